This is an optimization exercise on Yosys and OpenROAD, whose aim is small area and a short achievable clock period, not a production implementation.
At most, simulation tests tie the RTL to the original design; equivalence was not proved.
Order is by start time. A run may have started before the one above it ended, and the first run may already hold edits.
Not every run is shown, and edits may drop behaviour that the tests do not exercise.
Only the layout flow was run in runs 2 to 5; the RTL was not checked for function there.
Power and IR drop assume default switching activity.

### flow/config.mk
export PLATFORM = sky130hd
export DESIGN_NAME = rand_range_mapper
export DESIGN_NICKNAME = rand_range_mapper
export VERILOG_FILES = /design/flow/design.v
export SDC_FILE = /design/flow/constraint.sdc
export NUM_CORES = 4
export LEC_CHECK = 0
export CAP_MARGIN = 20
export CORE_MARGIN = 2
export CORE_UTILIZATION = 40
export SLEW_MARGIN = 20
### flow/constraint.sdc
create_clock -name core_clock -period 10.0 [get_ports {clk}]
set_input_delay 2.0000 -clock core_clock [delete_from_list [all_inputs] [get_ports {clk}]]
set_output_delay 2.0000 -clock core_clock [all_outputs]
set_load 0.01 [all_outputs]
### flow/design.v
module rand_range_mapper #(
   parameter int unsigned FIFO_DEPTH  = 16,
   parameter int unsigned ADDR_SIZE   = 4,
   parameter int unsigned RANGE_WIDTH = 16
) (
   input  logic                   clk,
   input  logic                   reset_n,
   input  logic [31:0]            rand_in,
   input  logic                   rand_in_valid,
   input  logic [RANGE_WIDTH-1:0] range_in,
   input  logic                   range_load,
   output logic                   busy,
   output logic [RANGE_WIDTH-1:0] out_data,
   output logic                   out_valid,
   input  logic                   out_ready,
   output logic [ADDR_SIZE:0]     fifo_level,
   output logic [15:0]            drop_count,
   output logic [15:0]            reject_count
);
   localparam int unsigned ProdW = 32 + RANGE_WIDTH;
   typedef enum logic {StRun, StCalc} state_e;
   state_e                 state_q;
   logic                   busy_q;
   logic [RANGE_WIDTH-1:0] range_q;
   logic [RANGE_WIDTH-1:0] thresh_q;
   logic [RANGE_WIDTH-1:0] rem_q;
   logic [31:0]            dividend_q;
   logic [4:0]             iter_q;
   logic [RANGE_WIDTH-1:0] out_data_q;
   logic                   out_valid_q;
   logic [31:0]            fifo_mem [FIFO_DEPTH];
   logic [ADDR_SIZE:0]     wr_ptr_q;
   logic [ADDR_SIZE:0]     rd_ptr_q;
   logic [ADDR_SIZE:0]     level;
   logic                   full;
   logic                   empty;
   logic                   push;
   logic                   pop;
   logic [31:0]            head;
   logic [ProdW-1:0]       prod;
   logic [RANGE_WIDTH-1:0] result;
   logic                   accept;
   logic [RANGE_WIDTH:0]   rem_shift;
   logic [RANGE_WIDTH:0]   rem_diff;
   logic [RANGE_WIDTH-1:0] rem_next;
   always_comb begin
      level  = wr_ptr_q - rd_ptr_q;
      full   = (level == (ADDR_SIZE+1)'(FIFO_DEPTH));
      empty  = (level == '0);
      head   = fifo_mem[rd_ptr_q[ADDR_SIZE-1:0]];
      pop    = (state_q == StRun) && !range_load && !empty && (!out_valid_q || out_ready);
      push   = rand_in_valid && (!full || pop);
      prod   = ProdW'(head) * ProdW'(range_q);
      if (range_q == '0) begin
         result = head[RANGE_WIDTH-1:0];
         accept = 1'b1;
      end else begin
         result = prod[ProdW-1:32];
         accept = (prod[31:0] >= 32'(thresh_q));
      end
   end
   always_comb begin
      rem_shift = {rem_q, dividend_q[31]};
      rem_diff  = rem_shift - {1'b0, range_q};
      if (rem_shift >= {1'b0, range_q}) begin
         rem_next = rem_diff[RANGE_WIDTH-1:0];
      end else begin
         rem_next = rem_shift[RANGE_WIDTH-1:0];
      end
   end
   always_ff @(posedge clk) begin
      if (push) begin
         fifo_mem[wr_ptr_q[ADDR_SIZE-1:0]] <= rand_in;
      end
   end
   always_ff @(posedge clk or negedge reset_n) begin
      if (!reset_n) begin
         wr_ptr_q <= '0;
         rd_ptr_q <= '0;
      end else begin
         if (push) wr_ptr_q <= wr_ptr_q + 1'b1;
         if (pop)  rd_ptr_q <= rd_ptr_q + 1'b1;
      end
   end
   always_ff @(posedge clk or negedge reset_n) begin
      if (!reset_n) begin
         state_q     <= StRun;
         busy_q      <= 1'b0;
         range_q     <= '0;
         thresh_q    <= '0;
         rem_q       <= '0;
         dividend_q  <= '0;
         iter_q      <= '0;
         out_data_q  <= '0;
         out_valid_q <= 1'b0;
      end else begin
         unique case (state_q)
            StRun: begin
               if (range_load) begin
                  state_q     <= StCalc;
                  busy_q      <= 1'b1;
                  range_q     <= range_in;
                  dividend_q  <= 32'd0 - 32'(range_in);
                  rem_q       <= '0;
                  iter_q      <= '0;
                  out_valid_q <= 1'b0;
               end else if (pop && accept) begin
                  out_data_q  <= result;
                  out_valid_q <= 1'b1;
               end else if (out_ready) begin
                  out_valid_q <= 1'b0;
               end
            end
            StCalc: begin
               if (range_load) begin
                  range_q    <= range_in;
                  dividend_q <= 32'd0 - 32'(range_in);
                  rem_q      <= '0;
                  iter_q     <= '0;
               end else begin
                  rem_q      <= rem_next;
                  dividend_q <= {dividend_q[30:0], 1'b0};
                  iter_q     <= iter_q + 5'd1;
                  if (iter_q == 5'd31) begin
                     state_q  <= StRun;
                     busy_q   <= 1'b0;
                     thresh_q <= (range_q <= RANGE_WIDTH'(1)) ? '0 : rem_next;
                  end
               end
            end
            default: state_q <= StRun;
         endcase
      end
   end
   logic [15:0] drop_q;
   logic [15:0] reject_q;
   always_ff @(posedge clk or negedge reset_n) begin
      if (!reset_n) begin
         drop_q   <= '0;
         reject_q <= '0;
      end else begin
         if (rand_in_valid && !push && (drop_q != 16'hFFFF)) drop_q <= drop_q + 16'd1;
         if (pop && !accept && (reject_q != 16'hFFFF)) reject_q <= reject_q + 16'd1;
      end
   end
   assign drop_count   = drop_q;
   assign reject_count = reject_q;
   assign busy       = busy_q;
   assign out_data   = out_data_q;
   assign out_valid  = out_valid_q;
   assign fifo_level = level;
endmodule
### flow/run.sh
#!/bin/bash
# synth_recipe.tcl (not shown) runs the flow's synth.tcl, then flattens the netlist and writes it again
# the make line also repeats each setting of config.mk as NAME=value (left out here)
make -C /OpenROAD-flow-scripts/flow DESIGN_CONFIG=/design/flow/config.mk WORK_HOME=/design/flow/orfs CLKGATE_MAP_FILE= SYNTH_SCRIPT=/design/flow/synth_recipe.tcl finish
==> results of run 1 <==
cell usage after synthesis (8+ instances only):
master / n
a31oi_1: 20
nor2_1: 109
clkbuf_1: 137
nand2b_1: 16
edfxtp_1: 512
o211ai_1: 8
xnor2_1: 67
dfrtp_1: 146
ha_1: 166
a21oi_1: 71
fa_1: 420
nor4_1: 13
nand4_1: 26
and2_1: 177
a211oi_1: 20
nand3_1: 38
xor2_1: 28
or3_1: 12
mux4_2: 160
o21a_1: 14
inv_1: 508
nor3_1: 27
nand2_1: 477
mux2i_1: 43
a21o_1: 29
buf_1: 26
o21ai_0: 99
and3_1: 17
through the flow:
stage / setup slack (ps) / util / cell area, um2 / hold WS (ps)
finish: 541 / 0.451 / 48900 / 485
global route: 105 / 0.451 / 48900 / 504
CTS: 362 / 0.450 / 48800 / 488
detailed placement: 358 / 0.430 / 46600 / 475
global placement: 461 / 0.430 / 46600 / 463
floorplan: 680 / - / 43600 / 449
state kept, by name (all words and copies together), names as in the netlist, 5 cells and up:
signal	count
out_data_q	16
thresh_q	16
reject_q	16
dividend_q	32
rd_ptr_q	5
range_q	16
fifo_mem	512
iter_q	5
rem_q	16
drop_q	16
wr_ptr_q	5
logic make-up (layout without fill, tap and decap cells):
kind of cell,after synthesis,count (layout),synth area share
AND/OR/NAND/NOR,943,943,0.102
flip-flops,658,658,0.437
buffers and inverters,685,838,0.0600
adder cells (fa/ha/maj),586,586,0.241
XOR/XNOR,95,95,0.0191
other,0,2,0
AO/OA/AOI/OAI,320,320,0.0470
multiplexers,209,209,0.0942
layout make-up:
type                    instances  area (um2)  area share
diodes                          2        5.00    0.000102
clock buffers                  98        1910      0.0390
clock inverters                27         329     0.00673
inverters                     509        1910      0.0391
multi-input cells            2153       22100       0.451
flip-flops and latches        658       19000       0.389
well taps                    1414        1770      0.0362
repair buffers                204        1900      0.0388
cells in the final DEF (no fill, tap or decap), drive strengths merged, types with 29 or more instances in the layout:
cell,Yosys,final
fa,420,420
and2,178,178
clkbuf,138,98
buf,38,99
nand2,477,477
edfxtp,512,512
nand3,38,38
mux2i,43,43
o21ai,100,100
inv,509,512
xnor2,67,67
nor2,109,109
a21o,29,29
dfrtp,146,146
clkdlybuf4s50,0,105
ha,166,166
mux4,160,160
a21oi,75,75
per-layer routing:
layer	GRT usage	vias up	wire, um
met5	0	-	26
met4	0.0523	4	2500
met3	0.0282	170	5870
met2	0.341	725	54200
met1	0.273	14000	47200
li1	-	12000	-
worst max-delay path, cell delays in order, from the launching register on:
cell and delay (ps):
dfrtp_4 590, buf_4 380, buf_4 410, mux4_2 350
mux4_2 640, buf_4 240, and2_1 180, fa_1 490
inv_1 50, fa_1 470, fa_1 510, inv_1 50
fa_1 480, fa_1 500, inv_1 50, fa_1 470
inv_1 40, ha_1 490, and4_1 330, nand4_1 160
nor2_1 120, a21oi_1 120, mux2_2 280, o311ai_0 170
nor4bb_1 470, nand4_2 380, and2_2 510, mux2_2 330
worst max-delay path by stage:
stage,startpoint,endpoint,slack [ps],cells past startpoint
after global placement,rd_ptr_q[0]$_DFFE_PN0P_,reject_q[1]$_DFFE_PN0P_,460,31
after CTS,rd_ptr_q[0]$_DFFE_PN0P_,out_data_q[0]$_DFFE_PN0P_,360,30
after detailed placement,rd_ptr_q[0]$_DFFE_PN0P_,reject_q[15]$_DFFE_PN0P_,360,32
after global routing,rd_ptr_q[1]$_DFFE_PN0P_,reject_q[15]$_DFFE_PN0P_,100,32
after floorplan,rd_ptr_q[0]$_DFFE_PN0P_,reject_q[1]$_DFFE_PN0P_,680,34
final,rd_ptr_q[1]$_DFFE_PN0P_,out_data_q[0]$_DFFE_PN0P_,540,27
==> qor.yml, run 1 <==
floorplanning:
  ios: 108
  dieArea_um2: 112000
  die_y_um: 334
  core_area_um2: 108000
  rows: 121
  initial_utilization: 0.402
  die_x_um: 334
timing:
  worst_slew_pin_slew_ps: 1130
  fin_crit_ps: 9460
  tns_ps: 0
  drv_slew: 0
  setup_violations: 0
  final.setup_skew_ps: 24.2
  slew-limit-headroom: 0.245
  hold_violations: 0
  fmax_mhz: 106
  fin_crit_sh: 0.946
  rsz0062_at_grt: "no"
place:
  routabilityCongestion: 0.866
  dp_cells: 4930
  dp_hpwl_um: 76500
  io_buffers: 107
worst_setup_path:
  required_ps: 10520
  rr_startpoint: "rd_ptr_q[1]$_DFFE_PN0P_"
  worstSetupPathType: "reg -> reg"
  endpoint_kind: "flop"
  worstReg2RegEnd: "out_data_q[0]$_DFFE_PN0P_"
  cp.arrival_ps: 9980
  critPathLaunchType: "flop"
  reg2reg_slack_ps: 540
  r2r_cells: 27
  crit_fanout: 32
clock_tree:
  cts_inserted_buffers: 71
  cts_tree: "built"
  root_buffer: "clkbuf_16"
  post_cts_buffers: 0
  clock_sinks: 658
  holdBufCountCts: 0
  ctsResizeCount: 0
  htreeDepth: 3
  cts_buffer_depth: 3
  clk_latency_ps: 650
  clkSlewWorstSetupHoldPaths_ps: 60
detailed_routing:
  final_antenna_net_count: 0
  wirelength_um: 110000
  post-route-drc-count: 0
  drt_iter0_drc: 2013
  wl_per_cell_um: 21.7
  vias: 26900
  post_drt_via_cell_ratio: 5.31
  firstDrtPassIters: 5
min_path:
  hp-class: "reg -> reg"
  min_delay_worst_endpoint: "thresh_q[5]$_DFFE_PN0P_"
  hold_path_depth: 2
  worstHoldStart: "thresh_q[5]$_DFFE_PN0P_"
logic_synthesis:
  netlist_instances: 3496
  synth_top_cell_area_share: 0.353
  syn_area_um2: 43600
  synth-edff-count: 512
  yosys-top-cells-area: "edfxtp_1 (35%), fa_1 (19%), dfrtp_1 (8.4%)"
  synthArstFlopShare: 0.222
  ys_ff_latch: 658
  synth.avg_cell_area_um2: 12.5
  syn_nets: 4135
  ys_types: 78
  ys_seq_area_frac: 0.437
  yosysWarningCount: 1
  synthFlopType: "edfxtp_1"
  synth.largest_area_cell: "edfxtp_1"
global_route:
  grt-ovfl-total: 0
  grt_pass1_vias: 28400
  grt_pass1_wl_um: 172000
  grt_max_degree: 91
  antenna_found_initial: 6
  grtUsageTotal: 0.201
cells_and_area:
  drive_above_1_share: 0.110
  num-nets-final: 4236
  areaGrowthSynthToFinish_pct: 12.3
  instances_no_fill: 5065
  n_fill_cell: 9831
outcome:
  outcome: "timing/DRC/antenna clean"
run:
  cap_violations: 0
Power of run 1 is left out: the tool's default activity adds up to more than one toggle a clock period on the data nets, which glitch-free logic cannot reach.
==> run 2, diff against run 1 <==
==> flow/design.v (replaced) <==
module rand_range_mapper #(
   parameter int unsigned FIFO_DEPTH  = 16,
   parameter int unsigned ADDR_SIZE   = 4,
   parameter int unsigned RANGE_WIDTH = 16
) (
   input  logic                   clk,
   input  logic                   reset_n,
   input  logic [31:0]            rand_in,
   input  logic                   rand_in_valid,
   input  logic [RANGE_WIDTH-1:0] range_in,
   input  logic                   range_load,
   output logic                   busy,
   output logic [RANGE_WIDTH-1:0] out_data,
   output logic                   out_valid,
   input  logic                   out_ready,
   output logic [ADDR_SIZE:0]     fifo_level,
   output logic [15:0]            drop_count,
   output logic [15:0]            reject_count
);
   localparam int unsigned RamDepth = FIFO_DEPTH - 1;
   logic                   busy_q;
   logic [RANGE_WIDTH-1:0] range_q;
   logic [RANGE_WIDTH-1:0] rem_q;       
   logic [4:0]             iter_q;
   logic [RANGE_WIDTH-1:0] out_data_q;
   logic                   out_valid_q;
   logic [31:0]            ram [RamDepth];
   logic [3:0]             wr_ptr_q;
   logic [3:0]             rd_ptr_q;
   logic [ADDR_SIZE:0]     level_q;
   logic [31:0]            head_q;
   logic [31:0]            x_next;
   logic                   empty;
   logic                   full;
   logic                   ram_has;
   logic                   pop;
   logic                   push;
   logic                   ram_we;
   logic                   head_ld;
   logic [47:0] cs0_d, cs0_q;
   logic [47:0] cs1_d, cs1_q;
   logic [47:0] cs2_d, cs2_q;
   logic [47:0]            prod;
   logic [RANGE_WIDTH-1:0] result;
   logic                   accept;
   logic [RANGE_WIDTH:0]   rem_dbl;
   logic [RANGE_WIDTH-1:0] rem_next;
   always_comb begin
      empty   = (level_q == '0);
      full    = level_q[ADDR_SIZE];
      ram_has = (level_q[ADDR_SIZE:1] != '0);
      pop     = !busy_q && !range_load && !empty && (!out_valid_q || out_ready);
      push    = rand_in_valid && (!full || pop);
      ram_we  = push && !empty && !(pop && !ram_has);
      head_ld = pop || empty;
      if (!head_ld)     x_next = head_q;
      else if (ram_has) x_next = ram[rd_ptr_q];
      else              x_next = rand_in;
   end
   rrm_mul_cs u_mul (.x(x_next), .n(range_q), .r0(cs0_d), .r1(cs1_d), .r2(cs2_d));
   always_comb begin
      prod   = cs0_q + cs1_q + cs2_q;
      result = (range_q == '0) ? head_q[RANGE_WIDTH-1:0] : prod[47:32];
      accept = (prod[31:0] >= 32'(rem_q));
   end
   always_comb begin
      rem_dbl = {rem_q, 1'b0};
      if (rem_dbl >= {1'b0, range_q}) rem_next = RANGE_WIDTH'(rem_dbl - {1'b0, range_q});
      else                            rem_next = rem_dbl[RANGE_WIDTH-1:0];
   end
   always_ff @(posedge clk) begin
      if (ram_we) ram[wr_ptr_q] <= rand_in;
   end
   always_ff @(posedge clk) begin
      head_q <= x_next;
      cs0_q <= cs0_d;
      cs1_q <= cs1_d;
      cs2_q <= cs2_d;
   end
   always_ff @(posedge clk or negedge reset_n) begin
      if (!reset_n) begin
         wr_ptr_q <= '0;
         rd_ptr_q <= '0;
         level_q  <= '0;
      end else begin
         if (ram_we) wr_ptr_q <= (wr_ptr_q == 4'(RamDepth - 1)) ? 4'd0 : wr_ptr_q + 4'd1;
         if (pop && ram_has) rd_ptr_q <= (rd_ptr_q == 4'(RamDepth - 1)) ? 4'd0 : rd_ptr_q + 4'd1;
         if (push && !pop) level_q <= level_q + 1'b1;
         else if (pop && !push) level_q <= level_q - 1'b1;
      end
   end
   always_ff @(posedge clk or negedge reset_n) begin
      if (!reset_n) begin
         busy_q      <= 1'b0;
         range_q     <= '0;
         rem_q       <= '0;
         iter_q      <= '0;
         out_data_q  <= '0;
         out_valid_q <= 1'b0;
      end else begin
         if (range_load) begin
            busy_q  <= 1'b1;
            range_q <= range_in;
            rem_q   <= RANGE_WIDTH'(range_in[RANGE_WIDTH-1:1] != '0);
            iter_q  <= '0;
         end else if (busy_q) begin
            rem_q  <= rem_next;
            iter_q <= iter_q + 5'd1;
            if (iter_q == 5'd31) busy_q <= 1'b0;
         end
         if (range_load) begin
            out_valid_q <= 1'b0;
         end else if (pop && accept) begin
            out_data_q  <= result;
            out_valid_q <= 1'b1;
         end else if (out_ready) begin
            out_valid_q <= 1'b0;
         end
      end
   end
   logic [15:0] drop_q;
   logic [15:0] reject_q;
   always_ff @(posedge clk or negedge reset_n) begin
      if (!reset_n) begin
         drop_q   <= '0;
         reject_q <= '0;
      end else begin
         if (rand_in_valid && !push && (drop_q != 16'hFFFF)) drop_q <= drop_q + 16'd1;
         if (pop && !accept && (reject_q != 16'hFFFF)) reject_q <= reject_q + 16'd1;
      end
   end
   assign drop_count   = drop_q;
   assign reject_count = reject_q;
   assign busy       = busy_q;
   assign out_data   = out_data_q;
   assign out_valid  = out_valid_q;
   assign fifo_level = level_q;
endmodule
module rrm_mul_cs (
   input  logic [31:0] x,
   input  logic [15:0] n,
   output logic [47:0] r0,
   output logic [47:0] r1,
   output logic [47:0] r2
);
   wire [17:0] nn = {2'b00, n};
   wire one0 = nn[0] ^ 1'b0;
   wire two0 = (nn[1] & ~nn[0] & ~1'b0) | (~nn[1] & nn[0] & 1'b0);
   wire neg0 = nn[1];
   wire one1 = nn[2] ^ nn[1];
   wire two1 = (nn[3] & ~nn[2] & ~nn[1]) | (~nn[3] & nn[2] & nn[1]);
   wire neg1 = nn[3];
   wire one2 = nn[4] ^ nn[3];
   wire two2 = (nn[5] & ~nn[4] & ~nn[3]) | (~nn[5] & nn[4] & nn[3]);
   wire neg2 = nn[5];
   wire one3 = nn[6] ^ nn[5];
   wire two3 = (nn[7] & ~nn[6] & ~nn[5]) | (~nn[7] & nn[6] & nn[5]);
   wire neg3 = nn[7];
   wire one4 = nn[8] ^ nn[7];
   wire two4 = (nn[9] & ~nn[8] & ~nn[7]) | (~nn[9] & nn[8] & nn[7]);
   wire neg4 = nn[9];
   wire one5 = nn[10] ^ nn[9];
   wire two5 = (nn[11] & ~nn[10] & ~nn[9]) | (~nn[11] & nn[10] & nn[9]);
   wire neg5 = nn[11];
   wire one6 = nn[12] ^ nn[11];
   wire two6 = (nn[13] & ~nn[12] & ~nn[11]) | (~nn[13] & nn[12] & nn[11]);
   wire neg6 = nn[13];
   wire one7 = nn[14] ^ nn[13];
   wire two7 = (nn[15] & ~nn[14] & ~nn[13]) | (~nn[15] & nn[14] & nn[13]);
   wire neg7 = nn[15];
   wire one8 = nn[16] ^ nn[15];
   wire two8 = (nn[17] & ~nn[16] & ~nn[15]) | (~nn[17] & nn[16] & nn[15]);
   wire neg8 = nn[17];
   wire pp1 = ((x[0] & one0) | (1'b0 & two0)) ^ neg0;
   wire pp2 = ((x[1] & one0) | (x[0] & two0)) ^ neg0;
   wire pp3 = ((x[2] & one0) | (x[1] & two0)) ^ neg0;
   wire pp4 = ((x[3] & one0) | (x[2] & two0)) ^ neg0;
   wire pp5 = ((x[4] & one0) | (x[3] & two0)) ^ neg0;
   wire pp6 = ((x[5] & one0) | (x[4] & two0)) ^ neg0;
   wire pp7 = ((x[6] & one0) | (x[5] & two0)) ^ neg0;
   wire pp8 = ((x[7] & one0) | (x[6] & two0)) ^ neg0;
   wire pp9 = ((x[8] & one0) | (x[7] & two0)) ^ neg0;
   wire pp10 = ((x[9] & one0) | (x[8] & two0)) ^ neg0;
   wire pp11 = ((x[10] & one0) | (x[9] & two0)) ^ neg0;
   wire pp12 = ((x[11] & one0) | (x[10] & two0)) ^ neg0;
   wire pp13 = ((x[12] & one0) | (x[11] & two0)) ^ neg0;
   wire pp14 = ((x[13] & one0) | (x[12] & two0)) ^ neg0;
   wire pp15 = ((x[14] & one0) | (x[13] & two0)) ^ neg0;
   wire pp16 = ((x[15] & one0) | (x[14] & two0)) ^ neg0;
   wire pp17 = ((x[16] & one0) | (x[15] & two0)) ^ neg0;
   wire pp18 = ((x[17] & one0) | (x[16] & two0)) ^ neg0;
   wire pp19 = ((x[18] & one0) | (x[17] & two0)) ^ neg0;
   wire pp20 = ((x[19] & one0) | (x[18] & two0)) ^ neg0;
   wire pp21 = ((x[20] & one0) | (x[19] & two0)) ^ neg0;
   wire pp22 = ((x[21] & one0) | (x[20] & two0)) ^ neg0;
   wire pp23 = ((x[22] & one0) | (x[21] & two0)) ^ neg0;
   wire pp24 = ((x[23] & one0) | (x[22] & two0)) ^ neg0;
   wire pp25 = ((x[24] & one0) | (x[23] & two0)) ^ neg0;
   wire pp26 = ((x[25] & one0) | (x[24] & two0)) ^ neg0;
   wire pp27 = ((x[26] & one0) | (x[25] & two0)) ^ neg0;
   wire pp28 = ((x[27] & one0) | (x[26] & two0)) ^ neg0;
   wire pp29 = ((x[28] & one0) | (x[27] & two0)) ^ neg0;
   wire pp30 = ((x[29] & one0) | (x[28] & two0)) ^ neg0;
   wire pp31 = ((x[30] & one0) | (x[29] & two0)) ^ neg0;
   wire pp32 = ((x[31] & one0) | (x[30] & two0)) ^ neg0;
   wire pp33 = ((1'b0 & one0) | (x[31] & two0)) ^ neg0;
   wire sn34 = ~neg0;
   wire pp35 = ((x[0] & one1) | (1'b0 & two1)) ^ neg1;
   wire pp36 = ((x[1] & one1) | (x[0] & two1)) ^ neg1;
   wire pp37 = ((x[2] & one1) | (x[1] & two1)) ^ neg1;
   wire pp38 = ((x[3] & one1) | (x[2] & two1)) ^ neg1;
   wire pp39 = ((x[4] & one1) | (x[3] & two1)) ^ neg1;
   wire pp40 = ((x[5] & one1) | (x[4] & two1)) ^ neg1;
   wire pp41 = ((x[6] & one1) | (x[5] & two1)) ^ neg1;
   wire pp42 = ((x[7] & one1) | (x[6] & two1)) ^ neg1;
   wire pp43 = ((x[8] & one1) | (x[7] & two1)) ^ neg1;
   wire pp44 = ((x[9] & one1) | (x[8] & two1)) ^ neg1;
   wire pp45 = ((x[10] & one1) | (x[9] & two1)) ^ neg1;
   wire pp46 = ((x[11] & one1) | (x[10] & two1)) ^ neg1;
   wire pp47 = ((x[12] & one1) | (x[11] & two1)) ^ neg1;
   wire pp48 = ((x[13] & one1) | (x[12] & two1)) ^ neg1;
   wire pp49 = ((x[14] & one1) | (x[13] & two1)) ^ neg1;
   wire pp50 = ((x[15] & one1) | (x[14] & two1)) ^ neg1;
   wire pp51 = ((x[16] & one1) | (x[15] & two1)) ^ neg1;
   wire pp52 = ((x[17] & one1) | (x[16] & two1)) ^ neg1;
   wire pp53 = ((x[18] & one1) | (x[17] & two1)) ^ neg1;
   wire pp54 = ((x[19] & one1) | (x[18] & two1)) ^ neg1;
   wire pp55 = ((x[20] & one1) | (x[19] & two1)) ^ neg1;
   wire pp56 = ((x[21] & one1) | (x[20] & two1)) ^ neg1;
   wire pp57 = ((x[22] & one1) | (x[21] & two1)) ^ neg1;
   wire pp58 = ((x[23] & one1) | (x[22] & two1)) ^ neg1;
   wire pp59 = ((x[24] & one1) | (x[23] & two1)) ^ neg1;
   wire pp60 = ((x[25] & one1) | (x[24] & two1)) ^ neg1;
   wire pp61 = ((x[26] & one1) | (x[25] & two1)) ^ neg1;
   wire pp62 = ((x[27] & one1) | (x[26] & two1)) ^ neg1;
   wire pp63 = ((x[28] & one1) | (x[27] & two1)) ^ neg1;
   wire pp64 = ((x[29] & one1) | (x[28] & two1)) ^ neg1;
   wire pp65 = ((x[30] & one1) | (x[29] & two1)) ^ neg1;
   wire pp66 = ((x[31] & one1) | (x[30] & two1)) ^ neg1;
   wire pp67 = ((1'b0 & one1) | (x[31] & two1)) ^ neg1;
   wire sn68 = ~neg1;
   wire pp69 = ((x[0] & one2) | (1'b0 & two2)) ^ neg2;
   wire pp70 = ((x[1] & one2) | (x[0] & two2)) ^ neg2;
   wire pp71 = ((x[2] & one2) | (x[1] & two2)) ^ neg2;
   wire pp72 = ((x[3] & one2) | (x[2] & two2)) ^ neg2;
   wire pp73 = ((x[4] & one2) | (x[3] & two2)) ^ neg2;
   wire pp74 = ((x[5] & one2) | (x[4] & two2)) ^ neg2;
   wire pp75 = ((x[6] & one2) | (x[5] & two2)) ^ neg2;
   wire pp76 = ((x[7] & one2) | (x[6] & two2)) ^ neg2;
   wire pp77 = ((x[8] & one2) | (x[7] & two2)) ^ neg2;
   wire pp78 = ((x[9] & one2) | (x[8] & two2)) ^ neg2;
   wire pp79 = ((x[10] & one2) | (x[9] & two2)) ^ neg2;
   wire pp80 = ((x[11] & one2) | (x[10] & two2)) ^ neg2;
   wire pp81 = ((x[12] & one2) | (x[11] & two2)) ^ neg2;
   wire pp82 = ((x[13] & one2) | (x[12] & two2)) ^ neg2;
   wire pp83 = ((x[14] & one2) | (x[13] & two2)) ^ neg2;
   wire pp84 = ((x[15] & one2) | (x[14] & two2)) ^ neg2;
   wire pp85 = ((x[16] & one2) | (x[15] & two2)) ^ neg2;
   wire pp86 = ((x[17] & one2) | (x[16] & two2)) ^ neg2;
   wire pp87 = ((x[18] & one2) | (x[17] & two2)) ^ neg2;
   wire pp88 = ((x[19] & one2) | (x[18] & two2)) ^ neg2;
   wire pp89 = ((x[20] & one2) | (x[19] & two2)) ^ neg2;
   wire pp90 = ((x[21] & one2) | (x[20] & two2)) ^ neg2;
   wire pp91 = ((x[22] & one2) | (x[21] & two2)) ^ neg2;
   wire pp92 = ((x[23] & one2) | (x[22] & two2)) ^ neg2;
   wire pp93 = ((x[24] & one2) | (x[23] & two2)) ^ neg2;
   wire pp94 = ((x[25] & one2) | (x[24] & two2)) ^ neg2;
   wire pp95 = ((x[26] & one2) | (x[25] & two2)) ^ neg2;
   wire pp96 = ((x[27] & one2) | (x[26] & two2)) ^ neg2;
   wire pp97 = ((x[28] & one2) | (x[27] & two2)) ^ neg2;
   wire pp98 = ((x[29] & one2) | (x[28] & two2)) ^ neg2;
   wire pp99 = ((x[30] & one2) | (x[29] & two2)) ^ neg2;
   wire pp100 = ((x[31] & one2) | (x[30] & two2)) ^ neg2;
   wire pp101 = ((1'b0 & one2) | (x[31] & two2)) ^ neg2;
   wire sn102 = ~neg2;
   wire pp103 = ((x[0] & one3) | (1'b0 & two3)) ^ neg3;
   wire pp104 = ((x[1] & one3) | (x[0] & two3)) ^ neg3;
   wire pp105 = ((x[2] & one3) | (x[1] & two3)) ^ neg3;
   wire pp106 = ((x[3] & one3) | (x[2] & two3)) ^ neg3;
   wire pp107 = ((x[4] & one3) | (x[3] & two3)) ^ neg3;
   wire pp108 = ((x[5] & one3) | (x[4] & two3)) ^ neg3;
   wire pp109 = ((x[6] & one3) | (x[5] & two3)) ^ neg3;
   wire pp110 = ((x[7] & one3) | (x[6] & two3)) ^ neg3;
   wire pp111 = ((x[8] & one3) | (x[7] & two3)) ^ neg3;
   wire pp112 = ((x[9] & one3) | (x[8] & two3)) ^ neg3;
   wire pp113 = ((x[10] & one3) | (x[9] & two3)) ^ neg3;
   wire pp114 = ((x[11] & one3) | (x[10] & two3)) ^ neg3;
   wire pp115 = ((x[12] & one3) | (x[11] & two3)) ^ neg3;
   wire pp116 = ((x[13] & one3) | (x[12] & two3)) ^ neg3;
   wire pp117 = ((x[14] & one3) | (x[13] & two3)) ^ neg3;
   wire pp118 = ((x[15] & one3) | (x[14] & two3)) ^ neg3;
   wire pp119 = ((x[16] & one3) | (x[15] & two3)) ^ neg3;
   wire pp120 = ((x[17] & one3) | (x[16] & two3)) ^ neg3;
   wire pp121 = ((x[18] & one3) | (x[17] & two3)) ^ neg3;
   wire pp122 = ((x[19] & one3) | (x[18] & two3)) ^ neg3;
   wire pp123 = ((x[20] & one3) | (x[19] & two3)) ^ neg3;
   wire pp124 = ((x[21] & one3) | (x[20] & two3)) ^ neg3;
   wire pp125 = ((x[22] & one3) | (x[21] & two3)) ^ neg3;
   wire pp126 = ((x[23] & one3) | (x[22] & two3)) ^ neg3;
   wire pp127 = ((x[24] & one3) | (x[23] & two3)) ^ neg3;
   wire pp128 = ((x[25] & one3) | (x[24] & two3)) ^ neg3;
   wire pp129 = ((x[26] & one3) | (x[25] & two3)) ^ neg3;
   wire pp130 = ((x[27] & one3) | (x[26] & two3)) ^ neg3;
   wire pp131 = ((x[28] & one3) | (x[27] & two3)) ^ neg3;
   wire pp132 = ((x[29] & one3) | (x[28] & two3)) ^ neg3;
   wire pp133 = ((x[30] & one3) | (x[29] & two3)) ^ neg3;
   wire pp134 = ((x[31] & one3) | (x[30] & two3)) ^ neg3;
   wire pp135 = ((1'b0 & one3) | (x[31] & two3)) ^ neg3;
   wire sn136 = ~neg3;
   wire pp137 = ((x[0] & one4) | (1'b0 & two4)) ^ neg4;
   wire pp138 = ((x[1] & one4) | (x[0] & two4)) ^ neg4;
   wire pp139 = ((x[2] & one4) | (x[1] & two4)) ^ neg4;
   wire pp140 = ((x[3] & one4) | (x[2] & two4)) ^ neg4;
   wire pp141 = ((x[4] & one4) | (x[3] & two4)) ^ neg4;
   wire pp142 = ((x[5] & one4) | (x[4] & two4)) ^ neg4;
   wire pp143 = ((x[6] & one4) | (x[5] & two4)) ^ neg4;
   wire pp144 = ((x[7] & one4) | (x[6] & two4)) ^ neg4;
   wire pp145 = ((x[8] & one4) | (x[7] & two4)) ^ neg4;
   wire pp146 = ((x[9] & one4) | (x[8] & two4)) ^ neg4;
   wire pp147 = ((x[10] & one4) | (x[9] & two4)) ^ neg4;
   wire pp148 = ((x[11] & one4) | (x[10] & two4)) ^ neg4;
   wire pp149 = ((x[12] & one4) | (x[11] & two4)) ^ neg4;
   wire pp150 = ((x[13] & one4) | (x[12] & two4)) ^ neg4;
   wire pp151 = ((x[14] & one4) | (x[13] & two4)) ^ neg4;
   wire pp152 = ((x[15] & one4) | (x[14] & two4)) ^ neg4;
   wire pp153 = ((x[16] & one4) | (x[15] & two4)) ^ neg4;
   wire pp154 = ((x[17] & one4) | (x[16] & two4)) ^ neg4;
   wire pp155 = ((x[18] & one4) | (x[17] & two4)) ^ neg4;
   wire pp156 = ((x[19] & one4) | (x[18] & two4)) ^ neg4;
   wire pp157 = ((x[20] & one4) | (x[19] & two4)) ^ neg4;
   wire pp158 = ((x[21] & one4) | (x[20] & two4)) ^ neg4;
   wire pp159 = ((x[22] & one4) | (x[21] & two4)) ^ neg4;
   wire pp160 = ((x[23] & one4) | (x[22] & two4)) ^ neg4;
   wire pp161 = ((x[24] & one4) | (x[23] & two4)) ^ neg4;
   wire pp162 = ((x[25] & one4) | (x[24] & two4)) ^ neg4;
   wire pp163 = ((x[26] & one4) | (x[25] & two4)) ^ neg4;
   wire pp164 = ((x[27] & one4) | (x[26] & two4)) ^ neg4;
   wire pp165 = ((x[28] & one4) | (x[27] & two4)) ^ neg4;
   wire pp166 = ((x[29] & one4) | (x[28] & two4)) ^ neg4;
   wire pp167 = ((x[30] & one4) | (x[29] & two4)) ^ neg4;
   wire pp168 = ((x[31] & one4) | (x[30] & two4)) ^ neg4;
   wire pp169 = ((1'b0 & one4) | (x[31] & two4)) ^ neg4;
   wire sn170 = ~neg4;
   wire pp171 = ((x[0] & one5) | (1'b0 & two5)) ^ neg5;
   wire pp172 = ((x[1] & one5) | (x[0] & two5)) ^ neg5;
   wire pp173 = ((x[2] & one5) | (x[1] & two5)) ^ neg5;
   wire pp174 = ((x[3] & one5) | (x[2] & two5)) ^ neg5;
   wire pp175 = ((x[4] & one5) | (x[3] & two5)) ^ neg5;
   wire pp176 = ((x[5] & one5) | (x[4] & two5)) ^ neg5;
   wire pp177 = ((x[6] & one5) | (x[5] & two5)) ^ neg5;
   wire pp178 = ((x[7] & one5) | (x[6] & two5)) ^ neg5;
   wire pp179 = ((x[8] & one5) | (x[7] & two5)) ^ neg5;
   wire pp180 = ((x[9] & one5) | (x[8] & two5)) ^ neg5;
   wire pp181 = ((x[10] & one5) | (x[9] & two5)) ^ neg5;
   wire pp182 = ((x[11] & one5) | (x[10] & two5)) ^ neg5;
   wire pp183 = ((x[12] & one5) | (x[11] & two5)) ^ neg5;
   wire pp184 = ((x[13] & one5) | (x[12] & two5)) ^ neg5;
   wire pp185 = ((x[14] & one5) | (x[13] & two5)) ^ neg5;
   wire pp186 = ((x[15] & one5) | (x[14] & two5)) ^ neg5;
   wire pp187 = ((x[16] & one5) | (x[15] & two5)) ^ neg5;
   wire pp188 = ((x[17] & one5) | (x[16] & two5)) ^ neg5;
   wire pp189 = ((x[18] & one5) | (x[17] & two5)) ^ neg5;
   wire pp190 = ((x[19] & one5) | (x[18] & two5)) ^ neg5;
   wire pp191 = ((x[20] & one5) | (x[19] & two5)) ^ neg5;
   wire pp192 = ((x[21] & one5) | (x[20] & two5)) ^ neg5;
   wire pp193 = ((x[22] & one5) | (x[21] & two5)) ^ neg5;
   wire pp194 = ((x[23] & one5) | (x[22] & two5)) ^ neg5;
   wire pp195 = ((x[24] & one5) | (x[23] & two5)) ^ neg5;
   wire pp196 = ((x[25] & one5) | (x[24] & two5)) ^ neg5;
   wire pp197 = ((x[26] & one5) | (x[25] & two5)) ^ neg5;
   wire pp198 = ((x[27] & one5) | (x[26] & two5)) ^ neg5;
   wire pp199 = ((x[28] & one5) | (x[27] & two5)) ^ neg5;
   wire pp200 = ((x[29] & one5) | (x[28] & two5)) ^ neg5;
   wire pp201 = ((x[30] & one5) | (x[29] & two5)) ^ neg5;
   wire pp202 = ((x[31] & one5) | (x[30] & two5)) ^ neg5;
   wire pp203 = ((1'b0 & one5) | (x[31] & two5)) ^ neg5;
   wire sn204 = ~neg5;
   wire pp205 = ((x[0] & one6) | (1'b0 & two6)) ^ neg6;
   wire pp206 = ((x[1] & one6) | (x[0] & two6)) ^ neg6;
   wire pp207 = ((x[2] & one6) | (x[1] & two6)) ^ neg6;
   wire pp208 = ((x[3] & one6) | (x[2] & two6)) ^ neg6;
   wire pp209 = ((x[4] & one6) | (x[3] & two6)) ^ neg6;
   wire pp210 = ((x[5] & one6) | (x[4] & two6)) ^ neg6;
   wire pp211 = ((x[6] & one6) | (x[5] & two6)) ^ neg6;
   wire pp212 = ((x[7] & one6) | (x[6] & two6)) ^ neg6;
   wire pp213 = ((x[8] & one6) | (x[7] & two6)) ^ neg6;
   wire pp214 = ((x[9] & one6) | (x[8] & two6)) ^ neg6;
   wire pp215 = ((x[10] & one6) | (x[9] & two6)) ^ neg6;
   wire pp216 = ((x[11] & one6) | (x[10] & two6)) ^ neg6;
   wire pp217 = ((x[12] & one6) | (x[11] & two6)) ^ neg6;
   wire pp218 = ((x[13] & one6) | (x[12] & two6)) ^ neg6;
   wire pp219 = ((x[14] & one6) | (x[13] & two6)) ^ neg6;
   wire pp220 = ((x[15] & one6) | (x[14] & two6)) ^ neg6;
   wire pp221 = ((x[16] & one6) | (x[15] & two6)) ^ neg6;
   wire pp222 = ((x[17] & one6) | (x[16] & two6)) ^ neg6;
   wire pp223 = ((x[18] & one6) | (x[17] & two6)) ^ neg6;
   wire pp224 = ((x[19] & one6) | (x[18] & two6)) ^ neg6;
   wire pp225 = ((x[20] & one6) | (x[19] & two6)) ^ neg6;
   wire pp226 = ((x[21] & one6) | (x[20] & two6)) ^ neg6;
   wire pp227 = ((x[22] & one6) | (x[21] & two6)) ^ neg6;
   wire pp228 = ((x[23] & one6) | (x[22] & two6)) ^ neg6;
   wire pp229 = ((x[24] & one6) | (x[23] & two6)) ^ neg6;
   wire pp230 = ((x[25] & one6) | (x[24] & two6)) ^ neg6;
   wire pp231 = ((x[26] & one6) | (x[25] & two6)) ^ neg6;
   wire pp232 = ((x[27] & one6) | (x[26] & two6)) ^ neg6;
   wire pp233 = ((x[28] & one6) | (x[27] & two6)) ^ neg6;
   wire pp234 = ((x[29] & one6) | (x[28] & two6)) ^ neg6;
   wire pp235 = ((x[30] & one6) | (x[29] & two6)) ^ neg6;
   wire pp236 = ((x[31] & one6) | (x[30] & two6)) ^ neg6;
   wire pp237 = ((1'b0 & one6) | (x[31] & two6)) ^ neg6;
   wire sn238 = ~neg6;
   wire pp239 = ((x[0] & one7) | (1'b0 & two7)) ^ neg7;
   wire pp240 = ((x[1] & one7) | (x[0] & two7)) ^ neg7;
   wire pp241 = ((x[2] & one7) | (x[1] & two7)) ^ neg7;
   wire pp242 = ((x[3] & one7) | (x[2] & two7)) ^ neg7;
   wire pp243 = ((x[4] & one7) | (x[3] & two7)) ^ neg7;
   wire pp244 = ((x[5] & one7) | (x[4] & two7)) ^ neg7;
   wire pp245 = ((x[6] & one7) | (x[5] & two7)) ^ neg7;
   wire pp246 = ((x[7] & one7) | (x[6] & two7)) ^ neg7;
   wire pp247 = ((x[8] & one7) | (x[7] & two7)) ^ neg7;
   wire pp248 = ((x[9] & one7) | (x[8] & two7)) ^ neg7;
   wire pp249 = ((x[10] & one7) | (x[9] & two7)) ^ neg7;
   wire pp250 = ((x[11] & one7) | (x[10] & two7)) ^ neg7;
   wire pp251 = ((x[12] & one7) | (x[11] & two7)) ^ neg7;
   wire pp252 = ((x[13] & one7) | (x[12] & two7)) ^ neg7;
   wire pp253 = ((x[14] & one7) | (x[13] & two7)) ^ neg7;
   wire pp254 = ((x[15] & one7) | (x[14] & two7)) ^ neg7;
   wire pp255 = ((x[16] & one7) | (x[15] & two7)) ^ neg7;
   wire pp256 = ((x[17] & one7) | (x[16] & two7)) ^ neg7;
   wire pp257 = ((x[18] & one7) | (x[17] & two7)) ^ neg7;
   wire pp258 = ((x[19] & one7) | (x[18] & two7)) ^ neg7;
   wire pp259 = ((x[20] & one7) | (x[19] & two7)) ^ neg7;
   wire pp260 = ((x[21] & one7) | (x[20] & two7)) ^ neg7;
   wire pp261 = ((x[22] & one7) | (x[21] & two7)) ^ neg7;
   wire pp262 = ((x[23] & one7) | (x[22] & two7)) ^ neg7;
   wire pp263 = ((x[24] & one7) | (x[23] & two7)) ^ neg7;
   wire pp264 = ((x[25] & one7) | (x[24] & two7)) ^ neg7;
   wire pp265 = ((x[26] & one7) | (x[25] & two7)) ^ neg7;
   wire pp266 = ((x[27] & one7) | (x[26] & two7)) ^ neg7;
   wire pp267 = ((x[28] & one7) | (x[27] & two7)) ^ neg7;
   wire pp268 = ((x[29] & one7) | (x[28] & two7)) ^ neg7;
   wire pp269 = ((x[30] & one7) | (x[29] & two7)) ^ neg7;
   wire pp270 = ((x[31] & one7) | (x[30] & two7)) ^ neg7;
   wire pp271 = ((1'b0 & one7) | (x[31] & two7)) ^ neg7;
   wire sn272 = ~neg7;
   wire pp273 = x[0] & one8;
   wire pp274 = x[1] & one8;
   wire pp275 = x[2] & one8;
   wire pp276 = x[3] & one8;
   wire pp277 = x[4] & one8;
   wire pp278 = x[5] & one8;
   wire pp279 = x[6] & one8;
   wire pp280 = x[7] & one8;
   wire pp281 = x[8] & one8;
   wire pp282 = x[9] & one8;
   wire pp283 = x[10] & one8;
   wire pp284 = x[11] & one8;
   wire pp285 = x[12] & one8;
   wire pp286 = x[13] & one8;
   wire pp287 = x[14] & one8;
   wire pp288 = x[15] & one8;
   wire pp289 = x[16] & one8;
   wire pp290 = x[17] & one8;
   wire pp291 = x[18] & one8;
   wire pp292 = x[19] & one8;
   wire pp293 = x[20] & one8;
   wire pp294 = x[21] & one8;
   wire pp295 = x[22] & one8;
   wire pp296 = x[23] & one8;
   wire pp297 = x[24] & one8;
   wire pp298 = x[25] & one8;
   wire pp299 = x[26] & one8;
   wire pp300 = x[27] & one8;
   wire pp301 = x[28] & one8;
   wire pp302 = x[29] & one8;
   wire pp303 = x[30] & one8;
   wire pp304 = x[31] & one8;
   wire s305 = neg5 ^ pp107;
   wire c306 = neg5 & pp107;
   wire s307 = pp108 ^ pp12;
   wire c308 = pp108 & pp12;
   wire s309 = neg6 ^ pp109 ^ pp13;
   wire c310 = (neg6 & pp109) | (neg6 & pp13) | (pp109 & pp13);
   wire s311 = pp141 ^ pp173;
   wire c312 = pp141 & pp173;
   wire s313 = pp110 ^ pp14 ^ pp142;
   wire c314 = (pp110 & pp14) | (pp110 & pp142) | (pp14 & pp142);
   wire s315 = pp174 ^ pp206;
   wire c316 = pp174 & pp206;
   wire s317 = neg7 ^ pp111 ^ pp143;
   wire c318 = (neg7 & pp111) | (neg7 & pp143) | (pp111 & pp143);
   wire s319 = pp15 ^ pp175 ^ pp207;
   wire c320 = (pp15 & pp175) | (pp15 & pp207) | (pp175 & pp207);
   wire s321 = pp239 ^ pp47;
   wire c322 = pp239 & pp47;
   wire s323 = pp112 ^ pp144 ^ pp16;
   wire c324 = (pp112 & pp144) | (pp112 & pp16) | (pp144 & pp16);
   wire s325 = pp176 ^ pp208 ^ pp240;
   wire c326 = (pp176 & pp208) | (pp176 & pp240) | (pp208 & pp240);
   wire s327 = pp48 ^ pp80;
   wire c328 = pp48 & pp80;
   wire s329 = pp113 ^ pp145 ^ pp17;
   wire c330 = (pp113 & pp145) | (pp113 & pp17) | (pp145 & pp17);
   wire s331 = pp177 ^ pp209 ^ pp241;
   wire c332 = (pp177 & pp209) | (pp177 & pp241) | (pp209 & pp241);
   wire s333 = pp273 ^ pp49 ^ pp81;
   wire c334 = (pp273 & pp49) | (pp273 & pp81) | (pp49 & pp81);
   wire s335 = pp114 ^ pp146 ^ pp178;
   wire c336 = (pp114 & pp146) | (pp114 & pp178) | (pp146 & pp178);
   wire s337 = pp18 ^ pp210 ^ pp242;
   wire c338 = (pp18 & pp210) | (pp18 & pp242) | (pp210 & pp242);
   wire s339 = pp274 ^ pp50 ^ pp82;
   wire c340 = (pp274 & pp50) | (pp274 & pp82) | (pp50 & pp82);
   wire s341 = pp115 ^ pp147 ^ pp179;
   wire c342 = (pp115 & pp147) | (pp115 & pp179) | (pp147 & pp179);
   wire s343 = pp19 ^ pp211 ^ pp243;
   wire c344 = (pp19 & pp211) | (pp19 & pp243) | (pp211 & pp243);
   wire s345 = pp275 ^ pp51 ^ pp83;
   wire c346 = (pp275 & pp51) | (pp275 & pp83) | (pp51 & pp83);
   wire s347 = pp116 ^ pp148 ^ pp180;
   wire c348 = (pp116 & pp148) | (pp116 & pp180) | (pp148 & pp180);
   wire s349 = pp20 ^ pp212 ^ pp244;
   wire c350 = (pp20 & pp212) | (pp20 & pp244) | (pp212 & pp244);
   wire s351 = pp276 ^ pp52 ^ pp84;
   wire c352 = (pp276 & pp52) | (pp276 & pp84) | (pp52 & pp84);
   wire s353 = pp117 ^ pp149 ^ pp181;
   wire c354 = (pp117 & pp149) | (pp117 & pp181) | (pp149 & pp181);
   wire s355 = pp21 ^ pp213 ^ pp245;
   wire c356 = (pp21 & pp213) | (pp21 & pp245) | (pp213 & pp245);
   wire s357 = pp277 ^ pp53 ^ pp85;
   wire c358 = (pp277 & pp53) | (pp277 & pp85) | (pp53 & pp85);
   wire s359 = pp118 ^ pp150 ^ pp182;
   wire c360 = (pp118 & pp150) | (pp118 & pp182) | (pp150 & pp182);
   wire s361 = pp214 ^ pp22 ^ pp246;
   wire c362 = (pp214 & pp22) | (pp214 & pp246) | (pp22 & pp246);
   wire s363 = pp278 ^ pp54 ^ pp86;
   wire c364 = (pp278 & pp54) | (pp278 & pp86) | (pp54 & pp86);
   wire s365 = pp119 ^ pp151 ^ pp183;
   wire c366 = (pp119 & pp151) | (pp119 & pp183) | (pp151 & pp183);
   wire s367 = pp215 ^ pp23 ^ pp247;
   wire c368 = (pp215 & pp23) | (pp215 & pp247) | (pp23 & pp247);
   wire s369 = pp279 ^ pp55 ^ pp87;
   wire c370 = (pp279 & pp55) | (pp279 & pp87) | (pp55 & pp87);
   wire s371 = pp120 ^ pp152 ^ pp184;
   wire c372 = (pp120 & pp152) | (pp120 & pp184) | (pp152 & pp184);
   wire s373 = pp216 ^ pp24 ^ pp248;
   wire c374 = (pp216 & pp24) | (pp216 & pp248) | (pp24 & pp248);
   wire s375 = pp280 ^ pp56 ^ pp88;
   wire c376 = (pp280 & pp56) | (pp280 & pp88) | (pp56 & pp88);
   wire s377 = pp121 ^ pp153 ^ pp185;
   wire c378 = (pp121 & pp153) | (pp121 & pp185) | (pp153 & pp185);
   wire s379 = pp217 ^ pp249 ^ pp25;
   wire c380 = (pp217 & pp249) | (pp217 & pp25) | (pp249 & pp25);
   wire s381 = pp281 ^ pp57 ^ pp89;
   wire c382 = (pp281 & pp57) | (pp281 & pp89) | (pp57 & pp89);
   wire s383 = pp122 ^ pp154 ^ pp186;
   wire c384 = (pp122 & pp154) | (pp122 & pp186) | (pp154 & pp186);
   wire s385 = pp218 ^ pp250 ^ pp26;
   wire c386 = (pp218 & pp250) | (pp218 & pp26) | (pp250 & pp26);
   wire s387 = pp282 ^ pp58 ^ pp90;
   wire c388 = (pp282 & pp58) | (pp282 & pp90) | (pp58 & pp90);
   wire s389 = pp123 ^ pp155 ^ pp187;
   wire c390 = (pp123 & pp155) | (pp123 & pp187) | (pp155 & pp187);
   wire s391 = pp219 ^ pp251 ^ pp27;
   wire c392 = (pp219 & pp251) | (pp219 & pp27) | (pp251 & pp27);
   wire s393 = pp283 ^ pp59 ^ pp91;
   wire c394 = (pp283 & pp59) | (pp283 & pp91) | (pp59 & pp91);
   wire s395 = pp124 ^ pp156 ^ pp188;
   wire c396 = (pp124 & pp156) | (pp124 & pp188) | (pp156 & pp188);
   wire s397 = pp220 ^ pp252 ^ pp28;
   wire c398 = (pp220 & pp252) | (pp220 & pp28) | (pp252 & pp28);
   wire s399 = pp284 ^ pp60 ^ pp92;
   wire c400 = (pp284 & pp60) | (pp284 & pp92) | (pp60 & pp92);
   wire s401 = pp125 ^ pp157 ^ pp189;
   wire c402 = (pp125 & pp157) | (pp125 & pp189) | (pp157 & pp189);
   wire s403 = pp221 ^ pp253 ^ pp285;
   wire c404 = (pp221 & pp253) | (pp221 & pp285) | (pp253 & pp285);
   wire s405 = pp29 ^ pp61 ^ pp93;
   wire c406 = (pp29 & pp61) | (pp29 & pp93) | (pp61 & pp93);
   wire s407 = pp126 ^ pp158 ^ pp190;
   wire c408 = (pp126 & pp158) | (pp126 & pp190) | (pp158 & pp190);
   wire s409 = pp222 ^ pp254 ^ pp286;
   wire c410 = (pp222 & pp254) | (pp222 & pp286) | (pp254 & pp286);
   wire s411 = pp30 ^ pp62 ^ pp94;
   wire c412 = (pp30 & pp62) | (pp30 & pp94) | (pp62 & pp94);
   wire s413 = pp127 ^ pp159 ^ pp191;
   wire c414 = (pp127 & pp159) | (pp127 & pp191) | (pp159 & pp191);
   wire s415 = pp223 ^ pp255 ^ pp287;
   wire c416 = (pp223 & pp255) | (pp223 & pp287) | (pp255 & pp287);
   wire s417 = pp31 ^ pp63 ^ pp95;
   wire c418 = (pp31 & pp63) | (pp31 & pp95) | (pp63 & pp95);
   wire s419 = pp128 ^ pp160 ^ pp192;
   wire c420 = (pp128 & pp160) | (pp128 & pp192) | (pp160 & pp192);
   wire s421 = pp224 ^ pp256 ^ pp288;
   wire c422 = (pp224 & pp256) | (pp224 & pp288) | (pp256 & pp288);
   wire s423 = pp32 ^ pp64 ^ pp96;
   wire c424 = (pp32 & pp64) | (pp32 & pp96) | (pp64 & pp96);
   wire s425 = pp129 ^ pp161 ^ pp193;
   wire c426 = (pp129 & pp161) | (pp129 & pp193) | (pp161 & pp193);
   wire s427 = pp225 ^ pp257 ^ pp289;
   wire c428 = (pp225 & pp257) | (pp225 & pp289) | (pp257 & pp289);
   wire s429 = pp33 ^ pp65 ^ pp97;
   wire c430 = (pp33 & pp65) | (pp33 & pp97) | (pp65 & pp97);
   wire s431 = neg0 ^ pp130 ^ pp162;
   wire c432 = (neg0 & pp130) | (neg0 & pp162) | (pp130 & pp162);
   wire s433 = pp194 ^ pp226 ^ pp258;
   wire c434 = (pp194 & pp226) | (pp194 & pp258) | (pp226 & pp258);
   wire s435 = pp290 ^ pp66 ^ pp98;
   wire c436 = (pp290 & pp66) | (pp290 & pp98) | (pp66 & pp98);
   wire s437 = neg0 ^ pp131 ^ pp163;
   wire c438 = (neg0 & pp131) | (neg0 & pp163) | (pp131 & pp163);
   wire s439 = pp195 ^ pp227 ^ pp259;
   wire c440 = (pp195 & pp227) | (pp195 & pp259) | (pp227 & pp259);
   wire s441 = pp291 ^ pp67 ^ pp99;
   wire c442 = (pp291 & pp67) | (pp291 & pp99) | (pp67 & pp99);
   wire s443 = sn34 ^ sn68 ^ pp100;
   wire c444 = (sn34 & sn68) | (sn34 & pp100) | (sn68 & pp100);
   wire s445 = pp132 ^ pp164 ^ pp196;
   wire c446 = (pp132 & pp164) | (pp132 & pp196) | (pp164 & pp196);
   wire s447 = pp228 ^ pp260 ^ pp292;
   wire c448 = (pp228 & pp260) | (pp228 & pp292) | (pp260 & pp292);
   wire s449 = 1'b1 ^ pp101 ^ pp133;
   wire c450 = (1'b1 & pp101) | (1'b1 & pp133) | (pp101 & pp133);
   wire s451 = pp165 ^ pp197 ^ pp229;
   wire c452 = (pp165 & pp197) | (pp165 & pp229) | (pp197 & pp229);
   wire s453 = pp261 ^ pp293;
   wire c454 = pp261 & pp293;
   wire s455 = sn102 ^ pp134 ^ pp166;
   wire c456 = (sn102 & pp134) | (sn102 & pp166) | (pp134 & pp166);
   wire s457 = pp198 ^ pp230 ^ pp262;
   wire c458 = (pp198 & pp230) | (pp198 & pp262) | (pp230 & pp262);
   wire s459 = 1'b1 ^ pp135 ^ pp167;
   wire c460 = (1'b1 & pp135) | (1'b1 & pp167) | (pp135 & pp167);
   wire s461 = pp199 ^ pp231;
   wire c462 = pp199 & pp231;
   wire s463 = sn136 ^ pp168 ^ pp200;
   wire c464 = (sn136 & pp168) | (sn136 & pp200) | (pp168 & pp200);
   wire s465 = 1'b1 ^ pp169;
   wire c466 = 1'b1 & pp169;
   wire s467 = neg3 ^ pp103;
   wire c468 = neg3 & pp103;
   wire s469 = pp104 ^ pp40;
   wire c470 = pp104 & pp40;
   wire s471 = neg4 ^ pp105 ^ pp137;
   wire c472 = (neg4 & pp105) | (neg4 & pp137) | (pp105 & pp137);
   wire s473 = pp41 ^ pp73;
   wire c474 = pp41 & pp73;
   wire s475 = pp10 ^ pp106 ^ pp138;
   wire c476 = (pp10 & pp106) | (pp10 & pp138) | (pp106 & pp138);
   wire s477 = pp42 ^ pp74;
   wire c478 = pp42 & pp74;
   wire s479 = pp11 ^ pp139 ^ pp171;
   wire c480 = (pp11 & pp139) | (pp11 & pp171) | (pp139 & pp171);
   wire s481 = pp43 ^ pp75 ^ c478;
   wire c482 = (pp43 & pp75) | (pp43 & c478) | (pp75 & c478);
   wire s483 = pp140 ^ pp172 ^ pp44;
   wire c484 = (pp140 & pp172) | (pp140 & pp44) | (pp172 & pp44);
   wire s485 = pp76 ^ c306 ^ s307;
   wire c486 = (pp76 & c306) | (pp76 & s307) | (c306 & s307);
   wire s487 = pp205 ^ pp45 ^ pp77;
   wire c488 = (pp205 & pp45) | (pp205 & pp77) | (pp45 & pp77);
   wire s489 = c308 ^ s311 ^ c484;
   wire c490 = (c308 & s311) | (c308 & c484) | (s311 & c484);
   wire s491 = pp46 ^ pp78 ^ c312;
   wire c492 = (pp46 & pp78) | (pp46 & c312) | (pp78 & c312);
   wire s493 = s315 ^ c310 ^ c488;
   wire c494 = (s315 & c310) | (s315 & c488) | (c310 & c488);
   wire s495 = pp79 ^ c316 ^ s321;
   wire c496 = (pp79 & c316) | (pp79 & s321) | (c316 & s321);
   wire s497 = c314 ^ s317 ^ s319;
   wire c498 = (c314 & s317) | (c314 & s319) | (s317 & s319);
   wire s499 = c322 ^ s327 ^ c318;
   wire c500 = (c322 & s327) | (c322 & c318) | (s327 & c318);
   wire s501 = c320 ^ s323 ^ s325;
   wire c502 = (c320 & s323) | (c320 & s325) | (s323 & s325);
   wire s503 = c328 ^ c324 ^ c326;
   wire c504 = (c328 & c324) | (c328 & c326) | (c324 & c326);
   wire s505 = s329 ^ s331 ^ s333;
   wire c506 = (s329 & s331) | (s329 & s333) | (s331 & s333);
   wire s507 = c330 ^ c332 ^ c334;
   wire c508 = (c330 & c332) | (c330 & c334) | (c332 & c334);
   wire s509 = s335 ^ s337 ^ s339;
   wire c510 = (s335 & s337) | (s335 & s339) | (s337 & s339);
   wire s511 = c336 ^ c338 ^ c340;
   wire c512 = (c336 & c338) | (c336 & c340) | (c338 & c340);
   wire s513 = s341 ^ s343 ^ s345;
   wire c514 = (s341 & s343) | (s341 & s345) | (s343 & s345);
   wire s515 = c342 ^ c344 ^ c346;
   wire c516 = (c342 & c344) | (c342 & c346) | (c344 & c346);
   wire s517 = s347 ^ s349 ^ s351;
   wire c518 = (s347 & s349) | (s347 & s351) | (s349 & s351);
   wire s519 = c348 ^ c350 ^ c352;
   wire c520 = (c348 & c350) | (c348 & c352) | (c350 & c352);
   wire s521 = s353 ^ s355 ^ s357;
   wire c522 = (s353 & s355) | (s353 & s357) | (s355 & s357);
   wire s523 = c354 ^ c356 ^ c358;
   wire c524 = (c354 & c356) | (c354 & c358) | (c356 & c358);
   wire s525 = s359 ^ s361 ^ s363;
   wire c526 = (s359 & s361) | (s359 & s363) | (s361 & s363);
   wire s527 = c360 ^ c362 ^ c364;
   wire c528 = (c360 & c362) | (c360 & c364) | (c362 & c364);
   wire s529 = s365 ^ s367 ^ s369;
   wire c530 = (s365 & s367) | (s365 & s369) | (s367 & s369);
   wire s531 = c366 ^ c368 ^ c370;
   wire c532 = (c366 & c368) | (c366 & c370) | (c368 & c370);
   wire s533 = s371 ^ s373 ^ s375;
   wire c534 = (s371 & s373) | (s371 & s375) | (s373 & s375);
   wire s535 = c372 ^ c374 ^ c376;
   wire c536 = (c372 & c374) | (c372 & c376) | (c374 & c376);
   wire s537 = s377 ^ s379 ^ s381;
   wire c538 = (s377 & s379) | (s377 & s381) | (s379 & s381);
   wire s539 = c378 ^ c380 ^ c382;
   wire c540 = (c378 & c380) | (c378 & c382) | (c380 & c382);
   wire s541 = s383 ^ s385 ^ s387;
   wire c542 = (s383 & s385) | (s383 & s387) | (s385 & s387);
   wire s543 = c384 ^ c386 ^ c388;
   wire c544 = (c384 & c386) | (c384 & c388) | (c386 & c388);
   wire s545 = s389 ^ s391 ^ s393;
   wire c546 = (s389 & s391) | (s389 & s393) | (s391 & s393);
   wire s547 = c390 ^ c392 ^ c394;
   wire c548 = (c390 & c392) | (c390 & c394) | (c392 & c394);
   wire s549 = s395 ^ s397 ^ s399;
   wire c550 = (s395 & s397) | (s395 & s399) | (s397 & s399);
   wire s551 = c396 ^ c398 ^ c400;
   wire c552 = (c396 & c398) | (c396 & c400) | (c398 & c400);
   wire s553 = s401 ^ s403 ^ s405;
   wire c554 = (s401 & s403) | (s401 & s405) | (s403 & s405);
   wire s555 = c402 ^ c404 ^ c406;
   wire c556 = (c402 & c404) | (c402 & c406) | (c404 & c406);
   wire s557 = s407 ^ s409 ^ s411;
   wire c558 = (s407 & s409) | (s407 & s411) | (s409 & s411);
   wire s559 = c408 ^ c410 ^ c412;
   wire c560 = (c408 & c410) | (c408 & c412) | (c410 & c412);
   wire s561 = s413 ^ s415 ^ s417;
   wire c562 = (s413 & s415) | (s413 & s417) | (s415 & s417);
   wire s563 = c414 ^ c416 ^ c418;
   wire c564 = (c414 & c416) | (c414 & c418) | (c416 & c418);
   wire s565 = s419 ^ s421 ^ s423;
   wire c566 = (s419 & s421) | (s419 & s423) | (s421 & s423);
   wire s567 = c420 ^ c422 ^ c424;
   wire c568 = (c420 & c422) | (c420 & c424) | (c422 & c424);
   wire s569 = s425 ^ s427 ^ s429;
   wire c570 = (s425 & s427) | (s425 & s429) | (s427 & s429);
   wire s571 = c426 ^ c428 ^ c430;
   wire c572 = (c426 & c428) | (c426 & c430) | (c428 & c430);
   wire s573 = s431 ^ s433 ^ s435;
   wire c574 = (s431 & s433) | (s431 & s435) | (s433 & s435);
   wire s575 = c432 ^ c434 ^ c436;
   wire c576 = (c432 & c434) | (c432 & c436) | (c434 & c436);
   wire s577 = s437 ^ s439 ^ s441;
   wire c578 = (s437 & s439) | (s437 & s441) | (s439 & s441);
   wire s579 = c438 ^ c440 ^ c442;
   wire c580 = (c438 & c440) | (c438 & c442) | (c440 & c442);
   wire s581 = s443 ^ s445 ^ s447;
   wire c582 = (s443 & s445) | (s443 & s447) | (s445 & s447);
   wire s583 = s453 ^ c444 ^ c446;
   wire c584 = (s453 & c444) | (s453 & c446) | (c444 & c446);
   wire s585 = c448 ^ s449 ^ s451;
   wire c586 = (c448 & s449) | (c448 & s451) | (s449 & s451);
   wire s587 = pp294 ^ c454 ^ c450;
   wire c588 = (pp294 & c454) | (pp294 & c450) | (c454 & c450);
   wire s589 = c452 ^ s455 ^ s457;
   wire c590 = (c452 & s455) | (c452 & s457) | (s455 & s457);
   wire s591 = pp263 ^ pp295 ^ s461;
   wire c592 = (pp263 & pp295) | (pp263 & s461) | (pp295 & s461);
   wire s593 = c456 ^ c458 ^ s459;
   wire c594 = (c456 & c458) | (c456 & s459) | (c458 & s459);
   wire s595 = pp232 ^ pp264 ^ pp296;
   wire c596 = (pp232 & pp264) | (pp232 & pp296) | (pp264 & pp296);
   wire s597 = c462 ^ c460 ^ s463;
   wire c598 = (c462 & c460) | (c462 & s463) | (c460 & s463);
   wire s599 = pp201 ^ pp233 ^ pp265;
   wire c600 = (pp201 & pp233) | (pp201 & pp265) | (pp233 & pp265);
   wire s601 = pp297 ^ s465 ^ c464;
   wire c602 = (pp297 & s465) | (pp297 & c464) | (s465 & c464);
   wire s603 = sn170 ^ pp202 ^ pp234;
   wire c604 = (sn170 & pp202) | (sn170 & pp234) | (pp202 & pp234);
   wire s605 = pp266 ^ pp298 ^ c466;
   wire c606 = (pp266 & pp298) | (pp266 & c466) | (pp298 & c466);
   wire s607 = 1'b1 ^ pp203 ^ pp235;
   wire c608 = (1'b1 & pp203) | (1'b1 & pp235) | (pp203 & pp235);
   wire s609 = pp267 ^ pp299;
   wire c610 = pp267 & pp299;
   wire s611 = sn204 ^ pp236 ^ pp268;
   wire c612 = (sn204 & pp236) | (sn204 & pp268) | (pp236 & pp268);
   wire s613 = 1'b1 ^ pp237;
   wire c614 = 1'b1 & pp237;
   wire s615 = neg2 ^ pp37;
   wire c616 = neg2 & pp37;
   wire s617 = pp38 ^ pp6;
   wire c618 = pp38 & pp6;
   wire s619 = pp39 ^ pp7 ^ pp71;
   wire c620 = (pp39 & pp7) | (pp39 & pp71) | (pp7 & pp71);
   wire s621 = pp72 ^ pp8 ^ c468;
   wire c622 = (pp72 & pp8) | (pp72 & c468) | (pp8 & c468);
   wire s623 = pp9 ^ c470 ^ s473;
   wire c624 = (pp9 & c470) | (pp9 & s473) | (c470 & s473);
   wire s625 = c474 ^ s477 ^ c472;
   wire c626 = (c474 & s477) | (c474 & c472) | (s477 & c472);
   wire s627 = s305 ^ c476 ^ s479;
   wire c628 = (s305 & c476) | (s305 & s479) | (c476 & s479);
   wire s629 = c480 ^ s483 ^ c482;
   wire c630 = (c480 & s483) | (c480 & c482) | (s483 & c482);
   wire s631 = s309 ^ s487 ^ c486;
   wire c632 = (s309 & s487) | (s309 & c486) | (s487 & c486);
   wire s633 = s313 ^ s491 ^ c490;
   wire c634 = (s313 & s491) | (s313 & c490) | (s491 & c490);
   wire s635 = c492 ^ s495 ^ c494;
   wire c636 = (c492 & s495) | (c492 & c494) | (s495 & c494);
   wire s637 = c496 ^ c498 ^ s499;
   wire c638 = (c496 & c498) | (c496 & s499) | (c498 & s499);
   wire s639 = c500 ^ c502 ^ s503;
   wire c640 = (c500 & c502) | (c500 & s503) | (c502 & s503);
   wire s641 = c504 ^ c506 ^ s507;
   wire c642 = (c504 & c506) | (c504 & s507) | (c506 & s507);
   wire s643 = c508 ^ c510 ^ s511;
   wire c644 = (c508 & c510) | (c508 & s511) | (c510 & s511);
   wire s645 = c512 ^ c514 ^ s515;
   wire c646 = (c512 & c514) | (c512 & s515) | (c514 & s515);
   wire s647 = c516 ^ c518 ^ s519;
   wire c648 = (c516 & c518) | (c516 & s519) | (c518 & s519);
   wire s649 = c520 ^ c522 ^ s523;
   wire c650 = (c520 & c522) | (c520 & s523) | (c522 & s523);
   wire s651 = c524 ^ c526 ^ s527;
   wire c652 = (c524 & c526) | (c524 & s527) | (c526 & s527);
   wire s653 = c528 ^ c530 ^ s531;
   wire c654 = (c528 & c530) | (c528 & s531) | (c530 & s531);
   wire s655 = c532 ^ c534 ^ s535;
   wire c656 = (c532 & c534) | (c532 & s535) | (c534 & s535);
   wire s657 = c536 ^ c538 ^ s539;
   wire c658 = (c536 & c538) | (c536 & s539) | (c538 & s539);
   wire s659 = c540 ^ c542 ^ s543;
   wire c660 = (c540 & c542) | (c540 & s543) | (c542 & s543);
   wire s661 = c544 ^ c546 ^ s547;
   wire c662 = (c544 & c546) | (c544 & s547) | (c546 & s547);
   wire s663 = c548 ^ c550 ^ s551;
   wire c664 = (c548 & c550) | (c548 & s551) | (c550 & s551);
   wire s665 = c552 ^ c554 ^ s555;
   wire c666 = (c552 & c554) | (c552 & s555) | (c554 & s555);
   wire s667 = c556 ^ c558 ^ s559;
   wire c668 = (c556 & c558) | (c556 & s559) | (c558 & s559);
   wire s669 = c560 ^ c562 ^ s563;
   wire c670 = (c560 & c562) | (c560 & s563) | (c562 & s563);
   wire s671 = c564 ^ c566 ^ s567;
   wire c672 = (c564 & c566) | (c564 & s567) | (c566 & s567);
   wire s673 = c568 ^ c570 ^ s571;
   wire c674 = (c568 & c570) | (c568 & s571) | (c570 & s571);
   wire s675 = c572 ^ c574 ^ s575;
   wire c676 = (c572 & c574) | (c572 & s575) | (c574 & s575);
   wire s677 = c576 ^ c578 ^ s579;
   wire c678 = (c576 & c578) | (c576 & s579) | (c578 & s579);
   wire s679 = c580 ^ c582 ^ s583;
   wire c680 = (c580 & c582) | (c580 & s583) | (c582 & s583);
   wire s681 = c584 ^ c586 ^ s587;
   wire c682 = (c584 & c586) | (c584 & s587) | (c586 & s587);
   wire s683 = s591 ^ c588 ^ c590;
   wire c684 = (s591 & c588) | (s591 & c590) | (c588 & c590);
   wire s685 = s595 ^ c592 ^ c594;
   wire c686 = (s595 & c592) | (s595 & c594) | (c592 & c594);
   wire s687 = c596 ^ s599 ^ c598;
   wire c688 = (c596 & s599) | (c596 & c598) | (s599 & c598);
   wire s689 = c600 ^ s603 ^ s605;
   wire c690 = (c600 & s603) | (c600 & s605) | (s603 & s605);
   wire s691 = s609 ^ c604 ^ s607;
   wire c692 = (s609 & c604) | (s609 & s607) | (c604 & s607);
   wire s693 = pp300 ^ c610 ^ c608;
   wire c694 = (pp300 & c610) | (pp300 & c608) | (c610 & c608);
   wire s695 = pp269 ^ pp301 ^ s613;
   wire c696 = (pp269 & pp301) | (pp269 & s613) | (pp301 & s613);
   wire s697 = sn238 ^ pp270 ^ pp302;
   wire c698 = (sn238 & pp270) | (sn238 & pp302) | (pp270 & pp302);
   wire s699 = 1'b1 ^ pp271;
   wire c700 = 1'b1 & pp271;
   assign r0 = {sn272, pp303, c614, c612, s611, c606, c602, s601, s597, s593, s589, s585, s581, s577, s573, s569, s565, s561, s557, s553, s549, s545, s541, s537, s533, s529, s525, s521, s517, s513, s509, s505, s501, s497, s493, s489, s485, s481, s475, s471, s469, c618, pp70, pp5, pp36, neg1, pp2, neg0};
   assign r1 = {pp304, s699, s697, s695, c692, s691, s689, c686, c684, c682, c680, c678, c676, c674, c672, c670, c668, c666, c664, c662, c660, c658, c656, c654, c652, c650, c648, c646, c644, c642, c640, c638, c636, c634, c632, c630, c628, c626, c624, c622, c620, s467, c616, pp69, pp4, pp3, 1'b0, pp1};
   assign r2 = {c700, c698, c696, c694, s693, c690, c688, s687, s685, s683, s681, s679, s677, s675, s673, s671, s669, s667, s665, s663, s661, s659, s657, s655, s653, s651, s649, s647, s645, s643, s641, s639, s637, s635, s633, s631, s629, s627, s625, s623, s621, s619, s617, s615, 1'b0, pp35, 1'b0, 1'b0};
endmodule
==> qor.yml, run 2 <==
timing:
  final.setup_skew_ps: 47.4  # +23.2 ps
  setup_violations: 0  # unchanged
  worst_slew_pin_slew_ps: 1120  # -12.3 ps
  fin_crit_sh: 0.682  # -0.264
  fin_crit_ps: 6820  # -2640 ps
  drv_slew: 0  # unchanged
  hold_violations: 0  # unchanged
  rsz0062_at_grt: "no"
  tns_ps: 0  # unchanged
  slew-limit-headroom: 0.253  # +0.00820
  fmax_mhz: 147  # +39%
detailed_routing:
  final_antenna_net_count: 0  # unchanged
  wirelength_um: 145000  # +32%
  wl_per_cell_um: 23.0  # +5.9%
  post-route-drc-count: 0  # unchanged
  post_drt_via_cell_ratio: 5.98  # +13%
  vias: 37800  # +41%
  firstDrtPassIters: 6  # +1
  drt_iter0_drc: 4178  # +110%
logic_synthesis:
  synthFlopType: "edfxtp_1"
  synth.most_common_cell: "edfxtp_1"
  syn_area_um2: 48500  # +11%
  ys_types: 81  # +3.8%
  yosys-top-cells-count: "edfxtp_1 (480), a21oi_1 (442), o21ai_0 (421)"
  synthArstFlopShare: 0.133  # -0.0889
  ys_ff_latch: 752  # +14%
  synth-edff-count: 480  # -6.3%
  ys_seq_area_frac: 0.420  # -0.0168
  yosysWarningCount: 1  # unchanged
  synth.largest_area_cell: "edfxtp_1"
  synth.avg_cell_area_um2: 10.0  # -19%
  netlist_instances: 4823  # +38%
  yosys-top-cells-area: "edfxtp_1 (30%), fa_1 (9.2%), dfxtp_1 (7.1%)"
  synth_top_cell_area_share: 0.297  # -0.0556
  syn_nets: 5204  # +26%
floorplanning:
  rows: 127  # +5.0%
  initial_utilization: 0.403  # +0.00167
  core_area_um2: 120000  # +11%
  die_y_um: 352  # +5.4%
  dieArea_um2: 124000  # +11%
  ios: 108  # unchanged
  die_x_um: 352  # +5.4%
worst_setup_path:
  required_ps: 10520  # about the same
  endpoint_kind: "flop"
  worstSetupPathType: "in -> reg"
  cp.arrival_ps: 7340  # -2640 ps
  critPathLaunchType: "primary input"
  reg2reg_slack_ps: 3500  # +2960 ps
  crit_fanout: 32  # unchanged
power_and_ir_drop:
  power_density_nw_per_um2: 325
  p_leak_uw: 0.0189
  power_uw: 17400
  peakVddDrop_mv: 0.303
min_path:
  hp-class: "reg -> reg"
global_route:
  grt_max_degree: 104  # +14%
  grt_busiest_layer: "met2"
  use_met1: 0.310  # +0.0377
  grt_use_met2: 0.370  # +0.0291
  grtUsageTotal: 0.228  # +0.0267
  grt-ovfl-total: 0  # unchanged
  grt_pass1_wl_um: 222000  # +29%
  grt_pass1_vias: 35500  # +25%
  antenna_found_initial: 6  # unchanged
  grt_use_met3: 0.0360  # +0.00778
clock_tree:
  holdBufCountCts: 0  # unchanged
  root_buffer: "clkbuf_16"
  cts_buffer_depth: 3  # unchanged
  clock_sinks: 752  # +14%
  ctsResizeCount: 0  # unchanged
  htreeDepth: 3  # unchanged
  post_cts_buffers: 0  # unchanged
  cts_tree: "built"
  cts_inserted_buffers: 82  # +15%
  clkSlewWorstSetupHoldPaths_ps: 60  # about the same
  clk_latency_ps: 680  # +30 ps
cells_and_area:
  largest_reg_flops: 480  # -6.3%
  instances_no_fill: 6320  # +25%
  areaGrowthSynthToFinish_pct: 10.4
  layout_common_cells: "edfxtp_1 (480), a21oi_1 (437), o21ai_0 (421)"
  num-nets-final: 5020  # +19%
  layout_commonest_cell: "edfxtp_1"
  drive_above_1_share: 0.0922  # -0.0182
place:
  dp_hpwl_um: 93300  # +22%
  io_buffers: 107  # unchanged
  routabilityCongestion: 0.917  # +6.0%
  dp_cells: 6167  # +25%
run:
  cap_violations: 0  # unchanged
outcome:
  outcome: "timing/DRC/antenna clean"
## run 2: cell types whose count changed after synthesis, sizes merged, moves of 120 or more
cell	delta
a21oi	+370
o21ai	+326
inv	-295
clkbuf	+230
nor2	+228
fa	-198
dfxtp	+172
and2	-131
or3	+120
## run 2: logic make-up after synthesis
| family | synth area share |
|---|---|
| AO/OA/AOI/OAI | 0.178 |
| AND/OR/NAND/NOR | 0.114 |
| flip-flops | 0.420 |
| buffers and inverters | 0.0569 |
| adder cells (fa/ha/maj) | 0.140 |
| multiplexers | 0.0684 |
| XOR/XNOR | 0.0233 |
## run 2: routing by layer
metal  vias up  part of all wire
met2      1493              0.47
met5         -           0.00028
li1      17300                 -
met1     18800              0.42
met4         6             0.033
met3       270             0.073
## run 2: worst paths after layout
kind                                              start                      to  cells past startpoint
worst min-delay path              drop_q[8]$_DFFE_PN0P_   drop_q[8]$_DFFE_PN0P_                      1
worst max register to register  rd_ptr_q[0]$_DFFE_PN0P_       cs2_q[24]$_DFF_P_                     16
min in group asynchronous                       reset_n  drop_q[13]$_DFFE_PN0P_                      1
max in group asynchronous                       reset_n  range_q[4]$_DFFE_PN0P_                      2
worst min register to register    drop_q[8]$_DFFE_PN0P_   drop_q[8]$_DFFE_PN0P_                      1
worst max-delay path                          out_ready       cs2_q[15]$_DFF_P_                     16
## run 2: stage by stage
stage               setup slack (ps)  area, um2  utilization  hold WS [ps]
floorplan                       4190      48500            -           416
global placement                2720      50700        0.422           477
detailed placement              2650      50700        0.422           472
CTS                             3320      53500        0.445           498
global route                    2840      53500        0.445           519
finish                          3180      53500        0.445           493
## run 2: layout make-up
| class | count | area (um2) |
|---|---|---|
| Sequential cell | 752 | 20400 |
| Tap cell | 1612 | 2020 |
| Clock inverter | 42 | 529 |
| Antenna cell | 1 | 2.50 |
| Multi-Input combinational cell | 3369 | 25500 |
| Inverter | 218 | 818 |
| Clock buffer | 110 | 2290 |
| Timing Repair Buffer | 216 | 1910 |
| Fill cell | 11200 | 66600 |
## run 2: power by group
| group | internal (uW) | switching, uW |
|---|---|---|
| registers | 3880 | 385 |
| clock network | 1830 | 1340 |
| logic | 3740 | 6220 |
| total | 9460 | 7950 |
## run 2: critical path: stages
cell             delay [ps]
clkdlybuf4s50_1         380
nand2b_1                190
nand2_1                 200
o21a_2                  300
buf_4                   450
nor2_2                  140
a22oi_1                 610
nand2_1                 810
maj3_1                  630
nor2_1                   90
a211oi_1                 70
fa_1                    560
inv_1                    60
fa_1                    360
inv_1                    80
fa_1                    410
==> run 3, diff against run 2 <==
--- a/flow/design.v
+++ b/flow/design.v
@@ -41,3 +41,2 @@
    logic [47:0] cs1_d, cs1_q;
-   logic [47:0] cs2_d, cs2_q;
    logic [47:0]            prod;
@@ -59,5 +58,5 @@
    end
-   rrm_mul_cs u_mul (.x(x_next), .n(range_q), .r0(cs0_d), .r1(cs1_d), .r2(cs2_d));
+   rrm_mul_cs u_mul (.x(x_next), .n(range_q), .r0(cs0_d), .r1(cs1_d));
    always_comb begin
-      prod   = cs0_q + cs1_q + cs2_q;
+      prod   = cs0_q + cs1_q;
       result = (range_q == '0) ? head_q[RANGE_WIDTH-1:0] : prod[47:32];
@@ -77,3 +76,2 @@
       cs1_q <= cs1_d;
-      cs2_q <= cs2_d;
    end
@@ -142,4 +140,3 @@
    output logic [47:0] r0,
-   output logic [47:0] r1,
-   output logic [47:0] r2
+   output logic [47:0] r1
 );
@@ -873,5 +870,96 @@
    wire c700 = 1'b1 & pp271;
-   assign r0 = {sn272, pp303, c614, c612, s611, c606, c602, s601, s597, s593, s589, s585, s581, s577, s573, s569, s565, s561, s557, s553, s549, s545, s541, s537, s533, s529, s525, s521, s517, s513, s509, s505, s501, s497, s493, s489, s485, s481, s475, s471, s469, c618, pp70, pp5, pp36, neg1, pp2, neg0};
-   assign r1 = {pp304, s699, s697, s695, c692, s691, s689, c686, c684, c682, c680, c678, c676, c674, c672, c670, c668, c666, c664, c662, c660, c658, c656, c654, c652, c650, c648, c646, c644, c642, c640, c638, c636, c634, c632, c630, c628, c626, c624, c622, c620, s467, c616, pp69, pp4, pp3, 1'b0, pp1};
-   assign r2 = {c700, c698, c696, c694, s693, c690, c688, s687, s685, s683, s681, s679, s677, s675, s673, s671, s669, s667, s665, s663, s661, s659, s657, s655, s653, s651, s649, s647, s645, s643, s641, s639, s637, s635, s633, s631, s629, s627, s625, s623, s621, s619, s617, s615, 1'b0, pp35, 1'b0, 1'b0};
+   wire s701 = neg1 ^ pp3;
+   wire c702 = neg1 & pp3;
+   wire s703 = pp36 ^ pp4;
+   wire c704 = pp36 & pp4;
+   wire s705 = pp5 ^ pp69 ^ c704;
+   wire c706 = (pp5 & pp69) | (pp5 & c704) | (pp69 & c704);
+   wire s707 = pp70 ^ c616 ^ s617;
+   wire c708 = (pp70 & c616) | (pp70 & s617) | (c616 & s617);
+   wire s709 = c618 ^ s467 ^ s619;
+   wire c710 = (c618 & s467) | (c618 & s619) | (s467 & s619);
+   wire s711 = s469 ^ c620 ^ s621;
+   wire c712 = (s469 & c620) | (s469 & s621) | (c620 & s621);
+   wire s713 = s471 ^ c622 ^ s623;
+   wire c714 = (s471 & c622) | (s471 & s623) | (c622 & s623);
+   wire s715 = s475 ^ c624 ^ s625;
+   wire c716 = (s475 & c624) | (s475 & s625) | (c624 & s625);
+   wire s717 = s481 ^ c626 ^ s627;
+   wire c718 = (s481 & c626) | (s481 & s627) | (c626 & s627);
+   wire s719 = s485 ^ c628 ^ s629;
+   wire c720 = (s485 & c628) | (s485 & s629) | (c628 & s629);
+   wire s721 = s489 ^ c630 ^ s631;
+   wire c722 = (s489 & c630) | (s489 & s631) | (c630 & s631);
+   wire s723 = s493 ^ c632 ^ s633;
+   wire c724 = (s493 & c632) | (s493 & s633) | (c632 & s633);
+   wire s725 = s497 ^ c634 ^ s635;
+   wire c726 = (s497 & c634) | (s497 & s635) | (c634 & s635);
+   wire s727 = s501 ^ c636 ^ s637;
+   wire c728 = (s501 & c636) | (s501 & s637) | (c636 & s637);
+   wire s729 = s505 ^ c638 ^ s639;
+   wire c730 = (s505 & c638) | (s505 & s639) | (c638 & s639);
+   wire s731 = s509 ^ c640 ^ s641;
+   wire c732 = (s509 & c640) | (s509 & s641) | (c640 & s641);
+   wire s733 = s513 ^ c642 ^ s643;
+   wire c734 = (s513 & c642) | (s513 & s643) | (c642 & s643);
+   wire s735 = s517 ^ c644 ^ s645;
+   wire c736 = (s517 & c644) | (s517 & s645) | (c644 & s645);
+   wire s737 = s521 ^ c646 ^ s647;
+   wire c738 = (s521 & c646) | (s521 & s647) | (c646 & s647);
+   wire s739 = s525 ^ c648 ^ s649;
+   wire c740 = (s525 & c648) | (s525 & s649) | (c648 & s649);
+   wire s741 = s529 ^ c650 ^ s651;
+   wire c742 = (s529 & c650) | (s529 & s651) | (c650 & s651);
+   wire s743 = s533 ^ c652 ^ s653;
+   wire c744 = (s533 & c652) | (s533 & s653) | (c652 & s653);
+   wire s745 = s537 ^ c654 ^ s655;
+   wire c746 = (s537 & c654) | (s537 & s655) | (c654 & s655);
+   wire s747 = s541 ^ c656 ^ s657;
+   wire c748 = (s541 & c656) | (s541 & s657) | (c656 & s657);
+   wire s749 = s545 ^ c658 ^ s659;
+   wire c750 = (s545 & c658) | (s545 & s659) | (c658 & s659);
+   wire s751 = s549 ^ c660 ^ s661;
+   wire c752 = (s549 & c660) | (s549 & s661) | (c660 & s661);
+   wire s753 = s553 ^ c662 ^ s663;
+   wire c754 = (s553 & c662) | (s553 & s663) | (c662 & s663);
+   wire s755 = s557 ^ c664 ^ s665;
+   wire c756 = (s557 & c664) | (s557 & s665) | (c664 & s665);
+   wire s757 = s561 ^ c666 ^ s667;
+   wire c758 = (s561 & c666) | (s561 & s667) | (c666 & s667);
+   wire s759 = s565 ^ c668 ^ s669;
+   wire c760 = (s565 & c668) | (s565 & s669) | (c668 & s669);
+   wire s761 = s569 ^ c670 ^ s671;
+   wire c762 = (s569 & c670) | (s569 & s671) | (c670 & s671);
+   wire s763 = s573 ^ c672 ^ s673;
+   wire c764 = (s573 & c672) | (s573 & s673) | (c672 & s673);
+   wire s765 = s577 ^ c674 ^ s675;
+   wire c766 = (s577 & c674) | (s577 & s675) | (c674 & s675);
+   wire s767 = s581 ^ c676 ^ s677;
+   wire c768 = (s581 & c676) | (s581 & s677) | (c676 & s677);
+   wire s769 = s585 ^ c678 ^ s679;
+   wire c770 = (s585 & c678) | (s585 & s679) | (c678 & s679);
+   wire s771 = s589 ^ c680 ^ s681;
+   wire c772 = (s589 & c680) | (s589 & s681) | (c680 & s681);
+   wire s773 = s593 ^ c682 ^ s683;
+   wire c774 = (s593 & c682) | (s593 & s683) | (c682 & s683);
+   wire s775 = s597 ^ c684 ^ s685;
+   wire c776 = (s597 & c684) | (s597 & s685) | (c684 & s685);
+   wire s777 = s601 ^ c686 ^ s687;
+   wire c778 = (s601 & c686) | (s601 & s687) | (c686 & s687);
+   wire s779 = c602 ^ s689 ^ c688;
+   wire c780 = (c602 & s689) | (c602 & c688) | (s689 & c688);
+   wire s781 = c606 ^ s691 ^ c690;
+   wire c782 = (c606 & s691) | (c606 & c690) | (s691 & c690);
+   wire s783 = s611 ^ c692 ^ s693;
+   wire c784 = (s611 & c692) | (s611 & s693) | (c692 & s693);
+   wire s785 = c612 ^ s695 ^ c694;
+   wire c786 = (c612 & s695) | (c612 & c694) | (s695 & c694);
+   wire s787 = c614 ^ s697 ^ c696;
+   wire c788 = (c614 & s697) | (c614 & c696) | (s697 & c696);
+   wire s789 = pp303 ^ s699 ^ c698;
+   wire c790 = (pp303 & s699) | (pp303 & c698) | (s699 & c698);
+   wire s791 = sn272 ^ pp304 ^ c700;
+   wire c792 = (sn272 & pp304) | (sn272 & c700) | (pp304 & c700);
+   assign r0 = {s791, s789, s787, c784, s783, s781, c778, c776, c774, c772, c770, c768, c766, c764, c762, c760, c758, c756, c754, c752, c750, c748, c746, c744, c742, c740, c738, c736, c734, c732, c730, c728, c726, c724, c722, c720, c718, c716, c714, c712, c710, c708, c706, s615, c702, pp35, pp2, neg0};
+   assign r1 = {c790, c788, c786, s785, c782, c780, s779, s777, s775, s773, s771, s769, s767, s765, s763, s761, s759, s757, s755, s753, s751, s749, s747, s745, s743, s741, s739, s737, s735, s733, s731, s729, s727, s725, s723, s721, s719, s717, s715, s713, s711, s709, s707, s705, s703, s701, 1'b0, pp1};
 endmodule
==> qor.yml, run 3 <==
logic_synthesis:
  synth.most_common_cell: "edfxtp_1"
  yosys-top-cells-area: "edfxtp_1 (30%), fa_1 (9.3%), mux4_2 (6.1%)"
  synth_top_cell_area_share: 0.303  # +0.00525
  syn_area_um2: 47600  # -1.7%
  synth.largest_area_cell: "edfxtp_1"
  synthFlopType: "edfxtp_1"
  syn_nets: 5148  # -1.1%
  yosysWarningCount: 1  # unchanged
  yosys-top-cells-count: "edfxtp_1 (480), nand2_1 (442), nor2_1 (400)"
  ys_ff_latch: 707  # -6.0%
  ys_types: 88  # +8.6%
  synth-edff-count: 480  # unchanged
  synth.avg_cell_area_um2: 9.99  # -0.58%
  netlist_instances: 4767  # -1.2%
  synthArstFlopShare: 0.141  # +0.00846
  ys_seq_area_frac: 0.409  # -0.0115
global_route:
  grt_pass1_wl_um: 225000  # +1.4%
  grt_max_degree: 110  # +5.8%
  grt_pass1_vias: 35000  # -1.3%
  grtUsageTotal: 0.241  # +0.0127
  antenna_found_initial: 6  # unchanged
  grt-ovfl-total: 0  # unchanged
timing:
  fin_crit_sh: 0.800  # +0.118
  drv_slew: 0  # unchanged
  tns_ps: 0  # unchanged
  setup_violations: 0  # unchanged
  hold_violations: 0  # unchanged
  hold_ws_ps: 491  # -1.19 ps
  fmax_mhz: 125  # -15%
  worst_slew_pin_slew_ps: 1190  # +69.0 ps
  rsz0062_at_grt: "no"
  fin_crit_ps: 8000  # +1180 ps
  slew-limit-headroom: 0.205  # -0.0479
  final.setup_skew_ps: 52.4  # +5.01 ps
worst_setup_path:
  worstSetupPathType: "in -> reg"
  critPathSlowestCell: "nand2_1"
  critPathLaunchType: "primary input"
  required_ps: 10530  # about the same
  critPathMaxStageDelay_ps: 1030  # +220 ps
  endpoint_kind: "flop"
  path_buf_inv: 3  # -1
  cpMostUsedCell: "fa_1"
  crit_family: "adder cells"
  crit_fanout: 24  # -25%
  cp.arrival_ps: 8530  # +1190 ps
  crit_chain: "clkdlybuf4s50_1, nor2b_1, o32a_1, nor2_2, a22oi_1, nand2_1, maj3_1, o22ai_1, a21oi_1, fa_1, fa_1, inv_1, fa_1, inv_1, fa_1"
detailed_routing:
  post-route-drc-count: 0  # unchanged
  wirelength_um: 149000  # +2.5%
  firstDrtPassIters: 7  # +1
  final_antenna_net_count: 0  # unchanged
  post_drt_via_cell_ratio: 6.07  # +1.5%
  wl_per_cell_um: 24.0  # +4.5%
  vias: 37600  # -0.55%
  drt_iter0_drc: 4208  # +0.72%
clock_tree:
  cts_tree: "built"
  root_buffer: "clkbuf_16"
  cts_inserted_buffers: 76  # -7.3%
  htreeDepth: 3  # unchanged
  clk_latency_ps: 690  # about the same
  clkSlewWorstSetupHoldPaths_ps: 70  # about the same
  ctsResizeCount: 0  # unchanged
  cts_buffer_depth: 3  # unchanged
  clock_sinks: 707  # -6.0%
  post_cts_buffers: 0  # unchanged
  holdBufCountCts: 0  # unchanged
floorplanning:
  die_y_um: 349  # -0.86%
  core_area_um2: 118000  # -1.7%
  initial_utilization: 0.403  # about the same
  ios: 108  # unchanged
  rows: 126  # -0.79%
  die_x_um: 349  # -0.86%
  dieArea_um2: 122000  # -1.7%
cells_and_area:
  areaGrowthSynthToFinish_pct: 10.2
  drive_above_1_share: 0.0970  # +0.00483
  num-nets-final: 4978  # -0.84%
  layout_common_cells: "edfxtp_1 (480), nand2_1 (442), o21ai_0 (392)"
  largest_reg_flops: 480  # unchanged
  layout_commonest_cell: "edfxtp_1"
  n_fill_cell: 10900  # -2.6%
  instances_no_fill: 6195  # -2.0%
place:
  io_buffers: 107  # unchanged
  routabilityCongestion: 0.905  # -1.4%
  dp_cells: 6052  # -1.9%
  dp_hpwl_um: 96300  # +3.3%
power_and_ir_drop:
  peakVddDrop_mv: 0.232  # -23%
  p_leak_uw: 0.0186  # -1.4%
  power_density_nw_per_um2: 315  # -3.2%
outcome:
  outcome: "timing/DRC/antenna clean"
min_path:
  hp-class: "reg -> reg"
run:
  cap_violations: 0  # unchanged
## run 3: cell count changes after synthesis, sizes merged, moves of 35 or more
cell	before	now
a21oi	445	319
a211oi	99	177
nor2	337	401
nand2	382	443
inv	214	264
dfxtp	172	127
o21a	15	55
nand4	42	81
or3	132	97
## run 3: kinds of logic (layout without fill, tap and decap cells)
logic type / after synthesis / after routing / synth area share
AO/OA/AOI/OAI: 1332 / 1332 / 0.173
AND/OR/NAND/NOR: 1242 / 1242 / 0.117
buffers and inverters: 733 / 624 / 0.0603
flip-flops: 707 / 707 / 0.409
adder cells (fa/ha/maj): 432 / 432 / 0.143
multiplexers: 198 / 198 / 0.0757
XOR/XNOR: 123 / 123 / 0.0226
other: 0 / 1 / 0
## run 3: path summary, 6_finish.rpt
| kind | depth (start not counted) | end | slack (ps) | start |
|---|---|---|---|---|
| max | 15 | cs1_q[24]$_DFF_P_ | 2000 | out_ready |
| min | 1 | out_data_q[8]$_DFFE_PN0P_ | 490 | out_data_q[8]$_DFFE_PN0P_ |
| max reg2reg | 14 | cs1_q[24]$_DFF_P_ | 2990 | level_q[1]$_DFFE_PN0P_ |
| min reg2reg | 1 | out_data_q[8]$_DFFE_PN0P_ | 490 | out_data_q[8]$_DFFE_PN0P_ |
| max in group asynchronous | 2 | rd_ptr_q[0]$_DFFE_PN0P_ | 7370 | reset_n |
| min in group asynchronous | 1 | rem_q[13]$_DFFE_PN0P_ | 1300 | reset_n |
## run 3: cell type report
| cell class | count | area (um2) | area share |
|---|---|---|---|
| Antenna cell | 1 | 2.50 | 0.0000477 |
| Tap cell | 1536 | 1920 | 0.0366 |
| Inverter | 269 | 1020 | 0.0195 |
| Sequential cell | 707 | 19500 | 0.372 |
| Multi-Input combinational cell | 3327 | 25500 | 0.485 |
| Timing Repair Buffer | 216 | 1910 | 0.0365 |
| Clock inverter | 46 | 612 | 0.0117 |
| Clock buffer | 93 | 2010 | 0.0382 |
## run 3: report_power, final
group | internal [uW] | switching (uW) | total (uW)
logic | 3600 | 5880 | 9480
registers | 3730 | 348 | 4080
clock network | 1690 | 1260 | 2950
## run 3: metal layers
layer	wire [um]	part of all wire	vias up	global-route usage
li1	-	-	17000	-
met1	63600	0.43	18700	0.340
met2	68100	0.46	1589	0.374
met3	11900	0.080	289	0.0391
met4	5100	0.034	8	0.0858
met5	58	0.00039	-	0
## run 3: stage by stage
| stage | cell area [um2] | power [uW] | worst slack [ps] | util |
|---|---|---|---|---|
| final | 52500 | 16500 | 2000 | 0.444 |
| after global routing | 52500 | 17900 | 1800 | 0.444 |
| after CTS | 52400 | 16500 | 2190 | 0.444 |
| after detailed placement | 49800 | 13500 | 1500 | 0.422 |
| after global placement | 49800 | 13300 | 1320 | 0.422 |
| after floorplan | 47600 | 10600 | 3900 | - |
==> run 4, diff against run 3 <==
--- a/flow/design.v
+++ b/flow/design.v
@@ -19,3 +19,3 @@
 );
-   localparam int unsigned RamDepth = FIFO_DEPTH - 1;
+   localparam int unsigned RamDepth = FIFO_DEPTH - 2;
    logic                   busy_q;
@@ -31,6 +31,10 @@
    logic [31:0]            head_q;
-   logic [31:0]            x_next;
+   logic [31:0]            second_q;
+   logic [31:0]            head_d;
+   logic [31:0]            second_d;
+   logic [31:0]            mul_x;
    logic                   empty;
    logic                   full;
-   logic                   ram_has;
+   logic                   ge2;
+   logic                   ge3;
    logic                   pop;
@@ -39,5 +43,10 @@
    logic                   head_ld;
+   logic                   second_ld;
+   logic                   cs_en;
    logic [47:0] cs0_d, cs0_q;
    logic [47:0] cs1_d, cs1_q;
+   logic [47:0] cs2_d, cs2_q;
    logic [47:0]            prod;
+   logic [34:0]            lo_sum;
+   logic [34:0]            lo_t;
    logic [RANGE_WIDTH-1:0] result;
@@ -47,18 +56,23 @@
    always_comb begin
-      empty   = (level_q == '0);
-      full    = level_q[ADDR_SIZE];
-      ram_has = (level_q[ADDR_SIZE:1] != '0);
-      pop     = !busy_q && !range_load && !empty && (!out_valid_q || out_ready);
-      push    = rand_in_valid && (!full || pop);
-      ram_we  = push && !empty && !(pop && !ram_has);
-      head_ld = pop || empty;
-      if (!head_ld)     x_next = head_q;
-      else if (ram_has) x_next = ram[rd_ptr_q];
-      else              x_next = rand_in;
+      empty     = (level_q == '0);
+      full      = level_q[ADDR_SIZE];
+      ge2       = (level_q[ADDR_SIZE:1] != '0);
+      ge3       = ge2 && (level_q != (ADDR_SIZE+1)'(2));
+      pop       = !busy_q && !range_load && !empty && (!out_valid_q || out_ready);
+      push      = rand_in_valid && (!full || pop);
+      ram_we    = push && (pop ? ge3 : ge2);
+      head_ld   = pop || empty;
+      second_ld = pop || !ge2;
+      head_d    = ge2 ? second_q : rand_in;
+      second_d  = ge3 ? ram[rd_ptr_q] : rand_in;
+      mul_x     = (busy_q && !empty) ? head_q : head_d;
+      cs_en     = busy_q || head_ld;
    end
-   rrm_mul_cs u_mul (.x(x_next), .n(range_q), .r0(cs0_d), .r1(cs1_d));
+   rrm_mul_cs u_mul (.x(mul_x), .n(range_q), .r0(cs0_d), .r1(cs1_d), .r2(cs2_d));
    always_comb begin
-      prod   = cs0_q + cs1_q;
+      prod   = cs0_q + cs1_q + cs2_q;
+      lo_sum = 35'(cs0_q[31:0]) + 35'(cs1_q[31:0]) + 35'(cs2_q[31:0]);
+      lo_t   = 35'(cs0_q[31:0]) + 35'(cs1_q[31:0]) + 35'(cs2_q[31:0]) + {3'b000, 16'hFFFF, ~rem_q} + 35'd1;
+      accept = (lo_t[34:32] != lo_sum[34:32]);
       result = (range_q == '0) ? head_q[RANGE_WIDTH-1:0] : prod[47:32];
-      accept = (prod[31:0] >= 32'(rem_q));
    end
@@ -73,5 +87,9 @@
    always_ff @(posedge clk) begin
-      head_q <= x_next;
+      if (head_ld)   head_q   <= head_d;
+      if (second_ld) second_q <= second_d;
+      if (cs_en) begin
       cs0_q <= cs0_d;
       cs1_q <= cs1_d;
+      cs2_q <= cs2_d;
+      end
    end
@@ -84,3 +102,3 @@
          if (ram_we) wr_ptr_q <= (wr_ptr_q == 4'(RamDepth - 1)) ? 4'd0 : wr_ptr_q + 4'd1;
-         if (pop && ram_has) rd_ptr_q <= (rd_ptr_q == 4'(RamDepth - 1)) ? 4'd0 : rd_ptr_q + 4'd1;
+         if (pop && ge3) rd_ptr_q <= (rd_ptr_q == 4'(RamDepth - 1)) ? 4'd0 : rd_ptr_q + 4'd1;
          if (push && !pop) level_q <= level_q + 1'b1;
@@ -140,3 +158,4 @@
    output logic [47:0] r0,
-   output logic [47:0] r1
+   output logic [47:0] r1,
+   output logic [47:0] r2
 );
@@ -870,96 +889,5 @@
    wire c700 = 1'b1 & pp271;
-   wire s701 = neg1 ^ pp3;
-   wire c702 = neg1 & pp3;
-   wire s703 = pp36 ^ pp4;
-   wire c704 = pp36 & pp4;
-   wire s705 = pp5 ^ pp69 ^ c704;
-   wire c706 = (pp5 & pp69) | (pp5 & c704) | (pp69 & c704);
-   wire s707 = pp70 ^ c616 ^ s617;
-   wire c708 = (pp70 & c616) | (pp70 & s617) | (c616 & s617);
-   wire s709 = c618 ^ s467 ^ s619;
-   wire c710 = (c618 & s467) | (c618 & s619) | (s467 & s619);
-   wire s711 = s469 ^ c620 ^ s621;
-   wire c712 = (s469 & c620) | (s469 & s621) | (c620 & s621);
-   wire s713 = s471 ^ c622 ^ s623;
-   wire c714 = (s471 & c622) | (s471 & s623) | (c622 & s623);
-   wire s715 = s475 ^ c624 ^ s625;
-   wire c716 = (s475 & c624) | (s475 & s625) | (c624 & s625);
-   wire s717 = s481 ^ c626 ^ s627;
-   wire c718 = (s481 & c626) | (s481 & s627) | (c626 & s627);
-   wire s719 = s485 ^ c628 ^ s629;
-   wire c720 = (s485 & c628) | (s485 & s629) | (c628 & s629);
-   wire s721 = s489 ^ c630 ^ s631;
-   wire c722 = (s489 & c630) | (s489 & s631) | (c630 & s631);
-   wire s723 = s493 ^ c632 ^ s633;
-   wire c724 = (s493 & c632) | (s493 & s633) | (c632 & s633);
-   wire s725 = s497 ^ c634 ^ s635;
-   wire c726 = (s497 & c634) | (s497 & s635) | (c634 & s635);
-   wire s727 = s501 ^ c636 ^ s637;
-   wire c728 = (s501 & c636) | (s501 & s637) | (c636 & s637);
-   wire s729 = s505 ^ c638 ^ s639;
-   wire c730 = (s505 & c638) | (s505 & s639) | (c638 & s639);
-   wire s731 = s509 ^ c640 ^ s641;
-   wire c732 = (s509 & c640) | (s509 & s641) | (c640 & s641);
-   wire s733 = s513 ^ c642 ^ s643;
-   wire c734 = (s513 & c642) | (s513 & s643) | (c642 & s643);
-   wire s735 = s517 ^ c644 ^ s645;
-   wire c736 = (s517 & c644) | (s517 & s645) | (c644 & s645);
-   wire s737 = s521 ^ c646 ^ s647;
-   wire c738 = (s521 & c646) | (s521 & s647) | (c646 & s647);
-   wire s739 = s525 ^ c648 ^ s649;
-   wire c740 = (s525 & c648) | (s525 & s649) | (c648 & s649);
-   wire s741 = s529 ^ c650 ^ s651;
-   wire c742 = (s529 & c650) | (s529 & s651) | (c650 & s651);
-   wire s743 = s533 ^ c652 ^ s653;
-   wire c744 = (s533 & c652) | (s533 & s653) | (c652 & s653);
-   wire s745 = s537 ^ c654 ^ s655;
-   wire c746 = (s537 & c654) | (s537 & s655) | (c654 & s655);
-   wire s747 = s541 ^ c656 ^ s657;
-   wire c748 = (s541 & c656) | (s541 & s657) | (c656 & s657);
-   wire s749 = s545 ^ c658 ^ s659;
-   wire c750 = (s545 & c658) | (s545 & s659) | (c658 & s659);
-   wire s751 = s549 ^ c660 ^ s661;
-   wire c752 = (s549 & c660) | (s549 & s661) | (c660 & s661);
-   wire s753 = s553 ^ c662 ^ s663;
-   wire c754 = (s553 & c662) | (s553 & s663) | (c662 & s663);
-   wire s755 = s557 ^ c664 ^ s665;
-   wire c756 = (s557 & c664) | (s557 & s665) | (c664 & s665);
-   wire s757 = s561 ^ c666 ^ s667;
-   wire c758 = (s561 & c666) | (s561 & s667) | (c666 & s667);
-   wire s759 = s565 ^ c668 ^ s669;
-   wire c760 = (s565 & c668) | (s565 & s669) | (c668 & s669);
-   wire s761 = s569 ^ c670 ^ s671;
-   wire c762 = (s569 & c670) | (s569 & s671) | (c670 & s671);
-   wire s763 = s573 ^ c672 ^ s673;
-   wire c764 = (s573 & c672) | (s573 & s673) | (c672 & s673);
-   wire s765 = s577 ^ c674 ^ s675;
-   wire c766 = (s577 & c674) | (s577 & s675) | (c674 & s675);
-   wire s767 = s581 ^ c676 ^ s677;
-   wire c768 = (s581 & c676) | (s581 & s677) | (c676 & s677);
-   wire s769 = s585 ^ c678 ^ s679;
-   wire c770 = (s585 & c678) | (s585 & s679) | (c678 & s679);
-   wire s771 = s589 ^ c680 ^ s681;
-   wire c772 = (s589 & c680) | (s589 & s681) | (c680 & s681);
-   wire s773 = s593 ^ c682 ^ s683;
-   wire c774 = (s593 & c682) | (s593 & s683) | (c682 & s683);
-   wire s775 = s597 ^ c684 ^ s685;
-   wire c776 = (s597 & c684) | (s597 & s685) | (c684 & s685);
-   wire s777 = s601 ^ c686 ^ s687;
-   wire c778 = (s601 & c686) | (s601 & s687) | (c686 & s687);
-   wire s779 = c602 ^ s689 ^ c688;
-   wire c780 = (c602 & s689) | (c602 & c688) | (s689 & c688);
-   wire s781 = c606 ^ s691 ^ c690;
-   wire c782 = (c606 & s691) | (c606 & c690) | (s691 & c690);
-   wire s783 = s611 ^ c692 ^ s693;
-   wire c784 = (s611 & c692) | (s611 & s693) | (c692 & s693);
-   wire s785 = c612 ^ s695 ^ c694;
-   wire c786 = (c612 & s695) | (c612 & c694) | (s695 & c694);
-   wire s787 = c614 ^ s697 ^ c696;
-   wire c788 = (c614 & s697) | (c614 & c696) | (s697 & c696);
-   wire s789 = pp303 ^ s699 ^ c698;
-   wire c790 = (pp303 & s699) | (pp303 & c698) | (s699 & c698);
-   wire s791 = sn272 ^ pp304 ^ c700;
-   wire c792 = (sn272 & pp304) | (sn272 & c700) | (pp304 & c700);
-   assign r0 = {s791, s789, s787, c784, s783, s781, c778, c776, c774, c772, c770, c768, c766, c764, c762, c760, c758, c756, c754, c752, c750, c748, c746, c744, c742, c740, c738, c736, c734, c732, c730, c728, c726, c724, c722, c720, c718, c716, c714, c712, c710, c708, c706, s615, c702, pp35, pp2, neg0};
-   assign r1 = {c790, c788, c786, s785, c782, c780, s779, s777, s775, s773, s771, s769, s767, s765, s763, s761, s759, s757, s755, s753, s751, s749, s747, s745, s743, s741, s739, s737, s735, s733, s731, s729, s727, s725, s723, s721, s719, s717, s715, s713, s711, s709, s707, s705, s703, s701, 1'b0, pp1};
+   assign r0 = {sn272, pp303, c614, c612, s611, c606, c602, s601, s597, s593, s589, s585, s581, s577, s573, s569, s565, s561, s557, s553, s549, s545, s541, s537, s533, s529, s525, s521, s517, s513, s509, s505, s501, s497, s493, s489, s485, s481, s475, s471, s469, c618, pp70, pp5, pp36, neg1, pp2, neg0};
+   assign r1 = {pp304, s699, s697, s695, c692, s691, s689, c686, c684, c682, c680, c678, c676, c674, c672, c670, c668, c666, c664, c662, c660, c658, c656, c654, c652, c650, c648, c646, c644, c642, c640, c638, c636, c634, c632, c630, c628, c626, c624, c622, c620, s467, c616, pp69, pp4, pp3, 1'b0, pp1};
+   assign r2 = {c700, c698, c696, c694, s693, c690, c688, s687, s685, s683, s681, s679, s677, s675, s673, s671, s669, s667, s665, s663, s661, s659, s657, s655, s653, s651, s649, s647, s645, s643, s641, s639, s637, s635, s633, s631, s629, s627, s625, s623, s621, s619, s617, s615, 1'b0, pp35, 1'b0, 1'b0};
 endmodule
==> qor.yml, run 4 <==
global_route:
  grt_use_met2: 0.380  # +0.00656
  use_met1: 0.331  # -0.00848
  grt_use_met3: 0.0582  # +0.0191
  grt_pass1_wl_um: 226000  # +0.62%
  grtUsageTotal: 0.246  # +0.00487
  grt_pass1_vias: 34600  # -1.2%
  grt_busiest_layer: "met2"
  grt-ovfl-total: 0  # unchanged
  antenna_found_initial: 5  # -1
  grt_max_degree: 93  # -15%
cells_and_area:
  drive_above_1_share: 0.130  # +0.0327
  n_fill_cell: 10800  # -1.3%
  areaGrowthSynthToFinish_pct: 10.5
  design_area_um2: 52800  # +0.58%
  layout_commonest_cell: "edfxtp_1"
  num-nets-final: 4529  # -9.0%
  layout_common_cells: "edfxtp_1 (652), a21oi_1 (407), nand2_1 (332)"
  largest_reg_flops: 448  # -6.7%
timing:
  tns_ps: 0  # unchanged
  final.setup_skew_ps: 62.0  # +9.63 ps
  rsz0062_at_grt: "no"
  hold_violations: 0  # unchanged
  worst_slew_pin_slew_ps: 1210  # +19.2 ps
  setup_violations: 0  # unchanged
  fin_crit_sh: 0.595  # -0.205
  fmax_mhz: 168  # +34%
  fin_crit_ps: 5950  # -2050 ps
  drv_slew: 0  # unchanged
  slew-limit-headroom: 0.194  # -0.0109
logic_synthesis:
  yosys-top-cells-area: "edfxtp_1 (41%), fa_1 (9.3%), mux4_2 (6.0%)"
  synth_top_cell_area_share: 0.410  # +0.107
  ys_types: 87  # -1.1%
  synthFlopType: "edfxtp_1"
  ys_ff_latch: 752  # +6.4%
  synth-edff-count: 652  # +36%
  yosysWarningCount: 1  # unchanged
  syn_nets: 4670  # -9.3%
  netlist_instances: 4290  # -10%
  synth.largest_area_cell: "edfxtp_1"
  synth.avg_cell_area_um2: 11.1  # +11%
  ys_seq_area_frac: 0.462  # +0.0539
  synth.most_common_cell: "edfxtp_1"
  synthArstFlopShare: 0.133  # -0.00846
  yosys-top-cells-count: "edfxtp_1 (652), a21oi_1 (407), nand2_1 (339)"
  syn_area_um2: 47700  # +0.24%
clock_tree:
  ctsResizeCount: 0  # unchanged
  post_cts_buffers: 0  # unchanged
  cts_tree: "built"
  root_buffer: "clkbuf_16"
  cts_inserted_buffers: 82  # +7.9%
  holdBufCountCts: 0  # unchanged
  clk_latency_ps: 710  # +20 ps
  cts_buffer_depth: 3  # unchanged
  clock_sinks: 752  # +6.4%
  htreeDepth: 3  # unchanged
  clkSlewWorstSetupHoldPaths_ps: 60  # about the same
outcome:
  outcome: "timing/DRC/antenna clean"
place:
  io_buffers: 107  # unchanged
  dp_hpwl_um: 93500  # -2.9%
  place_area_um2: 50100  # +0.55%
  routabilityCongestion: 0.906  # about the same
min_path:
  worstHoldStart: "drop_q[5]$_DFFE_PN0P_"
  hp-class: "reg -> reg"
  min_delay_worst_endpoint: "drop_q[5]$_DFFE_PN0P_"
  hold_path_depth: 1  # unchanged
floorplanning:
  rows: 126  # unchanged
  initial_utilization: 0.404  # +0.000446
  dieArea_um2: 122000  # +0.24%
  ios: 108  # unchanged
  die_y_um: 349  # +0.12%
  core_area_um2: 118000  # +0.13%
  die_x_um: 349  # +0.12%
detailed_routing:
  post_drt_via_cell_ratio: 6.28  # +3.5%
  drt_iter0_drc: 4881  # +16%
  wl_per_cell_um: 26.4  # +10%
  firstDrtPassIters: 9  # +2
  post-route-drc-count: 0  # unchanged
  wirelength_um: 152000  # +2.2%
  vias: 36200  # -3.8%
  final_antenna_net_count: 0  # unchanged
worst_setup_path:
  rr_startpoint: "level_q[1]$_DFFE_PN0P_"
  worstReg2RegEnd: "cs2_q[19]$_DFFE_PP_"
  cp.arrival_ps: 6340  # -2190 ps
  r2r_cells: 12  # -2
  critPathMaxStageDelay_ps: 920  # -110 ps
  crit_family: "adder cells"
  required_ps: 10390  # -140 ps
  worstSetupPathType: "in -> reg"
  crit_fanout: 26  # +8.3%
  crit_chain: "clkdlybuf4s50_1, nand2_1, nand2_1, nand2b_1, o21a_1, o22ai_1, o21ai_0, nand2_1, fa_1, inv_1, fa_1, fa_1"
  path_buf_inv: 2  # -1
  critPathSlowestCell: "o21a_1"
  critPathLaunchType: "primary input"
  reg2reg_slack_ps: 4070  # +1080 ps
  endpoint_kind: "flop"
run:
  cap_violations: 0  # unchanged
## run 4: cell types whose count changed after synthesis, moves of 103 or more
cell / change
nor2_1: -165
maj3_1: -104
a211oi_1: -158
dfxtp_1: -127
o21ai_0: -137
nand2_1: -103
edfxtp_1: +172
## run 4: worst max path at each step
| stage | start | endpoint | slack (ps) | cells past startpoint |
|---|---|---|---|---|
| after floorplan | level_q[1]$_DFFE_PN0P_ | cs0_q[0]$_DFFE_PP_ | 2260 | 5 |
| after global placement | rand_in[27] | cs2_q[35]$_DFFE_PP_ | 3440 | 12 |
| after detailed placement | rand_in[22] | cs2_q[32]$_DFFE_PP_ | 3450 | 12 |
| after CTS | cs0_q[4]$_DFFE_PP_ | out_data_q[15]$_DFFE_PN0P_ | 4000 | 20 |
| after global routing | cs0_q[4]$_DFFE_PP_ | out_data_q[13]$_DFFE_PN0P_ | 3670 | 20 |
| final | rand_in[6] | cs2_q[19]$_DFFE_PP_ | 4050 | 12 |
## run 4: worst reg2reg max path, delay by kind of cell (launching register included)
family / cells / cell delay [ps]
flops: 1 / 480
simple gates: 1 / 670
compound gates: 6 / 2170
fa+ha+maj: 3 / 1380
buf+inv: 2 / 910
## run 4: cells by family (layout without fill, tap and decap cells)
family,after synthesis,after routing,synth area share
xor gates and xnor gates,98,98,0.0180
and+or+nand+nor,827,827,0.0764
buffers and inverters,661,588,0.0539
DFF,752,752,0.462
AOI/OAI and AO/OA,1392,1392,0.183
muxes,233,233,0.0854
other,0,2,0
adders and majority gates,327,327,0.121
## run 4: final cells by class
class / instances / area [um2] / area share
diodes: 2 / 5.00 / 0.0000948
inverters: 213 / 800 / 0.0151
well taps: 1536 / 1920 / 0.0364
clock inverters: 52 / 542 / 0.0103
multi-input cells: 2877 / 23300 / 0.442
repair buffers: 223 / 1930 / 0.0367
clock buffers: 100 / 2140 / 0.0406
flip-flops and latches: 752 / 22100 / 0.419
## run 4: per-stage QoR
| stage | worst slack (ps) | hold slack (ps) | util | std cells |
|---|---|---|---|---|
| final | 4050 | 493 | 0.446 | 5755 |
| after CTS | 4000 | 497 | 0.446 | 5753 |
| after floorplan | 2260 | 466 | - | 4290 |
| after detailed placement | 3450 | 481 | 0.424 | 5601 |
| after global routing | 3670 | 517 | 0.446 | 5754 |
| after global placement | 3440 | 482 | 0.424 | 5601 |
## run 4: per-layer routing
| metal | wire (um) | vias to the layer above |
|---|---|---|
| li1 | - | 15800 |
| met1 | 61400 | 17800 |
| met2 | 68200 | 2096 |
| met3 | 15700 | 462 |
| met4 | 6620 | 2 |
| met5 | 16 | - |
Power of run 4 is not shown: the default activity estimate is doubtful for this run.
==> run 5, diff against run 4 <==
--- a/flow/design.v
+++ b/flow/design.v
@@ -47,3 +47,2 @@
    logic [47:0] cs1_d, cs1_q;
-   logic [47:0] cs2_d, cs2_q;
    logic [47:0]            prod;
@@ -70,7 +69,7 @@
    end
-   rrm_mul_cs u_mul (.x(mul_x), .n(range_q), .r0(cs0_d), .r1(cs1_d), .r2(cs2_d));
+   rrm_mul_cs u_mul (.x(mul_x), .n(range_q), .r0(cs0_d), .r1(cs1_d));
    always_comb begin
-      prod   = cs0_q + cs1_q + cs2_q;
-      lo_sum = 35'(cs0_q[31:0]) + 35'(cs1_q[31:0]) + 35'(cs2_q[31:0]);
-      lo_t   = 35'(cs0_q[31:0]) + 35'(cs1_q[31:0]) + 35'(cs2_q[31:0]) + {3'b000, 16'hFFFF, ~rem_q} + 35'd1;
+      prod   = cs0_q + cs1_q;
+      lo_sum = 35'(cs0_q[31:0]) + 35'(cs1_q[31:0]);
+      lo_t   = 35'(cs0_q[31:0]) + 35'(cs1_q[31:0]) + {3'b000, 16'hFFFF, ~rem_q} + 35'd1;
       accept = (lo_t[34:32] != lo_sum[34:32]);
@@ -92,3 +91,2 @@
       cs1_q <= cs1_d;
-      cs2_q <= cs2_d;
       end
@@ -158,4 +156,3 @@
    output logic [47:0] r0,
-   output logic [47:0] r1,
-   output logic [47:0] r2
+   output logic [47:0] r1
 );
@@ -889,5 +886,96 @@
    wire c700 = 1'b1 & pp271;
-   assign r0 = {sn272, pp303, c614, c612, s611, c606, c602, s601, s597, s593, s589, s585, s581, s577, s573, s569, s565, s561, s557, s553, s549, s545, s541, s537, s533, s529, s525, s521, s517, s513, s509, s505, s501, s497, s493, s489, s485, s481, s475, s471, s469, c618, pp70, pp5, pp36, neg1, pp2, neg0};
-   assign r1 = {pp304, s699, s697, s695, c692, s691, s689, c686, c684, c682, c680, c678, c676, c674, c672, c670, c668, c666, c664, c662, c660, c658, c656, c654, c652, c650, c648, c646, c644, c642, c640, c638, c636, c634, c632, c630, c628, c626, c624, c622, c620, s467, c616, pp69, pp4, pp3, 1'b0, pp1};
-   assign r2 = {c700, c698, c696, c694, s693, c690, c688, s687, s685, s683, s681, s679, s677, s675, s673, s671, s669, s667, s665, s663, s661, s659, s657, s655, s653, s651, s649, s647, s645, s643, s641, s639, s637, s635, s633, s631, s629, s627, s625, s623, s621, s619, s617, s615, 1'b0, pp35, 1'b0, 1'b0};
+   wire s701 = neg1 ^ pp3;
+   wire c702 = neg1 & pp3;
+   wire s703 = pp36 ^ pp4;
+   wire c704 = pp36 & pp4;
+   wire s705 = pp5 ^ pp69 ^ c704;
+   wire c706 = (pp5 & pp69) | (pp5 & c704) | (pp69 & c704);
+   wire s707 = pp70 ^ c616 ^ s617;
+   wire c708 = (pp70 & c616) | (pp70 & s617) | (c616 & s617);
+   wire s709 = c618 ^ s467 ^ s619;
+   wire c710 = (c618 & s467) | (c618 & s619) | (s467 & s619);
+   wire s711 = s469 ^ c620 ^ s621;
+   wire c712 = (s469 & c620) | (s469 & s621) | (c620 & s621);
+   wire s713 = s471 ^ c622 ^ s623;
+   wire c714 = (s471 & c622) | (s471 & s623) | (c622 & s623);
+   wire s715 = s475 ^ c624 ^ s625;
+   wire c716 = (s475 & c624) | (s475 & s625) | (c624 & s625);
+   wire s717 = s481 ^ c626 ^ s627;
+   wire c718 = (s481 & c626) | (s481 & s627) | (c626 & s627);
+   wire s719 = s485 ^ c628 ^ s629;
+   wire c720 = (s485 & c628) | (s485 & s629) | (c628 & s629);
+   wire s721 = s489 ^ c630 ^ s631;
+   wire c722 = (s489 & c630) | (s489 & s631) | (c630 & s631);
+   wire s723 = s493 ^ c632 ^ s633;
+   wire c724 = (s493 & c632) | (s493 & s633) | (c632 & s633);
+   wire s725 = s497 ^ c634 ^ s635;
+   wire c726 = (s497 & c634) | (s497 & s635) | (c634 & s635);
+   wire s727 = s501 ^ c636 ^ s637;
+   wire c728 = (s501 & c636) | (s501 & s637) | (c636 & s637);
+   wire s729 = s505 ^ c638 ^ s639;
+   wire c730 = (s505 & c638) | (s505 & s639) | (c638 & s639);
+   wire s731 = s509 ^ c640 ^ s641;
+   wire c732 = (s509 & c640) | (s509 & s641) | (c640 & s641);
+   wire s733 = s513 ^ c642 ^ s643;
+   wire c734 = (s513 & c642) | (s513 & s643) | (c642 & s643);
+   wire s735 = s517 ^ c644 ^ s645;
+   wire c736 = (s517 & c644) | (s517 & s645) | (c644 & s645);
+   wire s737 = s521 ^ c646 ^ s647;
+   wire c738 = (s521 & c646) | (s521 & s647) | (c646 & s647);
+   wire s739 = s525 ^ c648 ^ s649;
+   wire c740 = (s525 & c648) | (s525 & s649) | (c648 & s649);
+   wire s741 = s529 ^ c650 ^ s651;
+   wire c742 = (s529 & c650) | (s529 & s651) | (c650 & s651);
+   wire s743 = s533 ^ c652 ^ s653;
+   wire c744 = (s533 & c652) | (s533 & s653) | (c652 & s653);
+   wire s745 = s537 ^ c654 ^ s655;
+   wire c746 = (s537 & c654) | (s537 & s655) | (c654 & s655);
+   wire s747 = s541 ^ c656 ^ s657;
+   wire c748 = (s541 & c656) | (s541 & s657) | (c656 & s657);
+   wire s749 = s545 ^ c658 ^ s659;
+   wire c750 = (s545 & c658) | (s545 & s659) | (c658 & s659);
+   wire s751 = s549 ^ c660 ^ s661;
+   wire c752 = (s549 & c660) | (s549 & s661) | (c660 & s661);
+   wire s753 = s553 ^ c662 ^ s663;
+   wire c754 = (s553 & c662) | (s553 & s663) | (c662 & s663);
+   wire s755 = s557 ^ c664 ^ s665;
+   wire c756 = (s557 & c664) | (s557 & s665) | (c664 & s665);
+   wire s757 = s561 ^ c666 ^ s667;
+   wire c758 = (s561 & c666) | (s561 & s667) | (c666 & s667);
+   wire s759 = s565 ^ c668 ^ s669;
+   wire c760 = (s565 & c668) | (s565 & s669) | (c668 & s669);
+   wire s761 = s569 ^ c670 ^ s671;
+   wire c762 = (s569 & c670) | (s569 & s671) | (c670 & s671);
+   wire s763 = s573 ^ c672 ^ s673;
+   wire c764 = (s573 & c672) | (s573 & s673) | (c672 & s673);
+   wire s765 = s577 ^ c674 ^ s675;
+   wire c766 = (s577 & c674) | (s577 & s675) | (c674 & s675);
+   wire s767 = s581 ^ c676 ^ s677;
+   wire c768 = (s581 & c676) | (s581 & s677) | (c676 & s677);
+   wire s769 = s585 ^ c678 ^ s679;
+   wire c770 = (s585 & c678) | (s585 & s679) | (c678 & s679);
+   wire s771 = s589 ^ c680 ^ s681;
+   wire c772 = (s589 & c680) | (s589 & s681) | (c680 & s681);
+   wire s773 = s593 ^ c682 ^ s683;
+   wire c774 = (s593 & c682) | (s593 & s683) | (c682 & s683);
+   wire s775 = s597 ^ c684 ^ s685;
+   wire c776 = (s597 & c684) | (s597 & s685) | (c684 & s685);
+   wire s777 = s601 ^ c686 ^ s687;
+   wire c778 = (s601 & c686) | (s601 & s687) | (c686 & s687);
+   wire s779 = c602 ^ s689 ^ c688;
+   wire c780 = (c602 & s689) | (c602 & c688) | (s689 & c688);
+   wire s781 = c606 ^ s691 ^ c690;
+   wire c782 = (c606 & s691) | (c606 & c690) | (s691 & c690);
+   wire s783 = s611 ^ c692 ^ s693;
+   wire c784 = (s611 & c692) | (s611 & s693) | (c692 & s693);
+   wire s785 = c612 ^ s695 ^ c694;
+   wire c786 = (c612 & s695) | (c612 & c694) | (s695 & c694);
+   wire s787 = c614 ^ s697 ^ c696;
+   wire c788 = (c614 & s697) | (c614 & c696) | (s697 & c696);
+   wire s789 = pp303 ^ s699 ^ c698;
+   wire c790 = (pp303 & s699) | (pp303 & c698) | (s699 & c698);
+   wire s791 = sn272 ^ pp304 ^ c700;
+   wire c792 = (sn272 & pp304) | (sn272 & c700) | (pp304 & c700);
+   assign r0 = {s791, s789, s787, c784, s783, s781, c778, c776, c774, c772, c770, c768, c766, c764, c762, c760, c758, c756, c754, c752, c750, c748, c746, c744, c742, c740, c738, c736, c734, c732, c730, c728, c726, c724, c722, c720, c718, c716, c714, c712, c710, c708, c706, s615, c702, pp35, pp2, neg0};
+   assign r1 = {c790, c788, c786, s785, c782, c780, s779, s777, s775, s773, s771, s769, s767, s765, s763, s761, s759, s757, s755, s753, s751, s749, s747, s745, s743, s741, s739, s737, s735, s733, s731, s729, s727, s725, s723, s721, s719, s717, s715, s713, s711, s709, s707, s705, s703, s701, 1'b0, pp1};
 endmodule
==> qor.yml, run 5 <==
worst_setup_path:
  rr_startpoint: "level_q[1]$_DFFE_PN0P_"
  cp.depth: 16  # +4
  cp.arrival_ps: 6920  # +580 ps
  required_ps: 10360  # -30 ps
  crit_fanout: 49  # +88%
  crit_family: "adder cells"
  crit_chain: "or4_2, buf_4, o21ai_4, buf_4, buf_4, o21a_1, a21oi_1, a21oi_1, o22ai_1, a21oi_1, fa_1, fa_1, inv_1, fa_1, inv_1, fa_1"
  critPathLaunchType: "flop"
  critPathMaxStageDelay_ps: 790  # -130 ps
  critPathSlowestCell: "o21a_1"
  worstReg2RegEnd: "cs1_q[21]$_DFFE_PP_"
  worstSetupPathType: "reg -> reg"
  reg2reg_slack_ps: 3440  # -630 ps
  r2r_cells: 16  # +4
  endpoint_kind: "flop"
  path_buf_inv: 5  # +3
  cpMostUsedCell: "fa_1"
place:
  io_buffers: 107  # unchanged
  dp_hpwl_um: 94400  # +0.98%
  routabilityCongestion: 0.883  # -2.5%
power_and_ir_drop:
  power_uw: 16400
  peakVddDrop_mv: 0.161
  power_density_nw_per_um2: 305
  p_leak_uw: 0.0190
logic_synthesis:
  yosys-top-cells-count: "a21oi_1 (779), edfxtp_1 (607), clkbuf_1 (392)"
  synth.most_common_cell: "a21oi_1"
  ys_ff_latch: 707  # -6.0%
  yosysWarningCount: 1  # unchanged
  synth-edff-count: 607  # -6.9%
  ys_types: 85  # -2.3%
  yosys-top-cells-area: "edfxtp_1 (37%), fa_1 (9.0%), a21oi_1 (7.9%)"
  synthFlopType: "edfxtp_1"
  synthArstFlopShare: 0.141  # +0.00846
  syn_area_um2: 49300  # +3.3%
  syn_nets: 5254  # +13%
  ys_seq_area_frac: 0.420  # -0.0422
  synth.avg_cell_area_um2: 10.1  # -9.1%
  synth_top_cell_area_share: 0.370  # -0.0405
  netlist_instances: 4874  # +14%
  synth.largest_area_cell: "edfxtp_1"
floorplanning:
  ios: 108  # unchanged
  die_x_um: 355  # +1.6%
  dieArea_um2: 126000  # +3.3%
  rows: 128  # +1.6%
  initial_utilization: 0.404  # about the same
  die_y_um: 355  # +1.6%
  core_area_um2: 122000  # +3.2%
cells_and_area:
  areaGrowthSynthToFinish_pct: 9.34
  largest_reg_flops: 448  # unchanged
  layout_commonest_cell: "a21oi_1"
  layout_common_cells: "a21oi_1 (779), edfxtp_1 (607), nor2_1 (342)"
  drive_above_1_share: 0.119  # -0.0109
  n_fill_cell: 11400  # +5.3%
  num-nets-final: 5012  # +11%
timing:
  hold_violations: 0  # unchanged
  setup_violations: 0  # unchanged
  tns_ps: 0  # unchanged
  slew-limit-headroom: 0.227  # +0.0330
  rsz0062_at_grt: "no"
  fin_crit_ps: 6560  # +605 ps
  drv_slew: 0  # unchanged
  worst_slew_pin_slew_ps: 1160  # -49.5 ps
  fmax_mhz: 153  # -9.2%
  fin_crit_sh: 0.656  # +0.0605
  final.setup_skew_ps: 70.9  # +8.87 ps
clock_tree:
  cts_inserted_buffers: 78  # -4.9%
  ctsResizeCount: 0  # unchanged
  clkSlewWorstSetupHoldPaths_ps: 60  # about the same
  cts_tree: "built"
  post_cts_buffers: 0  # unchanged
  clk_latency_ps: 690  # -20 ps
  cts_buffer_depth: 3  # unchanged
  root_buffer: "clkbuf_16"
  htreeDepth: 3  # unchanged
  clock_sinks: 707  # -6.0%
  holdBufCountCts: 0  # unchanged
min_path:
  hp-class: "reg -> reg"
  min_delay_worst_endpoint: "reject_q[8]$_DFFE_PN0P_"
  hold_path_depth: 1  # unchanged
  worstHoldStart: "reject_q[8]$_DFFE_PN0P_"
detailed_routing:
  drt_iter0_drc: 4461  # -8.6%
  final_antenna_net_count: 0  # unchanged
  vias: 38500  # +6.5%
  wirelength_um: 149000  # -2.0%
  wl_per_cell_um: 23.6  # -11%
  post_drt_via_cell_ratio: 6.10  # -2.9%
  post-route-drc-count: 0  # unchanged
  firstDrtPassIters: 7  # -2
global_route:
  grt_pass1_wl_um: 226000  # about the same
  grtUsageTotal: 0.231  # -0.0141
  grt-ovfl-total: 0  # unchanged
  grt_max_degree: 114  # +23%
  antenna_found_initial: 1  # -4
  grt_pass1_vias: 36000  # +4.1%
outcome:
  outcome: "timing/DRC/antenna clean"
run:
  cap_violations: 0  # unchanged
==> run 5: cell types whose count changed after synthesis, moves of 82 or more <==
| cell | previous run | this run |
|---|---|---|
| a21oi_1 | 407 | 779 |
| nand3_1 | 89 | 171 |
| nor2_1 | 235 | 354 |
| o21ai_0 | 255 | 130 |
| o31ai_1 | 67 | 180 |
==> run 5: layout make-up <==
cell class / count / area, um2 / share of cell area
multi-input cells: 3366 / 25700 / 0.476
diodes: 4 / 10.0 / 0.000186
clock inverters: 38 / 542 / 0.0100
well taps: 1625 / 2030 / 0.0377
inverters: 266 / 998 / 0.0185
clock buffers: 97 / 2030 / 0.0377
flip-flops and latches: 707 / 20800 / 0.385
repair buffers: 213 / 1870 / 0.0347
==> run 5: per-stage QoR <==
stage	hold WS [ps]	instance area [um2]	utilization	instances	worst slack (ps)
after global routing	520	53900	0.442	6313	3110
final	490	53900	0.442	6316	3440
after detailed placement	489	51300	0.421	6177	3130
after global placement	475	51300	0.421	6177	3240
after CTS	498	53900	0.442	6312	3480
after floorplan	473	49300	-	4874	3360
==> run 5: worst max-delay path by stage <==
stage,startpoint,slack (ps),to
floorplan,level_q[1]$_DFFE_PN0P_,3360,cs0_q[0]$_DFFE_PP_
global placement,rand_in[14],3240,cs1_q[21]$_DFFE_PP_
detailed placement,rand_in[13],3130,cs1_q[28]$_DFFE_PP_
CTS,level_q[1]$_DFFE_PN0P_,3480,cs1_q[21]$_DFFE_PP_
global route,level_q[1]$_DFFE_PN0P_,3110,cs1_q[18]$_DFFE_PP_
finish,level_q[1]$_DFFE_PN0P_,3440,cs1_q[21]$_DFFE_PP_
==> run 5: logic make-up (layout without fill, tap and decap cells) <==
| family | Yosys count | count (layout) | synth area share |
|---|---|---|---|
| flip-flops | 707 | 707 | 0.420 |
| AO/OA/AOI/OAI | 1656 | 1656 | 0.200 |
| multiplexers | 244 | 244 | 0.0854 |
| XOR/XNOR | 123 | 123 | 0.0218 |
| adder cells (fa/ha/maj) | 327 | 327 | 0.117 |
| buffers and inverters | 801 | 614 | 0.0645 |
| other | 0 | 4 | 0 |
| AND/OR/NAND/NOR | 1016 | 1016 | 0.0911 |
==> run 5: per-layer routing <==
| metal | vias to the layer above | GRT usage | part of all wire | wire length [um] |
|---|---|---|---|---|
| met2 | 1866 | 0.381 | 0.48 | 71400 |
| li1 | 17500 | - | - | - |
| met5 | - | 0 | 0 | 0 |
| met3 | 299 | 0.0374 | 0.084 | 12500 |
| met1 | 18900 | 0.308 | 0.40 | 59800 |
| met4 | 0 | 0.0838 | 0.035 | 5230 |
==> run 5: worst register-to-register path, stage by stage (launching register included) <==
cell     delay [ps]
dfrtp_1         470
or4_2           670
buf_4           330
o21ai_4         200
buf_4           450
buf_4           640
o21a_1          810
a21oi_1         160
a21oi_1         150
o22ai_1          90
a21oi_1         320
fa_1            520
fa_1            450
inv_1            80
fa_1            410
inv_1            70
fa_1            400
==> run 5: report_power, final <==
part / leakage [uW] / internal (uW) / total (uW) / switching (uW)
logic: 0.0109 / 3430 / 9090 / 5670
registers: 0.00694 / 4140 / 4440 / 293
clock network: 0.00124 / 1670 / 2920 / 1250
total: 0.0190 / 9240 / 16400 / 7210
==> run 6, diff against run 5 <==
--- a/flow/design.v
+++ b/flow/design.v
@@ -47,5 +47,11 @@
    logic [47:0] cs1_d, cs1_q;
+   logic [47:0] cs2_d, cs2_q;
+   logic [47:0]            sum_s;       
+   logic [47:0]            sum_c;
    logic [47:0]            prod;
-   logic [34:0]            lo_sum;
-   logic [34:0]            lo_t;
+   logic                   c32;
+   logic [31:0]            tk;
+   logic [31:0]            v_s;
+   logic [32:0]            v_c;
+   logic [32:0]            v_lo;
    logic [RANGE_WIDTH-1:0] result;
@@ -69,8 +75,13 @@
    end
-   rrm_mul_cs u_mul (.x(mul_x), .n(range_q), .r0(cs0_d), .r1(cs1_d));
+   rrm_mul_cs u_mul (.x(mul_x), .n(range_q), .r0(cs0_d), .r1(cs1_d), .r2(cs2_d));
    always_comb begin
-      prod   = cs0_q + cs1_q;
-      lo_sum = 35'(cs0_q[31:0]) + 35'(cs1_q[31:0]);
-      lo_t   = 35'(cs0_q[31:0]) + 35'(cs1_q[31:0]) + {3'b000, 16'hFFFF, ~rem_q} + 35'd1;
-      accept = (lo_t[34:32] != lo_sum[34:32]);
+      sum_s  = cs0_q ^ cs1_q ^ cs2_q;
+      sum_c  = {(cs0_q[46:0] & cs1_q[46:0]) | (cs0_q[46:0] & cs2_q[46:0]) | (cs1_q[46:0] & cs2_q[46:0]), 1'b0};
+      prod   = sum_s + sum_c;
+      c32    = 1'((33'(sum_s[31:0]) + 33'(sum_c[31:0])) >> 32);
+      tk     = {16'hFFFF, ~rem_q};
+      v_s    = sum_s[31:0] ^ sum_c[31:0] ^ tk;
+      v_c    = {(sum_s[31:0] & sum_c[31:0]) | (sum_s[31:0] & tk) | (sum_c[31:0] & tk), 1'b1};
+      v_lo   = 33'(v_s) + 33'(v_c[31:0]);
+      accept = v_lo[32] ^ v_c[32] ^ c32;
       result = (range_q == '0) ? head_q[RANGE_WIDTH-1:0] : prod[47:32];
@@ -91,2 +102,3 @@
       cs1_q <= cs1_d;
+      cs2_q <= cs2_d;
       end
@@ -156,3 +168,4 @@
    output logic [47:0] r0,
-   output logic [47:0] r1
+   output logic [47:0] r1,
+   output logic [47:0] r2
 );
@@ -886,96 +899,5 @@
    wire c700 = 1'b1 & pp271;
-   wire s701 = neg1 ^ pp3;
-   wire c702 = neg1 & pp3;
-   wire s703 = pp36 ^ pp4;
-   wire c704 = pp36 & pp4;
-   wire s705 = pp5 ^ pp69 ^ c704;
-   wire c706 = (pp5 & pp69) | (pp5 & c704) | (pp69 & c704);
-   wire s707 = pp70 ^ c616 ^ s617;
-   wire c708 = (pp70 & c616) | (pp70 & s617) | (c616 & s617);
-   wire s709 = c618 ^ s467 ^ s619;
-   wire c710 = (c618 & s467) | (c618 & s619) | (s467 & s619);
-   wire s711 = s469 ^ c620 ^ s621;
-   wire c712 = (s469 & c620) | (s469 & s621) | (c620 & s621);
-   wire s713 = s471 ^ c622 ^ s623;
-   wire c714 = (s471 & c622) | (s471 & s623) | (c622 & s623);
-   wire s715 = s475 ^ c624 ^ s625;
-   wire c716 = (s475 & c624) | (s475 & s625) | (c624 & s625);
-   wire s717 = s481 ^ c626 ^ s627;
-   wire c718 = (s481 & c626) | (s481 & s627) | (c626 & s627);
-   wire s719 = s485 ^ c628 ^ s629;
-   wire c720 = (s485 & c628) | (s485 & s629) | (c628 & s629);
-   wire s721 = s489 ^ c630 ^ s631;
-   wire c722 = (s489 & c630) | (s489 & s631) | (c630 & s631);
-   wire s723 = s493 ^ c632 ^ s633;
-   wire c724 = (s493 & c632) | (s493 & s633) | (c632 & s633);
-   wire s725 = s497 ^ c634 ^ s635;
-   wire c726 = (s497 & c634) | (s497 & s635) | (c634 & s635);
-   wire s727 = s501 ^ c636 ^ s637;
-   wire c728 = (s501 & c636) | (s501 & s637) | (c636 & s637);
-   wire s729 = s505 ^ c638 ^ s639;
-   wire c730 = (s505 & c638) | (s505 & s639) | (c638 & s639);
-   wire s731 = s509 ^ c640 ^ s641;
-   wire c732 = (s509 & c640) | (s509 & s641) | (c640 & s641);
-   wire s733 = s513 ^ c642 ^ s643;
-   wire c734 = (s513 & c642) | (s513 & s643) | (c642 & s643);
-   wire s735 = s517 ^ c644 ^ s645;
-   wire c736 = (s517 & c644) | (s517 & s645) | (c644 & s645);
-   wire s737 = s521 ^ c646 ^ s647;
-   wire c738 = (s521 & c646) | (s521 & s647) | (c646 & s647);
-   wire s739 = s525 ^ c648 ^ s649;
-   wire c740 = (s525 & c648) | (s525 & s649) | (c648 & s649);
-   wire s741 = s529 ^ c650 ^ s651;
-   wire c742 = (s529 & c650) | (s529 & s651) | (c650 & s651);
-   wire s743 = s533 ^ c652 ^ s653;
-   wire c744 = (s533 & c652) | (s533 & s653) | (c652 & s653);
-   wire s745 = s537 ^ c654 ^ s655;
-   wire c746 = (s537 & c654) | (s537 & s655) | (c654 & s655);
-   wire s747 = s541 ^ c656 ^ s657;
-   wire c748 = (s541 & c656) | (s541 & s657) | (c656 & s657);
-   wire s749 = s545 ^ c658 ^ s659;
-   wire c750 = (s545 & c658) | (s545 & s659) | (c658 & s659);
-   wire s751 = s549 ^ c660 ^ s661;
-   wire c752 = (s549 & c660) | (s549 & s661) | (c660 & s661);
-   wire s753 = s553 ^ c662 ^ s663;
-   wire c754 = (s553 & c662) | (s553 & s663) | (c662 & s663);
-   wire s755 = s557 ^ c664 ^ s665;
-   wire c756 = (s557 & c664) | (s557 & s665) | (c664 & s665);
-   wire s757 = s561 ^ c666 ^ s667;
-   wire c758 = (s561 & c666) | (s561 & s667) | (c666 & s667);
-   wire s759 = s565 ^ c668 ^ s669;
-   wire c760 = (s565 & c668) | (s565 & s669) | (c668 & s669);
-   wire s761 = s569 ^ c670 ^ s671;
-   wire c762 = (s569 & c670) | (s569 & s671) | (c670 & s671);
-   wire s763 = s573 ^ c672 ^ s673;
-   wire c764 = (s573 & c672) | (s573 & s673) | (c672 & s673);
-   wire s765 = s577 ^ c674 ^ s675;
-   wire c766 = (s577 & c674) | (s577 & s675) | (c674 & s675);
-   wire s767 = s581 ^ c676 ^ s677;
-   wire c768 = (s581 & c676) | (s581 & s677) | (c676 & s677);
-   wire s769 = s585 ^ c678 ^ s679;
-   wire c770 = (s585 & c678) | (s585 & s679) | (c678 & s679);
-   wire s771 = s589 ^ c680 ^ s681;
-   wire c772 = (s589 & c680) | (s589 & s681) | (c680 & s681);
-   wire s773 = s593 ^ c682 ^ s683;
-   wire c774 = (s593 & c682) | (s593 & s683) | (c682 & s683);
-   wire s775 = s597 ^ c684 ^ s685;
-   wire c776 = (s597 & c684) | (s597 & s685) | (c684 & s685);
-   wire s777 = s601 ^ c686 ^ s687;
-   wire c778 = (s601 & c686) | (s601 & s687) | (c686 & s687);
-   wire s779 = c602 ^ s689 ^ c688;
-   wire c780 = (c602 & s689) | (c602 & c688) | (s689 & c688);
-   wire s781 = c606 ^ s691 ^ c690;
-   wire c782 = (c606 & s691) | (c606 & c690) | (s691 & c690);
-   wire s783 = s611 ^ c692 ^ s693;
-   wire c784 = (s611 & c692) | (s611 & s693) | (c692 & s693);
-   wire s785 = c612 ^ s695 ^ c694;
-   wire c786 = (c612 & s695) | (c612 & c694) | (s695 & c694);
-   wire s787 = c614 ^ s697 ^ c696;
-   wire c788 = (c614 & s697) | (c614 & c696) | (s697 & c696);
-   wire s789 = pp303 ^ s699 ^ c698;
-   wire c790 = (pp303 & s699) | (pp303 & c698) | (s699 & c698);
-   wire s791 = sn272 ^ pp304 ^ c700;
-   wire c792 = (sn272 & pp304) | (sn272 & c700) | (pp304 & c700);
-   assign r0 = {s791, s789, s787, c784, s783, s781, c778, c776, c774, c772, c770, c768, c766, c764, c762, c760, c758, c756, c754, c752, c750, c748, c746, c744, c742, c740, c738, c736, c734, c732, c730, c728, c726, c724, c722, c720, c718, c716, c714, c712, c710, c708, c706, s615, c702, pp35, pp2, neg0};
-   assign r1 = {c790, c788, c786, s785, c782, c780, s779, s777, s775, s773, s771, s769, s767, s765, s763, s761, s759, s757, s755, s753, s751, s749, s747, s745, s743, s741, s739, s737, s735, s733, s731, s729, s727, s725, s723, s721, s719, s717, s715, s713, s711, s709, s707, s705, s703, s701, 1'b0, pp1};
+   assign r0 = {sn272, pp303, c614, c612, s611, c606, c602, s601, s597, s593, s589, s585, s581, s577, s573, s569, s565, s561, s557, s553, s549, s545, s541, s537, s533, s529, s525, s521, s517, s513, s509, s505, s501, s497, s493, s489, s485, s481, s475, s471, s469, c618, pp70, pp5, pp36, neg1, pp2, neg0};
+   assign r1 = {pp304, s699, s697, s695, c692, s691, s689, c686, c684, c682, c680, c678, c676, c674, c672, c670, c668, c666, c664, c662, c660, c658, c656, c654, c652, c650, c648, c646, c644, c642, c640, c638, c636, c634, c632, c630, c628, c626, c624, c622, c620, s467, c616, pp69, pp4, pp3, 1'b0, pp1};
+   assign r2 = {c700, c698, c696, c694, s693, c690, c688, s687, s685, s683, s681, s679, s677, s675, s673, s671, s669, s667, s665, s663, s661, s659, s657, s655, s653, s651, s649, s647, s645, s643, s641, s639, s637, s635, s633, s631, s629, s627, s625, s623, s621, s619, s617, s615, 1'b0, pp35, 1'b0, 1'b0};
 endmodule
--- a/flow/config.mk
+++ b/flow/config.mk
@@ -7,2 +7,3 @@
 export LEC_CHECK = 0
+export ABC_AREA = 1
 export CAP_MARGIN = 20
@@ -10,2 +11,3 @@
 export CORE_UTILIZATION = 40
+export SETUP_SLACK_MARGIN = 5
 export SLEW_MARGIN = 20
==> qor.yml, run 6 <==
cells_and_area:
  largest_reg_flops: 448  # unchanged
  n_fill_cell: 10700  # -5.9%
  layout_common_cells: "nand2_1 (736), edfxtp_1 (652), inv_1 (541)"
  drive_above_1_share: 0.0785  # -0.0404
  layout_commonest_cell: "nand2_1"
  instances_no_fill: 6062  # -4.0%
  final_util: 0.449  # +0.00658
  num-nets-final: 4909  # -2.1%
  areaGrowthSynthToFinish_pct: 11.7
detailed_routing:
  post-route-drc-count: 0  # unchanged
  post_drt_via_cell_ratio: 5.49  # -10%
  drt_iter0_drc: 3145  # -30%
  wl_per_cell_um: 22.8  # -3.3%
  vias: 33300  # -14%
  final_antenna_net_count: 0  # unchanged
  wirelength_um: 138000  # -7.2%
  firstDrtPassIters: 6  # -1
timing:
  fin_crit_ps: 4960  # -1600 ps
  slew-limit-headroom: 0.265  # +0.0381
  fin_crit_sh: 0.496  # -0.160
  hold_violations: 0  # unchanged
  worst_slew_pin_slew_ps: 1100  # -59.7 ps
  fmax_mhz: 202  # +32%
  tns_ps: 0  # unchanged
  rsz0062_at_grt: "yes"
  setup_violations: 0  # unchanged
  drv_slew: 0  # unchanged
  final.setup_skew_ps: 43.2  # -27.6 ps
floorplanning:
  ios: 108  # unchanged
  dieArea_um2: 117000  # -7.2%
  rows: 124  # -3.1%
  die_x_um: 342  # -3.7%
  die_y_um: 342  # -3.7%
  initial_utilization: 0.401  # -0.00278
  core_area_um2: 114000  # -6.7%
place:
  routabilityCongestion: 0.941  # +6.6%
  io_buffers: 107  # unchanged
  dp_hpwl_um: 90800  # -3.8%
  dp_cells: 5894  # -4.6%
clock_tree:
  root_buffer: "clkbuf_16"
  clock_sinks: 752  # +6.4%
  clkSlewWorstSetupHoldPaths_ps: 60  # about the same
  clk_latency_ps: 660  # -30 ps
  htreeDepth: 3  # unchanged
  cts_inserted_buffers: 81  # +3.8%
  cts_tree: "built"
  cts_buffer_depth: 3  # unchanged
min_path:
  hp-class: "reg -> reg"
logic_synthesis:
  netlist_instances: 4443  # -8.8%
  synthArstFlopShare: 0.133  # -0.00846
  synth.most_common_cell: "nand2_1"
  synth.avg_cell_area_um2: 10.3  # +1.7%
  yosys-top-cells-area: "edfxtp_1 (43%), fa_1 (10%), nand2_1 (6.1%)"
  syn_nets: 4870  # -7.3%
  synth-edff-count: 652  # +7.4%
  yosysWarningCount: 1  # unchanged
  ys_ff_latch: 752  # +6.4%
  yosys-top-cells-count: "nand2_1 (741), edfxtp_1 (652), inv_1 (543)"
  synth_top_cell_area_share: 0.428  # +0.0588
  synth.largest_area_cell: "edfxtp_1"
  syn_area_um2: 45700  # -7.3%
  synthFlopType: "edfxtp_1"
  ys_types: 62  # -27%
  ys_seq_area_frac: 0.483  # +0.0628
global_route:
  grt_max_degree: 83  # -27%
  grt_pass1_vias: 33200  # -7.9%
  antenna_found_initial: 5  # +4
  grt_pass1_wl_um: 210000  # -7.2%
  grtUsageTotal: 0.236  # +0.00492
  grt-ovfl-total: 0  # unchanged
outcome:
  outcome: "timing/DRC/antenna clean"
worst_setup_path:
  cp.arrival_ps: 5360  # -1560 ps
  endpoint_kind: "flop"
  worstSetupPathType: "in -> reg"
  critPathLaunchType: "primary input"
  required_ps: 10400  # +40 ps
  crit_fanout: 17  # -65%
run:
  cap_violations: 0  # unchanged
[run 6: changes by cell type in the layout (fill, tap and decap cells not counted), moves of 43 or more]
cell,before,now
a21oi_1,779,132
a31oi_1,135,23
edfxtp_1,607,652
inv_1,253,541
mux2_2,94,1
mux4_2,128,0
nand2_1,317,736
nand2b_1,43,0
o21ai_0,121,227
o22ai_1,180,225
o31ai_1,180,5
xnor2_1,96,20
xor2_1,27,281
[run 6: worst paths after layout]
kind | end | depth (start not counted) | from | slack (ps)
max | cs2_q[21]$_DFFE_PP_ | 13 | rand_in[13] | 5040
min in group asynchronous | out_valid_q$_DFFE_PN0P_ | 1 | reset_n | 1430
max in group asynchronous | reject_q[7]$_DFFE_PN0P_ | 2 | reset_n | 7290
min reg2reg | out_data_q[6]$_DFFE_PN0P_ | 2 | out_data_q[6]$_DFFE_PN0P_ | 480
min | out_data_q[6]$_DFFE_PN0P_ | 2 | out_data_q[6]$_DFFE_PN0P_ | 480
max reg2reg | cs1_q[17]$_DFFE_PP_ | 15 | level_q[4]$_DFFE_PN0P_ | 5190
[run 6: cells by family (layout without fill, tap and decap cells)]
kind of cell	count (synthesis)	count (layout)	share of synthesized area
other cells	0	1	0
xor+xnor	301	301	0.0577
flops	752	752	0.483
fa+ha+maj	374	374	0.141
simple gates	1381	1382	0.126
buf+inv	792	896	0.0725
compound gates	840	841	0.119
mux	3	3	0.000684
[run 6: layout make-up]
type | count | area, um2 | share of cell area
flip-flops and latches | 752 | 22100 | 0.433
multi-input cells | 2901 | 20600 | 0.403
clock buffers | 103 | 2170 | 0.0425
inverters | 562 | 2120 | 0.0415
well taps | 1512 | 1890 | 0.0370
repair buffers | 184 | 1690 | 0.0331
clock inverters | 47 | 518 | 0.0101
diodes | 1 | 2.50 | 0.0000490
[run 6: stage by stage]
stage / setup WS, ps / area (um2) / hold slack [ps]
6_report: 5040 / 51100 / 480
3_3_place_gp: 3540 / 48100 / 468
5_1_grt: 4940 / 51100 / 504
4_1_cts: 5010 / 51000 / 481
2_1_floorplan: 4520 / 45800 / 455
3_5_place_dp: 3560 / 48100 / 468
[run 6: layer usage]
| layer | track usage | part of all wire |
|---|---|---|
| met5 | 0 | 0.000094 |
| met4 | 0.116 | 0.051 |
| met3 | 0.0422 | 0.074 |
| met2 | 0.379 | 0.46 |
| met1 | 0.310 | 0.41 |
[run 6: critical path, stage by stage]
cell and delay, ps:
clkdlybuf4s50_1 470, buf_4 200, inv_1 80, o21a_1 240, nand2_1 120, o21ai_4 220, buf_4 240, o22ai_1 160
xor2_1 230, fa_1 450, fa_1 430, inv_1 90, fa_1 410
[run 6: repair_timing]
item | CTS | global route
resized for setup | 54 | 34
setup buffers | 5 | 9
hold buffers | 0 | 0
cloned | 2 | 0
hold endpoints to repair | 0 | 0
setup endpoints to repair | 620 | 221
pin swaps | 4 | 1
Power of run 6 is not shown: the default activity estimate is doubtful for this run.
==> run 7, diff against run 6 <==
--- a/flow/config.mk
+++ b/flow/config.mk
@@ -11,3 +11,3 @@
 export CORE_UTILIZATION = 40
-export SETUP_SLACK_MARGIN = 5
+export SETUP_SLACK_MARGIN = 4
 export SLEW_MARGIN = 20
==> qor.yml, run 7 <==
logic_synthesis:
  synth.most_common_cell: "nand2_1"
  yosys-top-cells-area: "edfxtp_1 (43%), fa_1 (10%), nand2_1 (6.1%)"
  synth_top_cell_area_share: 0.428  # unchanged
  synthArstFlopShare: 0.133  # unchanged
  synth-edff-count: 652  # unchanged
  ys_seq_area_frac: 0.483  # unchanged
  netlist_instances: 4443  # unchanged
  syn_nets: 4870  # unchanged
  yosys-top-cells-count: "nand2_1 (741), edfxtp_1 (652), inv_1 (543)"
  synth.avg_cell_area_um2: 10.3  # unchanged
  syn_area_um2: 45700  # unchanged
  synth.largest_area_cell: "edfxtp_1"
  synthFlopType: "edfxtp_1"
  yosysWarningCount: 1  # unchanged
  ys_ff_latch: 752  # unchanged
  ys_types: 62  # unchanged
floorplanning:
  initial_utilization: 0.401  # unchanged
  core_area_um2: 114000  # unchanged
  rows: 124  # unchanged
  ios: 108  # unchanged
  dieArea_um2: 117000  # unchanged
  die_x_um: 342  # unchanged
  die_y_um: 342  # unchanged
detailed_routing:
  final_antenna_net_count: 0  # unchanged
  drt_iter0_drc: 3295  # +4.8%
  firstDrtPassIters: 6  # unchanged
  wl_per_cell_um: 22.5  # -1.2%
  vias: 33100  # -0.62%
  post-route-drc-count: 0  # unchanged
  post_drt_via_cell_ratio: 5.46  # -0.47%
  wirelength_um: 136000  # -1.4%
clock_tree:
  cts_buffer_depth: 3  # unchanged
  cts_inserted_buffers: 83  # +2.5%
  clk_latency_ps: 670  # about the same
  post_cts_buffers: 0  # -5
  root_buffer: "clkbuf_16"
  ctsResizeCount: 0  # -100%
  clkSlewWorstSetupHoldPaths_ps: 60  # about the same
  holdBufCountCts: 0  # unchanged
  cts_tree: "built"
  htreeDepth: 3  # unchanged
  clock_sinks: 752  # unchanged
global_route:
  grtUsageTotal: 0.232  # -0.00471
  grt_use_met2: 0.372  # -0.00704
  grt-ovfl-total: 0  # unchanged
  grt_use_met3: 0.0463  # +0.00416
  grt_pass1_vias: 32900  # -0.79%
  grt_busiest_layer: "met2"
  antenna_found_initial: 2  # -3
  use_met1: 0.303  # -0.00704
  grt_pass1_wl_um: 206000  # -1.8%
  grt_max_degree: 71  # -14%
place:
  io_buffers: 107  # unchanged
  pre_cts_slack_ps: 3520  # -43.0 ps
  routabilityCongestion: 0.979  # +4.1%
  dp_hpwl_um: 89000  # -1.9%
cells_and_area:
  num-nets-final: 4899  # -0.20%
  largest_reg_flops: 448  # unchanged
  layout_common_cells: "nand2_1 (737), edfxtp_1 (652), inv_1 (541)"
  antenna_cells: 0  # -1
  n_fill_cell: 10700  # -0.35%
  layout_commonest_cell: "nand2_1"
  drive_above_1_share: 0.0707  # -0.00779
  areaGrowthSynthToFinish_pct: 11.3
timing:
  rsz0062_at_grt: "no"
  setup_violations: 0  # unchanged
  drv_slew: 0  # unchanged
  slew-limit-headroom: 0.172  # -0.0939
  hold_ws_ps: 481  # +0.793 ps
  hold_violations: 0  # unchanged
  tns_ps: 0  # unchanged
  finalWorstSetupSlack_ps: 4260  # -783 ps
  fin_crit_sh: 0.574  # +0.0783
  worst_slew_pin_slew_ps: 1240  # +144 ps
  final.setup_skew_ps: 33.0  # -10.3 ps
  fmax_mhz: 174  # -14%
  fin_crit_ps: 5740  # +783 ps
worst_setup_path:
  cp-startpoint: "rand_in[25]"
  critPathMaxStageDelay_ps: 760  # +290 ps
  required_ps: 10400  # about the same
  crit_family: "adder cells"
  r2r_cells: 14  # -1
  endpoint_kind: "flop"
  crit_fanout: 16  # -1
  worstReg2RegEnd: "cs2_q[32]$_DFFE_PP_"
  cpMostUsedCell: "fa_1"
  critPathSlowestCell: "clkdlybuf4s50_1"
  rr_startpoint: "level_q[1]$_DFFE_PN0P_"
  critPathLaunchType: "primary input"
  worstSetupPathType: "in -> reg"
  crit_chain: "clkdlybuf4s50_1, o21ai_0, nand2_1, nand2_1, o22ai_1, xor2_1, fa_1, fa_1, inv_1, fa_1"
  cp.arrival_ps: 6140  # +780 ps
  path_buf_inv: 2  # -3
  reg2reg_slack_ps: 4800  # -390 ps
min_path:
  min_delay_worst_endpoint: "out_data_q[0]$_DFFE_PN0P_"
  worstHoldStart: "out_data_q[0]$_DFFE_PN0P_"
  hp-class: "reg -> reg"
  hold_path_depth: 2  # unchanged
run:
  cap_violations: 0  # unchanged
outcome:
  outcome: "timing/DRC/antenna clean"
## run 7: changes by cell type in the layout (fill, tap and decap cells not counted), sizes merged
cell,before,now
buf,78,68
bufinv,9,4
clkbuf,112,110
clkdlybuf4s15,2,0
clkdlybuf4s50,76,106
clkinv,42,45
clkinvlp,1,3
diode,1,0
dlygate4sd2,13,0
dlymetal6s2s,6,0
inv,557,554
nor2,357,356
o21ai,271,270
## run 7: area by class of cell
cell class	count	area, um2	area share
tap	1512	1890	0.0372
sequential	752	22100	0.434
clock inverter	44	350	0.00688
clock buffer	110	2290	0.0451
multi-input combinational	2899	20500	0.403
timing repair buffer	174	1660	0.0326
inverter	562	2120	0.0416
## run 7: metal layers
metal | up-vias | part of all wire
met4 | 4 | 0.047
met2 | 1439 | 0.47
li1 | 15200 | -
met5 | - | 0.00019
met1 | 16100 | 0.40
met3 | 340 | 0.083
## run 7: cell families (layout without fill, tap and decap cells)
family                     count (synthesis)  in the layout  share of synthesized area
and+or+nand+nor                         1381           1381                      0.126
AOI/OAI and AO/OA                        840            840                      0.119
buffers and inverters                    792            890                     0.0725
DFF                                      752            752                      0.483
adders and majority gates                374            374                      0.141
xor gates and xnor gates                 301            301                     0.0577
muxes                                      3              3                   0.000684
## run 7: worst max-delay path by stage
stage / to / slack (ps) / cells past startpoint
finish: cs2_q[32]$_DFFE_PP_ / 4260 / 10
floorplan: ram[13][0]$_DFFE_PP_ / 4310 / 12
detailed placement: ram[1][23]$_DFFE_PP_ / 3520 / 13
global placement: ram[5][2]$_DFFE_PP_ / 3610 / 13
global route: ram[1][19]$_DFFE_PP_ / 4080 / 14
CTS: ram[1][13]$_DFFE_PP_ / 4200 / 13
## run 7: worst register-to-register path, cell delays in order (launching register included)
cell and delay, ps:
dfrtp_1 490, inv_1 140, nand3_2 100, buf_4 520
inv_2 370, or2_2 400, o21ai_0 240, nand2_1 170
nand2_1 680, o22ai_1 200, xor2_1 210, fa_1 540
fa_1 430, inv_1 80, fa_1 410
## run 7: through the flow
step | cells | utilization | instance area, um2
after floorplan | 4443 | - | 45700
after global placement | 5894 | 0.423 | 48100
after detailed placement | 5897 | 0.423 | 48200
after CTS | 6051 | 0.446 | 50800
after global routing | 6053 | 0.447 | 50900
final | 6053 | 0.447 | 50900
Power of run 7 is not shown: the default activity estimate is doubtful for this run.
==> run 8, diff against run 7 <==
==> flow/flow/run.sh (new file) <==
#!/bin/bash
# Own flow: the standard layout (standard.sh: standard synthesis, floorplan, place, CTS,
# route, finish), with two changes to how the layout is made:
#  - port buffers are buf_4 cells (buffer_ports -buffer_cell) instead of the default delay buffer;
#  - the timing repair steps aim for 6 ns of setup slack at the 10 ns clock (SETUP_SLACK_MARGIN).
# make's full output goes to flow_make.log here; each tool's own log is under orfs/logs/.
set -euo pipefail
export SETUP_SLACK_MARGIN=6
export BUFFER_PORTS_ARGS="-buffer_cell sky130_fd_sc_hd__buf_4"
bash standard.sh > flow_make.log 2>&1
==> flow/standard.sh (new file) <==
#!/bin/bash
# synth_recipe.tcl (not shown) runs the flow's synth.tcl, then flattens the netlist and writes it again
# the make line also repeats each setting of config.mk as NAME=value (left out here)
make -C /OpenROAD-flow-scripts/flow DESIGN_CONFIG=/design/flow/config.mk WORK_HOME=/design/flow/orfs CLKGATE_MAP_FILE= SYNTH_SCRIPT=/design/flow/synth_recipe.tcl "${@:-finish}"
--- a/flow/config.mk
+++ b/flow/config.mk
@@ -11,3 +11,2 @@
 export CORE_UTILIZATION = 40
-export SETUP_SLACK_MARGIN = 4
 export SLEW_MARGIN = 20
removed: flow/run.sh
==> qor.yml, run 8 <==
clock_tree:
  root_buffer: "clkbuf_16"
  clk_latency_ps: 660  # about the same
  clkSlewWorstSetupHoldPaths_ps: 60  # about the same
  cts_tree: "built"
  cts_inserted_buffers: 83  # unchanged
  clock_sinks: 752  # unchanged
  htreeDepth: 3  # unchanged
  cts_buffer_depth: 3  # unchanged
detailed_routing:
  final_antenna_net_count: 0  # unchanged
  drt_iter0_drc: 4095  # +24%
  wirelength_um: 152000  # +12%
  vias: 35100  # +6.1%
  post-route-drc-count: 0  # unchanged
  firstDrtPassIters: 9  # +3
  post_drt_via_cell_ratio: 5.62  # +2.9%
  wl_per_cell_um: 24.4  # +8.2%
logic_synthesis:
  netlist_instances: 4443  # unchanged
  syn_area_um2: 45700  # unchanged
  ys_seq_area_frac: 0.483  # unchanged
  ys_ff_latch: 752  # unchanged
  yosys-top-cells-count: "nand2_1 (741), edfxtp_1 (652), inv_1 (543)"
  syn_nets: 4870  # unchanged
  synthFlopType: "edfxtp_1"
  synthArstFlopShare: 0.133  # unchanged
  synth_top_cell_area_share: 0.428  # unchanged
  yosys-top-cells-area: "edfxtp_1 (43%), fa_1 (10%), nand2_1 (6.1%)"
  synth-edff-count: 652  # unchanged
  yosysWarningCount: 1  # unchanged
  synth.largest_area_cell: "edfxtp_1"
  synth.most_common_cell: "nand2_1"
  synth.avg_cell_area_um2: 10.3  # unchanged
  ys_types: 62  # unchanged
timing:
  slew-limit-headroom: 0.210  # +0.0383
  fin_crit_sh: 0.422  # -0.153
  fmax_mhz: 237  # +36%
  hold_violations: 0  # unchanged
  rsz0062_at_grt: "yes"
  final.setup_skew_ps: 19.2  # -13.8 ps
  drv_slew: 0  # unchanged
  fin_crit_ps: 4220  # -1530 ps
  worst_slew_pin_slew_ps: 1180  # -60.4 ps
  setup_violations: 0  # unchanged
  tns_ps: 0  # unchanged
cells_and_area:
  final_util: 0.485  # +0.0378
  n_fill_cell: 10400  # -2.9%
  drive_above_1_share: 0.217  # +0.146
  layout_common_cells: "nand2_1 (702), edfxtp_1 (652), inv_1 (465)"
  layout_commonest_cell: "nand2_1"
  num-nets-final: 5087  # +3.8%
  instances_no_fill: 6240  # +3.1%
  areaGrowthSynthToFinish_pct: 20.7
  largest_reg_flops: 448  # unchanged
run:
  cap_violations: 0  # unchanged
floorplanning:
  ios: 108  # unchanged
  rows: 124  # unchanged
  die_x_um: 342  # unchanged
  die_y_um: 342  # unchanged
  initial_utilization: 0.401  # unchanged
  core_area_um2: 114000  # unchanged
  dieArea_um2: 117000  # unchanged
place:
  routabilityCongestion: 0.987  # +0.72%
  io_buffers: 107  # unchanged
  dp_cells: 5892  # -0.085%
  dp_hpwl_um: 90100  # +1.2%
worst_setup_path:
  cp.arrival_ps: 4600  # -1540 ps
  r2r_cells: 14  # unchanged
  critPathLaunchType: "primary input"
  endpoint_kind: "flop"
  reg2reg_slack_ps: 5790  # +990 ps
  rr_startpoint: "level_q[4]$_DFFE_PN0P_"
  crit_fanout: 8  # -8
  worstReg2RegEnd: "cs2_q[25]$_DFFE_PP_"
  worstSetupPathType: "in -> reg"
  required_ps: 10380  # -20 ps
  cp-startpoint: "rand_in[22]"
min_path:
  hp-class: "reg -> reg"
  worstHoldStart: "out_data_q[11]$_DFFE_PN0P_"
  hold_path_depth: 2  # unchanged
  min_delay_worst_endpoint: "out_data_q[11]$_DFFE_PN0P_"
global_route:
  grt_pass1_wl_um: 223000  # +8.2%
  grt-ovfl-total: 0  # unchanged
  grtUsageTotal: 0.254  # +0.0227
  grt_pass1_vias: 34500  # +4.8%
  antenna_found_initial: 3  # +1
  grt_max_degree: 76  # +7.0%
outcome:
  outcome: "timing/DRC/antenna clean"
[run 8: cell counts after synthesis]
No cell type changed its count.
[run 8: area by class of cell]
| cell class | count | area (um2) | share of cell area |
|---|---|---|---|
| antenna | 1 | 2.50 | 0.0000453 |
| sequential | 752 | 22100 | 0.400 |
| timing repair buffer | 334 | 3290 | 0.0595 |
| multi-input combinational | 2927 | 23000 | 0.417 |
| clock buffer | 104 | 2200 | 0.0398 |
| tap | 1512 | 1890 | 0.0343 |
| clock inverter | 48 | 434 | 0.00787 |
| inverter | 562 | 2270 | 0.0411 |
[run 8: repair_timing]
| item | in CTS | in global routing |
|---|---|---|
| pin swaps | 50 | 82 |
| endpoints found under the hold margin | 0 | 0 |
| hold buffers | 0 | 0 |
| gates cloned | 26 | 6 |
| setup buffers | 91 | 71 |
| resized for setup | 178 | 204 |
| endpoints found under the setup margin | 543 | 560 |
[run 8: cell families after synthesis]
| logic type | Yosys count | synth area share |
|---|---|---|
| and+or+nand+nor | 1381 | 0.126 |
| AOI/OAI and AO/OA | 840 | 0.119 |
| buffers and inverters | 792 | 0.0725 |
| DFF | 752 | 0.483 |
| adders and majority gates | 374 | 0.141 |
| xor gates and xnor gates | 301 | 0.0577 |
| muxes | 3 | 0.000684 |
[run 8: worst max-delay path by stage]
| stage | to | slack (ps) | cells after the start |
|---|---|---|---|
| 2_1_floorplan | cs2_q[25]$_DFFE_PP_ | 5590 | 12 |
| 4_1_cts | cs2_q[18]$_DFFE_PP_ | 5800 | 13 |
| 3_3_place_gp | ram[1][7]$_DFFE_PP_ | 4830 | 12 |
| 3_5_place_dp | ram[5][6]$_DFFE_PP_ | 4830 | 13 |
| 6_report | cs2_q[25]$_DFFE_PP_ | 5780 | 12 |
| 5_1_grt | cs2_q[33]$_DFFE_PP_ | 5760 | 13 |
[run 8: stage by stage]
stage | setup slack (ps) | instance area, um2 | hold slack, ps
finish | 5780 | 55200 | 484
global route | 5760 | 55200 | 500
CTS | 5800 | 53500 | 486
detailed placement | 4830 | 49000 | 471
global placement | 4830 | 49000 | 470
floorplan | 5590 | 47000 | 455
[run 8: worst max-delay path, cell delays in order]
cell and delay [ps]:
buf_12 110, clkinv_8 40, o21a_4 170, nand2_8 80, o21ai_4 250, o22ai_2 230
xor2_2 200, fa_2 590, inv_2 40, fa_2 340, inv_2 70, fa_2 460
[run 8: per-layer routing]
layer,vias to the layer above,track usage,wire (um)
met1,17100,0.323,58700
met3,492,0.0687,15900
met2,1878,0.397,68600
li1,15600,-,-
met4,6,0.136,8850
met5,-,0,60
Power of run 8 is not shown: the default activity estimate is doubtful for this run.
==> run 9, diff against run 8 <==
--- a/flow/design.v
+++ b/flow/design.v
@@ -45,2 +45,4 @@
    logic                   cs_en;
+   logic [ADDR_SIZE:0]     level_inc;
+   logic [ADDR_SIZE:0]     level_dec;
    logic [47:0] cs0_d, cs0_q;
@@ -48,2 +50,4 @@
    logic [47:0] cs2_d, cs2_q;
+   logic [47:0] cs3_d, cs3_q;
+   logic [47:0] s1, c1;
    logic [47:0]            sum_s;       
@@ -61,2 +65,4 @@
    always_comb begin
+      level_inc = level_q + 1'b1;
+      level_dec = level_q - 1'b1;
       empty     = (level_q == '0);
@@ -75,6 +81,8 @@
    end
-   rrm_mul_cs u_mul (.x(mul_x), .n(range_q), .r0(cs0_d), .r1(cs1_d), .r2(cs2_d));
+   rrm_mul_cs u_mul (.x(mul_x), .n(range_q), .r0(cs0_d), .r1(cs1_d), .r2(cs2_d), .r3(cs3_d));
    always_comb begin
-      sum_s  = cs0_q ^ cs1_q ^ cs2_q;
-      sum_c  = {(cs0_q[46:0] & cs1_q[46:0]) | (cs0_q[46:0] & cs2_q[46:0]) | (cs1_q[46:0] & cs2_q[46:0]), 1'b0};
+      s1     = cs0_q ^ cs1_q ^ cs2_q;
+      c1     = {(cs0_q[46:0] & cs1_q[46:0]) | (cs0_q[46:0] & cs2_q[46:0]) | (cs1_q[46:0] & cs2_q[46:0]), 1'b0};
+      sum_s  = s1 ^ c1 ^ cs3_q;
+      sum_c  = {(s1[46:0] & c1[46:0]) | (s1[46:0] & cs3_q[46:0]) | (c1[46:0] & cs3_q[46:0]), 1'b0};
       prod   = sum_s + sum_c;
@@ -103,2 +111,3 @@
       cs2_q <= cs2_d;
+      cs3_q <= cs3_d;
       end
@@ -113,4 +122,3 @@
          if (pop && ge3) rd_ptr_q <= (rd_ptr_q == 4'(RamDepth - 1)) ? 4'd0 : rd_ptr_q + 4'd1;
-         if (push && !pop) level_q <= level_q + 1'b1;
-         else if (pop && !push) level_q <= level_q - 1'b1;
+         if (push != pop) level_q <= push ? level_inc : level_dec;
       end
@@ -169,3 +177,4 @@
    output logic [47:0] r1,
-   output logic [47:0] r2
+   output logic [47:0] r2,
+   output logic [47:0] r3
 );
@@ -813,91 +822,6 @@
    wire c614 = 1'b1 & pp237;
-   wire s615 = neg2 ^ pp37;
-   wire c616 = neg2 & pp37;
-   wire s617 = pp38 ^ pp6;
-   wire c618 = pp38 & pp6;
-   wire s619 = pp39 ^ pp7 ^ pp71;
-   wire c620 = (pp39 & pp7) | (pp39 & pp71) | (pp7 & pp71);
-   wire s621 = pp72 ^ pp8 ^ c468;
-   wire c622 = (pp72 & pp8) | (pp72 & c468) | (pp8 & c468);
-   wire s623 = pp9 ^ c470 ^ s473;
-   wire c624 = (pp9 & c470) | (pp9 & s473) | (c470 & s473);
-   wire s625 = c474 ^ s477 ^ c472;
-   wire c626 = (c474 & s477) | (c474 & c472) | (s477 & c472);
-   wire s627 = s305 ^ c476 ^ s479;
-   wire c628 = (s305 & c476) | (s305 & s479) | (c476 & s479);
-   wire s629 = c480 ^ s483 ^ c482;
-   wire c630 = (c480 & s483) | (c480 & c482) | (s483 & c482);
-   wire s631 = s309 ^ s487 ^ c486;
-   wire c632 = (s309 & s487) | (s309 & c486) | (s487 & c486);
-   wire s633 = s313 ^ s491 ^ c490;
-   wire c634 = (s313 & s491) | (s313 & c490) | (s491 & c490);
-   wire s635 = c492 ^ s495 ^ c494;
-   wire c636 = (c492 & s495) | (c492 & c494) | (s495 & c494);
-   wire s637 = c496 ^ c498 ^ s499;
-   wire c638 = (c496 & c498) | (c496 & s499) | (c498 & s499);
-   wire s639 = c500 ^ c502 ^ s503;
-   wire c640 = (c500 & c502) | (c500 & s503) | (c502 & s503);
-   wire s641 = c504 ^ c506 ^ s507;
-   wire c642 = (c504 & c506) | (c504 & s507) | (c506 & s507);
-   wire s643 = c508 ^ c510 ^ s511;
-   wire c644 = (c508 & c510) | (c508 & s511) | (c510 & s511);
-   wire s645 = c512 ^ c514 ^ s515;
-   wire c646 = (c512 & c514) | (c512 & s515) | (c514 & s515);
-   wire s647 = c516 ^ c518 ^ s519;
-   wire c648 = (c516 & c518) | (c516 & s519) | (c518 & s519);
-   wire s649 = c520 ^ c522 ^ s523;
-   wire c650 = (c520 & c522) | (c520 & s523) | (c522 & s523);
-   wire s651 = c524 ^ c526 ^ s527;
-   wire c652 = (c524 & c526) | (c524 & s527) | (c526 & s527);
-   wire s653 = c528 ^ c530 ^ s531;
-   wire c654 = (c528 & c530) | (c528 & s531) | (c530 & s531);
-   wire s655 = c532 ^ c534 ^ s535;
-   wire c656 = (c532 & c534) | (c532 & s535) | (c534 & s535);
-   wire s657 = c536 ^ c538 ^ s539;
-   wire c658 = (c536 & c538) | (c536 & s539) | (c538 & s539);
-   wire s659 = c540 ^ c542 ^ s543;
-   wire c660 = (c540 & c542) | (c540 & s543) | (c542 & s543);
-   wire s661 = c544 ^ c546 ^ s547;
-   wire c662 = (c544 & c546) | (c544 & s547) | (c546 & s547);
-   wire s663 = c548 ^ c550 ^ s551;
-   wire c664 = (c548 & c550) | (c548 & s551) | (c550 & s551);
-   wire s665 = c552 ^ c554 ^ s555;
-   wire c666 = (c552 & c554) | (c552 & s555) | (c554 & s555);
-   wire s667 = c556 ^ c558 ^ s559;
-   wire c668 = (c556 & c558) | (c556 & s559) | (c558 & s559);
-   wire s669 = c560 ^ c562 ^ s563;
-   wire c670 = (c560 & c562) | (c560 & s563) | (c562 & s563);
-   wire s671 = c564 ^ c566 ^ s567;
-   wire c672 = (c564 & c566) | (c564 & s567) | (c566 & s567);
-   wire s673 = c568 ^ c570 ^ s571;
-   wire c674 = (c568 & c570) | (c568 & s571) | (c570 & s571);
-   wire s675 = c572 ^ c574 ^ s575;
-   wire c676 = (c572 & c574) | (c572 & s575) | (c574 & s575);
-   wire s677 = c576 ^ c578 ^ s579;
-   wire c678 = (c576 & c578) | (c576 & s579) | (c578 & s579);
-   wire s679 = c580 ^ c582 ^ s583;
-   wire c680 = (c580 & c582) | (c580 & s583) | (c582 & s583);
-   wire s681 = c584 ^ c586 ^ s587;
-   wire c682 = (c584 & c586) | (c584 & s587) | (c586 & s587);
-   wire s683 = s591 ^ c588 ^ c590;
-   wire c684 = (s591 & c588) | (s591 & c590) | (c588 & c590);
-   wire s685 = s595 ^ c592 ^ c594;
-   wire c686 = (s595 & c592) | (s595 & c594) | (c592 & c594);
-   wire s687 = c596 ^ s599 ^ c598;
-   wire c688 = (c596 & s599) | (c596 & c598) | (s599 & c598);
-   wire s689 = c600 ^ s603 ^ s605;
-   wire c690 = (c600 & s603) | (c600 & s605) | (s603 & s605);
-   wire s691 = s609 ^ c604 ^ s607;
-   wire c692 = (s609 & c604) | (s609 & s607) | (c604 & s607);
-   wire s693 = pp300 ^ c610 ^ c608;
-   wire c694 = (pp300 & c610) | (pp300 & c608) | (c610 & c608);
-   wire s695 = pp269 ^ pp301 ^ s613;
-   wire c696 = (pp269 & pp301) | (pp269 & s613) | (pp301 & s613);
-   wire s697 = sn238 ^ pp270 ^ pp302;
-   wire c698 = (sn238 & pp270) | (sn238 & pp302) | (pp270 & pp302);
-   wire s699 = 1'b1 ^ pp271;
-   wire c700 = 1'b1 & pp271;
-   assign r0 = {sn272, pp303, c614, c612, s611, c606, c602, s601, s597, s593, s589, s585, s581, s577, s573, s569, s565, s561, s557, s553, s549, s545, s541, s537, s533, s529, s525, s521, s517, s513, s509, s505, s501, s497, s493, s489, s485, s481, s475, s471, s469, c618, pp70, pp5, pp36, neg1, pp2, neg0};
-   assign r1 = {pp304, s699, s697, s695, c692, s691, s689, c686, c684, c682, c680, c678, c676, c674, c672, c670, c668, c666, c664, c662, c660, c658, c656, c654, c652, c650, c648, c646, c644, c642, c640, c638, c636, c634, c632, c630, c628, c626, c624, c622, c620, s467, c616, pp69, pp4, pp3, 1'b0, pp1};
-   assign r2 = {c700, c698, c696, c694, s693, c690, c688, s687, s685, s683, s681, s679, s677, s675, s673, s671, s669, s667, s665, s663, s661, s659, s657, s655, s653, s651, s649, s647, s645, s643, s641, s639, s637, s635, s633, s631, s629, s627, s625, s623, s621, s619, s617, s615, 1'b0, pp35, 1'b0, 1'b0};
+   assign r0 = {sn272, 1'b1, sn238, pp269, pp300, s609, c600, c596, s595, s591, c584, c580, c576, c572, c568, c564, c560, c556, c552, c548, c544, c540, c536, c532, c528, c524, c520, c516, c512, c508, c504, c500, c496, c492, s313, s309, c480, s305, c474, pp9, pp72, pp39, pp38, neg2, pp36, neg1, pp2, neg0};
+   assign r1 = {pp304, pp271, pp270, pp301, c610, c604, s603, s599, c592, c588, c586, c582, c578, c574, c570, c566, c562, c558, c554, c550, c546, c542, c538, c534, c530, c526, c522, c518, c514, c510, c506, c502, c498, s495, s491, s487, s483, c476, s477, c470, pp8, pp7, pp6, pp37, pp4, pp3, 1'b0, pp1};
+   assign r2 = {1'b0, pp303, pp302, s613, c608, s607, s605, c598, c594, c590, s587, s583, s579, s575, s571, s567, s563, s559, s555, s551, s547, s543, s539, s535, s531, s527, s523, s519, s515, s511, s507, s503, s499, c494, c490, c486, c482, s479, c472, s473, c468, pp71, pp70, pp5, 1'b0, pp35, 1'b0, 1'b0};
+   assign r3 = {1'b0, 1'b0, c614, c612, s611, c606, c602, s601, s597, s593, s589, s585, s581, s577, s573, s569, s565, s561, s557, s553, s549, s545, s541, s537, s533, s529, s525, s521, s517, s513, s509, s505, s501, s497, s493, s489, s485, s481, s475, s471, s469, s467, 1'b0, pp69, 1'b0, 1'b0, 1'b0, 1'b0};
 endmodule
==> qor.yml, run 9 <==
detailed_routing:
  final_antenna_net_count: 0  # unchanged
  vias: 34000  # -3.0%
  post-route-drc-count: 0  # unchanged
  wirelength_um: 143000  # -6.0%
  wl_per_cell_um: 23.5  # -3.6%
  post_drt_via_cell_ratio: 5.60  # -0.47%
  drt_iter0_drc: 3832  # -6.4%
  firstDrtPassIters: 7  # -2
worst_setup_path:
  worstSetupPathType: "in -> reg"
  crit_fanout: 16  # +8
  required_ps: 10400  # +20 ps
  critPathLaunchType: "primary input"
  crit_chain: "buf_4, o21ai_2, nand2_1, o21ai_4, buf_4, o22ai_1, xor2_1, fa_1, fa_1"
  endpoint_kind: "flop"
  critPathMaxStageDelay_ps: 500  # -90 ps
  critPathSlowestCell: "fa_1"
  cp.arrival_ps: 4370  # -230 ps
logic_synthesis:
  synth_top_cell_area_share: 0.448  # +0.0197
  syn_nets: 4822  # -0.99%
  ys_ff_latch: 791  # +5.2%
  ys_types: 61  # -1.6%
  netlist_instances: 4394  # -1.1%
  synth.avg_cell_area_um2: 10.5  # +2.5%
  yosys-top-cells-count: "nand2_1 (698), edfxtp_1 (691), inv_1 (473)"
  syn_area_um2: 46300  # +1.3%
  synth-edff-count: 691  # +6.0%
  synth.largest_area_cell: "edfxtp_1"
  synthArstFlopShare: 0.126  # -0.00656
  synthFlopType: "edfxtp_1"
  ys_seq_area_frac: 0.502  # +0.0189
  synth.most_common_cell: "nand2_1"
  yosys-top-cells-area: "edfxtp_1 (45%), fa_1 (10%), nand2_1 (5.7%)"
  yosysWarningCount: 1  # unchanged
global_route:
  grt_pass1_wl_um: 212000  # -4.9%
  grt-ovfl-total: 0  # unchanged
  grt_max_degree: 87  # +14%
  grt_pass1_vias: 33600  # -2.7%
  grtUsageTotal: 0.238  # -0.0163
  antenna_found_initial: 6  # +3
cells_and_area:
  layout_common_cells: "edfxtp_1 (691), nand2_1 (677), inv_1 (468)"
  areaGrowthSynthToFinish_pct: 14.5
  drive_above_1_share: 0.124  # -0.0926
  largest_reg_flops: 448  # unchanged
  n_fill_cell: 10500  # +1.7%
  layout_commonest_cell: "edfxtp_1"
  num-nets-final: 4931  # -3.1%
place:
  routabilityCongestion: 0.928  # -5.9%
  io_buffers: 107  # unchanged
  dp_hpwl_um: 91700  # +1.8%
min_path:
  hp-class: "reg -> reg"
clock_tree:
  cts_inserted_buffers: 84  # +1.2%
  clock_sinks: 791  # +5.2%
  cts_tree: "built"
  clk_latency_ps: 670  # about the same
  cts_buffer_depth: 3  # unchanged
  root_buffer: "clkbuf_16"
  clkSlewWorstSetupHoldPaths_ps: 60  # about the same
  htreeDepth: 3  # unchanged
run:
  cap_violations: 0  # unchanged
timing:
  rsz0062_at_grt: "yes"
  fin_crit_ps: 3970  # -243 ps
  drv_slew: 0  # unchanged
  setup_violations: 0  # unchanged
  slew-limit-headroom: 0.290  # +0.0796
  hold_violations: 0  # unchanged
  fmax_mhz: 252  # +6.1%
  worst_slew_pin_slew_ps: 1060  # -119 ps
  tns_ps: 0  # unchanged
  fin_crit_sh: 0.397  # -0.0243
  final.setup_skew_ps: 25.6  # +6.42 ps
floorplanning:
  rows: 124  # unchanged
  die_x_um: 344  # +0.65%
  die_y_um: 344  # +0.65%
  dieArea_um2: 119000  # +1.3%
  ios: 108  # unchanged
  core_area_um2: 115000  # +0.68%
  initial_utilization: 0.404  # +0.00259
outcome:
  outcome: "timing/DRC/antenna clean"
-- run 9: changes by cell type in the layout (fill, tap and decap cells not counted), moves of 30 or more --
cell      previous run  this run
fa_1               132       234
o22ai_2            125        14
buf_4              241       203
o22ai_1            113       234
xor2_2              31         0
buf_6               37         7
edfxtp_1           652       691
fa_2               104         1
xor2_1             250       283
inv_2               66        11
-- run 9: final timing paths --
path | depth (start not counted) | slack, ps | to | start
setup / recovery | 9 | 6030 | cs3_q[14]$_DFFE_PP_ | rand_in[12]
hold / removal | 2 | 490 | out_data_q[2]$_DFFE_PN0P_ | out_data_q[2]$_DFFE_PN0P_
setup reg to reg | 9 | 6060 | cs3_q[33]$_DFFE_PP_ | range_q[11]$_DFFE_PN0P_
hold reg to reg | 2 | 490 | out_data_q[2]$_DFFE_PN0P_ | out_data_q[2]$_DFFE_PN0P_
max in group asynchronous | 2 | 7220 | range_q[5]$_DFFE_PN0P_ | reset_n
min in group asynchronous | 1 | 1320 | reject_q[15]$_DFFE_PN0P_ | reset_n
-- run 9: per-stage QoR --
| stage | hold WS [ps] | std cells | utilization | cell area (um2) | setup WS (ps) |
|---|---|---|---|---|---|
| global placement | 470 | 5833 | 0.426 | 48900 | 4510 |
| global route | 512 | 6083 | 0.462 | 53000 | 5930 |
| CTS | 491 | 6017 | 0.454 | 52100 | 5900 |
| detailed placement | 467 | 5837 | 0.427 | 48900 | 4510 |
| floorplan | 420 | 4394 | - | 46900 | 5580 |
| finish | 490 | 6083 | 0.462 | 53000 | 6030 |
-- run 9: kinds of logic (layout without fill, tap and decap cells) --
| logic type | count (synthesis) | in the layout | share of synthesized area |
|---|---|---|---|
| muxes | 3 | 3 | 0.000648 |
| DFF | 791 | 791 | 0.502 |
| buffers and inverters | 722 | 888 | 0.0657 |
| and+or+nand+nor | 1364 | 1369 | 0.125 |
| other | 0 | 1 | 0 |
| adders and majority gates | 375 | 375 | 0.139 |
| xor gates and xnor gates | 302 | 302 | 0.0571 |
| AOI/OAI and AO/OA | 837 | 842 | 0.110 |
-- run 9: layer usage --
layer	GRT usage	wire length (um)	vias up	part of all wire
li1	-	-	15300	-
met1	0.308	56400	16700	0.39
met2	0.387	67400	1633	0.47
met3	0.0440	12200	388	0.085
met4	0.113	6900	10	0.048
met5	0	65	-	0.00045
-- run 9: final cells by class --
cell class	count	area, um2	share of cell area
Sequential cell	791	23300	0.439
Multi-Input combinational cell	2891	21000	0.397
Timing Repair Buffer	244	2290	0.0433
Clock buffer	106	2230	0.0420
Tap cell	1512	1890	0.0357
Inverter	491	1880	0.0355
Clock inverter	47	440	0.00831
Antenna cell	1	2.50	0.0000472
-- run 9: critical path: cells and delay by family --
family	cells	cell delay, ps
buffers and inverters	2	440
and+or+nand+nor	1	150
AOI/OAI and AO/OA	3	610
xor gates and xnor gates	1	190
adders and majority gates	2	960
-- run 9: what timing repair did --
| action | CTS | global route |
|---|---|---|
| gates resized for setup | 38 | 59 |
| pin swaps | 17 | 12 |
| setup buffers | 24 | 55 |
| gates cloned | 3 | 9 |
| hold buffers | 0 | 0 |
| setup endpoints to repair | 615 | 455 |
Power of run 9 is left out: the tool's default activity adds up to more than one toggle a clock period on the data nets, which glitch-free logic cannot reach.
==> run 10, diff against run 9 <==
--- a/flow/flow/run.sh
+++ b/flow/flow/run.sh
@@ -4,6 +4,6 @@
 #  - port buffers are buf_4 cells (buffer_ports -buffer_cell) instead of the default delay buffer;
-#  - the timing repair steps aim for 6 ns of setup slack at the 10 ns clock (SETUP_SLACK_MARGIN).
+#  - the timing repair steps aim for 6.5 ns of setup slack at the 10 ns clock (SETUP_SLACK_MARGIN).
 # make's full output goes to flow_make.log here; each tool's own log is under orfs/logs/.
 set -euo pipefail
-export SETUP_SLACK_MARGIN=6
+export SETUP_SLACK_MARGIN=6.5
 export BUFFER_PORTS_ARGS="-buffer_cell sky130_fd_sc_hd__buf_4"
--- a/flow/config.mk
+++ b/flow/config.mk
@@ -12 +12,2 @@
 export SLEW_MARGIN = 20
+export TNS_END_PERCENT = 10
==> qor.yml, run 10 <==
logic_synthesis:
  synth.most_common_cell: "nand2_1"
  ys_seq_area_frac: 0.502  # unchanged
  syn_area_um2: 46300  # unchanged
  ys_ff_latch: 791  # unchanged
  synth.largest_area_cell: "edfxtp_1"
  yosysWarningCount: 1  # unchanged
  yosys-top-cells-count: "nand2_1 (698), edfxtp_1 (691), inv_1 (473)"
  synthFlopType: "edfxtp_1"
  syn_nets: 4822  # unchanged
  synth.avg_cell_area_um2: 10.5  # unchanged
  synth_top_cell_area_share: 0.448  # unchanged
  netlist_instances: 4394  # unchanged
  synth-edff-count: 691  # unchanged
  synthArstFlopShare: 0.126  # unchanged
  yosys-top-cells-area: "edfxtp_1 (45%), fa_1 (10%), nand2_1 (5.7%)"
  ys_types: 61  # unchanged
timing:
  tns_ps: 0  # unchanged
  fin_crit_sh: 0.390  # -0.00765
  worst_slew_pin_slew_ps: 1080  # +15.7 ps
  final.setup_skew_ps: 37.1  # +11.4 ps
  fmax_mhz: 257  # +2.0%
  drv_slew: 0  # unchanged
  setup_violations: 0  # unchanged
  rsz0062_at_grt: "yes"
  slew-limit-headroom: 0.278  # -0.0113
  fin_crit_ps: 3900  # -76.5 ps
  hold_violations: 0  # unchanged
  hold_ws_ps: 482  # -7.66 ps
cells_and_area:
  layout_commonest_cell: "edfxtp_1"
  seqCellArea_um2: 23300  # about the same
  num-nets-final: 5071  # +2.8%
  areaGrowthSynthToFinish_pct: 20.3
  drive_above_1_share: 0.165  # +0.0412
  largest_reg_flops: 448  # unchanged
  multi_input_area_um2: 21600  # +2.9%
  layout_common_cells: "edfxtp_1 (691), nand2_1 (644), inv_1 (461)"
  n_fill_cell: 10200  # -3.3%
worst_setup_path:
  crit_chain: "buf_4, o21ai_2, nand2_2, o21ai_4, o22ai_1, xor2_1, fa_1, inv_1, fa_1"
  path_buf_inv: 2  # unchanged
  r2r_cells: 18  # +9
  required_ps: 10410  # about the same
  rr_startpoint: "cs0_q[14]$_DFFE_PP_"
  endpoint_kind: "flop"
  cp.depth: 9  # unchanged
  worstReg2RegEnd: "out_data_q[7]$_DFFE_PN0P_"
  reg2reg_slack_ps: 6160  # +100 ps
  crit_family: "adder cells"
  critPathSlowestCell: "fa_1"
  worstSetupPathType: "in -> reg"
  cp-startpoint: "rand_in[25]"
  cp.arrival_ps: 4310  # -60 ps
  cp-endpoint: "cs3_q[25]$_DFFE_PP_"
  crit_fanout: 16  # unchanged
  cpMostUsedCell: "fa_1"
  critPathLaunchType: "primary input"
  critPathMaxStageDelay_ps: 480  # -20 ps
detailed_routing:
  wl_met2_um: 71500  # +6.1%
  final_antenna_net_count: 0  # unchanged
  route.met3.wl_um: 14000  # +15%
  top_layer_used: "met5"
  wirelength_um: 152000  # +6.2%
  drt_iter0_drc: 3836  # +0.10%
  wl_met1_um: 57700  # +2.3%
  firstDrtPassIters: 6  # -1
  vias: 35100  # +3.2%
  post_drt_via_cell_ratio: 5.64  # +0.80%
  post-route-drc-count: 0  # unchanged
  wl_per_cell_um: 24.4  # +3.7%
place:
  io_buffers: 107  # unchanged
  dp_hpwl_um: 89700  # -2.2%
  routabilityCongestion: 0.900  # -3.1%
global_route:
  grt_max_degree: 80  # -8.0%
  grt-ovfl-total: 0  # unchanged
  grtUsageTotal: 0.245  # +0.00730
  antenna_found_initial: 1  # -5
  grt_pass1_wl_um: 217000  # +2.4%
  grt_pass1_vias: 34300  # +2.1%
clock_tree:
  clk_latency_ps: 680  # about the same
  cts_inserted_buffers: 87  # +3.6%
  cts_tree: "built"
  clock_sinks: 791  # unchanged
  root_buffer: "clkbuf_16"
  cts_buffer_depth: 3  # unchanged
  holdBufCountCts: 0  # unchanged
  htreeDepth: 3  # unchanged
  clkSlewWorstSetupHoldPaths_ps: 60  # about the same
floorplanning:
  die_x_um: 344  # unchanged
  core_area_um2: 115000  # unchanged
  dieArea_um2: 119000  # unchanged
  ios: 108  # unchanged
  initial_utilization: 0.404  # unchanged
  die_y_um: 344  # unchanged
  rows: 124  # unchanged
outcome:
  outcome: "timing/DRC/antenna clean"
run:
  cap_violations: 0  # unchanged
min_path:
  hp-class: "reg -> reg"
[run 10: cell type report]
cell class,instances,area share
antenna,1,0.0000449
clock buffer,109,0.0420
clock inverter,51,0.0102
inverter,491,0.0340
multi-input combinational,2903,0.388
sequential,791,0.417
tap,1512,0.0339
timing repair buffer,368,0.0741
timing repair inverter,1,0.000157
[run 10: routing by layer]
metal / global-route usage / vias to the layer above
met5: 0 / -
met4: 0.126 / 2
met3: 0.0467 / 463
met2: 0.402 / 1840
met1: 0.310 / 17200
li1: - / 15600
[run 10: worst min-delay path, cell delays in order, from the launching register on]
cell     delay (ps)
dfrtp_1         340
nand2_1          60
nand2_1          50
[run 10: stage by stage]
| step | util | std cells | setup WS (ps) | cell area (um2) |
|---|---|---|---|---|
| final | 0.486 | 6227 | 6100 | 55700 |
| after global routing | 0.486 | 6226 | 5980 | 55700 |
| after CTS | 0.467 | 6101 | 6150 | 53500 |
| after detailed placement | 0.423 | 5840 | 4530 | 48500 |
| after global placement | 0.422 | 5837 | 4580 | 48400 |
| after floorplan | - | 4394 | 5580 | 46500 |
[run 10: kinds of logic (layout without fill, tap and decap cells)]
kind of cell | after synthesis | in the layout | synth area share
adder cells (fa/ha/maj) | 375 | 375 | 0.139
other | 0 | 1 | 0
buffers and inverters | 722 | 1020 | 0.0657
XOR/XNOR | 302 | 302 | 0.0571
multiplexers | 3 | 3 | 0.000648
flip-flops | 791 | 791 | 0.502
AO/OA/AOI/OAI | 837 | 845 | 0.110
AND/OR/NAND/NOR | 1364 | 1378 | 0.125
[run 10: worst min-delay path by stage]
stage                              start                   endpoint  slack (ps)  depth (start not counted)
6_report       out_data_q[1]$_DFFE_PN0P_  out_data_q[1]$_DFFE_PN0P_         480                          2
5_1_grt        out_data_q[8]$_DFFE_PN0P_  out_data_q[8]$_DFFE_PN0P_         510                          2
4_1_cts        out_data_q[6]$_DFFE_PN0P_  out_data_q[6]$_DFFE_PN0P_         480                          2
3_5_place_dp   out_data_q[6]$_DFFE_PN0P_  out_data_q[6]$_DFFE_PN0P_         470                          2
3_3_place_gp   out_data_q[1]$_DFFE_PN0P_  out_data_q[1]$_DFFE_PN0P_         470                          2
2_1_floorplan     range_q[3]$_DFFE_PN0P_         cs0_q[2]$_DFFE_PP_         420                          0
[run 10: what timing repair did]
action                                  4_1_cts  5_1_grt
gates resized for setup                     192      189
endpoints found under the setup margin      794      785
cloned                                       24       20
pin swaps                                    51       60
setup buffers                                77      105
Power of run 10 is left out for the same reason.
==> run 11, diff against run 10 <==
--- a/flow/flow/run.sh
+++ b/flow/flow/run.sh
@@ -4,6 +4,6 @@
 #  - port buffers are buf_4 cells (buffer_ports -buffer_cell) instead of the default delay buffer;
-#  - the timing repair steps aim for 6.5 ns of setup slack at the 10 ns clock (SETUP_SLACK_MARGIN).
+#  - the timing repair steps aim for 6 ns of setup slack at the 10 ns clock (SETUP_SLACK_MARGIN).
 # make's full output goes to flow_make.log here; each tool's own log is under orfs/logs/.
 set -euo pipefail
-export SETUP_SLACK_MARGIN=6.5
+export SETUP_SLACK_MARGIN=6
 export BUFFER_PORTS_ARGS="-buffer_cell sky130_fd_sc_hd__buf_4"
--- a/flow/config.mk
+++ b/flow/config.mk
@@ -11,3 +11,4 @@
 export CORE_UTILIZATION = 40
+export CTS_CLUSTER_DIAMETER = 60
+export CTS_CLUSTER_SIZE = 25
 export SLEW_MARGIN = 20
-export TNS_END_PERCENT = 10
==> qor.yml, run 11 <==
cells_and_area:
  layout_commonest_cell: "edfxtp_1"
  num-nets-final: 4917  # -3.0%
  largest_reg_flops: 448  # unchanged
  drive_above_1_share: 0.126  # -0.0394
  areaGrowthSynthToFinish_pct: 14.2
  final_util: 0.461  # -0.0249
  layout_common_cells: "edfxtp_1 (691), nand2_1 (676), inv_1 (469)"
  n_fill_cell: 10500  # +3.3%
  multi_input_area_um2: 21100  # -2.7%
  seqCellArea_um2: 23300  # about the same
worst_setup_path:
  path_buf_inv: 3  # +1
  critPathSlowestCell: "fa_1"
  crit_chain: "buf_4, o21ai_2, nand2_1, o21ai_4, buf_4, o22ai_2, xor2_1, fa_1, inv_1, fa_1"
  crit_fanout: 16  # unchanged
  r2r_cells: 9  # -9
  required_ps: 10390  # -20 ps
  critPathMaxStageDelay_ps: 610  # +130 ps
  endpoint_kind: "flop"
  cp.arrival_ps: 4380  # +70 ps
  cp.depth: 10  # +1
  crit_family: "adder cells"
  worstSetupPathType: "in -> reg"
  critPathLaunchType: "primary input"
logic_synthesis:
  yosys-top-cells-area: "edfxtp_1 (45%), fa_1 (10%), nand2_1 (5.7%)"
  netlist_instances: 4394  # unchanged
  synthArstFlopShare: 0.126  # unchanged
  syn_nets: 4822  # unchanged
  synthFlopType: "edfxtp_1"
  yosys-top-cells-count: "nand2_1 (698), edfxtp_1 (691), inv_1 (473)"
  ys_seq_area_frac: 0.502  # unchanged
  synth.avg_cell_area_um2: 10.5  # unchanged
  ys_ff_latch: 791  # unchanged
  synth_top_cell_area_share: 0.448  # unchanged
  synth-edff-count: 691  # unchanged
  synth.most_common_cell: "nand2_1"
  syn_area_um2: 46300  # unchanged
  yosysWarningCount: 1  # unchanged
  synth.largest_area_cell: "edfxtp_1"
  ys_types: 61  # unchanged
floorplanning:
  initial_utilization: 0.404  # unchanged
  dieArea_um2: 119000  # unchanged
  die_x_um: 344  # unchanged
  core_area_um2: 115000  # unchanged
  rows: 124  # unchanged
  ios: 108  # unchanged
  die_y_um: 344  # unchanged
clock_tree:
  clk_latency_ps: 660  # -20 ps
  clkSlewWorstSetupHoldPaths_ps: 70  # about the same
  htreeDepth: 3  # unchanged
  cts_tree: "built"
  root_buffer: "clkbuf_16"
  clock_sinks: 791  # unchanged
  cts_inserted_buffers: 67  # -23%
  cts_buffer_depth: 3  # unchanged
  holdBufCountCts: 0  # unchanged
global_route:
  grt_max_degree: 87  # +8.8%
  grtUsageTotal: 0.238  # -0.00780
  grt_pass1_vias: 33400  # -2.5%
  grt_pass1_wl_um: 211000  # -2.6%
  antenna_found_initial: 5  # +4
  grt-ovfl-total: 0  # unchanged
place:
  dp_hpwl_um: 91700  # +2.3%
  pre_cts_slack_ps: 4510  # -21.9 ps
  io_buffers: 107  # unchanged
  routabilityCongestion: 0.928  # +3.2%
detailed_routing:
  wl_per_cell_um: 23.6  # -3.1%
  final_antenna_net_count: 0  # unchanged
  firstDrtPassIters: 6  # unchanged
  drt_iter0_drc: 3678  # -4.1%
  post-route-drc-count: 0  # unchanged
  vias: 34000  # -3.3%
  wirelength_um: 143000  # -5.7%
  post_drt_via_cell_ratio: 5.61  # -0.62%
min_path:
  hold_path_depth: 2  # unchanged
  hp-class: "reg -> reg"
timing:
  tns_ps: 0  # unchanged
  final.setup_skew_ps: 39.9  # +2.79 ps
  fin_crit_ps: 3990  # +89.8 ps
  hold_ws_ps: 489  # +6.44 ps
  fmax_mhz: 251  # -2.3%
  setup_violations: 0  # unchanged
  hold_violations: 0  # unchanged
  fin_crit_sh: 0.399  # +0.00898
  slew-limit-headroom: 0.284  # +0.00529
  rsz0062_at_grt: "yes"
  drv_slew: 0  # unchanged
  worst_slew_pin_slew_ps: 1070  # -6.71 ps
  finalWorstSetupSlack_ps: 6010  # -89.8 ps
outcome:
  outcome: "timing/DRC/antenna clean"
run:
  cap_violations: 0  # unchanged
==> run 11: cell counts after synthesis <==
Identical to the previous run, type by type.
==> run 11: cell type report <==
class / count / share of cell area
antenna: 1 / 0.0000473
clock buffer: 72 / 0.0332
clock inverter: 52 / 0.0127
inverter: 491 / 0.0355
multi-input combinational: 2891 / 0.398
sequential: 791 / 0.440
tap: 1512 / 0.0358
timing repair buffer: 247 / 0.0446
==> run 11: metal layers <==
layer  routed length [um]  vias up  part of all wire  global-route usage
li1                     -    15300                 -                   -
met1                56200    16700              0.39               0.306
met2                67400     1596              0.47               0.387
met3                12500      371             0.087              0.0470
met4                 6950        8             0.049               0.111
met5                   52        -           0.00036                   0
==> run 11: what timing repair did <==
action                                  CTS  global route
pin swaps                                17            11
endpoints found under the setup margin  617           405
setup buffers                            26            56
cloned                                    3             9
resized for setup                        42            55
==> run 11: path summary, 6_finish.rpt <==
check / startpoint / endpoint / slack (ps)
min in group asynchronous: reset_n / reject_q[7]$_DFFE_PN0P_ / 1320
max: rand_in[5] / cs3_q[19]$_DFFE_PP_ / 6010
max in group asynchronous: reset_n / range_q[11]$_DFFE_PN0P_ / 7220
max reg2reg: range_q[11]$_DFFE_PN0P_ / cs3_q[33]$_DFFE_PP_ / 6010
min: out_data_q[0]$_DFFE_PN0P_ / out_data_q[0]$_DFFE_PN0P_ / 490
min reg2reg: out_data_q[0]$_DFFE_PN0P_ / out_data_q[0]$_DFFE_PN0P_ / 490
==> run 11: cells by family after synthesis <==
group / synth area share
simple gates: 0.125
compound gates: 0.110
flops: 0.502
buf+inv: 0.0657
fa+ha+maj: 0.139
xor+xnor: 0.0571
mux: 0.000648
==> run 11: tightest hold or removal path, delay by kind of cell (launching register included) <==
kind             cells  cell delay (ps)
DFF                  1              340
and+or+nand+nor      2              120
==> run 11: stage by stage <==
stage / std cells / instance area, um2
floorplan: 4394 / 46900
global placement: 5833 / 48900
detailed placement: 5837 / 48900
CTS: 5990 / 51900
global route: 6057 / 52900
finish: 6057 / 52900
Power of run 11 is left out for the same reason.
==> run 12, diff against run 11 <==
--- a/flow/flow/run.sh
+++ b/flow/flow/run.sh
@@ -4,6 +4,6 @@
 #  - port buffers are buf_4 cells (buffer_ports -buffer_cell) instead of the default delay buffer;
-#  - the timing repair steps aim for 6 ns of setup slack at the 10 ns clock (SETUP_SLACK_MARGIN).
+#  - the timing repair steps aim for 5.75 ns of setup slack at the 10 ns clock (SETUP_SLACK_MARGIN).
 # make's full output goes to flow_make.log here; each tool's own log is under orfs/logs/.
 set -euo pipefail
-export SETUP_SLACK_MARGIN=6
+export SETUP_SLACK_MARGIN=5.75
 export BUFFER_PORTS_ARGS="-buffer_cell sky130_fd_sc_hd__buf_4"
==> qor.yml, run 12 <==
worst_setup_path:
  endpoint_kind: "flop"
  r2r_cells: 9  # unchanged
  critPathLaunchType: "primary input"
  rr_startpoint: "range_q[9]$_DFFE_PN0P_"
  critPathMaxStageDelay_ps: 570  # -40 ps
  worstSetupPathType: "in -> reg"
  required_ps: 10400  # about the same
  worstReg2RegEnd: "cs3_q[34]$_DFFE_PP_"
  crit_family: "adder cells"
  crit_fanout: 17  # +1
  critPathSlowestCell: "fa_1"
  path_buf_inv: 3  # unchanged
  reg2reg_slack_ps: 5880  # -130 ps
  cp.arrival_ps: 4580  # +200 ps
  crit_chain: "buf_4, o21ai_0, nand2_1, o21ai_2, buf_4, o22ai_1, xor2_1, fa_1, inv_1, fa_1"
cells_and_area:
  seqCellArea_um2: 23300  # unchanged
  layout_commonest_cell: "edfxtp_1"
  areaGrowthSynthToFinish_pct: 13.1
  drive_above_1_share: 0.111  # -0.0150
  multi_input_area_um2: 20600  # -2.1%
  layout_common_cells: "edfxtp_1 (691), nand2_1 (689), inv_1 (470)"
  num-nets-final: 4901  # -0.33%
  largest_reg_flops: 448  # unchanged
  n_fill_cell: 10500  # -0.14%
  final_util: 0.457  # -0.00420
global_route:
  grt_use_met2: 0.383  # -0.00335
  use_met1: 0.304  # -0.00203
  antenna_found_initial: 3  # -2
  grt_pass1_vias: 33500  # +0.19%
  grt_busiest_layer: "met2"
  grt_pass1_wl_um: 211000  # -0.25%
  grt_max_degree: 77  # -11%
  grt-ovfl-total: 0  # unchanged
  grt_use_met3: 0.0417  # -0.00529
  grtUsageTotal: 0.238  # +0.000311
logic_synthesis:
  synth_comb_area_leader: "adder cells"
  synthFlopType: "edfxtp_1"
  syn_area_um2: 46300  # unchanged
  netlist_instances: 4394  # unchanged
  synth.avg_cell_area_um2: 10.5  # unchanged
  synth_top_cell_area_share: 0.448  # unchanged
  ys_types: 61  # unchanged
  synth.most_common_cell: "nand2_1"
  muxShareOfSynthArea: 0.000648  # unchanged
  synth_compound_area_frac: 0.110  # unchanged
  yosysWarningCount: 1  # unchanged
  yosys-top-cells-area: "edfxtp_1 (45%), fa_1 (10%), nand2_1 (5.7%)"
  post_synth_fa_ha_maj_area_fraction: 0.139  # unchanged
  yosys-top-cells-count: "nand2_1 (698), edfxtp_1 (691), inv_1 (473)"
  synthArstFlopShare: 0.126  # unchanged
  synth.largest_area_cell: "edfxtp_1"
  synth_simple_gate_area_frac: 0.125  # unchanged
  synthXorXnorAreaFrac: 0.0571  # unchanged
  ys_seq_area_frac: 0.502  # unchanged
  synth-edff-count: 691  # unchanged
  ys_ff_latch: 791  # unchanged
  syn_nets: 4822  # unchanged
timing:
  tns_ps: 0  # unchanged
  drv_slew: 0  # unchanged
  slew-limit-headroom: 0.298  # +0.0144
  rsz0062_at_grt: "yes"
  worst_slew_pin_slew_ps: 1050  # -22.7 ps
  fin_crit_sh: 0.417  # +0.0187
  fin_crit_ps: 4170  # +187 ps
  setup_violations: 0  # unchanged
  final.setup_skew_ps: 55.6  # +15.8 ps
  hold_violations: 0  # unchanged
  fmax_mhz: 240  # -4.5%
  hold_ws_ps: 484  # -5.30 ps
clock_tree:
  cts_inserted_buffers: 79  # +18%
  htreeDepth: 3  # unchanged
  clk_latency_ps: 680  # +20 ps
  clock_sinks: 791  # unchanged
  cts_tree: "built"
  clkSlewWorstSetupHoldPaths_ps: 70  # about the same
  root_buffer: "clkbuf_16"
  holdBufCountCts: 0  # unchanged
  cts_buffer_depth: 3  # unchanged
min_path:
  hold_path_depth: 2  # unchanged
  worstHoldStart: "out_data_q[13]$_DFFE_PN0P_"
  min_delay_worst_endpoint: "out_data_q[13]$_DFFE_PN0P_"
  hp-class: "reg -> reg"
detailed_routing:
  wirelength_um: 142000  # -0.91%
  drt_iter0_drc: 3306  # -10%
  wl_per_cell_um: 23.4  # -0.81%
  firstDrtPassIters: 6  # unchanged
  vias: 33700  # -0.87%
  final_antenna_net_count: 0  # unchanged
  post-route-drc-count: 0  # unchanged
  post_drt_via_cell_ratio: 5.56  # -0.77%
floorplanning:
  rows: 124  # unchanged
  ios: 108  # unchanged
  die_x_um: 344  # unchanged
  die_y_um: 344  # unchanged
  core_area_um2: 115000  # unchanged
  initial_utilization: 0.404  # unchanged
  dieArea_um2: 119000  # unchanged
place:
  io_buffers: 107  # unchanged
  routabilityCongestion: 0.951  # +2.5%
  dp_hpwl_um: 90500  # -1.4%
outcome:
  outcome: "timing/DRC/antenna clean"
run:
  cap_violations: 0  # unchanged
==> run 12: cell count changes in the layout (fill, tap and decap cells not counted), moves of 12 or more <==
cell,change
nand2_1,+13
o22ai_1,+13
buf_4,-13
o21ai_4,-24
o21ai_1,+17
o22ai_2,-13
o21ai_0,+12
==> run 12: cell families (layout without fill, tap and decap cells) <==
| family | count (synthesis) | count (layout) |
|---|---|---|
| multiplexers | 3 | 3 |
| AND/OR/NAND/NOR | 1364 | 1379 |
| AO/OA/AOI/OAI | 837 | 837 |
| XOR/XNOR | 302 | 302 |
| adder cells (fa/ha/maj) | 375 | 375 |
| flip-flops | 791 | 791 |
| buffers and inverters | 722 | 851 |
| other | 0 | 1 |
==> run 12: timing repair <==
action,CTS,global route
setup endpoints to repair,598,253
pin swaps,29,6
resized for setup,41,12
cloned,14,1
setup buffers,46,7
==> run 12: tightest hold or removal path, stage by stage (launching register included) <==
cell,delay [ps]
dfrtp_1,350
nand2_1,50
nand2_1,60
==> run 12: metal layers <==
metal  wire (um)  vias up
met3       11100      390
met2       66400     1592
li1            -    15300
met4        8820        0
met5           0        -
met1       55500    16400
==> run 12: worst max path at each step <==
stage / from / end / slack (ps) / cells past startpoint
after global routing: cs0_q[15]$_DFFE_PP_ / reject_q[6]$_DFFE_PN0P_ / 5730 / 18
after floorplan: range_load / cs0_q[0]$_DFFE_PP_ / 5580 / 6
after global placement: range_load / ram[1][6]$_DFFE_PP_ / 4580 / 12
final: rand_in[3] / cs3_q[16]$_DFFE_PP_ / 5830 / 10
after detailed placement: range_load / ram[1][6]$_DFFE_PP_ / 4520 / 12
after CTS: level_q[1]$_DFFE_PN0P_ / cs3_q[27]$_DFFE_PP_ / 5760 / 11
==> run 12: final cells by class <==
type	count	share of cell area
well taps	1512	0.0361
repair buffers	214	0.0367
diodes	1	0.0000478
clock buffers	81	0.0383
clock inverters	65	0.0160
inverters	491	0.0357
multi-input cells	2896	0.393
flip-flops and latches	791	0.444
==> run 12: stage by stage <==
step           setup WS (ps)  std cells  cell area [um2]
2_1_floorplan           5580       4394            46500
3_3_place_gp            4580       5832            48400
3_5_place_dp            4520       5836            48500
4_1_cts                 5760       6042            52200
5_1_grt                 5730       6051            52400
6_report                5830       6051            52400
Power of run 12 is left out for the same reason.
==> run 13, diff against run 12 <==
==> flow/flow/run.sh (replaced) <==
#!/bin/bash
# Own flow: the standard layout (standard.sh: standard synthesis, floorplan, place, CTS,
# route, finish), with two changes to how the layout is made:
#  - port buffers are buf_4 cells (buffer_ports -buffer_cell) instead of the default delay buffer;
#  - the timing repair steps aim for 6 ns of setup slack at the 10 ns clock (SETUP_SLACK_MARGIN).
# make's full output goes to flow_make.log here; each tool's own log is under orfs/logs/.
set -euo pipefail
export SETUP_SLACK_MARGIN=6
export BUFFER_PORTS_ARGS="-buffer_cell sky130_fd_sc_hd__buf_4"
bash standard.sh > flow_make.log 2>&1
--- a/flow/config.mk
+++ b/flow/config.mk
@@ -14 +14,2 @@
 export SLEW_MARGIN = 20
+export TNS_END_PERCENT = 10
==> qor.yml, run 13 <==
worst_setup_path:
  endpoint_kind: "flop"
  worstSetupPathType: "in -> reg"
  critPathSlowestCell: "fa_1"
  critPathLaunchType: "primary input"
  cp.arrival_ps: 4480  # -100 ps
  required_ps: 10390  # about the same
  cpMostUsedCell: "fa_1"
  crit_family: "adder cells"
  crit_fanout: 17  # unchanged
  critPathMaxStageDelay_ps: 610  # +40 ps
  crit_chain: "buf_4, o21ai_1, nand2_1, o21ai_4, buf_12, o22ai_1, xor2_1, fa_1, fa_1"
  path_buf_inv: 2  # -1
clock_tree:
  htreeDepth: 3  # unchanged
  cts_buffer_depth: 3  # unchanged
  cts_inserted_buffers: 73  # -7.6%
  clkSlewWorstSetupHoldPaths_ps: 70  # about the same
  root_buffer: "clkbuf_16"
  clock_sinks: 791  # unchanged
  cts_tree: "built"
  clk_latency_ps: 670  # about the same
min_path:
  hp-class: "reg -> reg"
global_route:
  grt_pass1_vias: 33500  # +0.063%
  antenna_found_initial: 2  # -1
  grt-ovfl-total: 0  # unchanged
  grt_max_degree: 80  # +3.9%
  grtUsageTotal: 0.236  # -0.00236
  grt_pass1_wl_um: 210000  # -0.60%
floorplanning:
  initial_utilization: 0.404  # unchanged
  ios: 108  # unchanged
  rows: 124  # unchanged
  die_y_um: 344  # unchanged
  core_area_um2: 115000  # unchanged
  dieArea_um2: 119000  # unchanged
  die_x_um: 344  # unchanged
detailed_routing:
  wirelength_um: 141000  # -0.69%
  drt_iter0_drc: 3542  # +7.1%
  post_drt_via_cell_ratio: 5.58  # +0.28%
  firstDrtPassIters: 6  # unchanged
  vias: 33700  # -0.033%
  final_antenna_net_count: 0  # unchanged
  post-route-drc-count: 0  # unchanged
  wl_per_cell_um: 23.3  # -0.37%
cells_and_area:
  final_util: 0.455  # -0.00175
  largest_reg_flops: 448  # unchanged
  areaGrowthSynthToFinish_pct: 12.7
  layout_common_cells: "edfxtp_1 (691), nand2_1 (690), inv_1 (470)"
  drive_above_1_share: 0.109  # -0.00172
  num-nets-final: 4886  # -0.31%
  instances_no_fill: 6032  # -0.31%
  layout_commonest_cell: "edfxtp_1"
timing:
  setup_violations: 0  # unchanged
  final.setup_skew_ps: 38.2  # -17.4 ps
  slew-limit-headroom: 0.285  # -0.0129
  worst_slew_pin_slew_ps: 1070  # +19.4 ps
  drv_slew: 0  # unchanged
  fmax_mhz: 245  # +2.1%
  fin_crit_sh: 0.409  # -0.00851
  fin_crit_ps: 4090  # -85.1 ps
  rsz0062_at_grt: "yes"
  finalWorstSetupSlack_ps: 5910  # +85.1 ps
  tns_ps: 0  # unchanged
  hold_violations: 0  # unchanged
logic_synthesis:
  synth.largest_area_cell: "edfxtp_1"
  syn_nets: 4822  # unchanged
  yosys-top-cells-count: "nand2_1 (698), edfxtp_1 (691), inv_1 (473)"
  yosys-top-cells-area: "edfxtp_1 (45%), fa_1 (10%), nand2_1 (5.7%)"
  synth_top_cell_area_share: 0.448  # unchanged
  ys_seq_area_frac: 0.502  # unchanged
  ys_types: 61  # unchanged
  synth-edff-count: 691  # unchanged
  synth.avg_cell_area_um2: 10.5  # unchanged
  ys_ff_latch: 791  # unchanged
  yosysWarningCount: 1  # unchanged
  synthFlopType: "edfxtp_1"
  syn_area_um2: 46300  # unchanged
  synth.most_common_cell: "nand2_1"
  synthArstFlopShare: 0.126  # unchanged
  netlist_instances: 4394  # unchanged
place:
  dp_cells: 5840  # +0.069%
  routabilityCongestion: 0.900  # -5.5%
  dp_hpwl_um: 89700  # -0.89%
  io_buffers: 107  # unchanged
  pre_cts_slack_ps: 4530  # +10.3 ps
outcome:
  outcome: "timing/DRC/antenna clean"
run:
  cap_violations: 0  # unchanged
run 13: cell types whose count changed in the layout (fill, tap and decap cells not counted), sizes merged:
cell,before,now
buf,214,209
clkbuf,81,77
clkinv,27,30
clkinvlp,4,5
diode,1,2
inv,521,510
nand3,149,150
nor2,379,373
o21ai,291,292
run 13: timing repair:
item	4_1_cts	5_1_grt
hold buffers	0	0
setup endpoints to repair	651	571
setup buffers	25	17
gates resized for setup	58	19
pin swaps	19	15
cloned	9	2
run 13: final timing paths:
check / from / to / slack [ps] / depth (start not counted)
max in group asynchronous: reset_n / range_q[3]$_DFFE_PN0P_ / 7250 / 2
min in group asynchronous: reset_n / reject_q[8]$_DFFE_PN0P_ / 1320 / 1
setup / recovery: rand_in[15] / cs3_q[28]$_DFFE_PP_ / 5910 / 9
setup reg to reg: cs0_q[15]$_DFFE_PP_ / out_data_q[13]$_DFFE_PN0P_ / 5940 / 18
hold reg to reg: out_data_q[2]$_DFFE_PN0P_ / out_data_q[2]$_DFFE_PN0P_ / 490 / 2
hold / removal: out_data_q[2]$_DFFE_PN0P_ / out_data_q[2]$_DFFE_PN0P_ / 490 / 2
run 13: layer usage:
layer | vias to the layer above | global-route usage | routed length [um]
met2 | 1539 | 0.390 | 67300
met3 | 358 | 0.0346 | 10800
met1 | 16500 | 0.303 | 55500
met5 | - | 0 | 0
met4 | 0 | 0.116 | 7200
li1 | 15200 | - | -
run 13: area by class of cell:
type                            count  area (um2)
Fill cell                       10500       62500
Sequential cell                   791       23300
Inverter                          491        1870
Clock inverter                     58         754
Timing Repair Buffer              209        1890
Antenna cell                        2        5.00
Multi-Input combinational cell   2892       20600
Tap cell                         1512        1890
Clock buffer                       77        1880
run 13: logic make-up after synthesis:
family                   after synthesis  share of synthesized area
AO/OA/AOI/OAI                        837                      0.110
XOR/XNOR                             302                     0.0571
adder cells (fa/ha/maj)              375                      0.139
buffers and inverters                722                     0.0657
flip-flops                           791                      0.502
multiplexers                           3                   0.000648
AND/OR/NAND/NOR                     1364                      0.125
run 13: worst min-delay path: stages (launching register included):
cell     delay, ps
dfrtp_1        350
nand2_1         60
nand2_1         60
run 13: per-stage QoR:
step	cell area [um2]	hold slack, ps
after global placement	48400	468
final	52200	488
after global routing	52200	513
after floorplan	46500	420
after CTS	51800	491
after detailed placement	48500	469
Power of run 13 is left out for the same reason.
==> run 14, diff against run 13 <==
--- a/flow/design.v
+++ b/flow/design.v
@@ -45,2 +45,7 @@
    logic                   cs_en;
+   logic [ADDR_SIZE:0]     level_next;
+   logic                   busy_next;
+   logic                   sel_h_q;     
+   logic                   sel_s_q;     
+   logic                   sel_ni_q;    
    logic [ADDR_SIZE:0]     level_inc;
@@ -78,4 +83,6 @@
       second_d  = ge3 ? ram[rd_ptr_q] : rand_in;
-      mul_x     = (busy_q && !empty) ? head_q : head_d;
+      mul_x     = ({32{sel_h_q}} & head_q) | ({32{sel_s_q}} & second_q) | ({32{!sel_ni_q}} & rand_in);
       cs_en     = busy_q || head_ld;
+      level_next = (push != pop) ? (push ? level_inc : level_dec) : level_q;
+      busy_next  = range_load || (busy_q && (iter_q != 5'd31));
    end
@@ -119,2 +126,5 @@
          level_q  <= '0;
+         sel_h_q  <= 1'b0;
+         sel_s_q  <= 1'b0;
+         sel_ni_q <= 1'b0;
       end else begin
@@ -122,3 +132,6 @@
          if (pop && ge3) rd_ptr_q <= (rd_ptr_q == 4'(RamDepth - 1)) ? 4'd0 : rd_ptr_q + 4'd1;
-         if (push != pop) level_q <= push ? level_inc : level_dec;
+         level_q  <= level_next;
+         sel_h_q  <= busy_next && (level_next != '0);
+         sel_s_q  <= !(busy_next && (level_next != '0)) && (level_next[ADDR_SIZE:1] != '0);
+         sel_ni_q <= (busy_next && (level_next != '0)) || (level_next[ADDR_SIZE:1] != '0);
       end
--- a/flow/config.mk
+++ b/flow/config.mk
@@ -11,5 +11,2 @@
 export CORE_UTILIZATION = 40
-export CTS_CLUSTER_DIAMETER = 60
-export CTS_CLUSTER_SIZE = 25
 export SLEW_MARGIN = 20
-export TNS_END_PERCENT = 10
==> qor.yml, run 14 <==
global_route:
  grtUsageTotal: 0.237  # +0.00101
  grt_pass1_wl_um: 215000  # +2.4%
  grt-ovfl-total: 0  # unchanged
  grt_pass1_vias: 34100  # +1.9%
  grt_max_degree: 128  # +60%
  antenna_found_initial: 2  # unchanged
detailed_routing:
  post-route-drc-count: 0  # unchanged
  wirelength_um: 143000  # +1.6%
  firstDrtPassIters: 6  # unchanged
  wl_per_cell_um: 23.2  # -0.68%
  drt_iter0_drc: 3724  # +5.1%
  final_antenna_net_count: 0  # unchanged
  vias: 34300  # +1.9%
  post_drt_via_cell_ratio: 5.56  # -0.35%
cells_and_area:
  seqCellArea_um2: 23300  # +0.33%
  multi_input_area_um2: 22000  # +6.5%
  largest_reg_flops: 448  # unchanged
  layout_commonest_cell: "nand2_1"
  layout_common_cells: "nand2_1 (715), edfxtp_1 (691), inv_1 (471)"
  n_fill_cell: 10400  # -0.93%
  drive_above_1_share: 0.159  # +0.0495
  num-nets-final: 5003  # +2.4%
  areaGrowthSynthToFinish_pct: 17.7
  antenna_cells: 0  # -2
logic_synthesis:
  synthFlopType: "edfxtp_1"
  yosysWarningCount: 1  # unchanged
  synth_top_cell_area_share: 0.445  # -0.00259
  synthXorXnorAreaFrac: 0.0568  # -0.000330
  muxShareOfSynthArea: 0  # -0.000648
  syn_nets: 4880  # +1.2%
  yosys-top-cells-area: "edfxtp_1 (45%), fa_1 (10%), nand2_1 (5.9%)"
  synth.most_common_cell: "nand2_1"
  netlist_instances: 4452  # +1.3%
  synth.largest_area_cell: "edfxtp_1"
  synth.avg_cell_area_um2: 10.5  # -0.73%
  ys_ff_latch: 794  # +0.38%
  ys_types: 61  # unchanged
  synth-edff-count: 691  # unchanged
  ys_seq_area_frac: 0.501  # -0.00129
  yosys-top-cells-count: "nand2_1 (734), edfxtp_1 (691), inv_1 (505)"
  synthArstFlopShare: 0.130  # +0.00330
  syn_area_um2: 46600  # +0.58%
  synth_compound_area_frac: 0.117  # +0.00664
  synth_comb_area_leader: "adder cells"
  post_synth_fa_ha_maj_area_fraction: 0.139  # -0.000805
  synth_simple_gate_area_frac: 0.122  # -0.00325
min_path:
  worstHoldStart: "out_data_q[1]$_DFFE_PN0P_"
  hp-class: "reg -> reg"
  min_delay_worst_endpoint: "out_data_q[1]$_DFFE_PN0P_"
  hold_path_depth: 2  # unchanged
worst_setup_path:
  r2r_cells: 9  # -9
  reg2reg_slack_ps: 6100  # +160 ps
  rr_startpoint: "range_q[9]$_DFFE_PN0P_"
  cp.arrival_ps: 4340  # -140 ps
  endpoint_kind: "flop"
  worstSetupPathType: "in -> reg"
  required_ps: 10390  # about the same
  worstReg2RegEnd: "cs3_q[22]$_DFFE_PP_"
  crit_fanout: 17  # unchanged
  critPathLaunchType: "primary input"
timing:
  final.setup_skew_ps: 39.4  # +1.21 ps
  setup_violations: 0  # unchanged
  slew-limit-headroom: 0.290  # +0.00544
  worst_slew_pin_slew_ps: 1060  # -5.55 ps
  drv_slew: 0  # unchanged
  rsz0062_at_grt: "yes"
  fin_crit_sh: 0.395  # -0.0138
  fin_crit_ps: 3950  # -138 ps
  hold_violations: 0  # unchanged
  tns_ps: 0  # unchanged
  fmax_mhz: 253  # +3.5%
floorplanning:
  ios: 108  # unchanged
  rows: 125  # +0.81%
  die_y_um: 345  # +0.29%
  dieArea_um2: 119000  # +0.58%
  core_area_um2: 116000  # +1.1%
  die_x_um: 345  # +0.29%
  initial_utilization: 0.402  # -0.00199
place:
  dp_hpwl_um: 94500  # +5.4%
  routabilityCongestion: 0.905  # +0.64%
  io_buffers: 107  # unchanged
clock_tree:
  cts_buffer_depth: 3  # unchanged
  cts_tree: "built"
  clk_latency_ps: 680  # about the same
  clock_sinks: 794  # +0.38%
  holdBufCountCts: 0  # unchanged
  htreeDepth: 3  # unchanged
  clkSlewWorstSetupHoldPaths_ps: 60  # about the same
  cts_inserted_buffers: 85  # +16%
  root_buffer: "clkbuf_16"
outcome:
  outcome: "timing/DRC/antenna clean"
run:
  cap_violations: 0  # unchanged
==> run 14: cell types whose count changed in the layout (fill, tap and decap cells not counted), sizes merged, moves of 8 or more <==
cell	delta
inv	+9
clkinv	+12
nand3	-41
bufinv	+11
nor2	+25
a221oi	+23
buf	+49
clkbuf	+21
a22oi	+8
or2	-36
nand2	+37
nand4	+10
==> run 14: through the flow <==
stage | util | setup slack [ps] | cells | hold WS [ps] | instance area, um2
2_1_floorplan | - | 5540 | 4452 | 423 | 48100
3_3_place_gp | 0.433 | 4490 | 5908 | 468 | 50100
3_5_place_dp | 0.433 | 4490 | 5914 | 466 | 50200
4_1_cts | 0.469 | 6000 | 6154 | 484 | 54300
5_1_grt | 0.473 | 5940 | 6171 | 497 | 54900
6_report | 0.473 | 6050 | 6171 | 482 | 54900
==> run 14: worst max path at each step <==
stage	from	endpoint	cells past startpoint
5_1_grt	cs0_q[9]$_DFFE_PP_	out_data_q[6]$_DFFE_PN0P_	19
3_5_place_dp	range_load	ram[5][14]$_DFFE_PP_	11
2_1_floorplan	range_load	cs0_q[0]$_DFFE_PP_	6
4_1_cts	range_q[3]$_DFFE_PN0P_	cs3_q[16]$_DFFE_PP_	8
6_report	rand_in[7]	cs3_q[19]$_DFFE_PP_	10
3_3_place_gp	range_load	ram[0][2]$_DFFE_PP_	11
==> run 14: layout make-up <==
class / count / area share
clock buffers: 98 / 0.0397
flip-flops and latches: 794 / 0.426
repair buffers: 258 / 0.0444
clock inverters: 61 / 0.0147
multi-input cells: 2915 / 0.401
well taps: 1524 / 0.0348
inverters: 521 / 0.0402
==> run 14: kinds of logic (layout without fill, tap and decap cells) <==
kind of cell               after synthesis  count (layout)
and+or+nand+nor                       1349            1364
AOI/OAI and AO/OA                      874             874
DFF                                    794             794
buffers and inverters                  758             938
adders and majority gates              375             375
xor gates and xnor gates               302             302
==> run 14: worst max-delay path, cell delays in order <==
cell	delay (ps)
buf_4	180
inv_8	80
nor2_4	30
a221oi_4	210
buf_4	390
o22ai_1	140
xor2_1	200
fa_1	560
inv_1	70
fa_2	450
==> run 14: per-layer routing <==
metal,global-route usage,share of wire
met5,0,0
met4,0.105,0.050
met3,0.0476,0.084
met2,0.382,0.46
met1,0.309,0.40
==> run 14: repair_timing <==
action / 4_1_cts / 5_1_grt
setup endpoints to repair: 580 / 502
endpoints found under the hold margin: 0 / 0
pin swaps: 33 / 29
gates resized for setup: 40 / 62
cloned: 14 / 1
setup buffers: 67 / 16
Power of run 14 is not shown: the default activity estimate is doubtful for this run.
==> run 15, diff against run 14 <==
--- a/flow/design.v
+++ b/flow/design.v
@@ -45,7 +45,2 @@
    logic                   cs_en;
-   logic [ADDR_SIZE:0]     level_next;
-   logic                   busy_next;
-   logic                   sel_h_q;     
-   logic                   sel_s_q;     
-   logic                   sel_ni_q;    
    logic [ADDR_SIZE:0]     level_inc;
@@ -83,6 +78,4 @@
       second_d  = ge3 ? ram[rd_ptr_q] : rand_in;
-      mul_x     = ({32{sel_h_q}} & head_q) | ({32{sel_s_q}} & second_q) | ({32{!sel_ni_q}} & rand_in);
+      mul_x     = (busy_q && !empty) ? head_q : head_d;
       cs_en     = busy_q || head_ld;
-      level_next = (push != pop) ? (push ? level_inc : level_dec) : level_q;
-      busy_next  = range_load || (busy_q && (iter_q != 5'd31));
    end
@@ -126,5 +119,2 @@
          level_q  <= '0;
-         sel_h_q  <= 1'b0;
-         sel_s_q  <= 1'b0;
-         sel_ni_q <= 1'b0;
       end else begin
@@ -132,6 +122,3 @@
          if (pop && ge3) rd_ptr_q <= (rd_ptr_q == 4'(RamDepth - 1)) ? 4'd0 : rd_ptr_q + 4'd1;
-         level_q  <= level_next;
-         sel_h_q  <= busy_next && (level_next != '0);
-         sel_s_q  <= !(busy_next && (level_next != '0)) && (level_next[ADDR_SIZE:1] != '0);
-         sel_ni_q <= (busy_next && (level_next != '0)) || (level_next[ADDR_SIZE:1] != '0);
+         if (push != pop) level_q <= push ? level_inc : level_dec;
       end
==> flow/run.sh (new file) <==
#!/bin/bash
# synth_recipe.tcl (not shown) runs the flow's synth.tcl, then flattens the netlist and writes it again
# the make line also repeats each setting of config.mk as NAME=value (left out here)
make -C /OpenROAD-flow-scripts/flow DESIGN_CONFIG=/design/flow/config.mk WORK_HOME=/design/flow/orfs CLKGATE_MAP_FILE= SYNTH_SCRIPT=/design/flow/synth_recipe.tcl finish
--- a/flow/config.mk
+++ b/flow/config.mk
@@ -11,2 +11,5 @@
 export CORE_UTILIZATION = 40
+export CTS_CLUSTER_DIAMETER = 60
+export CTS_CLUSTER_SIZE = 25
+export SETUP_SLACK_MARGIN = 5
 export SLEW_MARGIN = 20
removed: flow/flow/run.sh
removed: flow/standard.sh
==> qor.yml, run 15 <==
detailed_routing:
  post_drt_via_cell_ratio: 5.52  # -0.63%
  drt_iter0_drc: 3596  # -3.4%
  post-route-drc-count: 0  # unchanged
  firstDrtPassIters: 6  # unchanged
  final_antenna_net_count: 0  # unchanged
  wl_per_cell_um: 23.1  # -0.44%
  wirelength_um: 139000  # -2.9%
  vias: 33300  # -3.1%
timing:
  tns_ps: 0  # unchanged
  setup_violations: 0  # unchanged
  fin_crit_sh: 0.495  # +0.0995
  fin_crit_ps: 4950  # +995 ps
  hold_violations: 0  # unchanged
  fmax_mhz: 202  # -20%
  final.setup_skew_ps: 51.4  # +12.0 ps
  drv_slew: 0  # unchanged
  rsz0062_at_grt: "no"
  worst_slew_pin_slew_ps: 1250  # +187 ps
  slew-limit-headroom: 0.166  # -0.124
logic_synthesis:
  synthArstFlopShare: 0.126  # -0.00330
  ys_seq_area_frac: 0.502  # +0.00129
  synth.avg_cell_area_um2: 10.5  # +0.73%
  yosysWarningCount: 1  # unchanged
  yosys-top-cells-area: "edfxtp_1 (45%), fa_1 (10%), nand2_1 (5.7%)"
  synthFlopType: "edfxtp_1"
  netlist_instances: 4394  # -1.3%
  synth_top_cell_area_share: 0.448  # +0.00259
  ys_ff_latch: 791  # -0.38%
  syn_nets: 4822  # -1.2%
  synth.largest_area_cell: "edfxtp_1"
  yosys-top-cells-count: "nand2_1 (698), edfxtp_1 (691), inv_1 (473)"
  synth-edff-count: 691  # unchanged
  ys_types: 61  # unchanged
  syn_area_um2: 46300  # -0.58%
  synth.most_common_cell: "nand2_1"
clock_tree:
  root_buffer: "clkbuf_16"
  cts_tree: "built"
  htreeDepth: 3  # unchanged
  clk_latency_ps: 700  # +20 ps
  clkSlewWorstSetupHoldPaths_ps: 70  # about the same
  clock_sinks: 791  # -0.38%
  cts_inserted_buffers: 79  # -7.1%
  cts_buffer_depth: 3  # unchanged
floorplanning:
  initial_utilization: 0.404  # +0.00199
  rows: 124  # -0.80%
  die_y_um: 344  # -0.29%
  dieArea_um2: 119000  # -0.57%
  core_area_um2: 115000  # -1.1%
  die_x_um: 344  # -0.29%
  ios: 108  # unchanged
worst_setup_path:
  worstSetupPathType: "in -> reg"
  crit_chain: "clkdlybuf4s50_1, o21ai_1, nand2_1, o21ai_2, o22ai_1, xor2_1, fa_1, inv_1, fa_1"
  critPathLaunchType: "primary input"
  crit_fanout: 17  # unchanged
  cpMostUsedCell: "fa_1"
  required_ps: 10410  # +20 ps
  endpoint_kind: "flop"
  critPathMaxStageDelay_ps: 740  # +180 ps
  cp.arrival_ps: 5360  # +1020 ps
  critPathSlowestCell: "clkdlybuf4s50_1"
place:
  routabilityCongestion: 0.936  # +3.4%
  io_buffers: 107  # unchanged
  dp_hpwl_um: 89200  # -5.6%
run:
  cap_violations: 0  # unchanged
cells_and_area:
  largest_reg_flops: 448  # unchanged
  layout_common_cells: "edfxtp_1 (691), nand2_1 (690), inv_1 (470)"
  antenna_cells: 0  # unchanged
  num-nets-final: 4870  # -2.7%
  areaGrowthSynthToFinish_pct: 12.4
  layout_commonest_cell: "edfxtp_1"
  n_fill_cell: 10600  # +1.2%
  drive_above_1_share: 0.0796  # -0.0790
global_route:
  antenna_found_initial: 0  # -2
  grt_max_degree: 70  # -45%
  grt_pass1_vias: 33400  # -2.0%
  grt-ovfl-total: 0  # unchanged
  grtUsageTotal: 0.236  # -0.000947
  grt_pass1_wl_um: 210000  # -2.1%
outcome:
  outcome: "timing/DRC/antenna clean"
min_path:
  hp-class: "reg -> reg"
[run 15: changes by cell type in the layout (fill, tap and decap cells not counted), moves of 55 or more]
| cell | before | now |
|---|---|---|
| buf_4 | 212 | 75 |
| clkdlybuf4s50_1 | 0 | 106 |
| o22ai_2 | 68 | 1 |
| o22ai_1 | 183 | 247 |
| o21ai_0 | 283 | 228 |
[run 15: cells by family (layout without fill, tap and decap cells)]
logic type	after synthesis	after routing	synth area share
muxes	3	3	0.000648
buffers and inverters	722	833	0.0657
AOI/OAI and AO/OA	837	837	0.110
DFF	791	791	0.502
xor gates and xnor gates	302	302	0.0571
and+or+nand+nor	1364	1367	0.125
adders and majority gates	375	375	0.139
[run 15: repair_timing]
action / in CTS / in global routing
pin swaps: 8 / 0
setup buffers: 12 / 0
endpoints found under the setup margin: 177 / 499
hold buffers: 0 / 0
cloned: 3 / 0
resized for setup: 4 / 20
[run 15: critical path, delay by kind of cell]
kind	cells	cell delay, ps
AO/OA/AOI/OAI	3	1190
adder cells (fa/ha/maj)	2	1010
AND/OR/NAND/NOR	1	120
XOR/XNOR	1	210
buffers and inverters	2	800
[run 15: final timing paths]
kind                                       startpoint                          to  slack (ps)  cells after the start
max reg2reg                    level_q[1]$_DFFE_PN0P_         cs3_q[25]$_DFFE_PP_        5220                     11
min in group asynchronous                     reset_n      drop_q[15]$_DFFE_PN0P_        1310                      1
min reg2reg                out_data_q[13]$_DFFE_PN0P_  out_data_q[13]$_DFFE_PN0P_         480                      2
max in group asynchronous                     reset_n      range_q[3]$_DFFE_PN0P_        7330                      2
min                        out_data_q[13]$_DFFE_PN0P_  out_data_q[13]$_DFFE_PN0P_         480                      2
max                                       rand_in[20]         cs3_q[20]$_DFFE_PP_        5050                      9
[run 15: area by class of cell]
cell class              count  area [um2]  share of cell area
well taps                1512        1890              0.0363
flip-flops and latches    791       23300               0.447
clock buffers              82        2010              0.0386
repair buffers            195        1880              0.0362
clock inverters            65         861              0.0165
multi-input cells        2884       20300               0.390
inverters                 491        1860              0.0357
[run 15: routing by layer]
metal | vias up | track usage | routed length, um
li1 | 15200 | - | -
met2 | 1441 | 0.387 | 65700
met4 | 0 | 0.110 | 7250
met1 | 16300 | 0.302 | 55400
met5 | - | 0 | 0
met3 | 357 | 0.0432 | 10600
[run 15: through the flow]
stage	std cells	area, um2	hold slack (ps)	util	setup slack [ps]
global route	6020	52100	494	0.454	5010
floorplan	4394	46400	420	-	4460
global placement	5852	48800	468	0.426	3880
finish	6020	52100	480	0.454	5050
CTS	6019	52000	482	0.453	4820
detailed placement	5857	48900	466	0.427	3880
Power of run 15 is left out: the tool's default activity adds up to more than one toggle a clock period on the data nets, which glitch-free logic cannot reach.
==> run 16, diff against run 15 <==
--- a/flow/config.mk
+++ b/flow/config.mk
@@ -11,4 +11,2 @@
 export CORE_UTILIZATION = 40
-export CTS_CLUSTER_DIAMETER = 60
-export CTS_CLUSTER_SIZE = 25
 export SETUP_SLACK_MARGIN = 5
==> qor.yml, run 16 <==
cells_and_area:
  largest_reg_flops: 448  # unchanged
  num-nets-final: 4881  # +0.23%
  antenna_cells: 0  # unchanged
  layout_common_cells: "edfxtp_1 (691), nand2_1 (690), inv_1 (470)"
  drive_above_1_share: 0.0751  # -0.00451
  areaGrowthSynthToFinish_pct: 12.6
  layout_commonest_cell: "edfxtp_1"
clock_tree:
  clkSlewWorstSetupHoldPaths_ps: 60  # about the same
  htreeDepth: 3  # unchanged
  cts_inserted_buffers: 89  # +13%
  root_buffer: "clkbuf_16"
  clock_sinks: 791  # unchanged
  holdBufCountCts: 0  # unchanged
  cts_buffer_depth: 3  # unchanged
  cts_tree: "built"
  clk_latency_ps: 690  # about the same
logic_synthesis:
  ys_ff_latch: 791  # unchanged
  synth.largest_area_cell: "edfxtp_1"
  synthXorXnorAreaFrac: 0.0571  # unchanged
  muxShareOfSynthArea: 0.000648  # unchanged
  netlist_instances: 4394  # unchanged
  synth.most_common_cell: "nand2_1"
  synth-edff-count: 691  # unchanged
  synth_comb_area_leader: "adder cells"
  syn_nets: 4822  # unchanged
  yosys-top-cells-count: "nand2_1 (698), edfxtp_1 (691), inv_1 (473)"
  synth_top_cell_area_share: 0.448  # unchanged
  synthArstFlopShare: 0.126  # unchanged
  synth.avg_cell_area_um2: 10.5  # unchanged
  ys_seq_area_frac: 0.502  # unchanged
  post_synth_fa_ha_maj_area_fraction: 0.139  # unchanged
  yosys-top-cells-area: "edfxtp_1 (45%), fa_1 (10%), nand2_1 (5.7%)"
  yosysWarningCount: 1  # unchanged
  synth_simple_gate_area_frac: 0.125  # unchanged
  synthFlopType: "edfxtp_1"
  syn_area_um2: 46300  # unchanged
  ys_types: 61  # unchanged
  synth_compound_area_frac: 0.110  # unchanged
timing:
  worst_slew_pin_slew_ps: 1290  # +41.8 ps
  drv_slew: 0  # unchanged
  fmax_mhz: 201  # -0.84%
  hold_violations: 0  # unchanged
  tns_ps: 0  # unchanged
  fin_crit_sh: 0.499  # +0.00417
  rsz0062_at_grt: "yes"
  setup_violations: 0  # unchanged
  slew-limit-headroom: 0.139  # -0.0279
  finalWorstSetupSlack_ps: 5010  # -41.7 ps
  final.setup_skew_ps: 45.1  # -6.26 ps
  fin_crit_ps: 4990  # +41.7 ps
worst_setup_path:
  cpMostUsedCell: "inv_1"
  critPathLaunchType: "primary input"
  worstSetupPathType: "in -> reg"
  crit_chain: "clkdlybuf4s50_1, o21ai_0, nand2_1, nand2_2, inv_1, a22oi_1, ha_1, inv_1, fa_1"
  path_buf_inv: 3  # +1
  r2r_cells: 11  # unchanged
  critPathSlowestCell: "clkdlybuf4s50_1"
  critPathMaxStageDelay_ps: 680  # -60 ps
  crit_family: "compound AO/OA/AOI/OAI gates"
  endpoint_kind: "flop"
  cp.arrival_ps: 5410  # +50 ps
  crit_fanout: 16  # -1
  required_ps: 10420  # about the same
  cp.depth: 9  # unchanged
floorplanning:
  initial_utilization: 0.404  # unchanged
  ios: 108  # unchanged
  core_area_um2: 115000  # unchanged
  dieArea_um2: 119000  # unchanged
  die_x_um: 344  # unchanged
  rows: 124  # unchanged
  die_y_um: 344  # unchanged
place:
  pre_cts_slack_ps: 3880  # unchanged
  dp_hpwl_um: 89200  # unchanged
  io_buffers: 107  # unchanged
  routabilityCongestion: 0.936  # unchanged
global_route:
  antenna_found_initial: 0  # unchanged
  grtUsageTotal: 0.236  # +0.000373
  grt_pass1_wl_um: 210000  # about the same
  grt_pass1_vias: 33500  # +0.15%
  grt-ovfl-total: 0  # unchanged
  grt_max_degree: 70  # unchanged
detailed_routing:
  wirelength_um: 139000  # +0.31%
  drt_iter0_drc: 3368  # -6.3%
  post_drt_via_cell_ratio: 5.52  # -0.14%
  firstDrtPassIters: 6  # unchanged
  post-route-drc-count: 0  # unchanged
  final_antenna_net_count: 0  # unchanged
  wl_per_cell_um: 23.1  # about the same
  vias: 33300  # +0.16%
run:
  cap_violations: 0  # unchanged
min_path:
  hold_path_depth: 2  # unchanged
  hp-class: "reg -> reg"
outcome:
  outcome: "timing/DRC/antenna clean"
==> run 16: changes by cell type in the layout (fill, tap and decap cells not counted), sizes merged <==
cell,delta
buf,+2
bufinv,+5
clkinv,+7
inv,-27
clkinvlp,-1
clkbuf,+32
==> run 16: per-layer routing <==
metal,vias up,global-route usage,routed length (um)
met2,1459,0.386,66100
met4,0,0.112,6810
met3,337,0.0429,10300
met1,16300,0.304,56200
met5,-,0,0
li1,15200,-,-
==> run 16: final cells by class <==
class	count	area, um2
Fill cell	10500	62500
Timing Repair Buffer	196	1890
Clock inverter	49	548
Clock buffer	115	2420
Tap cell	1512	1890
Inverter	491	1850
Multi-Input combinational cell	2884	20300
Sequential cell	791	23300
==> run 16: worst paths after layout <==
kind,from,endpoint,slack (ps)
max,rand_in[31],cs3_q[38]$_DFFE_PP_,5010
min,out_data_q[13]$_DFFE_PN0P_,out_data_q[13]$_DFFE_PN0P_,480
max reg2reg,level_q[1]$_DFFE_PN0P_,cs3_q[25]$_DFFE_PP_,5120
min reg2reg,out_data_q[13]$_DFFE_PN0P_,out_data_q[13]$_DFFE_PN0P_,480
max in group asynchronous,reset_n,range_q[3]$_DFFE_PN0P_,7340
min in group asynchronous,reset_n,drop_q[4]$_DFFE_PN0P_,1320
==> run 16: repair_timing <==
action,CTS,global route
pin swaps,7,1
endpoints found under the setup margin,177,313
gates cloned,3,0
setup buffers,12,1
gates resized for setup,6,10
endpoints found under the hold margin,0,0
==> run 16: worst reg2reg max path, cell delays in order (launching register included) <==
cell,delay [ps]
dfrtp_1,440
inv_1,120
nand3_4,460
inv_4,350
nand2_8,240
nand2_8,310
o21ai_2,1130
o22ai_1,210
xor2_1,230
fa_1,590
inv_1,60
fa_1,430
==> run 16: kinds of logic after synthesis <==
group / Yosys count
xor gates and xnor gates: 302
adders and majority gates: 375
AOI/OAI and AO/OA: 837
muxes: 3
and+or+nand+nor: 1364
buffers and inverters: 722
DFF: 791
==> run 16: metrics by stage <==
stage               area, um2  hold slack (ps)  std cells  utilization
floorplan               46400              420       4394            -
global placement        48800              468       5852        0.426
detailed placement      48900              466       5857        0.427
CTS                     52100              480       6036        0.454
global route            52200              492       6038        0.455
finish                  52200              477       6038        0.455
Power of run 16 is left out for the same reason.

[static timing again, ports no longer ideal]
No port has a modelled driver above. Below, the same layouts with a new extraction and two added sets of constraints.
Step 1 sets driving cells, clkbuf_16 on the clock port and buf_2 on the other inputs (assumed; they add their load-dependent delay and slew).
Step 2 moves the port delays by t, midway between the first and last clock arrival at a register: inputs arrive t later, outputs are due t later. That takes back most of the time a late clock gives input paths.
Three values: no drivers, after step 1, after step 2; two values: the first two.
| run | t, ns | setup slack, ns | worst setup path at the end |
|---|---|---|---|
| run 1 | 0.704 | 0.541 / 0.541 / 0.541 | register to register |
| run 2 | 0.734 | 3.181 / 3.217 / 2.482 | input to register |
| run 3 | 0.732 | 2.002 / 2.041 / 1.310 | input to register |
| run 4 | 0.754 | 4.048 / 4.051 / 3.297 | input to register |
| run 5 | 0.728 | 3.443 / 3.443 / 2.941 | input to register |
| run 6 | 0.707 | 5.040 / 5.079 / 4.372 | input to register |
| run 7 | 0.714 | 4.257 / 4.299 / 3.585 | input to register |
| run 8 | 0.709 | 5.784 / 5.759 / 5.050 | input to register |
| run 9 | 0.720 | 6.027 / 6.060 / 5.348 | input to register |
| run 10 | 0.725 | 6.103 / 6.132 / 5.407 | input to register |
| run 11 | 0.704 | 6.013 / 6.014 / 5.314 | input to register |
| run 12 | 0.719 | 5.827 / 5.871 / 5.152 | input to register |
| run 13 | 0.724 | 5.912 / 5.939 / 5.236 | input to register |
| run 14 | 0.720 | 6.049 / 6.082 / 5.361 | input to register |
| run 15 | 0.738 | 5.054 / 5.100 / 4.363 | input to register |
| run 16 | 0.732 | 5.013 / 5.055 / 4.324 | input to register |
After both steps every run listed still meets setup and hold. The setup slack of run 4, which loses most, moves by +0.003 ns with the drivers and by -0.751 ns with both steps.
